From an optimization exercise on the open Yosys and OpenROAD flow, aimed at small area, a short achievable clock period and few clock cycles per item; shortcuts taken in it are not production practice.
Only simulation tests tie the RTL to the original design; equivalence was not proved.
Order is by start time. A run may have started before the one above it ended, and the first run may already hold edits.
Not every run is shown, and edits may drop behaviour that the tests do not exercise.

[design.v]
`timescale 1ns/1ps
module fc_param_store (
   input  logic        clk,
   input  logic        rst_n,
   input  logic        wb_cyc,
   input  logic        wb_stb,
   input  logic        wb_we,
   input  logic [8:0]  wb_adr,
   input  logic [7:0]  wb_dat_w,
   output logic        wb_ack,
   output logic [7:0]  wb_dat_r,
   input  logic [3:0]  class_idx,
   input  logic [1:0]  step_idx,
   output logic [95:0] step_weights,
   output logic [7:0]  class_bias
);
   localparam int step_len    = 12;
   localparam int step_num    = 4;
   localparam int out_num     = 10;
   localparam int weight_base = 0;
   localparam int bias_base   = 480;
   localparam int map_end     = 490;
   logic [7:0] weight_mem [out_num * step_num][step_len];
   logic [7:0] bias_mem   [out_num];
   logic       bus_req;
   logic       in_weights;
   logic       in_biases;
   logic [9:0] w_off;
   logic [9:0] b_off;
   logic [7:0] rd_dat;
   logic       ack_q;
   logic [7:0] dat_q;
   assign bus_req = wb_cyc && wb_stb && !ack_q;
   assign w_off      = {1'b0, wb_adr} - 10'(weight_base);
   assign b_off      = {1'b0, wb_adr} - 10'(bias_base);
   assign in_weights = (int'(wb_adr) >= weight_base) && (int'(wb_adr) < bias_base);
   assign in_biases  = (int'(wb_adr) >= bias_base) && (int'(wb_adr) < map_end);
   always_comb begin
      rd_dat = '0;
      if (in_weights) begin
         rd_dat = weight_mem[w_off / step_len][w_off % step_len];
      end else if (in_biases) begin
         rd_dat = bias_mem[b_off[3:0]];
      end
   end
   always_ff @(posedge clk) begin
      if (!rst_n) begin
         ack_q <= 1'b0;
      end else begin
         ack_q <= bus_req;
      end
   end
   always_ff @(posedge clk) begin
      if (bus_req && !wb_we) begin
         dat_q <= rd_dat;
      end
   end
   always_ff @(posedge clk) begin
      if (bus_req && wb_we) begin
         if (in_weights) begin
            weight_mem[w_off / step_len][w_off % step_len] <= wb_dat_w;
         end else if (in_biases) begin
            bias_mem[b_off[3:0]] <= wb_dat_w;
         end
      end
   end
   assign wb_ack   = ack_q;
   assign wb_dat_r = dat_q;
   always_comb begin
      for (int i = 0; i < step_len; i++) begin
         step_weights[8*i +: 8] = weight_mem[int'(class_idx) * step_num + int'(step_idx)][i];
      end
   end
   assign class_bias = bias_mem[class_idx];
endmodule
`timescale 1ns/1ps
module fc_input_buffer (
   input  logic         clk,
   input  logic         rst_n,
   input  logic         beat_valid,
   input  logic [35:0]  beat_lane,
   output logic         in_ready,
   output logic         frame_full,
   input  logic         frame_done,
   input  logic [1:0]   step_idx,
   output logic [167:0] step_feats
);
   localparam int in_lanes   = 3;
   localparam int fill_beats = 16;
   localparam int in_num     = in_lanes * fill_beats;
   localparam int step_len   = 12;
   localparam int feat_w     = 12;
   localparam int ext_w      = 14;
   logic              full_q;
   logic [3:0]        beat_cnt;
   logic              accept;
   logic [ext_w-1:0]  feat_buf [in_num];
   assign in_ready   = !full_q;
   assign frame_full = full_q;
   assign accept     = beat_valid && !full_q;
   always_ff @(posedge clk) begin
      if (!rst_n) begin
         full_q   <= 1'b0;
         beat_cnt <= '0;
      end else if (frame_done) begin
         full_q <= 1'b0;
      end else if (accept) begin
         beat_cnt <= beat_cnt + 1'b1;
         if (beat_cnt == 4'(fill_beats - 1)) begin
            full_q <= 1'b1;
         end
      end
   end
   always_ff @(posedge clk) begin
      if (accept) begin
         for (int l = 0; l < in_lanes; l++) begin
            feat_buf[l * fill_beats + int'(beat_cnt)] <=
               {{(ext_w - feat_w){beat_lane[feat_w*l + feat_w-1]}}, beat_lane[feat_w*l +: feat_w]};
         end
      end
   end
   always_comb begin
      for (int i = 0; i < step_len; i++) begin
         step_feats[ext_w*i +: ext_w] = feat_buf[int'(step_idx) * step_len + i];
      end
   end
endmodule
`timescale 1ns/1ps
module fc_mac_engine (
   input  logic         clk,
   input  logic         rst_n,
   input  logic         frame_full,
   input  logic [167:0] step_feats,
   input  logic [95:0]  step_weights,
   input  logic [7:0]   class_bias,
   output logic [1:0]   step_idx,
   output logic [3:0]   class_idx,
   output logic         frame_done,
   output logic         res_valid,
   output logic [3:0]   res_index,
   output logic [11:0]  res_value
);
   localparam int out_num   = 10;
   localparam int step_num  = 4;
   localparam int step_len  = 12;
   localparam int ext_w     = 14;
   localparam int coef_w    = 8;
   localparam int sum_w     = 20;
   localparam int score_lsb = 7;
   logic                    busy;
   logic                    start;
   logic                    last_step;
   logic                    last_class;
   logic signed [sum_w-1:0] prod [step_len];
   logic signed [sum_w-1:0] step_sum;
   logic signed [sum_w-1:0] acc;
   logic signed [sum_w-1:0] acc_next;
   logic signed [sum_w-1:0] bias_ext;
   logic signed [sum_w-1:0] total;
   assign start      = frame_full && !busy && !frame_done;
   assign last_step  = step_idx == 2'(step_num - 1);
   assign last_class = class_idx == 4'(out_num - 1);
   always_comb begin
      for (int i = 0; i < step_len; i++) begin
         prod[i] = $signed(step_feats[ext_w*i +: ext_w]) * $signed(step_weights[coef_w*i +: coef_w]);
      end
   end
   always_comb begin
      step_sum = '0;
      for (int i = 0; i < step_len; i++) begin
         step_sum = step_sum + prod[i];
      end
   end
   always_comb begin
      if (step_idx == '0) begin
         acc_next = step_sum;
      end else begin
         acc_next = acc + step_sum;
      end
      bias_ext = $signed(class_bias);
      total    = acc_next + bias_ext;
   end
   always_ff @(posedge clk) begin
      if (!rst_n) begin
         busy       <= 1'b0;
         step_idx   <= '0;
         class_idx  <= '0;
         frame_done <= 1'b0;
         res_valid  <= 1'b0;
      end else begin
         frame_done <= 1'b0;
         res_valid  <= 1'b0;
         if (start) begin
            busy      <= 1'b1;
            step_idx  <= '0;
            class_idx <= '0;
         end else if (busy) begin
            step_idx <= step_idx + 1'b1;
            if (last_step) begin
               res_valid <= 1'b1;
               if (last_class) begin
                  busy       <= 1'b0;
                  frame_done <= 1'b1;
                  class_idx  <= '0;
               end else begin
                  class_idx <= class_idx + 1'b1;
               end
            end
         end
      end
   end
   always_ff @(posedge clk) begin
      if (busy) begin
         acc <= acc_next;
         if (last_step) begin
            res_index <= class_idx;
            res_value <= total[score_lsb +: 12];
         end
      end
   end
endmodule
`timescale 1ns/1ps
module fc_top (
   input  logic        clk,
   input  logic        rst_n,
   input  logic        beat_valid,
   input  logic [35:0] beat_lane,
   output logic        in_ready,
   input  logic        wb_cyc,
   input  logic        wb_stb,
   input  logic        wb_we,
   input  logic [8:0]  wb_adr,
   input  logic [7:0]  wb_dat_w,
   output logic        wb_ack,
   output logic [7:0]  wb_dat_r,
   output logic        res_valid,
   output logic [3:0]  res_index,
   output logic [11:0] res_value
);
   logic         frame_full;
   logic         frame_done;
   logic [1:0]   step_idx;
   logic [3:0]   class_idx;
   logic [167:0] step_feats;
   logic [95:0]  step_weights;
   logic [7:0]   class_bias;
   fc_param_store u_param_store (
      .clk          (clk),
      .rst_n        (rst_n),
      .wb_cyc       (wb_cyc),
      .wb_stb       (wb_stb),
      .wb_we        (wb_we),
      .wb_adr       (wb_adr),
      .wb_dat_w     (wb_dat_w),
      .wb_ack       (wb_ack),
      .wb_dat_r     (wb_dat_r),
      .class_idx    (class_idx),
      .step_idx     (step_idx),
      .step_weights (step_weights),
      .class_bias   (class_bias)
   );
   fc_input_buffer u_input_buffer (
      .clk        (clk),
      .rst_n      (rst_n),
      .beat_valid (beat_valid),
      .beat_lane  (beat_lane),
      .in_ready   (in_ready),
      .frame_full (frame_full),
      .frame_done (frame_done),
      .step_idx   (step_idx),
      .step_feats (step_feats)
   );
   fc_mac_engine u_mac_engine (
      .clk          (clk),
      .rst_n        (rst_n),
      .frame_full   (frame_full),
      .step_feats   (step_feats),
      .step_weights (step_weights),
      .class_bias   (class_bias),
      .step_idx     (step_idx),
      .class_idx    (class_idx),
      .frame_done   (frame_done),
      .res_valid    (res_valid),
      .res_index    (res_index),
      .res_value    (res_value)
   );
endmodule
[run.sh]
#!/bin/bash
# synth_recipe.tcl (not shown) runs the flow's synth.tcl, then flattens the netlist and writes it again
# the make line also repeats each setting of config.mk as NAME=value (left out here)
make -C /OpenROAD-flow-scripts/flow DESIGN_CONFIG=/design/flow/config.mk WORK_HOME=/design/flow/orfs CLKGATE_MAP_FILE= SYNTH_SCRIPT=/design/flow/synth_recipe.tcl finish
[config.mk]
export PLATFORM = sky130hd
export DESIGN_NAME = fc_top
export DESIGN_NICKNAME = fc_top
export VERILOG_FILES = /design/flow/design.v
export SDC_FILE = /design/flow/constraint.sdc
export NUM_CORES = 8
export LEC_CHECK = 0
export CAP_MARGIN = 20
export CORE_MARGIN = 2
export CORE_UTILIZATION = 22
export PLACE_DENSITY = 0.35
export SLEW_MARGIN = 20
[constraint.sdc]
create_clock -name core_clock -period 18.0 [get_ports {clk}]
set_input_delay 3.6000 -clock core_clock [delete_from_list [all_inputs] [get_ports {clk}]]
set_output_delay 3.6000 -clock core_clock [all_outputs]
set_load 0.01 [all_outputs]
==> impl_metrics.yaml, run 1 <==
cts:
  post_cts.repair.setup_buffers: 0
  cts_root_buffer: "clkbuf_16"
  clk_pin_slew_ns: 0.05
  htree_levels: 6
  tritoncts: "done"
  clock-sinks: 4558
  bufs_on_longest_clock_path: 5
  clk_latency_ns: 1.24
  cts_buffers: 603
synth:
  synth.mux.area_fraction_pct: 35.01
  netlist-cell-type-count: 93
  dominant_combinational_cell_family_by_area_after_synthesis: "multiplexers"
  number_of_enable_flip_flop_cells_after_synthesis: 4539
  synth_instances: 20076
  synth_simple_gate_area_share_pct: 5.318
  synth-seq-cells: 4558
  yosys_warnings: 4
  syn-mean-instance-area_um2: 15.90
  synth_compound_area_share_pct: 3.080
  yosys_most_used_dff: "edfxtp_1"
  synth_sequential_area_ratio_pct: 42.83
  synthArstFlopShare_pct: 0
  synthesis.area_mm2: 0.3191
  adder_cell_area_share_of_the_yosys_netlist_pct: 8.984
  synth_xor_xnor_area_share_pct: 0.5693
critical_path:
  critical_path.max_stage_delay_ns: 0.91
  r2r-start: "u_mac_engine.step_idx[1]"
  critical_path_class: "register to register"
  worst_path_cell_with_the_longest_stage_delay: "xnor2_2"
  crit_start: "u_mac_engine.step_idx[1]"
  crit_path_max_fanout: 27
  critPathCaptureType: "register"
  cp-endpoint: "u_mac_engine.res_value[11]"
  cp.required_ns: 18.87
  ff2ff_setup_slack_ns: 0.46
  critPathLaunchType: "register"
  arrival_time_reported_for_the_critical_path_endpoint_ns: 18.42
  reg2reg_to: "u_mac_engine.res_value[11]"
  worst_r2r_path_depth: 42
timing:
  transition_time_of_the_tightest_slew_check_pin_ns: 1.337
  max-slew-margin-rel_pct: 10.05
  min_period_over_period_pct: 97.46
  final_critical_path_time_including_i_o_delays_and_setup_ns: 17.54
  total_negative_setup_slack_ns: 0
  final_critical_path_setup_slack_ns: 0.4571
  final_max_slew_viol_count: 0
  worst_hold_slack_ns: 0.5049
  setup-violations-final: 0
  final_hold_viol_count: 0
  achievable-frequency_ghz: 0.05700
  grt_setup_unrepaired: "no"
  finClkSkew_ns: 0.1150
floorplanning:
  start_util_pct: 22.05
  placementRows: 442
  floorplan.core_area_mm2: 1.447
  die_height_mm: 1.208
  die_width_mm: 1.208
  num_io_pins: 86
  fp.dieArea_mm2: 1.460
global_route:
  grt_start_max_net_pins: 161
  grt_usage_pct: 25.89
  grt_pass1_vias: 217302
  grt_overflow: 0
  grt_first_pass_wirelength_mm: 2472
  antenna_found_initial: 318
finish:
  finish.instance_area_mm2: 0.3713
  final_common_cell: "edfxtp_1"
  area.growth.synth_to_final_pct: 16.36
  layout_common_cells: "edfxtp_1, mux4_2, nand2_1"
  finish.net_count: 22124
  final.fill_count: 147592
  drive_above_1_share_pct: 35.64
drt:
  drc_errors: 0
  detail_route.first_pass.iterations: 6
  final_antenna_net_count: 0
  total_number_of_vias: 231878
  wire_per_inst_um: 48.02
  totalWireLength_mm: 1955
  routed_via_density: 5.696
  drt_first_iter_violations: 37987
placement:
  dpl_cell_area_mm2: 0.3504
  numPortBuffers: 85
  place.gp.congestion: 0.9911
  dpl_worst_slack_ns: 0.2690
  dp_hpwl_mm: 1479
run_status:
  outcome: "timing/DRC/antenna clean"
hold_path:
  timing.hold.worst.class: "register to register"
job:
  drv_cap: 0
==> state kept, by name (all words and copies together), names as in the netlist, named ones only <==
name and cells:
u_input_buffer.beat_cnt 4, u_input_buffer.feat_buf 576, u_input_buffer.full_q 1, u_mac_engine.acc 19, u_mac_engine.busy 1, u_mac_engine.class_idx 4, u_mac_engine.frame_done 1, u_mac_engine.res_index 4
u_mac_engine.res_valid 1, u_mac_engine.res_value 12, u_mac_engine.step_idx 2, u_param_store.ack_q 1, u_param_store.bias_mem 80, u_param_store.dat_q 8, u_param_store.weight_mem 3840
==> worst max-delay path: cells and delay by family, from the launching register on <==
kind	cells	cell delay, ns
fa+ha+maj	13	7.25
xor+xnor	15	4.86
simple gates	5	2.45
buf+inv	7	1.54
compound gates	2	0.46
flops	1	0.42
==> cells by family after synthesis <==
kind of cell,Yosys count
xor gates and xnor gates,197
DFF,4558
AOI/OAI and AO/OA,1404
buffers and inverters,2900
adders and majority gates,1548
muxes,5558
and+or+nand+nor,3911
==> layout make-up <==
cell class              count  area (um^2)  area share, %
clock buffers             718        15690          4.226
flip-flops and latches   4558       136700          36.81
inverters                1228         4622          1.245
diodes                    394        985.9         0.2655
multi-input cells       12618       171400          46.16
repair buffers           1508        13610          3.665
well taps               19314        24170          6.508
clock inverters           368         4158          1.120
==> timing repair <==
item,4_1_cts,5_1_grt
gates resized for setup,0,3
endpoints found under the setup margin,0,1
hold buffers,0,0
endpoints found under the hold margin,0,0
==> through the flow <==
stage / util (%) / instances
finish: 25.66 / 40706
detailed placement: 24.21 / 39222
CTS: 25.58 / 40308
global route: 25.62 / 40500
global placement: 24.18 / 39202
floorplan: - / 20076
==> synth_stat cells, types with 240 or more instances <==
master,instances,share of area (%)
edfxtp_1,4539,43
mux4_2,4461,31
nand2_1,1710,2.0
fa_1,1239,7.8
inv_1,1222,1.4
nor2_1,1036,1.2
mux2i_1,894,2.8
clkbuf_1,693,0.82
nand3_1,451,0.71
buf_2,410,0.64
ha_1,309,1.2
buf_4,300,0.71
a21oi_1,275,0.43
a221oi_1,240,0.66
==> worst min path at each step <==
stage,to,startpoint,slack [ns],cells after the start
3_3_place_gp,u_param_store.ack_q,u_param_store.ack_q,0.47,1
5_1_grt,u_param_store.ack_q,u_param_store.ack_q,0.53,1
4_1_cts,u_param_store.ack_q,u_param_store.ack_q,0.50,1
3_5_place_dp,u_param_store.ack_q,u_param_store.ack_q,0.48,1
2_1_floorplan,u_input_buffer.full_q,u_mac_engine.frame_done,0.43,1
6_report,u_param_store.ack_q,u_param_store.ack_q,0.50,1
==> per-layer routing <==
metal / share of wire, % / track usage, %
met5: 0.033 / 0
met4: 7.4 / 15.95
met3: 11 / 8.723
met2: 42 / 37.47
met1: 39 / 33.30
Testbench counts, summed over its fixed seeds: cycles 22,272, frames 384.
Power of run 1 is not shown: the default activity estimate is doubtful for this run.
## Run 2: large edit since run 1, in outline
design.v: 287 -> 7105 lines; modules unchanged: 0
  fc_param_store: edited, 74 -> 84 lines
  fc_input_buffer: edited, 51 -> 41 lines
  fc_mac_engine: edited, 93 -> 6893 lines, shown in part
  fc_fa: new, 10 lines
  fc_ha: new, 9 lines
  fc_top: edited, 65 -> 64 lines
==> module fc_param_store as of run 2 <==
module fc_param_store (
   input  logic         clk,
   input  logic         rst_n,
   input  logic         wb_cyc,
   input  logic         wb_stb,
   input  logic         wb_we,
   input  logic [8:0]   wb_adr,
   input  logic [7:0]   wb_dat_w,
   output logic         wb_ack,
   output logic [7:0]   wb_dat_r,
   input  logic [3:0]   phase,
   output logic [239:0] beat_weights,
   output logic [79:0]  biases
);
   localparam int rings = 30;
   localparam logic [1:0] st_idle = 2'd0;
   localparam logic [1:0] st_wait = 2'd1;
   localparam logic [1:0] st_ack  = 2'd2;
   logic [127:0] ring [rings];
   logic [7:0]   bias_mem [10];
   logic [1:0]   st;
   logic [8:0]   adr_q;
   logic         we_q;
   logic [7:0]   dat_q;
   logic [7:0]   rd_q;
   logic         hit;
   logic [4:0]   row;
   logic [3:0]   col;
   logic [7:0]   rd_dat;
   assign row = adr_q[8:4];
   assign col = adr_q[3:0];
   assign hit = (st == st_wait) && (phase == col || row >= 5'd30);
   always_ff @(posedge clk) begin
      if (!rst_n) begin
         st <= st_idle;
      end else begin
         case (st)
            st_idle: if (wb_cyc && wb_stb) st <= st_wait;
            st_wait: if (hit) st <= st_ack;
            default: st <= st_idle;
         endcase
      end
   end
   always_ff @(posedge clk) begin
      if (st == st_idle) begin
         adr_q <= wb_adr;
         we_q  <= wb_we;
         dat_q <= wb_dat_w;
      end
   end
   for (genvar r = 0; r < rings; r++) begin : g_ring
      always_ff @(posedge clk) begin
         if (hit && we_q && row == 5'(r)) begin
            ring[r] <= {dat_q, ring[r][127:8]};
         end else begin
            ring[r] <= {ring[r][7:0], ring[r][127:8]};
         end
      end
      assign beat_weights[8*r +: 8] = ring[r][127:120];
   end
   always_ff @(posedge clk) begin
      if (hit && we_q && row == 5'd30 && col < 4'd10) begin
         bias_mem[col] <= dat_q;
      end
   end
   for (genvar c = 0; c < 10; c++) begin : g_bias
      assign biases[8*c +: 8] = bias_mem[c];
   end
   always_comb begin
      rd_dat = '0;
      if (row < 5'd30) begin
         rd_dat = ring[row][7:0];
      end else if (row == 5'd30 && col < 4'd10) begin
         rd_dat = bias_mem[col];
      end
   end
   always_ff @(posedge clk) begin
      if (hit && !we_q) begin
         rd_q <= rd_dat;
      end
   end
   assign wb_ack   = (st == st_ack);
   assign wb_dat_r = rd_q;
endmodule
==> module fc_input_buffer as of run 2 <==
module fc_input_buffer (
   input  logic        clk,
   input  logic        rst_n,
   input  logic        beat_valid,
   input  logic [35:0] beat_lane,
   output logic        in_ready,
   output logic [3:0]  phase,
   output logic [35:0] feat_q,
   output logic        feat_valid,
   output logic        feat_first,
   output logic        feat_last
);
   logic [3:0] ph;
   logic [3:0] beat_cnt;
   logic       rdy_q;
   logic       accept;
   assign phase    = ph;
   assign in_ready = rdy_q;
   assign accept   = rst_n && beat_valid && rdy_q;
   always_ff @(posedge clk) begin
      ph <= ph + 4'd1;
   end
   always_ff @(posedge clk) begin
      if (!rst_n) begin
         beat_cnt   <= '0;
         rdy_q      <= (ph == 4'd15);
         feat_valid <= 1'b0;
      end else begin
         feat_valid <= accept;
         if (accept) begin
            beat_cnt <= beat_cnt + 4'd1;
         end
         rdy_q <= accept || (beat_cnt == ph + 4'd1);
      end
   end
   always_ff @(posedge clk) begin
      feat_q     <= accept ? beat_lane : 36'd0;
      feat_first <= (beat_cnt == 4'd0);
      feat_last  <= (beat_cnt == 4'd15);
   end
endmodule
==> module fc_mac_engine, changes in run 2, first 50 of 6964 lines <==
@@ -2,80 +2,6878 @@
    input  logic         clk,
    input  logic         rst_n,
-   input  logic         frame_full,
-   input  logic [167:0] step_feats,
-   input  logic [95:0]  step_weights,
-   input  logic [7:0]   class_bias,
-   output logic [1:0]   step_idx,
-   output logic [3:0]   class_idx,
-   output logic         frame_done,
+   input  logic [35:0]  feat_q,
+   input  logic         feat_valid,
+   input  logic         feat_first,
+   input  logic         feat_last,
+   input  logic [239:0] beat_weights,
+   input  logic [79:0]  biases,
    output logic         res_valid,
    output logic [3:0]   res_index,
    output logic [11:0]  res_value
 );
-   localparam int out_num   = 10;
-   localparam int step_num  = 4;
-   localparam int step_len  = 12;
-   localparam int ext_w     = 14;
-   localparam int coef_w    = 8;
-   localparam int sum_w     = 20;
-   localparam int score_lsb = 7;
-   logic                    busy;
-   logic                    start;
-   logic                    last_step;
-   logic                    last_class;
-   logic signed [sum_w-1:0] prod [step_len];
-   logic signed [sum_w-1:0] step_sum;
-   logic signed [sum_w-1:0] acc;
-   logic signed [sum_w-1:0] acc_next;
-   logic signed [sum_w-1:0] bias_ext;
-   logic signed [sum_w-1:0] total;
-   assign start      = frame_full && !busy && !frame_done;
-   assign last_step  = step_idx == 2'(step_num - 1);
-   assign last_class = class_idx == 4'(out_num - 1);
-   always_comb begin
-      for (int i = 0; i < step_len; i++) begin
-         prod[i] = $signed(step_feats[ext_w*i +: ext_w]) * $signed(step_weights[coef_w*i +: coef_w]);
-      end
-   end
-   always_comb begin
-      step_sum = '0;
-      for (int i = 0; i < step_len; i++) begin
-         step_sum = step_sum + prod[i];
-      end
==> module fc_fa as of run 2 <==
module fc_fa (
   input  logic a,
   input  logic b,
   input  logic c,
   output logic s,
   output logic co
);
   assign s  = a ^ b ^ c;
   assign co = (a & b) | (a & c) | (b & c);
endmodule
==> module fc_ha as of run 2 <==
module fc_ha (
   input  logic a,
   input  logic b,
   output logic s,
   output logic co
);
   assign s  = a ^ b;
   assign co = a & b;
endmodule
==> module fc_top as of run 2 <==
module fc_top (
   input  logic        clk,
   input  logic        rst_n,
   input  logic        beat_valid,
   input  logic [35:0] beat_lane,
   output logic        in_ready,
   input  logic        wb_cyc,
   input  logic        wb_stb,
   input  logic        wb_we,
   input  logic [8:0]  wb_adr,
   input  logic [7:0]  wb_dat_w,
   output logic        wb_ack,
   output logic [7:0]  wb_dat_r,
   output logic        res_valid,
   output logic [3:0]  res_index,
   output logic [11:0] res_value
);
   logic [3:0]   phase;
   logic [35:0]  feat_q;
   logic         feat_valid;
   logic         feat_first;
   logic         feat_last;
   logic [239:0] beat_weights;
   logic [79:0]  biases;
   fc_input_buffer u_input_buffer (
      .clk        (clk),
      .rst_n      (rst_n),
      .beat_valid (beat_valid),
      .beat_lane  (beat_lane),
      .in_ready   (in_ready),
      .phase      (phase),
      .feat_q     (feat_q),
      .feat_valid (feat_valid),
      .feat_first (feat_first),
      .feat_last  (feat_last)
   );
   fc_param_store u_param_store (
      .clk          (clk),
      .rst_n        (rst_n),
      .wb_cyc       (wb_cyc),
      .wb_stb       (wb_stb),
      .wb_we        (wb_we),
      .wb_adr       (wb_adr),
      .wb_dat_w     (wb_dat_w),
      .wb_ack       (wb_ack),
      .wb_dat_r     (wb_dat_r),
      .phase        (phase),
      .beat_weights (beat_weights),
      .biases       (biases)
   );
   fc_mac_engine u_mac_engine (
      .clk          (clk),
      .rst_n        (rst_n),
      .feat_q       (feat_q),
      .feat_valid   (feat_valid),
      .feat_first   (feat_first),
      .feat_last    (feat_last),
      .beat_weights (beat_weights),
      .biases       (biases),
      .res_valid    (res_valid),
      .res_index    (res_index),
      .res_value    (res_value)
   );
endmodule
--- a/config.mk
+++ b/config.mk
@@ -6,7 +6,10 @@
 export NUM_CORES = 8
 export LEC_CHECK = 0
+export ABC_CLOCK_PERIOD_IN_PS = 3000
 export CAP_MARGIN = 20
 export CORE_MARGIN = 2
-export CORE_UTILIZATION = 22
-export PLACE_DENSITY = 0.35
+export CORE_UTILIZATION = 50
+export PLACE_DENSITY = 0.6
 export SLEW_MARGIN = 20
+export SYNTH_HIERARCHICAL = 1
+export SYNTH_MINIMUM_KEEP_SIZE = 0
==> run 2 against run 1 <==
Synthesized cell count shrank 32%. Via count decreased by 56%. Clock skew down 0.039 ns. Final cell count is 53% lower. Sequential share of layout area increased by 9.5 points.
==> impl_metrics.yaml, run 2 <==
run_status:
  outcome: "timing/DRC/antenna clean"
timing:
  min_period_over_period_pct: 36.03
  transition_time_of_the_tightest_slew_check_pin_ns: 1.265
  achievable-frequency_ghz: 0.1542
  final_max_slew_viol_count: 0
  finClkSkew_ns: 0.07597
  setup-violations-final: 0
  total_negative_setup_slack_ns: 0
  max-slew-margin-rel_pct: 15.02
  final_critical_path_time_including_i_o_delays_and_setup_ns: 6.486
  final_hold_viol_count: 0
  grt_setup_unrepaired: "no"
finish:
  multi_input_comb_area_mm2: 0.08548
  drive_above_1_share_pct: 10.26
  area.growth.synth_to_final_pct: 10.76
  final.fill_count: 29940
  finish.net_count: 16583
  final_common_cell: "dfxtp_1"
  sequential_cell_area_mm2: 0.09489
  layout_common_cells: "dfxtp_1, fa_1, nand2_1"
  largest_register: "u_param_store.ring"
  largest_register_ff_count: 3840
floorplanning:
  floorplan.core_area_mm2: 0.3689
  placementRows: 223
  fp.dieArea_mm2: 0.3753
  die_height_um: 612.6
  num_io_pins: 86
  start_util_pct: 50.21
  die_width_um: 612.6
synth:
  synth-seq-cells: 4656
  yosys_most_used_dff: "dfxtp_1"
  number_of_enable_flip_flop_cells_after_synthesis: 154
  synthesis.area_mm2: 0.1852
  synthDominantAreaCellType: "dfxtp_1"
  yosys_warnings: 24
  yosys.cell_count.top_type: "dfxtp_1"
  netlist.area_leader.share_pct: 48.67
  synthArstFlopShare_pct: 0
  netlist-cell-type-count: 95
  syn-mean-instance-area_um2: 13.52
  ys_top_cells_by_area: "dfxtp_1, fa_1, nand2_1, edfxtp_1, mux2_2"
  synthTopCellsByCount: "dfxtp_1, fa_1, nand2_1"
  synth_instances: 13696
  synth_sequential_area_ratio_pct: 51.16
cts:
  cts_buffers: 435
  bufs_on_longest_clock_path: 4
  clk_pin_slew_ns: 0.07
  cts_root_buffer: "clkbuf_16"
  tritoncts: "done"
  clk_latency_ns: 1.01
  post_cts.resized_instances: 0
  holdBufCountCts: 0
  clock-sinks: 4656
  htree_levels: 5
  post_cts.repair.setup_buffers: 0
critical_path:
  critPathCaptureType: "register"
  arrival_time_reported_for_the_critical_path_endpoint_ns: 7.32
  crit_path_max_fanout: 36
  critical_path_class: "register to register"
  cp.required_ns: 18.83
  critPathLaunchType: "register"
global_route:
  grt_overflow: 0
  grt_usage_pct: 29.17
  grt_pass1_vias: 111975
  grt_start_max_net_pins: 81
  antenna_found_initial: 85
  grt_first_pass_wirelength_mm: 779.6
drt:
  drt_first_iter_violations: 10096
  totalWireLength_mm: 544.3
  final_antenna_net_count: 0
  detail_route.first_pass.iterations: 9
  drc_errors: 0
  total_number_of_vias: 103156
  routed_via_density: 5.434
  wire_per_inst_um: 28.67
placement:
  numPortBuffers: 85
  place.gp.congestion: 1.000
  dp_hpwl_mm: 382.6
job:
  drv_cap: 0
hold_path:
  timing.hold.worst.class: "register to register"
==> run 2: logic make-up after synthesis <==
group	after synthesis	synth area share (%)
DFF	4656	51.16
and+or+nand+nor	3464	8.376
adders and majority gates	2915	30.64
buffers and inverters	1235	3.042
AOI/OAI and AO/OA	668	2.353
muxes	498	3.201
xor gates and xnor gates	258	1.220
other	2	0.004055
==> run 2: cell type report <==
type / count / share of cell area (%)
clock buffer: 616 / 6.127
timing repair buffer: 284 / 1.177
tap: 4950 / 3.020
sequential: 4656 / 46.26
antenna: 58 / 0.07076
inverter: 291 / 0.5325
clock inverter: 187 / 1.135
multi-input combinational: 7941 / 41.68
==> run 2: per-module statistics from Yosys, one instance, submodules excluded, excerpt <==
| module | flip-flops and latches | area [um^2] |
|---|---|---|
| fc_param_store | 4000 | 90100 |
| fc_mac_engine | 608 | 39290 |
| fc_input_buffer | 48 | 1444 |
| fc_fa | 0 | 20.02 |
| fc_ha | 0 | 12.51 |
==> run 2: metrics by stage <==
step           instances  setup slack, ns  area, um^2  util (%)  hold slack [ns]
2_1_floorplan      13832            13.12      185700         -           0.3096
3_3_place_gp       18119            11.72      190000     51.50           0.3095
3_5_place_dp       18119            11.73      190000     51.50           0.3121
4_1_cts            18922            11.72      204900     55.54           0.2835
5_1_grt            18946            11.51      205000     55.58           0.2888
6_report           18983            11.51      205100     55.61           0.2831
==> run 2: worst paths after layout <==
kind                               from                         end  slack [ns]  cells past startpoint
max           u_input_buffer.feat_q[19]    u_mac_engine.pa_q[0][12]       11.51                     12
min          u_param_store.ring[11][62]  u_param_store.ring[11][54]        0.28                      0
max reg2reg   u_input_buffer.feat_q[19]    u_mac_engine.pa_q[0][12]       11.51                     12
min reg2reg  u_param_store.ring[11][62]  u_param_store.ring[11][54]        0.28                      0
==> run 2: routing by layer <==
layer | routed length (um) | vias to the layer above | track usage, %
met3 | 60310 | 1488 | 9.275
met2 | 231100 | 5953 | 42.61
li1 | - | 42415 | -
met1 | 220400 | 53280 | 38.82
met4 | 32060 | 20 | 15.46
met5 | 414 | - | 0.6328
==> run 2: critical path: stages, from the launching register on <==
cell and delay (ns):
dfxtp_4 0.62, buf_4 0.64, buf_4 0.64, nand2_1 0.17
fa_1 0.53, fa_1 0.45, fa_1 0.48, fa_1 0.40
fa_1 0.42, fa_1 0.46, fa_1 0.40, fa_1 0.41
fa_1 0.46
Testbench counts for the RTL of run 2, summed over its fixed seeds: cycles 6,419, frames 384.
Power of run 2 is not shown: the default activity estimate is doubtful for this run.
--- run 3: outline of the changes from run 2 ---
design.v: 7105 -> 7268 lines; modules unchanged: 2
  fc_param_store: edited, 84 -> 83 lines
  fc_input_buffer: edited, 41 -> 50 lines
  fc_feat_copy: new, 12 lines
  fc_mac_engine: edited, 6893 -> 7024 lines, shown in part
  fc_flags: new, 12 lines
  fc_top: edited, 64 -> 64 lines
==> module fc_param_store, changes in run 3 <==
@@ -25,4 +25,5 @@
    logic [7:0]   rd_q;
    logic         hit;
+   logic         ack_q;
    logic [4:0]   row;
    logic [3:0]   col;
@@ -33,6 +34,8 @@
    always_ff @(posedge clk) begin
       if (!rst_n) begin
-         st <= st_idle;
+         st    <= st_idle;
+         ack_q <= 1'b0;
       end else begin
+         ack_q <= hit;
          case (st)
             st_idle: if (wb_cyc && wb_stb) st <= st_wait;
@@ -43,9 +46,7 @@
    end
    always_ff @(posedge clk) begin
-      if (st == st_idle) begin
-         adr_q <= wb_adr;
-         we_q  <= wb_we;
-         dat_q <= wb_dat_w;
-      end
+      adr_q <= wb_adr;
+      we_q  <= wb_we;
+      dat_q <= wb_dat_w;
    end
    for (genvar r = 0; r < rings; r++) begin : g_ring
@@ -76,9 +77,7 @@
    end
    always_ff @(posedge clk) begin
-      if (hit && !we_q) begin
-         rd_q <= rd_dat;
-      end
+      rd_q <= rd_dat;
    end
-   assign wb_ack   = (st == st_ack);
+   assign wb_ack   = ack_q;
    assign wb_dat_r = rd_q;
 endmodule
==> module fc_input_buffer, changes in run 3 <==
@@ -6,5 +6,5 @@
    output logic        in_ready,
    output logic [3:0]  phase,
-   output logic [35:0] feat_q,
+   output logic [179:0] feat_q,
    output logic        feat_valid,
    output logic        feat_first,
@@ -34,6 +34,15 @@
       end
    end
+   for (genvar k = 0; k < 5; k++) begin : g_copy
+      fc_feat_copy u_copy (
+         .clk        (clk),
+         .rst_n      (rst_n),
+         .beat_valid (beat_valid),
+         .ready      (rdy_q),
+         .lanes      (beat_lane),
+         .q          (feat_q[36*k +: 36])
+      );
+   end
    always_ff @(posedge clk) begin
-      feat_q     <= accept ? beat_lane : 36'd0;
       feat_first <= (beat_cnt == 4'd0);
       feat_last  <= (beat_cnt == 4'd15);
==> module fc_feat_copy as of run 3 <==
module fc_feat_copy (
   input  logic        clk,
   input  logic        rst_n,
   input  logic        beat_valid,
   input  logic        ready,
   input  logic [35:0] lanes,
   output logic [35:0] q
);
   always_ff @(posedge clk) begin
      q <= (rst_n && beat_valid && ready) ? lanes : 36'd0;
   end
endmodule
==> module fc_mac_engine, changes in run 3, first 46 of 12952 lines <==
@@ -2,5 +2,5 @@
    input  logic         clk,
    input  logic         rst_n,
-   input  logic [35:0]  feat_q,
+   input  logic [179:0] feat_q,
    input  logic         feat_valid,
    input  logic         feat_first,
@@ -17,16 +17,12 @@
    logic [18:0]  pa_next [out_num];
    logic [18:0]  pb_next [out_num];
-   logic         first_q;
+   logic [9:0]   first_q;
+   logic [9:0]   load_q;
    logic         last_q;
    logic [18:0]  nacc [out_num];
    logic [18:0]  nacc_next [out_num];
    logic [18:0]  bias_ext [out_num];
-   logic         done_q;
-   logic [119:0] nout_sr;
+   logic [119:0] out_sr;
    logic [3:0]   out_cnt;
-   logic [11:0]  x0, x1, x2;
-   assign x0 = feat_q[11:0];
-   assign x1 = feat_q[23:12];
-   assign x2 = feat_q[35:24];
    for (genvar c = 0; c < out_num; c++) begin : g_bias
       assign bias_ext[c] = 19'($signed(biases[8*c +: 8]));
@@ -35,8 +31,14 @@
    logic [7:0]  w0_0;
    assign w0_0 = beat_weights[7:0];
+   logic [11:0] x0_0;
+   assign x0_0 = feat_q[11:0];
    logic [7:0]  w0_1;
    assign w0_1 = beat_weights[15:8];
+   logic [11:0] x0_1;
+   assign x0_1 = feat_q[23:12];
    logic [7:0]  w0_2;
    assign w0_2 = beat_weights[23:16];
+   logic [11:0] x0_2;
+   assign x0_2 = feat_q[35:24];
    logic p0_0_0_0, p0_0_0_1, p0_0_0_2, p0_0_0_3, p0_0_0_4, p0_0_0_5, p0_0_0_6, p0_0_0_7;
    logic p0_0_1_0, p0_0_1_1, p0_0_1_2, p0_0_1_3, p0_0_1_4, p0_0_1_5, p0_0_1_6, p0_0_1_7;
@@ -75,10 +77,11 @@
    logic p0_2_10_0, p0_2_10_1, p0_2_10_2, p0_2_10_3, p0_2_10_4, p0_2_10_5, p0_2_10_6, p0_2_10_7;
    logic p0_2_11_0, p0_2_11_1, p0_2_11_2, p0_2_11_3, p0_2_11_4, p0_2_11_5, p0_2_11_6, p0_2_11_7;
-   logic a0_f1_s, a0_f1_c, a0_f2_s, a0_f2_c, a0_f3_s, a0_f3_c, a0_f4_s, a0_f4_c;
==> module fc_flags as of run 3 <==
module fc_flags (
   input  logic clk,
   input  logic first,
   input  logic last,
   output logic first_q,
   output logic last_q
);
   always_ff @(posedge clk) begin
      first_q <= first;
      last_q  <= last;
   end
endmodule
==> module fc_top, changes in run 3 <==
@@ -17,5 +17,5 @@
 );
    logic [3:0]   phase;
-   logic [35:0]  feat_q;
+   logic [179:0] feat_q;
    logic         feat_valid;
    logic         feat_first;
--- a/config.mk
+++ b/config.mk
@@ -9,6 +9,8 @@
 export CAP_MARGIN = 20
 export CORE_MARGIN = 2
-export CORE_UTILIZATION = 50
-export PLACE_DENSITY = 0.6
+export CORE_UTILIZATION = 55
+export CTS_CLUSTER_DIAMETER = 100
+export CTS_CLUSTER_SIZE = 24
+export PLACE_DENSITY = 0.65
 export SLEW_MARGIN = 20
 export SYNTH_HIERARCHICAL = 1
==> run 3 against run 2 <==
Routed wire length is 0.21% higher. Core utilization grew 2.8 points. Design area fell by 2.1%. Critical endpoint is now in_ready. Via count increased by 3.0%. Global-route usage rose by 2.3 points. Still clean on timing, DRC and antenna. First-iteration DRC count rose by 8.6%. Synthesized area rose by 2.8%. Largest cell class unchanged. Critical path depth is 11 lower. Worst hold slack barely moved. Flip-flop and latch count up 207.
==> impl_metrics.yaml, run 3 <==
job:
  drv_cap: 0
timing:
  transition_time_of_the_tightest_slew_check_pin_ns: 1.253
  final_critical_path_time_including_i_o_delays_and_setup_ns: 6.464
  final_hold_viol_count: 0
  achievable-frequency_ghz: 0.1547
  worst_hold_slack_ns: 0.2833
  setup-violations-final: 0
  max-slew-margin-rel_pct: 14.27
  grt_setup_unrepaired: "no"
  final_max_slew_viol_count: 0
  min_period_over_period_pct: 35.91
  total_negative_setup_slack_ns: 0
  finClkSkew_ns: 0.1212
floorplanning:
  num_io_pins: 86
  die_width_um: 592.2
  die_height_um: 592.2
  floorplan.core_area_mm2: 0.3438
  fp.dieArea_mm2: 0.3507
  placementRows: 215
  start_util_pct: 55.36
critical_path:
  cp.required_ns: 14.40
  arrival_time_reported_for_the_critical_path_endpoint_ns: 2.86
  critical_path_class: "register to output pin"
  timing.critical_path.depth: 1
  crit_path_max_fanout: 107
  critPathCaptureType: "output pin"
  critPathBufInv: 1
  cp_top_family: "flip-flops"
  worst_path_cell_with_the_longest_stage_delay: "dfxtp_4"
  r2r-start: "u_param_store.adr_q[8]"
  worst_r2r_path_depth: 8
  crit_start: "u_input_buffer.rdy_q"
  path_cells: "clkdlybuf4s50_1"
  critPathLaunchType: "register"
  critical_path.max_stage_delay_ns: 1.09
drt:
  detail_route.first_pass.iterations: 6
  top_layer: "met5"
  drc_errors: 0
  total_number_of_vias: 106297
  met1_length_mm: 210.1
  wire_per_inst_um: 28.99
  final_antenna_net_count: 0
  routed_via_density: 5.650
  drt_first_iter_violations: 10969
  route.met2.wl_mm: 235.0
  met3_length_mm: 57.45
  totalWireLength_mm: 545.4
global_route:
  grt_first_pass_wirelength_mm: 787.2
  grt_start_max_net_pins: 108
  grt_overflow: 0
  grt_pass1_vias: 114576
  grt_usage_pct: 31.51
  antenna_found_initial: 83
cts:
  post_cts.resized_instances: 0
  clk_latency_ns: 1.03
  post_cts.repair.setup_buffers: 0
  htree_levels: 4
  tritoncts: "done"
  bufs_on_longest_clock_path: 4
  clock-sinks: 4863
  clk_pin_slew_ns: 0.10
  cts_root_buffer: "clkbuf_16"
  holdBufCountCts: 0
  cts_buffers: 237
placement:
  dp_hpwl_mm: 403.5
  numPortBuffers: 85
  place.gp.congestion: 0.9920
synth:
  netlist-cell-type-count: 109
  number_of_enable_flip_flop_cells_after_synthesis: 96
  synthTopCellsByCount: "dfxtp_1, fa_1, nand2_1"
  synthArstFlopShare_pct: 0
  synth_sequential_area_ratio_pct: 51.66
  netlist.area_leader.share_pct: 50.15
  synth_instances: 14496
  synthesis.area_mm2: 0.1903
  syn-mean-instance-area_um2: 13.13
  yosys.cell_count.top_type: "dfxtp_1"
  ys_top_cells_by_area: "dfxtp_1, fa_1, nand2_1, ha_1, and2_1"
  yosys_most_used_dff: "dfxtp_1"
  synthDominantAreaCellType: "dfxtp_1"
  yosys_warnings: 26
  synth-seq-cells: 4863
finish:
  area.growth.synth_to_final_pct: 5.521
  finish.net_count: 17106
  sequential_cell_area_mm2: 0.09837
  layout_common_cells: "dfxtp_1, fa_1, nand2_1"
  final.fill_count: 27315
  multi_input_comb_area_mm2: 0.08546
  drive_above_1_share_pct: 6.175
  largest_register_ff_count: 3840
  largest_register: "u_param_store.ring"
  final_common_cell: "dfxtp_1"
hold_path:
  worst_hold_path.num_cells: 0
  hp-start: "u_param_store.ring[3][43]"
  timing.hold.worst.class: "register to register"
run_status:
  outcome: "timing/DRC/antenna clean"
run 3: cell types whose count changed after synthesis, sizes merged, moves of 90 or more:
| cell | before | now |
|---|---|---|
| ha | 215 | 305 |
| and4 | 9 | 189 |
| nor2 | 103 | 216 |
| mux2 | 354 | 249 |
| a21oi | 142 | 242 |
| inv | 290 | 611 |
| clkbuf | 647 | 545 |
| fa | 2700 | 2600 |
| dfxtp | 4502 | 4767 |
run 3: metrics by stage:
stage	util [%]	cells	setup WS (ns)	cell area (um^2)
4_1_cts	58.36	18758	11.55	200600
3_5_place_dp	56.41	18459	11.96	193900
6_report	58.41	18813	11.54	200800
3_3_place_gp	56.41	18459	11.93	193900
5_1_grt	58.39	18780	11.47	200700
2_1_floorplan	-	14511	13.47	190400
run 3: per-module statistics from Yosys, one instance, submodules excluded, a selection:
| module | cells inside | flip-flops and latches | cell area, um^2 | copies in the design |
|---|---|---|---|---|
| fc_input_buffer | 45 | 12 | 488.0 | 1 |
| fc_feat_copy | 81 | 36 | 1089 | 5 |
| fc_flags | 2 | 2 | 40.04 | 10 |
| fc_ha | 1 | 0 | 12.51 | 40 |
| fc_mac_engine | 6381 | 686 | 42700 | 1 |
| fc_param_store | 5005 | 3965 | 88730 | 1 |
| fc_fa | 1 | 0 | 20.02 | 2600 |
run 3: logic make-up after synthesis:
family,count (synthesis),share of synthesized area [%]
buf+inv,1477,3.477
mux,369,2.229
flops,4863,51.66
simple gates,3776,9.231
xor+xnor,266,1.231
compound gates,839,2.813
fa+ha+maj,2905,29.36
other cells,1,0.001970
run 3: cell type report:
cell class                 count  area share [%]
clock buffer                 261           3.034
antenna                       54         0.06729
tap                         4557           2.839
inverter                     612           1.144
clock inverter                38          0.3053
timing repair buffer         257           1.068
sequential                  4863           48.98
multi-input combinational   8171           42.56
run 3: worst paths after layout:
check	endpoint	slack, ns
setup / recovery	in_ready	11.54
hold / removal	u_param_store.ring[3][35]	0.28
setup reg to reg	u_param_store.bias_mem[9][3]	12.77
hold reg to reg	u_param_store.ring[3][35]	0.28
run 3: layer usage:
| layer | vias up | global-route usage (%) |
|---|---|---|
| met5 | - | 0 |
| li1 | 44345 | - |
| met1 | 54667 | 40.59 |
| met3 | 1505 | 8.891 |
| met4 | 28 | 20.73 |
| met2 | 5752 | 46.76 |
Testbench counts for the RTL of run 3, summed over its fixed seeds: cycles 6,403, frames 384.
Power of run 3 is not shown: the default activity estimate is doubtful for this run.
==> run 4, diff against run 3 <==
--- a/design.v
+++ b/design.v
@@ -101,5 +101,4 @@
    logic       accept;
    assign phase    = ph;
-   assign in_ready = rdy_q;
    assign accept   = rst_n && beat_valid && rdy_q;
    always_ff @(posedge clk) begin
@@ -119,4 +118,12 @@
       end
    end
+   fc_ready_copy u_ready_out (
+      .clk      (clk),
+      .rst_n    (rst_n),
+      .accept   (accept),
+      .beat_cnt (beat_cnt),
+      .ph       (ph),
+      .ready_q  (in_ready)
+   );
    for (genvar k = 0; k < 5; k++) begin : g_copy
       fc_feat_copy u_copy (
@@ -146,4 +153,20 @@
    end
 endmodule
+module fc_ready_copy (
+   input  logic       clk,
+   input  logic       rst_n,
+   input  logic       accept,
+   input  logic [3:0] beat_cnt,
+   input  logic [3:0] ph,
+   output logic       ready_q
+);
+   always_ff @(posedge clk) begin
+      if (!rst_n) begin
+         ready_q <= (ph == 4'd15);
+      end else begin
+         ready_q <= accept || (beat_cnt == ph + 4'd1);
+      end
+   end
+endmodule
 `timescale 1ns/1ps
 module fc_mac_engine (
==> flow/run.sh (new file) <==
#!/bin/bash
# Layout flow: the standard ORFS flow (standard.sh, which also runs the
# standard synthesis), with two changes to how the layout is made:
#  - the ports are buffered with buf_4 cells rather than the delay buffer
#    that buffer_ports picks by default (every port still gets a buffer);
#  - repair_timing is asked to keep a setup margin, so that it sizes and
#    buffers the paths it would otherwise leave alone at the 18 ns clock.
# The clock, its period and the SDC are the standard flow's, unchanged.
set -euo pipefail
bash standard.sh \
   "SETUP_SLACK_MARGIN=${FC_SETUP_MARGIN:-12.9}" \
   "BUFFER_PORTS_ARGS=-buffer_cell sky130_fd_sc_hd__buf_4" \
   finish > flow_standard.log 2>&1
==> standard.sh (new file) <==
#!/bin/bash
# synth_recipe.tcl (not shown) runs the flow's synth.tcl, then flattens the netlist and writes it again
# the make line also repeats each setting of config.mk as NAME=value (left out here)
make -C /OpenROAD-flow-scripts/flow DESIGN_CONFIG=/design/flow/config.mk WORK_HOME=/design/flow/orfs CLKGATE_MAP_FILE= SYNTH_SCRIPT=/design/flow/synth_recipe.tcl "${@:-finish}"
removed: run.sh
==> run 4 against run 3 <==
Design area is essentially flat. Synthesized area is essentially flat. Flip-flop and latch count is 1 higher. Synthesized cell count increased by 0.10%. Routed wire length is 0.55% lower. First-iteration DRC count decreased by 1.5%. Sequential share of layout area hardly changed. Die area barely moved. Non-clock buffer count shrank 55. Clock-buffer cell count grew 2. Worst setup slack improved by 1.3 ns. Via count hardly changed. Critical path type unchanged. Still clean.
==> impl_metrics.yaml, run 4 <==
finish:
  final_common_cell: "dfxtp_1"
  area.growth.synth_to_final_pct: 5.485
  largest_register_ff_count: 3840
  final_core_util_pct: 58.16
  drive_above_1_share_pct: 6.328
  layout_common_cells: "dfxtp_1, fa_1, nand2_1"
  finish.instance_area_mm2: 0.2009
  finish.net_count: 17059
  largest_register: "u_param_store.ring"
drt:
  routed_via_density: 5.621
  wire_per_inst_um: 28.70
  top_layer: "met5"
  total_number_of_vias: 106225
  drt_first_iter_violations: 10808
  detail_route.first_pass.iterations: 6
  drc_errors: 0
  met1_length_mm: 215.5
  met3_length_mm: 58.82
  route.met2.wl_mm: 235.6
  final_antenna_net_count: 0
  totalWireLength_mm: 542.4
critical_path:
  critPathBufInv: 1
  critPathCaptureType: "output pin"
  critPathLaunchType: "register"
  crit_path_max_fanout: 1
  critical_path.max_stage_delay_ns: 0.43
  arrival_time_reported_for_the_critical_path_endpoint_ns: 1.56
  worst_path_cell_with_the_longest_stage_delay: "dfxtp_4"
  cp.required_ns: 14.40
  path_cells: "buf_6"
  critical_path_class: "register to output pin"
  cp_top_family: "flip-flops"
timing:
  transition_time_of_the_tightest_slew_check_pin_ns: 1.318
  achievable-frequency_ghz: 0.1939
  finClkSkew_ns: 0.1028
  max-slew-margin-rel_pct: 12.13
  worst_hold_slack_ns: 0.2592
  grt_setup_unrepaired: "yes"
  min_period_over_period_pct: 28.65
  setup-violations-final: 0
  final_max_slew_viol_count: 0
  final_critical_path_time_including_i_o_delays_and_setup_ns: 5.157
  total_negative_setup_slack_ns: 0
  final_hold_viol_count: 0
synth:
  netlist.area_leader.share_pct: 50.13
  yosys.cell_count.top_type: "dfxtp_1"
  synth_xor_xnor_area_share_pct: 1.304
  synth-seq-cells: 4864
  syn-mean-instance-area_um2: 13.12
  synth_simple_gate_area_share_pct: 9.196
  synth_compound_area_share_pct: 2.802
  adder_cell_area_share_of_the_yosys_netlist_pct: 29.34
  synth.mux.area_fraction_pct: 2.238
  synthTopCellsByCount: "dfxtp_1, fa_1, nand2_1"
  ys_top_cells_by_area: "dfxtp_1, fa_1, nand2_1, ha_1, and2_1"
  yosys_most_used_dff: "dfxtp_1"
  number_of_enable_flip_flop_cells_after_synthesis: 96
  netlist-cell-type-count: 101
  yosys_warnings: 27
  dominant_combinational_cell_family_by_area_after_synthesis: "adder cells"
  synth_instances: 14511
  synthArstFlopShare_pct: 0
  synth_sequential_area_ratio_pct: 51.64
  synthDominantAreaCellType: "dfxtp_1"
  synthesis.area_mm2: 0.1904
global_route:
  grt_overflow: 0
  grt_pass1_vias: 112489
  grt_start_max_net_pins: 114
  grt_usage_pct: 31.18
  antenna_found_initial: 125
  grt_first_pass_wirelength_mm: 778.6
cts:
  bufs_on_longest_clock_path: 4
  holdBufCountCts: 0
  clk_latency_ns: 1.03
  htree_levels: 4
  cts_root_buffer: "clkbuf_16"
  clk_pin_slew_ns: 0.10
  cts_buffers: 239
  tritoncts: "done"
  clock-sinks: 4864
placement:
  numPortBuffers: 85
  dpl_cell_area_mm2: 0.1934
  place.gp.congestion: 0.9591
  dp_hpwl_mm: 391.7
floorplanning:
  start_util_pct: 55.13
  num_io_pins: 86
  die_height_um: 592.4
  fp.dieArea_mm2: 0.3510
  die_width_um: 592.4
  floorplan.core_area_mm2: 0.3454
  placementRows: 216
job:
  drv_cap: 0
hold_path:
  timing.hold.worst.class: "register to register"
run_status:
  outcome: "timing/DRC/antenna clean"
-- run 4: cell families (layout without fill, tap and decap cells) --
logic type               after synthesis  after routing
XOR/XNOR                             282            282
adder cells (fa/ha/maj)             2906           2906
other                                  1            178
flip-flops                          4864           4864
multiplexers                         371            371
AO/OA/AOI/OAI                        836            836
buffers and inverters               1476           1109
AND/OR/NAND/NOR                     3775           3775
-- run 4: worst paths after layout --
check                                          startpoint                           to  slack (ns)  depth (start not counted)
worst min-delay path            u_param_store.ring[5][64]    u_param_store.ring[5][56]        0.26                          0
worst max register to register     u_param_store.adr_q[5]  u_param_store.ring[13][123]       12.91                          8
worst min register to register  u_param_store.ring[5][64]    u_param_store.ring[5][56]        0.26                          0
worst max-delay path                u_param_store.rd_q[7]                  wb_dat_r[7]       12.84                          1
-- run 4: layout make-up --
type	instances	area [um^2]
clock buffers	263	6145
fillers	27365	144500
clock inverters	43	744.5
inverters	601	2256
diodes	162	405.4
repair buffers	202	1599
multi-input cells	8186	85560
well taps	4578	5728
flip-flops and latches	4864	98430
-- run 4: layer usage --
layer	up-vias	global-route usage [%]
li1	44428	-
met1	54390	41.27
met2	5975	46.08
met3	1390	9.765
met4	42	16.51
met5	-	0.3517
-- run 4: stage by stage --
step	std cells	setup slack, ns
CTS	18735	12.79
floorplan	14526	13.79
detailed placement	18424	12.12
global route	18801	12.82
global placement	18424	12.17
finish	18899	12.84
-- run 4: modules after synthesis, one instance, submodules excluded, excerpt --
module,times used,area (um^2),flops+latches,cells
fc_param_store,1,88730,3965,5005
fc_mac_engine,1,42690,686,6382
fc_feat_copy,5,1089,36,81
fc_input_buffer,1,490.5,12,46
fc_ready_copy,1,117.6,1,13
fc_flags,10,40.04,2,2
fc_fa,2600,20.02,0,1
fc_ha,40,12.51,0,1
-- run 4: what timing repair did --
action,in CTS,in global routing
setup buffers,5,2
endpoints found under the setup margin,22,15
resized for setup,49,4
Testbench counts for the RTL of run 4, summed over its fixed seeds: cycles 6,403, frames 384.
Power of run 4 is not shown: the default activity estimate is doubtful for this run.
==> run 5, diff against run 4 <==
--- a/design.v
+++ b/design.v
@@ -61,10 +61,10 @@
       assign beat_weights[8*r +: 8] = ring[r][127:120];
    end
-   always_ff @(posedge clk) begin
-      if (hit && we_q && row == 5'd30 && col < 4'd10) begin
-         bias_mem[col] <= dat_q;
-      end
-   end
    for (genvar c = 0; c < 10; c++) begin : g_bias
+      always_ff @(posedge clk) begin
+         if (hit && we_q && row == 5'd30 && col == 4'(c)) begin
+            bias_mem[c] <= dat_q;
+         end
+      end
       assign biases[8*c +: 8] = bias_mem[c];
    end
@@ -73,6 +73,10 @@
       if (row < 5'd30) begin
          rd_dat = ring[row][7:0];
-      end else if (row == 5'd30 && col < 4'd10) begin
-         rd_dat = bias_mem[col];
+      end else if (row == 5'd30) begin
+         for (int c = 0; c < 10; c++) begin
+            if (col == 4'(c)) begin
+               rd_dat = bias_mem[c];
+            end
+         end
       end
    end
@@ -100,4 +104,5 @@
    logic       rdy_q;
    logic       accept;
+   logic [35:0] taken;
    assign phase    = ph;
    assign accept   = rst_n && beat_valid && rdy_q;
@@ -126,12 +131,10 @@
       .ready_q  (in_ready)
    );
+   assign taken = accept ? beat_lane : 36'd0;
    for (genvar k = 0; k < 5; k++) begin : g_copy
       fc_feat_copy u_copy (
-         .clk        (clk),
-         .rst_n      (rst_n),
-         .beat_valid (beat_valid),
-         .ready      (rdy_q),
-         .lanes      (beat_lane),
-         .q          (feat_q[36*k +: 36])
+         .clk (clk),
+         .d   (taken),
+         .q   (feat_q[36*k +: 36])
       );
    end
@@ -143,12 +146,9 @@
 module fc_feat_copy (
    input  logic        clk,
-   input  logic        rst_n,
-   input  logic        beat_valid,
-   input  logic        ready,
-   input  logic [35:0] lanes,
+   input  logic [35:0] d,
    output logic [35:0] q
 );
    always_ff @(posedge clk) begin
-      q <= (rst_n && beat_valid && ready) ? lanes : 36'd0;
+      q <= d;
    end
 endmodule
--- a/config.mk
+++ b/config.mk
@@ -9,8 +9,8 @@
 export CAP_MARGIN = 20
 export CORE_MARGIN = 2
-export CORE_UTILIZATION = 55
+export CORE_UTILIZATION = 65
 export CTS_CLUSTER_DIAMETER = 100
 export CTS_CLUSTER_SIZE = 24
-export PLACE_DENSITY = 0.65
+export PLACE_DENSITY = 0.74
 export SLEW_MARGIN = 20
 export SYNTH_HIERARCHICAL = 1
==> run 5 against run 4 <==
First-iteration DRC count rose by 11%. Flip-flop and latch count fell by 16. Critical path type unchanged. Core utilization rose by 11 points. Non-clock buffer count rose by 96. Largest cell class unchanged.
==> impl_metrics.yaml, run 5 <==
drt:
  final_antenna_net_count: 0
  wire_per_inst_um: 31.27
  totalWireLength_mm: 560.4
  drt_first_iter_violations: 12045
  drc_errors: 0
  routed_via_density: 5.934
  total_number_of_vias: 106332
  detail_route.first_pass.iterations: 7
timing:
  grt_setup_unrepaired: "yes"
  finClkSkew_ns: 0.1257
  achievable-frequency_ghz: 0.1979
  setup-violations-final: 0
  total_negative_setup_slack_ns: 0
  final_max_slew_viol_count: 0
  final_critical_path_time_including_i_o_delays_and_setup_ns: 5.052
  max-slew-margin-rel_pct: 8.268
  final_hold_viol_count: 0
  transition_time_of_the_tightest_slew_check_pin_ns: 1.338
  min_period_over_period_pct: 28.07
synth:
  ys_top_cells_by_area: "dfxtp_1, fa_1, nand2_1, ha_1, and2_1"
  adder_cell_area_share_of_the_yosys_netlist_pct: 29.70
  yosys.cell_count.top_type: "dfxtp_1"
  synth_sequential_area_ratio_pct: 52.01
  dominant_combinational_cell_family_by_area_after_synthesis: "adder cells"
  synth.mux.area_fraction_pct: 2.107
  synth_simple_gate_area_share_pct: 8.575
  netlist.area_leader.share_pct: 50.73
  yosys_most_used_dff: "dfxtp_1"
  synthTopCellsByCount: "dfxtp_1, fa_1, nand2_1"
  synthDominantAreaCellType: "dfxtp_1"
  number_of_enable_flip_flop_cells_after_synthesis: 80
  syn-mean-instance-area_um2: 13.14
  synth_xor_xnor_area_share_pct: 1.329
  synthesis.area_mm2: 0.1881
  synth-seq-cells: 4848
  synth_compound_area_share_pct: 2.907
  yosys_warnings: 28
  synth_instances: 14320
  synthArstFlopShare_pct: 0
  netlist-cell-type-count: 90
placement:
  dp_hpwl_mm: 408.4
  numPortBuffers: 85
  place.gp.congestion: 1.020
cts:
  cts_buffers: 237
  tritoncts: "done"
  htree_levels: 4
  clk_pin_slew_ns: 0.10
  post_cts.repair.setup_buffers: 0
  clock-sinks: 4848
  clk_latency_ns: 1.03
  cts_root_buffer: "clkbuf_16"
  bufs_on_longest_clock_path: 4
job:
  drv_cap: 0
finish:
  sequential_cell_area_mm2: 0.09790
  final_core_util_pct: 68.81
  final_common_cell: "dfxtp_1"
  drive_above_1_share_pct: 6.564
  largest_register: "u_param_store.ring"
  multi_input_comb_area_mm2: 0.08405
  area.growth.synth_to_final_pct: 5.288
  layout_common_cells: "dfxtp_1, fa_1, nand2_1"
  largest_register_ff_count: 3840
  final.fill_count: 19755
  finish.net_count: 16995
critical_path:
  arrival_time_reported_for_the_critical_path_endpoint_ns: 1.45
  critPathBufInv: 1
  critical_path.max_stage_delay_ns: 0.40
  cp_top_family: "flip-flops"
  critPathCaptureType: "output pin"
  crit_path_max_fanout: 7
  cp.required_ns: 14.40
  critical_path_class: "register to output pin"
  path_cells: "buf_4"
  critPathLaunchType: "register"
  worst_path_cell_with_the_longest_stage_delay: "dfxtp_4"
  ff2ff_setup_slack_ns: 12.99
global_route:
  grt_first_pass_wirelength_mm: 800.6
  antenna_found_initial: 91
  grt_overflow: 0
  grt_pass1_vias: 116110
  grt_usage_pct: 38.67
  grt_start_max_net_pins: 44
floorplanning:
  fp.dieArea_mm2: 0.2938
  num_io_pins: 86
  floorplan.core_area_mm2: 0.2879
  start_util_pct: 65.35
  die_width_um: 542.0
  placementRows: 197
  die_height_um: 542.0
run_status:
  outcome: "timing/DRC/antenna clean"
hold_path:
  timing.hold.worst.class: "register to register"
==> run 5: cell count changes in the layout (fill, tap and decap cells not counted), sizes merged, moves of 16 or more <==
cell and change:
and3 -19, conb -16, nor3 +16, and4 -180
and2 +32, nor2 +30, buf +96, edfxtp -16
diode -114
==> run 5: Yosys stat by module, one instance, submodules excluded, excerpt <==
| module | area [um^2] | copies in the design | cells | flops+latches |
|---|---|---|---|---|
| fc_mac_engine | 42460 | 1 | 6379 | 686 |
| fc_ready_copy | 117.6 | 1 | 13 | 1 |
| fc_fa | 20.02 | 2600 | 1 | 0 |
| fc_flags | 40.04 | 10 | 2 | 2 |
| fc_ha | 12.51 | 40 | 1 | 0 |
| fc_input_buffer | 728.2 | 1 | 86 | 12 |
| fc_param_store | 88280 | 1 | 5002 | 3949 |
==> run 5: logic make-up after synthesis <==
group	Yosys count
flip-flops	4848
AND/OR/NAND/NOR	3638
adder cells (fa/ha/maj)	2906
buffers and inverters	1428
AO/OA/AOI/OAI	858
multiplexers	358
XOR/XNOR	284
==> run 5: per-layer routing <==
metal / vias to the layer above / track usage, % / wire [um]
li1: 43537 / - / -
met1: 54562 / 48.46 / 206100
met2: 6218 / 59.01 / 250000
met3: 1983 / 8.567 / 51010
met4: 32 / 29.50 / 53110
met5: - / 0 / 227
==> run 5: cell type report <==
class	count	share of cell area, %
flip-flops and latches	4848	49.42
well taps	3781	2.388
repair buffers	298	1.143
inverters	601	1.139
clock buffers	258	3.060
multi-input cells	8044	42.43
clock inverters	42	0.3588
diodes	48	0.06064
==> run 5: what timing repair did <==
action | CTS | global route
hold buffers | 0 | 0
cloned | 0 | 0
endpoints found under the setup margin | 4 | 5
gates resized for setup | 4 | 5
==> run 5: worst paths after layout <==
check / to / cells after the start / startpoint
max: res_valid / 1 / u_mac_engine.res_valid
min: u_param_store.ring[23][89] / 0 / u_param_store.ring[23][97]
max reg2reg: u_mac_engine.pa_q[8][13] / 10 / u_param_store.ring[25][121]
min reg2reg: u_param_store.ring[23][89] / 0 / u_param_store.ring[23][97]
==> run 5: metrics by stage <==
step | hold WS, ns | instances | area [um^2] | worst slack [ns]
global placement | 0.3095 | 17569 | 191100 | 12.67
global route | 0.2592 | 17895 | 198000 | 12.89
floorplan | 0.3096 | 14320 | 188100 | 13.77
finish | 0.2482 | 17920 | 198100 | 12.95
detailed placement | 0.3121 | 17571 | 191200 | 12.66
CTS | 0.2510 | 17871 | 197900 | 12.88
Testbench counts for the RTL of run 5, summed over its fixed seeds: cycles 6,403, frames 384.
Power of run 5 is not shown: the default activity estimate is doubtful for this run.
==> run 6, diff against run 5 <==
--- a/design.v
+++ b/design.v
@@ -22,5 +22,4 @@
    logic [1:0]   st;
    logic [8:0]   adr_q;
-   logic         we_q;
    logic [7:0]   dat_q;
    logic [7:0]   rd_q;
@@ -30,4 +29,7 @@
    logic [3:0]   col;
    logic [7:0]   rd_dat;
+   logic         wait_next;
+   logic [29:0]  ring_we_q;
+   logic [9:0]   bias_we_q;
    assign row = adr_q[8:4];
    assign col = adr_q[3:0];
@@ -48,10 +50,21 @@
    always_ff @(posedge clk) begin
       adr_q <= wb_adr;
-      we_q  <= wb_we;
       dat_q <= wb_dat_w;
    end
+   assign wait_next = rst_n && ((st == st_idle && wb_cyc && wb_stb) ||
+                                (st == st_wait && !hit));
+   always_ff @(posedge clk) begin
+      for (int r = 0; r < rings; r++) begin
+         ring_we_q[r] <= wait_next && wb_we && wb_adr[8:4] == 5'(r) &&
+                         wb_adr[3:0] == phase + 4'd1;
+      end
+      for (int c = 0; c < 10; c++) begin
+         bias_we_q[c] <= wait_next && wb_we && wb_adr[8:4] == 5'd30 &&
+                         wb_adr[3:0] == 4'(c);
+      end
+   end
    for (genvar r = 0; r < rings; r++) begin : g_ring
       always_ff @(posedge clk) begin
-         if (hit && we_q && row == 5'(r)) begin
+         if (ring_we_q[r]) begin
             ring[r] <= {dat_q, ring[r][127:8]};
          end else begin
@@ -63,5 +76,5 @@
    for (genvar c = 0; c < 10; c++) begin : g_bias
       always_ff @(posedge clk) begin
-         if (hit && we_q && row == 5'd30 && col == 4'(c)) begin
+         if (bias_we_q[c]) begin
             bias_mem[c] <= dat_q;
          end
--- a/flow/run.sh
+++ b/flow/run.sh
@@ -9,5 +9,5 @@
 set -euo pipefail
 bash standard.sh \
-   "SETUP_SLACK_MARGIN=${FC_SETUP_MARGIN:-12.9}" \
+   "SETUP_SLACK_MARGIN=${FC_SETUP_MARGIN:-13.2}" \
    "BUFFER_PORTS_ARGS=-buffer_cell sky130_fd_sc_hd__buf_4" \
    finish > flow_standard.log 2>&1
==> run 6 against run 5 <==
Clock-buffer cell count is 6 higher. Core utilization is 0.11 points lower. Synthesized cell count is 0.79% higher. Flip-flop and latch count is 39 higher. Highest routed layer unchanged.
==> impl_metrics.yaml, run 6 <==
timing:
  max-slew-margin-rel_pct: 9.732
  finClkSkew_ns: 0.1219
  achievable-frequency_ghz: 0.1969
  transition_time_of_the_tightest_slew_check_pin_ns: 1.351
  final_hold_viol_count: 0
  grt_setup_unrepaired: "yes"
  setup-violations-final: 0
  min_period_over_period_pct: 28.22
  final_max_slew_viol_count: 0
  total_negative_setup_slack_ns: 0
  final_critical_path_time_including_i_o_delays_and_setup_ns: 5.079
finish:
  final_common_cell: "dfxtp_1"
  largest_register_ff_count: 3840
  finish.net_count: 17071
  final.fill_count: 20059
  layout_common_cells: "dfxtp_1, fa_1, nand2_1"
  largest_register: "u_param_store.ring"
  drive_above_1_share_pct: 6.618
  area.growth.synth_to_final_pct: 5.381
hold_path:
  timing.hold.worst.class: "register to register"
job:
  drv_cap: 0
drt:
  routed_via_density: 5.919
  final_antenna_net_count: 0
  detail_route.first_pass.iterations: 9
  drt_first_iter_violations: 12576
  total_number_of_vias: 107415
  totalWireLength_mm: 544.7
  wire_per_inst_um: 30.02
  drc_errors: 0
synth:
  yosys_warnings: 28
  number_of_enable_flip_flop_cells_after_synthesis: 80
  synthDominantAreaCellType: "dfxtp_1"
  syn-mean-instance-area_um2: 13.10
  yosys_most_used_dff: "dfxtp_1"
  synth_instances: 14433
  synthTopCellsByCount: "dfxtp_1, fa_1, nand2_1"
  yosys.cell_count.top_type: "dfxtp_1"
  synth-seq-cells: 4887
  synthesis.area_mm2: 0.1891
  netlist.area_leader.share_pct: 50.88
  synthArstFlopShare_pct: 0
  synth_sequential_area_ratio_pct: 52.15
  netlist-cell-type-count: 93
  ys_top_cells_by_area: "dfxtp_1, fa_1, nand2_1, ha_1, and2_1"
placement:
  numPortBuffers: 85
  dp_hpwl_mm: 394.4
  place.gp.congestion: 1.002
critical_path:
  arrival_time_reported_for_the_critical_path_endpoint_ns: 1.48
  worst_path_cell_with_the_longest_stage_delay: "dfxtp_2"
  critPathCaptureType: "output pin"
  critical_path_class: "register to output pin"
  cp.required_ns: 14.40
  critPathBufInv: 1
  critical_path.max_stage_delay_ns: 0.36
  crit_path_max_fanout: 1
  path_cells: "buf_6"
  cp_top_family: "flip-flops"
  critPathLaunchType: "register"
run_status:
  outcome: "timing/DRC/antenna clean"
global_route:
  grt_start_max_net_pins: 63
  grt_usage_pct: 37.36
  grt_pass1_vias: 114693
  antenna_found_initial: 126
  grt_overflow: 0
  grt_first_pass_wirelength_mm: 779.9
cts:
  htree_levels: 4
  holdBufCountCts: 0
  tritoncts: "done"
  bufs_on_longest_clock_path: 4
  cts_buffers: 241
  clk_pin_slew_ns: 0.09
  clk_latency_ns: 1.03
  cts_root_buffer: "clkbuf_16"
  clock-sinks: 4887
floorplanning:
  floorplan.core_area_mm2: 0.2901
  fp.dieArea_mm2: 0.2953
  die_width_um: 543.4
  placementRows: 198
  start_util_pct: 65.19
  num_io_pins: 86
  die_height_um: 543.4
run 6: cell types whose count changed in the layout (fill, tap and decap cells not counted), moves of 13 or more:
cell,change
and3_1,+13
buf_6,+26
o21ai_1,+15
inv_1,+17
dfxtp_2,+44
diode_2,+26
a211oi_1,-13
buf_4,-46
nor3_4,-17
run 6: worst paths after layout:
kind         depth (start not counted)                         from  slack [ns]                          to
min reg2reg                          0   u_param_store.ring[26][83]        0.25  u_param_store.ring[26][75]
max                                  1        u_param_store.rd_q[5]       12.92                 wb_dat_r[5]
min                                  0   u_param_store.ring[26][83]        0.25  u_param_store.ring[26][75]
max reg2reg                         10  u_param_store.ring[10][120]       13.21    u_mac_engine.pb_q[3][11]
run 6: what timing repair did:
action / 4_1_cts / 5_1_grt
cloned: 0 / 0
setup buffers: 4 / 1
endpoints found under the hold margin: 0 / 0
setup endpoints to repair: 28 / 63
gates resized for setup: 53 / 30
run 6: Yosys stat by module (local to each module, per instance), excerpt:
| module | flops+latches | cell area, um^2 |
|---|---|---|
| fc_param_store | 3988 | 89000 |
| fc_mac_engine | 686 | 42720 |
| fc_input_buffer | 12 | 728.2 |
| fc_feat_copy | 36 | 720.7 |
| fc_ready_copy | 1 | 117.6 |
| fc_flags | 2 | 40.04 |
| fc_fa | 0 | 20.02 |
| fc_ha | 0 | 12.51 |
run 6: layer usage:
layer  global-route usage [%]  part of all wire (%)  vias to the layer above
met2                    53.10                    42                     7017
met1                    49.13                    38                    54572
met3                    12.88                    13                     1856
li1                         -                     -                    43916
met4                    23.71                   7.6                       54
met5                   0.5519                  0.11                        -
run 6: worst reg2reg max path, cell delays in order, from the launching register on:
cell	delay, ns
dfxtp_1	1.04
and2_1	0.30
fa_1	0.46
fa_1	0.52
fa_1	0.50
inv_1	0.05
ha_1	0.27
inv_1	0.05
fa_1	0.56
fa_1	0.45
fa_1	0.44
run 6: final cells by class:
type	count	area, um^2	share of cell area (%)
antenna	74	185.2	0.09292
clock buffer	264	6148	3.085
clock inverter	48	789.5	0.3961
inverter	618	2320	1.164
multi-input combinational	8078	84000	42.15
sequential	4887	98750	49.55
tap	3900	4880	2.448
timing repair buffer	279	2232	1.120
run 6: through the flow:
stage          worst slack (ns)  hold slack (ns)  std cells  instance area, um^2  util, %
6_report                  12.92           0.2523      18148               199300    68.70
5_1_grt                   12.88           0.2624      18097               199200    68.66
4_1_cts                   12.88           0.2441      18072               199000    68.61
3_5_place_dp              12.33           0.3121      17756               191900    66.17
3_3_place_gp              11.99           0.3095      17754               191900    66.14
2_1_floorplan             13.13           0.3096      14433               189100        -
run 6: logic make-up after synthesis:
logic type      after synthesis  share of synthesized area, %
buf+inv                    1468                         3.444
compound gates              866                         2.909
xor+xnor                    276                         1.289
simple gates               3662                         8.505
mux                         367                         2.146
flops                      4887                         52.15
fa+ha+maj                  2907                         29.55
Testbench counts for the RTL of run 6, summed over its fixed seeds: cycles 6,403, frames 384.
Power of run 6 is not shown: the default activity estimate is doubtful for this run.
==> run 7, diff against run 6 <==
--- a/design.v
+++ b/design.v
@@ -208,5 +208,6 @@
    logic [18:0]  bias_ext [out_num];
    logic [119:0] out_sr;
-   logic [3:0]   out_cnt;
+   logic         busy_q, busy_d;
+   logic [3:0]   cnt_q, cnt_d;
    for (genvar c = 0; c < out_num; c++) begin : g_bias
       assign bias_ext[c] = 19'($signed(biases[8*c +: 8]));
@@ -7178,22 +7179,36 @@
       end
    end
+   always_comb begin
+      busy_d = busy_q;
+      cnt_d  = cnt_q;
+      if (last_q) begin
+         busy_d = 1'b1;
+         cnt_d  = '0;
+      end else if (busy_q) begin
+         cnt_d = cnt_q + 4'd1;
+         if (cnt_q == 4'(out_num - 1)) begin
+            busy_d = 1'b0;
+         end
+      end
+   end
    always_ff @(posedge clk) begin
       if (!rst_n) begin
-         last_q    <= 1'b0;
-         res_valid <= 1'b0;
-         out_cnt   <= '0;
+         last_q <= 1'b0;
+         busy_q <= 1'b0;
+         cnt_q  <= '0;
       end else begin
          last_q <= feat_valid && feat_last;
-         if (last_q) begin
-            res_valid <= 1'b1;
-            out_cnt   <= '0;
-         end else if (res_valid) begin
-            out_cnt <= out_cnt + 4'd1;
-            if (out_cnt == 4'(out_num - 1)) begin
-               res_valid <= 1'b0;
-            end
-         end
+         busy_q <= busy_d;
+         cnt_q  <= cnt_d;
       end
    end
+   fc_res_flags u_res_flags (
+      .clk     (clk),
+      .rst_n   (rst_n),
+      .valid_d (busy_d),
+      .index_d (cnt_d),
+      .valid_q (res_valid),
+      .index_q (res_index)
+   );
    always_ff @(posedge clk) begin
       out_sr <= {12'd0, out_sr[119:12]};
@@ -7204,7 +7219,24 @@
       end
    end
-   assign res_index = out_cnt;
    assign res_value = out_sr[11:0];
 endmodule
+module fc_res_flags (
+   input  logic       clk,
+   input  logic       rst_n,
+   input  logic       valid_d,
+   input  logic [3:0] index_d,
+   output logic       valid_q,
+   output logic [3:0] index_q
+);
+   always_ff @(posedge clk) begin
+      if (!rst_n) begin
+         valid_q <= 1'b0;
+         index_q <= '0;
+      end else begin
+         valid_q <= valid_d;
+         index_q <= index_d;
+      end
+   end
+endmodule
 module fc_flags (
    input  logic clk,
--- a/flow/run.sh
+++ b/flow/run.sh
@@ -9,5 +9,5 @@
 set -euo pipefail
 bash standard.sh \
-   "SETUP_SLACK_MARGIN=${FC_SETUP_MARGIN:-13.2}" \
+   "SETUP_SLACK_MARGIN=${FC_SETUP_MARGIN:-13.0}" \
    "BUFFER_PORTS_ARGS=-buffer_cell sky130_fd_sc_hd__buf_4" \
    finish > flow_standard.log 2>&1
==> run 7 against run 6 <==
Still clean. Clock-buffer cell count down 6. Via count down 0.49%. Flip-flop and latch count up 5. Non-clock buffer count down 27. Register-to-register slack worse by 0.06 ns. Design area down 0.20%. Synthesized cell count up 0.30%. Global-route usage up 0.15 points. Critical endpoint is now wb_dat_r[7].
==> impl_metrics.yaml, run 7 <==
critical_path:
  ff2ff_setup_slack_ns: 13.15
  critPathBufInv: 1
  worst_r2r_path_depth: 10
  critical_path.max_stage_delay_ns: 0.45
  critPathCaptureType: "output pin"
  worst_path_cell_with_the_longest_stage_delay: "dfxtp_4"
  path_cells: "buf_6"
  crit_path_max_fanout: 1
  arrival_time_reported_for_the_critical_path_endpoint_ns: 1.54
  critPathLaunchType: "register"
  cp.required_ns: 14.40
  r2r-start: "u_param_store.ring[10][127]"
  critical_path_class: "register to output pin"
  cp_top_family: "flip-flops"
  reg2reg_to: "u_mac_engine.pb_q[3][11]"
timing:
  transition_time_of_the_tightest_slew_check_pin_ns: 1.287
  min_period_over_period_pct: 28.56
  achievable-frequency_ghz: 0.1946
  total_negative_setup_slack_ns: 0
  final_critical_path_time_including_i_o_delays_and_setup_ns: 5.140
  finClkSkew_ns: 0.08123
  max-slew-margin-rel_pct: 14.08
  final_max_slew_viol_count: 0
  final_critical_path_setup_slack_ns: 12.86
  worst_hold_slack_ns: 0.2675
  setup-violations-final: 0
  grt_setup_unrepaired: "yes"
  final_hold_viol_count: 0
drt:
  final_antenna_net_count: 0
  drt_first_iter_violations: 12619
  totalWireLength_mm: 547.3
  drc_errors: 0
  wire_per_inst_um: 30.21
  detail_route.first_pass.iterations: 8
  routed_via_density: 5.899
  total_number_of_vias: 106894
hold_path:
  hp-start: "u_param_store.ring[18][65]"
  worst_hold_path.num_cells: 0
  worstHoldEndpoint: "u_param_store.ring[18][57]"
  timing.hold.worst.class: "register to register"
floorplanning:
  placementRows: 198
  die_width_um: 543.8
  die_height_um: 543.8
  num_io_pins: 86
  floorplan.core_area_mm2: 0.2903
  fp.dieArea_mm2: 0.2958
  start_util_pct: 65.24
synth:
  number_of_enable_flip_flop_cells_after_synthesis: 80
  synthesis.area_mm2: 0.1894
  syn-mean-instance-area_um2: 13.09
  yosys.cell_count.top_type: "dfxtp_1"
  ys_top_cells_by_area: "dfxtp_1, fa_1, nand2_1, ha_1, and2_1"
  yosys_most_used_dff: "dfxtp_1"
  synth_instances: 14476
  synth-seq-cells: 4892
  synthArstFlopShare_pct: 0
  netlist-cell-type-count: 90
  synthTopCellsByCount: "dfxtp_1, fa_1, nand2_1"
  netlist.area_leader.share_pct: 50.85
  yosys_warnings: 29
  synthDominantAreaCellType: "dfxtp_1"
  synth_sequential_area_ratio_pct: 52.12
cts:
  cts_buffers: 236
  htree_levels: 4
  clk_latency_ns: 0.98
  bufs_on_longest_clock_path: 4
  cts_root_buffer: "clkbuf_16"
  clock-sinks: 4892
  clk_pin_slew_ns: 0.11
  post_cts.repair.setup_buffers: 0
  tritoncts: "done"
finish:
  layout_common_cells: "dfxtp_1, fa_1, nand2_1"
  largest_register: "u_param_store.ring"
  area.growth.synth_to_final_pct: 5.001
  largest_register_ff_count: 3840
  final.fill_count: 20186
  finish.net_count: 17080
  final_common_cell: "dfxtp_1"
  drive_above_1_share_pct: 6.140
  final_core_util_pct: 68.51
global_route:
  grt_overflow: 0
  antenna_found_initial: 96
  grt_first_pass_wirelength_mm: 785.4
  grt_usage_pct: 37.51
  grt_pass1_vias: 115239
  grt_start_max_net_pins: 50
run_status:
  outcome: "timing/DRC/antenna clean"
placement:
  dp_hpwl_mm: 403.2
  numPortBuffers: 85
  place.gp.congestion: 1.009
  dpl_worst_slack_ns: 12.43
job:
  drv_cap: 0
[run 7: cell count changes in the layout (fill, tap and decap cells not counted), sizes merged, moves of 17 or more]
cell / delta
nand2: +22
buf: -26
nor2: -26
a21oi: -39
diode: -23
and2: +17
nand4: +19
[run 7: cell families (layout without fill, tap and decap cells)]
kind of cell	count (synthesis)	after routing	share of synthesized area (%)
xor gates and xnor gates	286	286	1.334
adders and majority gates	2907	2907	29.50
other	0	51	0
buffers and inverters	1468	1161	3.440
DFF	4892	4892	52.12
muxes	360	360	2.106
and+or+nand+nor	3717	3717	8.673
AOI/OAI and AO/OA	846	846	2.822
[run 7: layer usage]
metal  global-route usage [%]  wire, um  vias to the layer above
met5                        0       176                        -
met4                    24.19     42220                       22
met3                    11.83     66350                     1718
met2                    53.28    229800                     6715
met1                    50.02    208800                    54514
li1                         -         -                    43925
[run 7: layout make-up]
type	count	area, um^2	area share [%]
repair buffers	252	1993	1.002
clock buffers	258	6061	3.047
flip-flops and latches	4892	98820	49.68
well taps	3900	4880	2.453
diodes	51	127.6	0.06416
clock inverters	35	511.7	0.2573
multi-input cells	8116	84200	42.33
inverters	616	2312	1.162
[run 7: Yosys stat by module (local to each module, per instance), excerpt]
module           flip-flops and latches  times used  cells inside  area, um^2
fc_input_buffer                      12           1            86       728.2
fc_res_flags                          5           1            10       131.4
fc_flags                              2          10             2       40.04
fc_feat_copy                         36           5            36       720.7
fc_ready_copy                         1           1            13       117.6
fc_mac_engine                       686           1          6426       42900
fc_param_store                     3988           1          5101       89000
fc_ha                                 0          40             1       12.51
fc_fa                                 0        2600             1       20.02
[run 7: repair_timing]
action                                  CTS  global route
pin swaps                                 0             0
hold endpoints to repair                  0             0
endpoints found under the setup margin   27            26
gates cloned                              0             0
gates resized for setup                  50             7
hold buffers                              0             0
[run 7: metrics by stage]
stage	instances	instance area, um^2
final	18120	198900
after global placement	17776	192000
after floorplan	14476	189400
after global routing	18090	198800
after CTS	18069	198800
after detailed placement	17776	192000
[run 7: worst max path at each step]
stage | from | endpoint | slack (ns) | cells after the start
2_1_floorplan | wb_adr[2] | u_param_store.ring_we_q[24] | 13.05 | 6
3_3_place_gp | rst_n | u_input_buffer.g_copy[0].u_copy.q[8] | 12.46 | 5
3_5_place_dp | rst_n | u_input_buffer.g_copy[0].u_copy.q[8] | 12.43 | 5
4_1_cts | u_param_store.rd_q[7] | wb_dat_r[7] | 12.84 | 1
5_1_grt | u_param_store.rd_q[7] | wb_dat_r[7] | 12.82 | 1
6_report | u_param_store.rd_q[7] | wb_dat_r[7] | 12.86 | 1
Testbench counts for the RTL of run 7, summed over its fixed seeds: cycles 6,403, frames 384.
Power of run 7 is not shown: the default activity estimate is doubtful for this run.
==> run 8, diff against run 7 <==
--- a/flow/run.sh
+++ b/flow/run.sh
@@ -9,5 +9,5 @@
 set -euo pipefail
 bash standard.sh \
-   "SETUP_SLACK_MARGIN=${FC_SETUP_MARGIN:-13.0}" \
+   "SETUP_SLACK_MARGIN=${FC_SETUP_MARGIN:-13.3}" \
    "BUFFER_PORTS_ARGS=-buffer_cell sky130_fd_sc_hd__buf_4" \
    finish > flow_standard.log 2>&1
==> run 8 against run 7 <==
Synthesized cell count unchanged. Fmax up 0.88%. Worst setup slack better by 0.045 ns. Critical path depth unchanged. Synthesized area unchanged. Critical endpoint is now wb_dat_r[6].
==> impl_metrics.yaml, run 8 <==
run_status:
  outcome: "timing/DRC/antenna clean"
drt:
  totalWireLength_mm: 541.2
  met1_length_mm: 203.0
  wire_per_inst_um: 29.89
  top_layer: "met5"
  drc_errors: 0
  route.met2.wl_mm: 224.4
  total_number_of_vias: 106469
  met3_length_mm: 69.22
  drt_first_iter_violations: 12069
  final_antenna_net_count: 0
  detail_route.first_pass.iterations: 7
  routed_via_density: 5.879
critical_path:
  timing.critical_path.depth: 1
  critPathCaptureType: "output pin"
  cp-endpoint: "wb_dat_r[6]"
  crit_path_max_fanout: 1
  r2r-start: "u_param_store.ring[21][121]"
  reg2reg_to: "u_mac_engine.pb_q[7][11]"
  critPathBufInv: 1
  crit_start: "u_param_store.rd_q[6]"
  critPathLaunchType: "register"
  worst_r2r_path_depth: 10
  path_cells: "buf_6"
  arrival_time_reported_for_the_critical_path_endpoint_ns: 1.50
  ff2ff_setup_slack_ns: 13.30
  cp_top_family: "flip-flops"
  critical_path.max_stage_delay_ns: 0.42
  worst_path_cell_with_the_longest_stage_delay: "dfxtp_4"
  critical_path_class: "register to output pin"
  cp.required_ns: 14.40
floorplanning:
  die_height_um: 543.8
  num_io_pins: 86
  placementRows: 198
  fp.dieArea_mm2: 0.2958
  floorplan.core_area_mm2: 0.2903
  die_width_um: 543.8
  start_util_pct: 65.24
synth:
  synthTopCellsByCount: "dfxtp_1, fa_1, nand2_1"
  ys_top_cells_by_area: "dfxtp_1, fa_1, nand2_1, ha_1, and2_1"
  synthDominantAreaCellType: "dfxtp_1"
  yosys_warnings: 29
  synth_instances: 14476
  yosys.cell_count.top_type: "dfxtp_1"
  syn-mean-instance-area_um2: 13.09
  synth_sequential_area_ratio_pct: 52.12
  netlist-cell-type-count: 90
  synthesis.area_mm2: 0.1894
  yosys_most_used_dff: "dfxtp_1"
  netlist.area_leader.share_pct: 50.85
  synth-seq-cells: 4892
  number_of_enable_flip_flop_cells_after_synthesis: 80
  synthArstFlopShare_pct: 0
timing:
  grt_setup_unrepaired: "yes"
  setup-violations-final: 0
  final_max_slew_viol_count: 0
  transition_time_of_the_tightest_slew_check_pin_ns: 1.329
  max-slew-margin-rel_pct: 11.42
  worst_hold_slack_ns: 0.2800
  achievable-frequency_ghz: 0.1963
  total_negative_setup_slack_ns: 0
  min_period_over_period_pct: 28.31
  final_critical_path_time_including_i_o_delays_and_setup_ns: 5.095
  final_hold_viol_count: 0
  finClkSkew_ns: 0.08673
finish:
  largest_register: "u_param_store.ring"
  final_common_cell: "dfxtp_1"
  area.growth.synth_to_final_pct: 5.020
  drive_above_1_share_pct: 6.843
  layout_common_cells: "dfxtp_1, fa_1, nand2_1"
  finish.net_count: 17071
  largest_register_ff_count: 3840
cts:
  clk_pin_slew_ns: 0.10
  holdBufCountCts: 0
  cts_root_buffer: "clkbuf_16"
  htree_levels: 4
  cts_buffers: 235
  post_cts.repair.setup_buffers: 0
  clock-sinks: 4892
  bufs_on_longest_clock_path: 4
  clk_latency_ns: 0.98
  tritoncts: "done"
hold_path:
  timing.hold.worst.class: "register to register"
global_route:
  grt_usage_pct: 37.21
  antenna_found_initial: 89
  grt_overflow: 0
  grt_first_pass_wirelength_mm: 780.9
  grt_start_max_net_pins: 48
  grt_pass1_vias: 115204
job:
  drv_cap: 0
placement:
  place.gp.congestion: 1.007
  dp_hpwl_mm: 397.5
  numPortBuffers: 85
## run 8: cells by family after synthesis
| group | share of synthesized area (%) |
|---|---|
| DFF | 52.12 |
| muxes | 2.106 |
| AOI/OAI and AO/OA | 2.822 |
| and+or+nand+nor | 8.673 |
| xor gates and xnor gates | 1.334 |
| buffers and inverters | 3.440 |
| adders and majority gates | 29.50 |
## run 8: stage by stage
step	instances	setup WS (ns)	utilization, %	area [um^2]
CTS	18059	12.87	68.42	198700
detailed placement	17766	12.17	66.12	192000
global route	18077	12.86	68.49	198900
finish	18109	12.90	68.52	198900
floorplan	14476	13.13	-	189400
global placement	17766	12.19	66.12	192000
## run 8: area by class of cell
class                           count  area (um^2)
Clock buffer                      256         5959
Timing Repair Buffer              244         1948
Fill cell                       20253        91410
Tap cell                         3900         4880
Clock inverter                     37        568.0
Sequential cell                  4892        98950
Inverter                          616         2312
Multi-Input combinational cell   8116        84200
Antenna cell                       48        120.1
## run 8: timing repair
action                                  CTS  global route
pin swaps                                 0             0
resized for setup                        80            85
endpoints found under the setup margin   62           140
endpoints found under the hold margin     0             0
## run 8: worst min-delay path by stage
stage                                       end  slack (ns)                        start  cells past startpoint
finish                u_param_store.ring[3][33]        0.28    u_param_store.ring[3][41]                      0
global route          u_param_store.ring[3][90]        0.25    u_param_store.ring[3][98]                      0
CTS                   u_param_store.ring[3][33]        0.25    u_param_store.ring[3][41]                      0
detailed placement    u_param_store.ring[0][69]        0.31    u_param_store.ring[0][77]                      0
global placement    u_param_store.ring[22][105]        0.31  u_param_store.ring[22][113]                      0
floorplan              u_param_store.ring[0][0]        0.31     u_param_store.ring[0][8]                      0
## run 8: modules after synthesis, one instance, submodules excluded, a selection
module | copies in the design | flops+latches
fc_ready_copy | 1 | 1
fc_param_store | 1 | 3988
fc_mac_engine | 1 | 686
fc_input_buffer | 1 | 12
fc_ha | 40 | 0
fc_flags | 10 | 2
fc_res_flags | 1 | 5
fc_feat_copy | 5 | 36
fc_fa | 2600 | 0
## run 8: worst reg2reg max path, delay by kind of cell (launching register included)
kind	cells	cell delay [ns]
DFF	1	0.97
adders and majority gates	7	3.28
buffers and inverters	2	0.10
and+or+nand+nor	1	0.22
## run 8: per-layer routing
metal,track usage [%],vias to the layer above
met4,25.30,38
met5,0,-
met3,13.14,1720
li1,-,43912
met1,48.56,54028
met2,52.39,6771
Power of run 8 is not shown: the default activity estimate is doubtful for this run.
==> run 9, diff against run 8 <==
--- a/design.v
+++ b/design.v
@@ -24,4 +24,7 @@
    logic [7:0]   dat_q;
    logic [7:0]   rd_q;
+   logic [7:0]   rd_out_q;
+   logic [4:0]   rd_row;
+   logic [3:0]   rd_col;
    logic         hit;
    logic         ack_q;
@@ -82,11 +85,13 @@
       assign biases[8*c +: 8] = bias_mem[c];
    end
+   assign rd_row = wb_adr[8:4];
+   assign rd_col = wb_adr[3:0];
    always_comb begin
       rd_dat = '0;
-      if (row < 5'd30) begin
-         rd_dat = ring[row][7:0];
-      end else if (row == 5'd30) begin
+      if (rd_row < 5'd30) begin
+         rd_dat = ring[rd_row][15:8];
+      end else if (rd_row == 5'd30) begin
          for (int c = 0; c < 10; c++) begin
-            if (col == 4'(c)) begin
+            if (rd_col == 4'(c)) begin
                rd_dat = bias_mem[c];
             end
@@ -95,8 +100,9 @@
    end
    always_ff @(posedge clk) begin
-      rd_q <= rd_dat;
+      rd_q     <= rd_dat;
+      rd_out_q <= rd_q;
    end
    assign wb_ack   = ack_q;
-   assign wb_dat_r = rd_q;
+   assign wb_dat_r = rd_out_q;
 endmodule
 `timescale 1ns/1ps
==> run 9 against run 8 <==
Register-to-register slack got worse by 0.05 ns. Flip-flop and latch count rose by 7. Sequential share of layout area down 0.18 points. Routed wire length increased by 4.4%. Clock-buffer cell count rose by 1. Global-route usage up 1.5 points. Final cell count up 0.12%. Critical path depth unchanged. Worst hold slack got worse by 0.047 ns. Worst setup slack lost 0.046 ns. Synthesized area about the same. Highest routed layer unchanged.
==> impl_metrics.yaml, run 9 <==
synth:
  netlist-cell-type-count: 94
  synthDominantAreaCellType: "dfxtp_1"
  synthTopCellsByCount: "dfxtp_1, fa_1, nand2_1"
  netlist.area_leader.share_pct: 50.90
  ys_top_cells_by_area: "dfxtp_1, fa_1, nand2_1, ha_1, and2_1"
  yosys_most_used_dff: "dfxtp_1"
  synth_instances: 14471
  syn-mean-instance-area_um2: 13.10
  synth_sequential_area_ratio_pct: 52.17
  yosys.cell_count.top_type: "dfxtp_1"
  synth-seq-cells: 4899
  number_of_enable_flip_flop_cells_after_synthesis: 80
  synthesis.area_mm2: 0.1895
  synthArstFlopShare_pct: 0
  yosys_warnings: 29
cts:
  htree_levels: 4
  cts_root_buffer: "clkbuf_16"
  clk_pin_slew_ns: 0.10
  bufs_on_longest_clock_path: 4
  holdBufCountCts: 0
  clock-sinks: 4899
  tritoncts: "done"
  clk_latency_ns: 1.03
  cts_buffers: 239
critical_path:
  reg2reg_to: "u_mac_engine.pb_q[3][16]"
  critPathCaptureType: "output pin"
  critPathLaunchType: "register"
  cp_top_family: "flip-flops"
  worst_r2r_path_depth: 7
  crit_path_max_fanout: 1
  r2r-start: "u_param_store.ring[11][124]"
  critical_path.max_stage_delay_ns: 0.48
  path_cells: "buf_6"
  critPathBufInv: 1
  critical_path_class: "register to output pin"
  arrival_time_reported_for_the_critical_path_endpoint_ns: 1.54
  ff2ff_setup_slack_ns: 13.25
  cp.required_ns: 14.40
  worst_path_cell_with_the_longest_stage_delay: "dfxtp_4"
global_route:
  met1_usage_pct: 49.79
  grt_pass1_vias: 115065
  routing_layer_with_the_top_usage_in_global_route: "met2"
  global_route.usage.met3_pct: 13.43
  grt_start_max_net_pins: 52
  grt_overflow: 0
  antenna_found_initial: 134
  grt_first_pass_wirelength_mm: 803.1
  grt_usage_pct: 38.68
  grt.met2_usage_pct: 55.67
drt:
  final_antenna_net_count: 0
  drc_errors: 0
  total_number_of_vias: 107179
  drt_first_iter_violations: 12818
  wire_per_inst_um: 31.15
  totalWireLength_mm: 564.7
  detail_route.first_pass.iterations: 9
  routed_via_density: 5.912
hold_path:
  worst_hold_path.num_cells: 0
  worstHoldEndpoint: "u_param_store.ring[16][52]"
  timing.hold.worst.class: "register to register"
  hp-start: "u_param_store.ring[16][60]"
finish:
  area.growth.synth_to_final_pct: 5.504
  finish.instance_area_mm2: 0.2000
  largest_register: "u_param_store.ring"
  largest_register_ff_count: 3840
  finish.net_count: 17071
  layout_common_cells: "dfxtp_1, fa_1, nand2_1"
  drive_above_1_share_pct: 7.465
  final.fill_count: 19840
  final_common_cell: "dfxtp_1"
timing:
  max-slew-margin-rel_pct: 15.57
  final_critical_path_time_including_i_o_delays_and_setup_ns: 5.141
  transition_time_of_the_tightest_slew_check_pin_ns: 1.265
  finClkSkew_ns: 0.1176
  final_hold_viol_count: 0
  grt_setup_unrepaired: "yes"
  min_period_over_period_pct: 28.56
  achievable-frequency_ghz: 0.1945
  total_negative_setup_slack_ns: 0
  final_max_slew_viol_count: 0
  setup-violations-final: 0
placement:
  dpl_cell_area_mm2: 0.1922
  place.gp.congestion: 1.015
  dp_hpwl_mm: 415.2
  numPortBuffers: 85
floorplanning:
  die_height_um: 544
  die_width_um: 544
  placementRows: 198
  fp.dieArea_mm2: 0.2959
  start_util_pct: 65.23
  num_io_pins: 86
  floorplan.core_area_mm2: 0.2906
run_status:
  outcome: "timing/DRC/antenna clean"
job:
  drv_cap: 0
==> run 9: cell types whose count changed after synthesis, moves of 17 or more <==
cell / change
a21oi_1: +57
xnor2_1: +17
clkbuf_1: +26
nand2_1: -22
o21ai_1: +26
o21ai_0: -53
==> run 9: worst reg2reg max path: stages (launching register included) <==
cell and delay, ns:
dfxtp_1 1.17, nand2_1 0.20, fa_1 0.47, fa_1 0.46, fa_1 0.49, fa_1 0.54, fa_1 0.43, fa_1 0.86
==> run 9: kinds of logic after synthesis <==
kind of cell / synth area share [%]
flip-flops: 52.17
AND/OR/NAND/NOR: 8.385
adder cells (fa/ha/maj): 29.49
buffers and inverters: 3.448
AO/OA/AOI/OAI: 2.967
multiplexers: 2.191
XOR/XNOR: 1.357
==> run 9: what timing repair did <==
action	4_1_cts	5_1_grt
endpoints found under the hold margin	0	0
gates cloned	2	1
setup endpoints to repair	119	130
setup buffers	8	4
resized for setup	131	108
pin swaps	1	3
==> run 9: metrics by stage <==
step | cells | setup slack, ns | hold WS [ns] | util, %
global route | 18089 | 12.84 | 0.2450 | 68.78
floorplan | 14471 | 13.04 | 0.3096 | -
global placement | 17747 | 11.20 | 0.3096 | 66.14
CTS | 18054 | 12.87 | 0.2328 | 68.66
finish | 18130 | 12.86 | 0.2331 | 68.82
detailed placement | 17748 | 11.24 | 0.3121 | 66.15
==> run 9: how the worst max path moves through the flow <==
stage                                         start  slack [ns]               endpoint  cells past startpoint
after CTS                 u_param_store.rd_out_q[0]       12.87            wb_dat_r[0]                      1
final                     u_param_store.rd_out_q[0]       12.86            wb_dat_r[0]                      1
after global routing      u_param_store.rd_out_q[0]       12.84            wb_dat_r[0]                      1
after detailed placement                  wb_adr[8]       11.24  u_param_store.rd_q[3]                      8
after global placement                    wb_adr[8]       11.20  u_param_store.rd_q[3]                      8
after floorplan                           wb_adr[6]       13.04  u_param_store.rd_q[1]                      8
==> run 9: final cells by class <==
| type | instances | area [um^2] | area share [%] |
|---|---|---|---|
| antenna | 70 | 175.2 | 0.08760 |
| clock buffer | 257 | 6111 | 3.056 |
| clock inverter | 39 | 719.4 | 0.3598 |
| inverter | 604 | 2292 | 1.146 |
| multi-input combinational | 8094 | 84410 | 42.21 |
| sequential | 4899 | 99110 | 49.56 |
| tap | 3900 | 4880 | 2.440 |
| timing repair buffer | 267 | 2286 | 1.143 |
==> run 9: per-layer routing <==
layer  vias to the layer above  wire (um)
met5                         -        378
met4                        58      45220
met3                      1771      69280
met2                      6736     238500
met1                     54689     211400
li1                      43925          -
==> run 9: modules after synthesis (local to each module, per instance), a selection <==
module,area [um^2],cells
fc_mac_engine,42890,6416
fc_fa,20.02,1
fc_input_buffer,728.2,86
fc_flags,40.04,2
fc_res_flags,131.4,10
fc_feat_copy,720.7,36
fc_ha,12.51,1
fc_param_store,89120,5106
fc_ready_copy,117.6,13
Testbench counts for the RTL of run 9, summed over its fixed seeds: cycles 6,403, frames 384.
Power of run 9 is not shown: the default activity estimate is doubtful for this run.
==> run 10, diff against run 9 <==
--- a/design.v
+++ b/design.v
@@ -114,5 +114,5 @@
    output logic        in_ready,
    output logic [3:0]  phase,
-   output logic [179:0] feat_q,
+   output logic [107:0] feat_q,
    output logic        feat_valid,
    output logic        feat_first,
@@ -151,5 +151,5 @@
    );
    assign taken = accept ? beat_lane : 36'd0;
-   for (genvar k = 0; k < 5; k++) begin : g_copy
+   for (genvar k = 0; k < 3; k++) begin : g_copy
       fc_feat_copy u_copy (
          .clk (clk),
@@ -192,5 +192,5 @@
    input  logic         clk,
    input  logic         rst_n,
-   input  logic [179:0] feat_q,
+   input  logic [107:0] feat_q,
    input  logic         feat_valid,
    input  logic         feat_first,
@@ -1613,13 +1613,13 @@
    assign w2_0 = beat_weights[55:48];
    logic [11:0] x2_0;
-   assign x2_0 = feat_q[47:36];
+   assign x2_0 = feat_q[11:0];
    logic [7:0]  w2_1;
    assign w2_1 = beat_weights[63:56];
    logic [11:0] x2_1;
-   assign x2_1 = feat_q[59:48];
+   assign x2_1 = feat_q[23:12];
    logic [7:0]  w2_2;
    assign w2_2 = beat_weights[71:64];
    logic [11:0] x2_2;
-   assign x2_2 = feat_q[71:60];
+   assign x2_2 = feat_q[35:24];
    logic p2_0_0_0, p2_0_0_1, p2_0_0_2, p2_0_0_3, p2_0_0_4, p2_0_0_5, p2_0_0_6, p2_0_0_7;
    logic p2_0_1_0, p2_0_1_1, p2_0_1_2, p2_0_1_3, p2_0_1_4, p2_0_1_5, p2_0_1_6, p2_0_1_7;
@@ -2308,13 +2308,13 @@
    assign w3_0 = beat_weights[79:72];
    logic [11:0] x3_0;
-   assign x3_0 = feat_q[47:36];
+   assign x3_0 = feat_q[11:0];
    logic [7:0]  w3_1;
    assign w3_1 = beat_weights[87:80];
    logic [11:0] x3_1;
-   assign x3_1 = feat_q[59:48];
+   assign x3_1 = feat_q[23:12];
    logic [7:0]  w3_2;
    assign w3_2 = beat_weights[95:88];
    logic [11:0] x3_2;
-   assign x3_2 = feat_q[71:60];
+   assign x3_2 = feat_q[35:24];
    logic p3_0_0_0, p3_0_0_1, p3_0_0_2, p3_0_0_3, p3_0_0_4, p3_0_0_5, p3_0_0_6, p3_0_0_7;
    logic p3_0_1_0, p3_0_1_1, p3_0_1_2, p3_0_1_3, p3_0_1_4, p3_0_1_5, p3_0_1_6, p3_0_1_7;
@@ -3003,13 +3003,13 @@
    assign w4_0 = beat_weights[103:96];
    logic [11:0] x4_0;
-   assign x4_0 = feat_q[83:72];
+   assign x4_0 = feat_q[47:36];
    logic [7:0]  w4_1;
    assign w4_1 = beat_weights[111:104];
    logic [11:0] x4_1;
-   assign x4_1 = feat_q[95:84];
+   assign x4_1 = feat_q[59:48];
    logic [7:0]  w4_2;
    assign w4_2 = beat_weights[119:112];
    logic [11:0] x4_2;
-   assign x4_2 = feat_q[107:96];
+   assign x4_2 = feat_q[71:60];
    logic p4_0_0_0, p4_0_0_1, p4_0_0_2, p4_0_0_3, p4_0_0_4, p4_0_0_5, p4_0_0_6, p4_0_0_7;
    logic p4_0_1_0, p4_0_1_1, p4_0_1_2, p4_0_1_3, p4_0_1_4, p4_0_1_5, p4_0_1_6, p4_0_1_7;
@@ -3698,13 +3698,13 @@
    assign w5_0 = beat_weights[127:120];
    logic [11:0] x5_0;
-   assign x5_0 = feat_q[83:72];
+   assign x5_0 = feat_q[47:36];
    logic [7:0]  w5_1;
    assign w5_1 = beat_weights[135:128];
    logic [11:0] x5_1;
-   assign x5_1 = feat_q[95:84];
+   assign x5_1 = feat_q[59:48];
    logic [7:0]  w5_2;
    assign w5_2 = beat_weights[143:136];
    logic [11:0] x5_2;
-   assign x5_2 = feat_q[107:96];
+   assign x5_2 = feat_q[71:60];
    logic p5_0_0_0, p5_0_0_1, p5_0_0_2, p5_0_0_3, p5_0_0_4, p5_0_0_5, p5_0_0_6, p5_0_0_7;
    logic p5_0_1_0, p5_0_1_1, p5_0_1_2, p5_0_1_3, p5_0_1_4, p5_0_1_5, p5_0_1_6, p5_0_1_7;
@@ -4393,13 +4393,13 @@
    assign w6_0 = beat_weights[151:144];
    logic [11:0] x6_0;
-   assign x6_0 = feat_q[119:108];
+   assign x6_0 = feat_q[47:36];
    logic [7:0]  w6_1;
    assign w6_1 = beat_weights[159:152];
    logic [11:0] x6_1;
-   assign x6_1 = feat_q[131:120];
+   assign x6_1 = feat_q[59:48];
    logic [7:0]  w6_2;
    assign w6_2 = beat_weights[167:160];
    logic [11:0] x6_2;
-   assign x6_2 = feat_q[143:132];
+   assign x6_2 = feat_q[71:60];
    logic p6_0_0_0, p6_0_0_1, p6_0_0_2, p6_0_0_3, p6_0_0_4, p6_0_0_5, p6_0_0_6, p6_0_0_7;
    logic p6_0_1_0, p6_0_1_1, p6_0_1_2, p6_0_1_3, p6_0_1_4, p6_0_1_5, p6_0_1_6, p6_0_1_7;
@@ -5088,13 +5088,13 @@
    assign w7_0 = beat_weights[175:168];
    logic [11:0] x7_0;
-   assign x7_0 = feat_q[119:108];
+   assign x7_0 = feat_q[83:72];
    logic [7:0]  w7_1;
    assign w7_1 = beat_weights[183:176];
    logic [11:0] x7_1;
-   assign x7_1 = feat_q[131:120];
+   assign x7_1 = feat_q[95:84];
    logic [7:0]  w7_2;
    assign w7_2 = beat_weights[191:184];
    logic [11:0] x7_2;
-   assign x7_2 = feat_q[143:132];
+   assign x7_2 = feat_q[107:96];
    logic p7_0_0_0, p7_0_0_1, p7_0_0_2, p7_0_0_3, p7_0_0_4, p7_0_0_5, p7_0_0_6, p7_0_0_7;
    logic p7_0_1_0, p7_0_1_1, p7_0_1_2, p7_0_1_3, p7_0_1_4, p7_0_1_5, p7_0_1_6, p7_0_1_7;
@@ -5783,13 +5783,13 @@
    assign w8_0 = beat_weights[199:192];
    logic [11:0] x8_0;
-   assign x8_0 = feat_q[155:144];
+   assign x8_0 = feat_q[83:72];
    logic [7:0]  w8_1;
    assign w8_1 = beat_weights[207:200];
    logic [11:0] x8_1;
-   assign x8_1 = feat_q[167:156];
+   assign x8_1 = feat_q[95:84];
    logic [7:0]  w8_2;
    assign w8_2 = beat_weights[215:208];
    logic [11:0] x8_2;
-   assign x8_2 = feat_q[179:168];
+   assign x8_2 = feat_q[107:96];
    logic p8_0_0_0, p8_0_0_1, p8_0_0_2, p8_0_0_3, p8_0_0_4, p8_0_0_5, p8_0_0_6, p8_0_0_7;
    logic p8_0_1_0, p8_0_1_1, p8_0_1_2, p8_0_1_3, p8_0_1_4, p8_0_1_5, p8_0_1_6, p8_0_1_7;
@@ -6478,13 +6478,13 @@
    assign w9_0 = beat_weights[223:216];
    logic [11:0] x9_0;
-   assign x9_0 = feat_q[155:144];
+   assign x9_0 = feat_q[83:72];
    logic [7:0]  w9_1;
    assign w9_1 = beat_weights[231:224];
    logic [11:0] x9_1;
-   assign x9_1 = feat_q[167:156];
+   assign x9_1 = feat_q[95:84];
    logic [7:0]  w9_2;
    assign w9_2 = beat_weights[239:232];
    logic [11:0] x9_2;
-   assign x9_2 = feat_q[179:168];
+   assign x9_2 = feat_q[107:96];
    logic p9_0_0_0, p9_0_0_1, p9_0_0_2, p9_0_0_3, p9_0_0_4, p9_0_0_5, p9_0_0_6, p9_0_0_7;
    logic p9_0_1_0, p9_0_1_1, p9_0_1_2, p9_0_1_3, p9_0_1_4, p9_0_1_5, p9_0_1_6, p9_0_1_7;
@@ -7295,5 +7295,5 @@
 );
    logic [3:0]   phase;
-   logic [179:0] feat_q;
+   logic [107:0] feat_q;
    logic         feat_valid;
    logic         feat_first;
==> run 10 against run 9 <==
Critical endpoint is now wb_ack. Synthesized area shrank 0.62%. Die area down 0.61%. Worst setup slack improved by 0.051 ns. Critical path depth unchanged. Synthesized cell count unchanged. Still clean on timing, DRC and antenna. Highest routed layer unchanged. Critical path type unchanged.
==> impl_metrics.yaml, run 10 <==
run_status:
  outcome: "timing/DRC/antenna clean"
cts:
  bufs_on_longest_clock_path: 4
  cts_root_buffer: "clkbuf_16"
  clk_latency_ns: 0.95
  holdBufCountCts: 0
  clk_pin_slew_ns: 0.11
  htree_levels: 4
  cts_buffers: 232
  tritoncts: "done"
  clock-sinks: 4827
floorplanning:
  start_util_pct: 65.37
  fp.dieArea_mm2: 0.2941
  placementRows: 197
  die_width_um: 542.3
  floorplan.core_area_mm2: 0.2881
  die_height_um: 542.3
  num_io_pins: 86
synth:
  synthTopCellsByCount: "dfxtp_1, fa_1, nand2_1"
  ys_top_cells_by_area: "dfxtp_1, fa_1, nand2_1, ha_1, and2_1"
  yosys_most_used_dff: "dfxtp_1"
  number_of_enable_flip_flop_cells_after_synthesis: 80
  netlist-cell-type-count: 94
  synthDominantAreaCellType: "dfxtp_1"
  synthArstFlopShare_pct: 0
  netlist.area_leader.share_pct: 50.45
  synth_instances: 14471
  yosys.cell_count.top_type: "dfxtp_1"
  synthesis.area_mm2: 0.1884
  yosys_warnings: 29
  synth_sequential_area_ratio_pct: 51.72
  syn-mean-instance-area_um2: 13.02
  synth-seq-cells: 4827
global_route:
  grt_start_max_net_pins: 48
  grt_first_pass_wirelength_mm: 809.2
  grt_usage_pct: 39.11
  grt_overflow: 0
  antenna_found_initial: 118
  grt_pass1_vias: 117507
finish:
  area.growth.synth_to_final_pct: 5.386
  largest_register_ff_count: 3840
  final_common_cell: "dfxtp_1"
  drive_above_1_share_pct: 7.492
  layout_common_cells: "dfxtp_1, fa_1, nand2_1"
  finish.net_count: 17025
  largest_register: "u_param_store.ring"
placement:
  place.gp.congestion: 0.9867
  dpl_worst_slack_ns: 11.36
  dp_hpwl_mm: 400.4
  numPortBuffers: 85
critical_path:
  path_cells: "buf_6"
  worst_r2r_path_depth: 7
  critPathCaptureType: "output pin"
  critical_path_class: "register to output pin"
  ff2ff_setup_slack_ns: 13.29
  cp.required_ns: 14.40
  critPathLaunchType: "register"
  arrival_time_reported_for_the_critical_path_endpoint_ns: 1.49
  worst_path_cell_with_the_longest_stage_delay: "dfxtp_4"
  crit_path_max_fanout: 1
  timing.critical_path.depth: 1
  critical_path.max_stage_delay_ns: 0.43
  cp_top_family: "flip-flops"
  critPathBufInv: 1
timing:
  max-slew-margin-rel_pct: 16.01
  achievable-frequency_ghz: 0.1964
  final_critical_path_time_including_i_o_delays_and_setup_ns: 5.091
  finClkSkew_ns: 0.07275
  grt_setup_unrepaired: "yes"
  final_max_slew_viol_count: 0
  final_hold_viol_count: 0
  setup-violations-final: 0
  min_period_over_period_pct: 28.28
  final_critical_path_setup_slack_ns: 12.91
  transition_time_of_the_tightest_slew_check_pin_ns: 1.258
  total_negative_setup_slack_ns: 0
drt:
  totalWireLength_mm: 566.1
  routed_via_density: 6.008
  detail_route.first_pass.iterations: 9
  total_number_of_vias: 108053
  final_antenna_net_count: 0
  drc_errors: 0
  drt_first_iter_violations: 11528
  wire_per_inst_um: 31.48
hold_path:
  timing.hold.worst.class: "register to register"
  worst_hold_path.num_cells: 0
job:
  drv_cap: 0
==> run 10: cell types whose count changed after synthesis <==
cell / previous run / this run
clkbuf_1: 584 / 656
dfxtp_1: 4819 / 4747
==> run 10: layout make-up <==
cell class,count,area (um^2)
Sequential cell,4827,97680
Fill cell,19613,89630
Multi-Input combinational cell,8094,84440
Clock buffer,246,5912
Tap cell,3781,4731
Timing Repair Buffer,299,2600
Inverter,604,2292
Clock inverter,37,610.6
Antenna cell,96,240.2
Timing Repair inverter,1,7.507
==> run 10: worst paths after layout <==
check	start	endpoint
max	u_param_store.ack_q	wb_ack
max reg2reg	u_param_store.ring[29][126]	u_mac_engine.pb_q[9][14]
min	u_param_store.ring[28][29]	u_param_store.ring[28][21]
min reg2reg	u_param_store.ring[28][29]	u_param_store.ring[28][21]
==> run 10: layer usage <==
layer	up-vias	part of all wire, %	GRT usage, %
met4	36	9.3	29.33
met2	7155	44	59.64
met1	54919	36	48.01
li1	43751	-	-
met5	-	0.042	0
met3	2192	11	10.44
==> run 10: metrics by stage <==
step	cells	util, %	hold WS (ns)	instance area (um^2)
3_3_place_gp	17595	66.27	0.3095	191000
6_report	17985	68.90	0.2813	198500
2_1_floorplan	14471	-	0.3096	188700
3_5_place_dp	17595	66.27	0.3121	191000
4_1_cts	17887	68.72	0.2653	198000
5_1_grt	17948	68.86	0.2766	198400
==> run 10: repair_timing <==
item | in CTS | in global routing
setup buffers | 6 | 1
setup endpoints to repair | 107 | 131
gates cloned | 3 | 0
resized for setup | 136 | 84
pin swaps | 5 | 6
==> run 10: kinds of logic (layout without fill, tap and decap cells) <==
family / count (synthesis) / in the layout / synth area share (%)
mux: 378 / 378 / 2.205
other cells: 0 / 96 / 0
flops: 4827 / 4827 / 51.72
compound gates: 887 / 887 / 2.985
simple gates: 3630 / 3630 / 8.437
fa+ha+maj: 2907 / 2907 / 29.67
xor+xnor: 292 / 292 / 1.365
buf+inv: 1550 / 1187 / 3.613
==> run 10: Yosys stat by module (local to each module, per instance), excerpt <==
module | cells inside | flip-flops and latches | copies in the design
fc_mac_engine | 6488 | 686 | 1
fc_ready_copy | 13 | 1 | 1
fc_res_flags | 10 | 5 | 1
fc_input_buffer | 86 | 12 | 1
fc_ha | 1 | 0 | 40
fc_param_store | 5106 | 3995 | 1
fc_feat_copy | 36 | 36 | 3
fc_fa | 1 | 0 | 2600
fc_flags | 2 | 2 | 10
Testbench counts for the RTL of run 10, summed over its fixed seeds: cycles 6,403, frames 384.
Power of run 10 is not shown: the default activity estimate is doubtful for this run.
==> run 11, diff against run 10 <==
--- a/design.v
+++ b/design.v
@@ -210,6 +210,6 @@
    logic [9:0]   load_q;
    logic         last_q;
-   logic [18:0]  nacc [out_num];
-   logic [18:0]  nacc_next [out_num];
+   logic [18:0]  acc [out_num];
+   logic [18:0]  acc_next [out_num];
    logic [18:0]  bias_ext [out_num];
    logic [119:0] out_sr;
@@ -776,10 +776,10 @@
    fc_fa u_a0_f146 (.a(a0_f89_c), .b(a0_f90_c), .c(a0_f91_c), .s(a0_f146_s), .co(a0_f146_c));
    fc_fa u_a0_f147 (.a(a0_f33_s), .b(a0_f92_s), .c(a0_f93_s), .s(a0_f147_s), .co(a0_f147_c));
-   assign a0_h1_s = ~(a0_f94_s ^ a0_f95_s);
-   assign a0_h1_c = a0_f94_s | a0_f95_s;
+   fc_xnor u_a0_h1x (.a(a0_f94_s), .b(a0_f95_s), .y(a0_h1_s));
+   fc_or u_a0_h1o (.a(a0_f94_s), .b(a0_f95_s), .y(a0_h1_c));
    fc_fa u_a0_f148 (.a(a0_f92_c), .b(a0_f93_c), .c(a0_f94_c), .s(a0_f148_s), .co(a0_f148_c));
    fc_fa u_a0_f149 (.a(a0_f96_s), .b(a0_f95_c), .c(a0_f97_s), .s(a0_f149_s), .co(a0_f149_c));
-   assign a0_h2_s = ~(a0_f98_s ^ a0_f99_s);
-   assign a0_h2_c = a0_f98_s | a0_f99_s;
+   fc_xnor u_a0_h2x (.a(a0_f98_s), .b(a0_f99_s), .y(a0_h2_s));
+   fc_or u_a0_h2o (.a(a0_f98_s), .b(a0_f99_s), .y(a0_h2_c));
    fc_fa u_a0_f150 (.a(a0_f96_c), .b(a0_f97_c), .c(a0_f100_s), .s(a0_f150_s), .co(a0_f150_c));
    fc_fa u_a0_f151 (.a(a0_f43_s), .b(a0_f98_c), .c(a0_f99_c), .s(a0_f151_s), .co(a0_f151_c));
@@ -787,6 +787,6 @@
    fc_fa u_a0_f153 (.a(a0_f100_c), .b(a0_f101_c), .c(a0_f102_c), .s(a0_f153_s), .co(a0_f153_c));
    fc_fa u_a0_f154 (.a(a0_f103_c), .b(a0_f104_s), .c(a0_f105_s), .s(a0_f154_s), .co(a0_f154_c));
-   assign a0_h3_s = ~(a0_f106_s ^ a0_f107_s);
-   assign a0_h3_c = a0_f106_s | a0_f107_s;
+   fc_xnor u_a0_h3x (.a(a0_f106_s), .b(a0_f107_s), .y(a0_h3_s));
+   fc_or u_a0_h3o (.a(a0_f106_s), .b(a0_f107_s), .y(a0_h3_c));
    fc_fa u_a0_f155 (.a(a0_f104_c), .b(a0_f105_c), .c(a0_f108_s), .s(a0_f155_s), .co(a0_f155_c));
    fc_fa u_a0_f156 (.a(a0_f109_s), .b(a0_f55_s), .c(a0_f106_c), .s(a0_f156_s), .co(a0_f156_c));
@@ -797,10 +797,10 @@
    fc_fa u_a0_f161 (.a(a0_f112_c), .b(a0_f113_c), .c(a0_f116_s), .s(a0_f161_s), .co(a0_f161_c));
    fc_fa u_a0_f162 (.a(a0_f114_c), .b(a0_f117_s), .c(a0_f115_c), .s(a0_f162_s), .co(a0_f162_c));
-   assign a0_h4_s = ~(a0_f118_s ^ a0_f119_s);
-   assign a0_h4_c = a0_f118_s | a0_f119_s;
+   fc_xnor u_a0_h4x (.a(a0_f118_s), .b(a0_f119_s), .y(a0_h4_s));
+   fc_or u_a0_h4o (.a(a0_f118_s), .b(a0_f119_s), .y(a0_h4_c));
    fc_fa u_a0_f163 (.a(a0_f116_c), .b(a0_f120_s), .c(a0_f117_c), .s(a0_f163_s), .co(a0_f163_c));
    fc_fa u_a0_f164 (.a(a0_f118_c), .b(a0_f121_s), .c(a0_f119_c), .s(a0_f164_s), .co(a0_f164_c));
-   assign a0_h5_s = ~(a0_f122_s ^ a0_f123_s);
-   assign a0_h5_c = a0_f122_s | a0_f123_s;
+   fc_xnor u_a0_h5x (.a(a0_f122_s), .b(a0_f123_s), .y(a0_h5_s));
+   fc_or u_a0_h5o (.a(a0_f122_s), .b(a0_f123_s), .y(a0_h5_c));
    fc_fa u_a0_f165 (.a(a0_f120_c), .b(a0_f124_s), .c(a0_f125_s), .s(a0_f165_s), .co(a0_f165_c));
    fc_fa u_a0_f166 (.a(a0_f79_s), .b(a0_f121_c), .c(a0_f122_c), .s(a0_f166_s), .co(a0_f166_c));
@@ -823,6 +823,6 @@
    fc_fa u_a0_f183 (.a(a0_f142_s), .b(a0_f87_s), .c(a0_f88_s), .s(a0_f183_s), .co(a0_f183_c));
    fc_fa u_a0_f184 (.a(a0_f141_c), .b(a0_f142_c), .c(a0_f143_s), .s(a0_f184_s), .co(a0_f184_c));
-   assign a0_h6_s = ~(a0_f144_s ^ a0_f145_s);
-   assign a0_h6_c = a0_f144_s | a0_f145_s;
+   fc_xnor u_a0_h6x (.a(a0_f144_s), .b(a0_f145_s), .y(a0_h6_s));
+   fc_or u_a0_h6o (.a(a0_f144_s), .b(a0_f145_s), .y(a0_h6_c));
    fc_fa u_a0_f185 (.a(a0_f143_c), .b(a0_f144_c), .c(a0_f145_c), .s(a0_f185_s), .co(a0_f185_c));
    fc_fa u_a0_f186 (.a(a0_f146_s), .b(a0_f147_s), .c(a0_h1_s), .s(a0_f186_s), .co(a0_f186_c));
@@ -872,9 +872,9 @@
    assign a0_f230_s = a0_f211_s ^ a0_f209_c ^ a0_f212_s;
    fc_fa u_a0_f231 (.a(p0_0_0_0), .b(p0_1_0_0), .c(p0_2_0_0), .s(a0_f231_s), .co(a0_f231_c));
-   assign a0_h7_s = ~(a0_f180_s ^ a0_f213_s);
-   assign a0_h7_c = a0_f180_s | a0_f213_s;
+   fc_xnor u_a0_h7x (.a(a0_f180_s), .b(a0_f213_s), .y(a0_h7_s));
+   fc_or u_a0_h7o (.a(a0_f180_s), .b(a0_f213_s), .y(a0_h7_c));
    fc_fa u_a0_f232 (.a(a0_f213_c), .b(a0_f181_s), .c(a0_f214_s), .s(a0_f232_s), .co(a0_f232_c));
-   assign a0_h8_s = ~(a0_f214_c ^ a0_f215_s);
-   assign a0_h8_c = a0_f214_c | a0_f215_s;
+   fc_xnor u_a0_h8x (.a(a0_f214_c), .b(a0_f215_s), .y(a0_h8_s));
+   fc_or u_a0_h8o (.a(a0_f214_c), .b(a0_f215_s), .y(a0_h8_c));
    fc_fa u_a0_f233 (.a(a0_h6_s), .b(a0_f215_c), .c(a0_f216_s), .s(a0_f233_s), .co(a0_f233_c));
    fc_fa u_a0_f234 (.a(a0_f216_c), .b(a0_f186_s), .c(a0_f217_s), .s(a0_f234_s), .co(a0_f234_c));
@@ -912,6 +912,6 @@
    assign pa_next[0] = {a0_f247_s, a0_f246_s, a0_f244_c, a0_f243_c, a0_f242_c, a0_f241_c, a0_f240_c, a0_f239_c, a0_f238_c, a0_f237_c, a0_f236_c, a0_f235_c, a0_f234_c, a0_f233_c, a0_h8_c, a0_f232_c, a0_h7_c, a0_f231_c, a0_f231_s};
    assign pb_next[0] = {a0_f246_c, a0_f245_c, a0_f245_s, a0_f244_s, a0_f243_s, a0_f242_s, a0_f241_s, a0_f240_s, a0_f239_s, a0_f238_s, a0_f237_s, a0_f236_s, a0_f235_s, a0_f234_s, a0_f233_s, a0_h8_s, a0_f232_s, a0_h7_s, 1'b1};
-   assign nbase0 = first_q[0] ? ~bias_ext[0] : nacc[0];
-   assign nacc_next[0] = {b0_f17_c, b0_f16_c, b0_f15_c, b0_f14_c, b0_f13_c, b0_f12_c, b0_f11_c, b0_f10_c, b0_f9_c, b0_f8_c, b0_f7_c, b0_f6_c, b0_f5_c, b0_f4_c, b0_f3_c, b0_f2_c, b0_f1_c, b0_f1_s, pa_q[0][0]} + {b0_f18_s, b0_f17_s, b0_f16_s, b0_f15_s, b0_f14_s, b0_f13_s, b0_f12_s, b0_f11_s, b0_f10_s, b0_f9_s, b0_f8_s, b0_f7_s, b0_f6_s, b0_f5_s, b0_f4_s, b0_f3_s, b0_f2_s, 1'b1, nbase0[0]} + 19'd1;
+   assign nbase0 = ~(first_q[0] ? bias_ext[0] : acc[0]);
+   assign acc_next[0] = ~({b0_f17_c, b0_f16_c, b0_f15_c, b0_f14_c, b0_f13_c, b0_f12_c, b0_f11_c, b0_f10_c, b0_f9_c, b0_f8_c, b0_f7_c, b0_f6_c, b0_f5_c, b0_f4_c, b0_f3_c, b0_f2_c, b0_f1_c, b0_f1_s, pa_q[0][0]} + {b0_f18_s, b0_f17_s, b0_f16_s, b0_f15_s, b0_f14_s, b0_f13_s, b0_f12_s, b0_f11_s, b0_f10_s, b0_f9_s, b0_f8_s, b0_f7_s, b0_f6_s, b0_f5_s, b0_f4_s, b0_f3_s, b0_f2_s, 1'b1, nbase0[0]} + 19'd1);
    logic [18:0] nbase1;
    logic [7:0]  w1_0;
@@ -1471,10 +1471,10 @@
    fc_fa u_a1_f146 (.a(a1_f89_c), .b(a1_f90_c), .c(a1_f91_c), .s(a1_f146_s), .co(a1_f146_c));
    fc_fa u_a1_f147 (.a(a1_f33_s), .b(a1_f92_s), .c(a1_f93_s), .s(a1_f147_s), .co(a1_f147_c));
-   assign a1_h1_s = ~(a1_f94_s ^ a1_f95_s);
-   assign a1_h1_c = a1_f94_s | a1_f95_s;
+   fc_xnor u_a1_h1x (.a(a1_f94_s), .b(a1_f95_s), .y(a1_h1_s));
+   fc_or u_a1_h1o (.a(a1_f94_s), .b(a1_f95_s), .y(a1_h1_c));
    fc_fa u_a1_f148 (.a(a1_f92_c), .b(a1_f93_c), .c(a1_f94_c), .s(a1_f148_s), .co(a1_f148_c));
    fc_fa u_a1_f149 (.a(a1_f96_s), .b(a1_f95_c), .c(a1_f97_s), .s(a1_f149_s), .co(a1_f149_c));
-   assign a1_h2_s = ~(a1_f98_s ^ a1_f99_s);
-   assign a1_h2_c = a1_f98_s | a1_f99_s;
+   fc_xnor u_a1_h2x (.a(a1_f98_s), .b(a1_f99_s), .y(a1_h2_s));
+   fc_or u_a1_h2o (.a(a1_f98_s), .b(a1_f99_s), .y(a1_h2_c));
    fc_fa u_a1_f150 (.a(a1_f96_c), .b(a1_f97_c), .c(a1_f100_s), .s(a1_f150_s), .co(a1_f150_c));
    fc_fa u_a1_f151 (.a(a1_f43_s), .b(a1_f98_c), .c(a1_f99_c), .s(a1_f151_s), .co(a1_f151_c));
@@ -1482,6 +1482,6 @@
    fc_fa u_a1_f153 (.a(a1_f100_c), .b(a1_f101_c), .c(a1_f102_c), .s(a1_f153_s), .co(a1_f153_c));
    fc_fa u_a1_f154 (.a(a1_f103_c), .b(a1_f104_s), .c(a1_f105_s), .s(a1_f154_s), .co(a1_f154_c));
-   assign a1_h3_s = ~(a1_f106_s ^ a1_f107_s);
-   assign a1_h3_c = a1_f106_s | a1_f107_s;
+   fc_xnor u_a1_h3x (.a(a1_f106_s), .b(a1_f107_s), .y(a1_h3_s));
+   fc_or u_a1_h3o (.a(a1_f106_s), .b(a1_f107_s), .y(a1_h3_c));
    fc_fa u_a1_f155 (.a(a1_f104_c), .b(a1_f105_c), .c(a1_f108_s), .s(a1_f155_s), .co(a1_f155_c));
    fc_fa u_a1_f156 (.a(a1_f109_s), .b(a1_f55_s), .c(a1_f106_c), .s(a1_f156_s), .co(a1_f156_c));
@@ -1492,10 +1492,10 @@
    fc_fa u_a1_f161 (.a(a1_f112_c), .b(a1_f113_c), .c(a1_f116_s), .s(a1_f161_s), .co(a1_f161_c));
    fc_fa u_a1_f162 (.a(a1_f114_c), .b(a1_f117_s), .c(a1_f115_c), .s(a1_f162_s), .co(a1_f162_c));
-   assign a1_h4_s = ~(a1_f118_s ^ a1_f119_s);
-   assign a1_h4_c = a1_f118_s | a1_f119_s;
+   fc_xnor u_a1_h4x (.a(a1_f118_s), .b(a1_f119_s), .y(a1_h4_s));
+   fc_or u_a1_h4o (.a(a1_f118_s), .b(a1_f119_s), .y(a1_h4_c));
    fc_fa u_a1_f163 (.a(a1_f116_c), .b(a1_f120_s), .c(a1_f117_c), .s(a1_f163_s), .co(a1_f163_c));
    fc_fa u_a1_f164 (.a(a1_f118_c), .b(a1_f121_s), .c(a1_f119_c), .s(a1_f164_s), .co(a1_f164_c));
-   assign a1_h5_s = ~(a1_f122_s ^ a1_f123_s);
-   assign a1_h5_c = a1_f122_s | a1_f123_s;
+   fc_xnor u_a1_h5x (.a(a1_f122_s), .b(a1_f123_s), .y(a1_h5_s));
+   fc_or u_a1_h5o (.a(a1_f122_s), .b(a1_f123_s), .y(a1_h5_c));
    fc_fa u_a1_f165 (.a(a1_f120_c), .b(a1_f124_s), .c(a1_f125_s), .s(a1_f165_s), .co(a1_f165_c));
    fc_fa u_a1_f166 (.a(a1_f79_s), .b(a1_f121_c), .c(a1_f122_c), .s(a1_f166_s), .co(a1_f166_c));
@@ -1518,6 +1518,6 @@
    fc_fa u_a1_f183 (.a(a1_f142_s), .b(a1_f87_s), .c(a1_f88_s), .s(a1_f183_s), .co(a1_f183_c));
    fc_fa u_a1_f184 (.a(a1_f141_c), .b(a1_f142_c), .c(a1_f143_s), .s(a1_f184_s), .co(a1_f184_c));
-   assign a1_h6_s = ~(a1_f144_s ^ a1_f145_s);
-   assign a1_h6_c = a1_f144_s | a1_f145_s;
+   fc_xnor u_a1_h6x (.a(a1_f144_s), .b(a1_f145_s), .y(a1_h6_s));
+   fc_or u_a1_h6o (.a(a1_f144_s), .b(a1_f145_s), .y(a1_h6_c));
    fc_fa u_a1_f185 (.a(a1_f143_c), .b(a1_f144_c), .c(a1_f145_c), .s(a1_f185_s), .co(a1_f185_c));
    fc_fa u_a1_f186 (.a(a1_f146_s), .b(a1_f147_s), .c(a1_h1_s), .s(a1_f186_s), .co(a1_f186_c));
@@ -1567,9 +1567,9 @@
    assign a1_f230_s = a1_f211_s ^ a1_f209_c ^ a1_f212_s;
    fc_fa u_a1_f231 (.a(p1_0_0_0), .b(p1_1_0_0), .c(p1_2_0_0), .s(a1_f231_s), .co(a1_f231_c));
-   assign a1_h7_s = ~(a1_f180_s ^ a1_f213_s);
-   assign a1_h7_c = a1_f180_s | a1_f213_s;
+   fc_xnor u_a1_h7x (.a(a1_f180_s), .b(a1_f213_s), .y(a1_h7_s));
+   fc_or u_a1_h7o (.a(a1_f180_s), .b(a1_f213_s), .y(a1_h7_c));
    fc_fa u_a1_f232 (.a(a1_f213_c), .b(a1_f181_s), .c(a1_f214_s), .s(a1_f232_s), .co(a1_f232_c));
-   assign a1_h8_s = ~(a1_f214_c ^ a1_f215_s);
-   assign a1_h8_c = a1_f214_c | a1_f215_s;
+   fc_xnor u_a1_h8x (.a(a1_f214_c), .b(a1_f215_s), .y(a1_h8_s));
+   fc_or u_a1_h8o (.a(a1_f214_c), .b(a1_f215_s), .y(a1_h8_c));
    fc_fa u_a1_f233 (.a(a1_h6_s), .b(a1_f215_c), .c(a1_f216_s), .s(a1_f233_s), .co(a1_f233_c));
    fc_fa u_a1_f234 (.a(a1_f216_c), .b(a1_f186_s), .c(a1_f217_s), .s(a1_f234_s), .co(a1_f234_c));
@@ -1607,6 +1607,6 @@
    assign pa_next[1] = {a1_f247_s, a1_f246_s, a1_f244_c, a1_f243_c, a1_f242_c, a1_f241_c, a1_f240_c, a1_f239_c, a1_f238_c, a1_f237_c, a1_f236_c, a1_f235_c, a1_f234_c, a1_f233_c, a1_h8_c, a1_f232_c, a1_h7_c, a1_f231_c, a1_f231_s};
    assign pb_next[1] = {a1_f246_c, a1_f245_c, a1_f245_s, a1_f244_s, a1_f243_s, a1_f242_s, a1_f241_s, a1_f240_s, a1_f239_s, a1_f238_s, a1_f237_s, a1_f236_s, a1_f235_s, a1_f234_s, a1_f233_s, a1_h8_s, a1_f232_s, a1_h7_s, 1'b1};
-   assign nbase1 = first_q[1] ? ~bias_ext[1] : nacc[1];
-   assign nacc_next[1] = {b1_f17_c, b1_f16_c, b1_f15_c, b1_f14_c, b1_f13_c, b1_f12_c, b1_f11_c, b1_f10_c, b1_f9_c, b1_f8_c, b1_f7_c, b1_f6_c, b1_f5_c, b1_f4_c, b1_f3_c, b1_f2_c, b1_f1_c, b1_f1_s, pa_q[1][0]} + {b1_f18_s, b1_f17_s, b1_f16_s, b1_f15_s, b1_f14_s, b1_f13_s, b1_f12_s, b1_f11_s, b1_f10_s, b1_f9_s, b1_f8_s, b1_f7_s, b1_f6_s, b1_f5_s, b1_f4_s, b1_f3_s, b1_f2_s, 1'b1, nbase1[0]} + 19'd1;
+   assign nbase1 = ~(first_q[1] ? bias_ext[1] : acc[1]);
+   assign acc_next[1] = ~({b1_f17_c, b1_f16_c, b1_f15_c, b1_f14_c, b1_f13_c, b1_f12_c, b1_f11_c, b1_f10_c, b1_f9_c, b1_f8_c, b1_f7_c, b1_f6_c, b1_f5_c, b1_f4_c, b1_f3_c, b1_f2_c, b1_f1_c, b1_f1_s, pa_q[1][0]} + {b1_f18_s, b1_f17_s, b1_f16_s, b1_f15_s, b1_f14_s, b1_f13_s, b1_f12_s, b1_f11_s, b1_f10_s, b1_f9_s, b1_f8_s, b1_f7_s, b1_f6_s, b1_f5_s, b1_f4_s, b1_f3_s, b1_f2_s, 1'b1, nbase1[0]} + 19'd1);
    logic [18:0] nbase2;
    logic [7:0]  w2_0;
@@ -2166,10 +2166,10 @@
    fc_fa u_a2_f146 (.a(a2_f89_c), .b(a2_f90_c), .c(a2_f91_c), .s(a2_f146_s), .co(a2_f146_c));
    fc_fa u_a2_f147 (.a(a2_f33_s), .b(a2_f92_s), .c(a2_f93_s), .s(a2_f147_s), .co(a2_f147_c));
-   assign a2_h1_s = ~(a2_f94_s ^ a2_f95_s);
-   assign a2_h1_c = a2_f94_s | a2_f95_s;
+   fc_xnor u_a2_h1x (.a(a2_f94_s), .b(a2_f95_s), .y(a2_h1_s));
+   fc_or u_a2_h1o (.a(a2_f94_s), .b(a2_f95_s), .y(a2_h1_c));
    fc_fa u_a2_f148 (.a(a2_f92_c), .b(a2_f93_c), .c(a2_f94_c), .s(a2_f148_s), .co(a2_f148_c));
    fc_fa u_a2_f149 (.a(a2_f96_s), .b(a2_f95_c), .c(a2_f97_s), .s(a2_f149_s), .co(a2_f149_c));
-   assign a2_h2_s = ~(a2_f98_s ^ a2_f99_s);
-   assign a2_h2_c = a2_f98_s | a2_f99_s;
+   fc_xnor u_a2_h2x (.a(a2_f98_s), .b(a2_f99_s), .y(a2_h2_s));
+   fc_or u_a2_h2o (.a(a2_f98_s), .b(a2_f99_s), .y(a2_h2_c));
    fc_fa u_a2_f150 (.a(a2_f96_c), .b(a2_f97_c), .c(a2_f100_s), .s(a2_f150_s), .co(a2_f150_c));
    fc_fa u_a2_f151 (.a(a2_f43_s), .b(a2_f98_c), .c(a2_f99_c), .s(a2_f151_s), .co(a2_f151_c));
@@ -2177,6 +2177,6 @@
    fc_fa u_a2_f153 (.a(a2_f100_c), .b(a2_f101_c), .c(a2_f102_c), .s(a2_f153_s), .co(a2_f153_c));
    fc_fa u_a2_f154 (.a(a2_f103_c), .b(a2_f104_s), .c(a2_f105_s), .s(a2_f154_s), .co(a2_f154_c));
-   assign a2_h3_s = ~(a2_f106_s ^ a2_f107_s);
-   assign a2_h3_c = a2_f106_s | a2_f107_s;
+   fc_xnor u_a2_h3x (.a(a2_f106_s), .b(a2_f107_s), .y(a2_h3_s));
+   fc_or u_a2_h3o (.a(a2_f106_s), .b(a2_f107_s), .y(a2_h3_c));
    fc_fa u_a2_f155 (.a(a2_f104_c), .b(a2_f105_c), .c(a2_f108_s), .s(a2_f155_s), .co(a2_f155_c));
    fc_fa u_a2_f156 (.a(a2_f109_s), .b(a2_f55_s), .c(a2_f106_c), .s(a2_f156_s), .co(a2_f156_c));
@@ -2187,10 +2187,10 @@
    fc_fa u_a2_f161 (.a(a2_f112_c), .b(a2_f113_c), .c(a2_f116_s), .s(a2_f161_s), .co(a2_f161_c));
    fc_fa u_a2_f162 (.a(a2_f114_c), .b(a2_f117_s), .c(a2_f115_c), .s(a2_f162_s), .co(a2_f162_c));
-   assign a2_h4_s = ~(a2_f118_s ^ a2_f119_s);
-   assign a2_h4_c = a2_f118_s | a2_f119_s;
+   fc_xnor u_a2_h4x (.a(a2_f118_s), .b(a2_f119_s), .y(a2_h4_s));
+   fc_or u_a2_h4o (.a(a2_f118_s), .b(a2_f119_s), .y(a2_h4_c));
    fc_fa u_a2_f163 (.a(a2_f116_c), .b(a2_f120_s), .c(a2_f117_c), .s(a2_f163_s), .co(a2_f163_c));
    fc_fa u_a2_f164 (.a(a2_f118_c), .b(a2_f121_s), .c(a2_f119_c), .s(a2_f164_s), .co(a2_f164_c));
-   assign a2_h5_s = ~(a2_f122_s ^ a2_f123_s);
-   assign a2_h5_c = a2_f122_s | a2_f123_s;
+   fc_xnor u_a2_h5x (.a(a2_f122_s), .b(a2_f123_s), .y(a2_h5_s));
+   fc_or u_a2_h5o (.a(a2_f122_s), .b(a2_f123_s), .y(a2_h5_c));
    fc_fa u_a2_f165 (.a(a2_f120_c), .b(a2_f124_s), .c(a2_f125_s), .s(a2_f165_s), .co(a2_f165_c));
    fc_fa u_a2_f166 (.a(a2_f79_s), .b(a2_f121_c), .c(a2_f122_c), .s(a2_f166_s), .co(a2_f166_c));
@@ -2213,6 +2213,6 @@
    fc_fa u_a2_f183 (.a(a2_f142_s), .b(a2_f87_s), .c(a2_f88_s), .s(a2_f183_s), .co(a2_f183_c));
    fc_fa u_a2_f184 (.a(a2_f141_c), .b(a2_f142_c), .c(a2_f143_s), .s(a2_f184_s), .co(a2_f184_c));
-   assign a2_h6_s = ~(a2_f144_s ^ a2_f145_s);
-   assign a2_h6_c = a2_f144_s | a2_f145_s;
+   fc_xnor u_a2_h6x (.a(a2_f144_s), .b(a2_f145_s), .y(a2_h6_s));
+   fc_or u_a2_h6o (.a(a2_f144_s), .b(a2_f145_s), .y(a2_h6_c));
    fc_fa u_a2_f185 (.a(a2_f143_c), .b(a2_f144_c), .c(a2_f145_c), .s(a2_f185_s), .co(a2_f185_c));
    fc_fa u_a2_f186 (.a(a2_f146_s), .b(a2_f147_s), .c(a2_h1_s), .s(a2_f186_s), .co(a2_f186_c));
@@ -2262,9 +2262,9 @@
    assign a2_f230_s = a2_f211_s ^ a2_f209_c ^ a2_f212_s;
    fc_fa u_a2_f231 (.a(p2_0_0_0), .b(p2_1_0_0), .c(p2_2_0_0), .s(a2_f231_s), .co(a2_f231_c));
-   assign a2_h7_s = ~(a2_f180_s ^ a2_f213_s);
-   assign a2_h7_c = a2_f180_s | a2_f213_s;
+   fc_xnor u_a2_h7x (.a(a2_f180_s), .b(a2_f213_s), .y(a2_h7_s));
+   fc_or u_a2_h7o (.a(a2_f180_s), .b(a2_f213_s), .y(a2_h7_c));
    fc_fa u_a2_f232 (.a(a2_f213_c), .b(a2_f181_s), .c(a2_f214_s), .s(a2_f232_s), .co(a2_f232_c));
-   assign a2_h8_s = ~(a2_f214_c ^ a2_f215_s);
-   assign a2_h8_c = a2_f214_c | a2_f215_s;
+   fc_xnor u_a2_h8x (.a(a2_f214_c), .b(a2_f215_s), .y(a2_h8_s));
+   fc_or u_a2_h8o (.a(a2_f214_c), .b(a2_f215_s), .y(a2_h8_c));
    fc_fa u_a2_f233 (.a(a2_h6_s), .b(a2_f215_c), .c(a2_f216_s), .s(a2_f233_s), .co(a2_f233_c));
    fc_fa u_a2_f234 (.a(a2_f216_c), .b(a2_f186_s), .c(a2_f217_s), .s(a2_f234_s), .co(a2_f234_c));
@@ -2302,6 +2302,6 @@
    assign pa_next[2] = {a2_f247_s, a2_f246_s, a2_f244_c, a2_f243_c, a2_f242_c, a2_f241_c, a2_f240_c, a2_f239_c, a2_f238_c, a2_f237_c, a2_f236_c, a2_f235_c, a2_f234_c, a2_f233_c, a2_h8_c, a2_f232_c, a2_h7_c, a2_f231_c, a2_f231_s};
    assign pb_next[2] = {a2_f246_c, a2_f245_c, a2_f245_s, a2_f244_s, a2_f243_s, a2_f242_s, a2_f241_s, a2_f240_s, a2_f239_s, a2_f238_s, a2_f237_s, a2_f236_s, a2_f235_s, a2_f234_s, a2_f233_s, a2_h8_s, a2_f232_s, a2_h7_s, 1'b1};
-   assign nbase2 = first_q[2] ? ~bias_ext[2] : nacc[2];
-   assign nacc_next[2] = {b2_f17_c, b2_f16_c, b2_f15_c, b2_f14_c, b2_f13_c, b2_f12_c, b2_f11_c, b2_f10_c, b2_f9_c, b2_f8_c, b2_f7_c, b2_f6_c, b2_f5_c, b2_f4_c, b2_f3_c, b2_f2_c, b2_f1_c, b2_f1_s, pa_q[2][0]} + {b2_f18_s, b2_f17_s, b2_f16_s, b2_f15_s, b2_f14_s, b2_f13_s, b2_f12_s, b2_f11_s, b2_f10_s, b2_f9_s, b2_f8_s, b2_f7_s, b2_f6_s, b2_f5_s, b2_f4_s, b2_f3_s, b2_f2_s, 1'b1, nbase2[0]} + 19'd1;
+   assign nbase2 = ~(first_q[2] ? bias_ext[2] : acc[2]);
+   assign acc_next[2] = ~({b2_f17_c, b2_f16_c, b2_f15_c, b2_f14_c, b2_f13_c, b2_f12_c, b2_f11_c, b2_f10_c, b2_f9_c, b2_f8_c, b2_f7_c, b2_f6_c, b2_f5_c, b2_f4_c, b2_f3_c, b2_f2_c, b2_f1_c, b2_f1_s, pa_q[2][0]} + {b2_f18_s, b2_f17_s, b2_f16_s, b2_f15_s, b2_f14_s, b2_f13_s, b2_f12_s, b2_f11_s, b2_f10_s, b2_f9_s, b2_f8_s, b2_f7_s, b2_f6_s, b2_f5_s, b2_f4_s, b2_f3_s, b2_f2_s, 1'b1, nbase2[0]} + 19'd1);
    logic [18:0] nbase3;
    logic [7:0]  w3_0;
@@ -2861,10 +2861,10 @@
    fc_fa u_a3_f146 (.a(a3_f89_c), .b(a3_f90_c), .c(a3_f91_c), .s(a3_f146_s), .co(a3_f146_c));
    fc_fa u_a3_f147 (.a(a3_f33_s), .b(a3_f92_s), .c(a3_f93_s), .s(a3_f147_s), .co(a3_f147_c));
-   assign a3_h1_s = ~(a3_f94_s ^ a3_f95_s);
-   assign a3_h1_c = a3_f94_s | a3_f95_s;
+   fc_xnor u_a3_h1x (.a(a3_f94_s), .b(a3_f95_s), .y(a3_h1_s));
+   fc_or u_a3_h1o (.a(a3_f94_s), .b(a3_f95_s), .y(a3_h1_c));
    fc_fa u_a3_f148 (.a(a3_f92_c), .b(a3_f93_c), .c(a3_f94_c), .s(a3_f148_s), .co(a3_f148_c));
    fc_fa u_a3_f149 (.a(a3_f96_s), .b(a3_f95_c), .c(a3_f97_s), .s(a3_f149_s), .co(a3_f149_c));
-   assign a3_h2_s = ~(a3_f98_s ^ a3_f99_s);
-   assign a3_h2_c = a3_f98_s | a3_f99_s;
+   fc_xnor u_a3_h2x (.a(a3_f98_s), .b(a3_f99_s), .y(a3_h2_s));
+   fc_or u_a3_h2o (.a(a3_f98_s), .b(a3_f99_s), .y(a3_h2_c));
    fc_fa u_a3_f150 (.a(a3_f96_c), .b(a3_f97_c), .c(a3_f100_s), .s(a3_f150_s), .co(a3_f150_c));
    fc_fa u_a3_f151 (.a(a3_f43_s), .b(a3_f98_c), .c(a3_f99_c), .s(a3_f151_s), .co(a3_f151_c));
@@ -2872,6 +2872,6 @@
    fc_fa u_a3_f153 (.a(a3_f100_c), .b(a3_f101_c), .c(a3_f102_c), .s(a3_f153_s), .co(a3_f153_c));
    fc_fa u_a3_f154 (.a(a3_f103_c), .b(a3_f104_s), .c(a3_f105_s), .s(a3_f154_s), .co(a3_f154_c));
-   assign a3_h3_s = ~(a3_f106_s ^ a3_f107_s);
-   assign a3_h3_c = a3_f106_s | a3_f107_s;
+   fc_xnor u_a3_h3x (.a(a3_f106_s), .b(a3_f107_s), .y(a3_h3_s));
+   fc_or u_a3_h3o (.a(a3_f106_s), .b(a3_f107_s), .y(a3_h3_c));
    fc_fa u_a3_f155 (.a(a3_f104_c), .b(a3_f105_c), .c(a3_f108_s), .s(a3_f155_s), .co(a3_f155_c));
    fc_fa u_a3_f156 (.a(a3_f109_s), .b(a3_f55_s), .c(a3_f106_c), .s(a3_f156_s), .co(a3_f156_c));
@@ -2882,10 +2882,10 @@
    fc_fa u_a3_f161 (.a(a3_f112_c), .b(a3_f113_c), .c(a3_f116_s), .s(a3_f161_s), .co(a3_f161_c));
    fc_fa u_a3_f162 (.a(a3_f114_c), .b(a3_f117_s), .c(a3_f115_c), .s(a3_f162_s), .co(a3_f162_c));
-   assign a3_h4_s = ~(a3_f118_s ^ a3_f119_s);
-   assign a3_h4_c = a3_f118_s | a3_f119_s;
+   fc_xnor u_a3_h4x (.a(a3_f118_s), .b(a3_f119_s), .y(a3_h4_s));
+   fc_or u_a3_h4o (.a(a3_f118_s), .b(a3_f119_s), .y(a3_h4_c));
    fc_fa u_a3_f163 (.a(a3_f116_c), .b(a3_f120_s), .c(a3_f117_c), .s(a3_f163_s), .co(a3_f163_c));
    fc_fa u_a3_f164 (.a(a3_f118_c), .b(a3_f121_s), .c(a3_f119_c), .s(a3_f164_s), .co(a3_f164_c));
-   assign a3_h5_s = ~(a3_f122_s ^ a3_f123_s);
-   assign a3_h5_c = a3_f122_s | a3_f123_s;
+   fc_xnor u_a3_h5x (.a(a3_f122_s), .b(a3_f123_s), .y(a3_h5_s));
+   fc_or u_a3_h5o (.a(a3_f122_s), .b(a3_f123_s), .y(a3_h5_c));
    fc_fa u_a3_f165 (.a(a3_f120_c), .b(a3_f124_s), .c(a3_f125_s), .s(a3_f165_s), .co(a3_f165_c));
    fc_fa u_a3_f166 (.a(a3_f79_s), .b(a3_f121_c), .c(a3_f122_c), .s(a3_f166_s), .co(a3_f166_c));
@@ -2908,6 +2908,6 @@
    fc_fa u_a3_f183 (.a(a3_f142_s), .b(a3_f87_s), .c(a3_f88_s), .s(a3_f183_s), .co(a3_f183_c));
    fc_fa u_a3_f184 (.a(a3_f141_c), .b(a3_f142_c), .c(a3_f143_s), .s(a3_f184_s), .co(a3_f184_c));
-   assign a3_h6_s = ~(a3_f144_s ^ a3_f145_s);
-   assign a3_h6_c = a3_f144_s | a3_f145_s;
+   fc_xnor u_a3_h6x (.a(a3_f144_s), .b(a3_f145_s), .y(a3_h6_s));
+   fc_or u_a3_h6o (.a(a3_f144_s), .b(a3_f145_s), .y(a3_h6_c));
    fc_fa u_a3_f185 (.a(a3_f143_c), .b(a3_f144_c), .c(a3_f145_c), .s(a3_f185_s), .co(a3_f185_c));
    fc_fa u_a3_f186 (.a(a3_f146_s), .b(a3_f147_s), .c(a3_h1_s), .s(a3_f186_s), .co(a3_f186_c));
@@ -2957,9 +2957,9 @@
    assign a3_f230_s = a3_f211_s ^ a3_f209_c ^ a3_f212_s;
    fc_fa u_a3_f231 (.a(p3_0_0_0), .b(p3_1_0_0), .c(p3_2_0_0), .s(a3_f231_s), .co(a3_f231_c));
-   assign a3_h7_s = ~(a3_f180_s ^ a3_f213_s);
-   assign a3_h7_c = a3_f180_s | a3_f213_s;
+   fc_xnor u_a3_h7x (.a(a3_f180_s), .b(a3_f213_s), .y(a3_h7_s));
+   fc_or u_a3_h7o (.a(a3_f180_s), .b(a3_f213_s), .y(a3_h7_c));
    fc_fa u_a3_f232 (.a(a3_f213_c), .b(a3_f181_s), .c(a3_f214_s), .s(a3_f232_s), .co(a3_f232_c));
-   assign a3_h8_s = ~(a3_f214_c ^ a3_f215_s);
-   assign a3_h8_c = a3_f214_c | a3_f215_s;
+   fc_xnor u_a3_h8x (.a(a3_f214_c), .b(a3_f215_s), .y(a3_h8_s));
+   fc_or u_a3_h8o (.a(a3_f214_c), .b(a3_f215_s), .y(a3_h8_c));
    fc_fa u_a3_f233 (.a(a3_h6_s), .b(a3_f215_c), .c(a3_f216_s), .s(a3_f233_s), .co(a3_f233_c));
    fc_fa u_a3_f234 (.a(a3_f216_c), .b(a3_f186_s), .c(a3_f217_s), .s(a3_f234_s), .co(a3_f234_c));
@@ -2997,6 +2997,6 @@
    assign pa_next[3] = {a3_f247_s, a3_f246_s, a3_f244_c, a3_f243_c, a3_f242_c, a3_f241_c, a3_f240_c, a3_f239_c, a3_f238_c, a3_f237_c, a3_f236_c, a3_f235_c, a3_f234_c, a3_f233_c, a3_h8_c, a3_f232_c, a3_h7_c, a3_f231_c, a3_f231_s};
    assign pb_next[3] = {a3_f246_c, a3_f245_c, a3_f245_s, a3_f244_s, a3_f243_s, a3_f242_s, a3_f241_s, a3_f240_s, a3_f239_s, a3_f238_s, a3_f237_s, a3_f236_s, a3_f235_s, a3_f234_s, a3_f233_s, a3_h8_s, a3_f232_s, a3_h7_s, 1'b1};
-   assign nbase3 = first_q[3] ? ~bias_ext[3] : nacc[3];
-   assign nacc_next[3] = {b3_f17_c, b3_f16_c, b3_f15_c, b3_f14_c, b3_f13_c, b3_f12_c, b3_f11_c, b3_f10_c, b3_f9_c, b3_f8_c, b3_f7_c, b3_f6_c, b3_f5_c, b3_f4_c, b3_f3_c, b3_f2_c, b3_f1_c, b3_f1_s, pa_q[3][0]} + {b3_f18_s, b3_f17_s, b3_f16_s, b3_f15_s, b3_f14_s, b3_f13_s, b3_f12_s, b3_f11_s, b3_f10_s, b3_f9_s, b3_f8_s, b3_f7_s, b3_f6_s, b3_f5_s, b3_f4_s, b3_f3_s, b3_f2_s, 1'b1, nbase3[0]} + 19'd1;
+   assign nbase3 = ~(first_q[3] ? bias_ext[3] : acc[3]);
+   assign acc_next[3] = ~({b3_f17_c, b3_f16_c, b3_f15_c, b3_f14_c, b3_f13_c, b3_f12_c, b3_f11_c, b3_f10_c, b3_f9_c, b3_f8_c, b3_f7_c, b3_f6_c, b3_f5_c, b3_f4_c, b3_f3_c, b3_f2_c, b3_f1_c, b3_f1_s, pa_q[3][0]} + {b3_f18_s, b3_f17_s, b3_f16_s, b3_f15_s, b3_f14_s, b3_f13_s, b3_f12_s, b3_f11_s, b3_f10_s, b3_f9_s, b3_f8_s, b3_f7_s, b3_f6_s, b3_f5_s, b3_f4_s, b3_f3_s, b3_f2_s, 1'b1, nbase3[0]} + 19'd1);
    logic [18:0] nbase4;
    logic [7:0]  w4_0;
@@ -3556,10 +3556,10 @@
    fc_fa u_a4_f146 (.a(a4_f89_c), .b(a4_f90_c), .c(a4_f91_c), .s(a4_f146_s), .co(a4_f146_c));
    fc_fa u_a4_f147 (.a(a4_f33_s), .b(a4_f92_s), .c(a4_f93_s), .s(a4_f147_s), .co(a4_f147_c));
-   assign a4_h1_s = ~(a4_f94_s ^ a4_f95_s);
-   assign a4_h1_c = a4_f94_s | a4_f95_s;
+   fc_xnor u_a4_h1x (.a(a4_f94_s), .b(a4_f95_s), .y(a4_h1_s));
+   fc_or u_a4_h1o (.a(a4_f94_s), .b(a4_f95_s), .y(a4_h1_c));
    fc_fa u_a4_f148 (.a(a4_f92_c), .b(a4_f93_c), .c(a4_f94_c), .s(a4_f148_s), .co(a4_f148_c));
    fc_fa u_a4_f149 (.a(a4_f96_s), .b(a4_f95_c), .c(a4_f97_s), .s(a4_f149_s), .co(a4_f149_c));
-   assign a4_h2_s = ~(a4_f98_s ^ a4_f99_s);
-   assign a4_h2_c = a4_f98_s | a4_f99_s;
+   fc_xnor u_a4_h2x (.a(a4_f98_s), .b(a4_f99_s), .y(a4_h2_s));
+   fc_or u_a4_h2o (.a(a4_f98_s), .b(a4_f99_s), .y(a4_h2_c));
    fc_fa u_a4_f150 (.a(a4_f96_c), .b(a4_f97_c), .c(a4_f100_s), .s(a4_f150_s), .co(a4_f150_c));
    fc_fa u_a4_f151 (.a(a4_f43_s), .b(a4_f98_c), .c(a4_f99_c), .s(a4_f151_s), .co(a4_f151_c));
@@ -3567,6 +3567,6 @@
    fc_fa u_a4_f153 (.a(a4_f100_c), .b(a4_f101_c), .c(a4_f102_c), .s(a4_f153_s), .co(a4_f153_c));
    fc_fa u_a4_f154 (.a(a4_f103_c), .b(a4_f104_s), .c(a4_f105_s), .s(a4_f154_s), .co(a4_f154_c));
-   assign a4_h3_s = ~(a4_f106_s ^ a4_f107_s);
-   assign a4_h3_c = a4_f106_s | a4_f107_s;
+   fc_xnor u_a4_h3x (.a(a4_f106_s), .b(a4_f107_s), .y(a4_h3_s));
+   fc_or u_a4_h3o (.a(a4_f106_s), .b(a4_f107_s), .y(a4_h3_c));
    fc_fa u_a4_f155 (.a(a4_f104_c), .b(a4_f105_c), .c(a4_f108_s), .s(a4_f155_s), .co(a4_f155_c));
    fc_fa u_a4_f156 (.a(a4_f109_s), .b(a4_f55_s), .c(a4_f106_c), .s(a4_f156_s), .co(a4_f156_c));
@@ -3577,10 +3577,10 @@
    fc_fa u_a4_f161 (.a(a4_f112_c), .b(a4_f113_c), .c(a4_f116_s), .s(a4_f161_s), .co(a4_f161_c));
    fc_fa u_a4_f162 (.a(a4_f114_c), .b(a4_f117_s), .c(a4_f115_c), .s(a4_f162_s), .co(a4_f162_c));
-   assign a4_h4_s = ~(a4_f118_s ^ a4_f119_s);
-   assign a4_h4_c = a4_f118_s | a4_f119_s;
+   fc_xnor u_a4_h4x (.a(a4_f118_s), .b(a4_f119_s), .y(a4_h4_s));
+   fc_or u_a4_h4o (.a(a4_f118_s), .b(a4_f119_s), .y(a4_h4_c));
    fc_fa u_a4_f163 (.a(a4_f116_c), .b(a4_f120_s), .c(a4_f117_c), .s(a4_f163_s), .co(a4_f163_c));
    fc_fa u_a4_f164 (.a(a4_f118_c), .b(a4_f121_s), .c(a4_f119_c), .s(a4_f164_s), .co(a4_f164_c));
-   assign a4_h5_s = ~(a4_f122_s ^ a4_f123_s);
-   assign a4_h5_c = a4_f122_s | a4_f123_s;
+   fc_xnor u_a4_h5x (.a(a4_f122_s), .b(a4_f123_s), .y(a4_h5_s));
+   fc_or u_a4_h5o (.a(a4_f122_s), .b(a4_f123_s), .y(a4_h5_c));
    fc_fa u_a4_f165 (.a(a4_f120_c), .b(a4_f124_s), .c(a4_f125_s), .s(a4_f165_s), .co(a4_f165_c));
    fc_fa u_a4_f166 (.a(a4_f79_s), .b(a4_f121_c), .c(a4_f122_c), .s(a4_f166_s), .co(a4_f166_c));
@@ -3603,6 +3603,6 @@
    fc_fa u_a4_f183 (.a(a4_f142_s), .b(a4_f87_s), .c(a4_f88_s), .s(a4_f183_s), .co(a4_f183_c));
    fc_fa u_a4_f184 (.a(a4_f141_c), .b(a4_f142_c), .c(a4_f143_s), .s(a4_f184_s), .co(a4_f184_c));
-   assign a4_h6_s = ~(a4_f144_s ^ a4_f145_s);
-   assign a4_h6_c = a4_f144_s | a4_f145_s;
+   fc_xnor u_a4_h6x (.a(a4_f144_s), .b(a4_f145_s), .y(a4_h6_s));
+   fc_or u_a4_h6o (.a(a4_f144_s), .b(a4_f145_s), .y(a4_h6_c));
    fc_fa u_a4_f185 (.a(a4_f143_c), .b(a4_f144_c), .c(a4_f145_c), .s(a4_f185_s), .co(a4_f185_c));
    fc_fa u_a4_f186 (.a(a4_f146_s), .b(a4_f147_s), .c(a4_h1_s), .s(a4_f186_s), .co(a4_f186_c));
@@ -3652,9 +3652,9 @@
    assign a4_f230_s = a4_f211_s ^ a4_f209_c ^ a4_f212_s;
    fc_fa u_a4_f231 (.a(p4_0_0_0), .b(p4_1_0_0), .c(p4_2_0_0), .s(a4_f231_s), .co(a4_f231_c));
-   assign a4_h7_s = ~(a4_f180_s ^ a4_f213_s);
-   assign a4_h7_c = a4_f180_s | a4_f213_s;
+   fc_xnor u_a4_h7x (.a(a4_f180_s), .b(a4_f213_s), .y(a4_h7_s));
+   fc_or u_a4_h7o (.a(a4_f180_s), .b(a4_f213_s), .y(a4_h7_c));
    fc_fa u_a4_f232 (.a(a4_f213_c), .b(a4_f181_s), .c(a4_f214_s), .s(a4_f232_s), .co(a4_f232_c));
-   assign a4_h8_s = ~(a4_f214_c ^ a4_f215_s);
-   assign a4_h8_c = a4_f214_c | a4_f215_s;
+   fc_xnor u_a4_h8x (.a(a4_f214_c), .b(a4_f215_s), .y(a4_h8_s));
+   fc_or u_a4_h8o (.a(a4_f214_c), .b(a4_f215_s), .y(a4_h8_c));
    fc_fa u_a4_f233 (.a(a4_h6_s), .b(a4_f215_c), .c(a4_f216_s), .s(a4_f233_s), .co(a4_f233_c));
    fc_fa u_a4_f234 (.a(a4_f216_c), .b(a4_f186_s), .c(a4_f217_s), .s(a4_f234_s), .co(a4_f234_c));
@@ -3692,6 +3692,6 @@
    assign pa_next[4] = {a4_f247_s, a4_f246_s, a4_f244_c, a4_f243_c, a4_f242_c, a4_f241_c, a4_f240_c, a4_f239_c, a4_f238_c, a4_f237_c, a4_f236_c, a4_f235_c, a4_f234_c, a4_f233_c, a4_h8_c, a4_f232_c, a4_h7_c, a4_f231_c, a4_f231_s};
    assign pb_next[4] = {a4_f246_c, a4_f245_c, a4_f245_s, a4_f244_s, a4_f243_s, a4_f242_s, a4_f241_s, a4_f240_s, a4_f239_s, a4_f238_s, a4_f237_s, a4_f236_s, a4_f235_s, a4_f234_s, a4_f233_s, a4_h8_s, a4_f232_s, a4_h7_s, 1'b1};
-   assign nbase4 = first_q[4] ? ~bias_ext[4] : nacc[4];
-   assign nacc_next[4] = {b4_f17_c, b4_f16_c, b4_f15_c, b4_f14_c, b4_f13_c, b4_f12_c, b4_f11_c, b4_f10_c, b4_f9_c, b4_f8_c, b4_f7_c, b4_f6_c, b4_f5_c, b4_f4_c, b4_f3_c, b4_f2_c, b4_f1_c, b4_f1_s, pa_q[4][0]} + {b4_f18_s, b4_f17_s, b4_f16_s, b4_f15_s, b4_f14_s, b4_f13_s, b4_f12_s, b4_f11_s, b4_f10_s, b4_f9_s, b4_f8_s, b4_f7_s, b4_f6_s, b4_f5_s, b4_f4_s, b4_f3_s, b4_f2_s, 1'b1, nbase4[0]} + 19'd1;
+   assign nbase4 = ~(first_q[4] ? bias_ext[4] : acc[4]);
+   assign acc_next[4] = ~({b4_f17_c, b4_f16_c, b4_f15_c, b4_f14_c, b4_f13_c, b4_f12_c, b4_f11_c, b4_f10_c, b4_f9_c, b4_f8_c, b4_f7_c, b4_f6_c, b4_f5_c, b4_f4_c, b4_f3_c, b4_f2_c, b4_f1_c, b4_f1_s, pa_q[4][0]} + {b4_f18_s, b4_f17_s, b4_f16_s, b4_f15_s, b4_f14_s, b4_f13_s, b4_f12_s, b4_f11_s, b4_f10_s, b4_f9_s, b4_f8_s, b4_f7_s, b4_f6_s, b4_f5_s, b4_f4_s, b4_f3_s, b4_f2_s, 1'b1, nbase4[0]} + 19'd1);
    logic [18:0] nbase5;
    logic [7:0]  w5_0;
@@ -4251,10 +4251,10 @@
    fc_fa u_a5_f146 (.a(a5_f89_c), .b(a5_f90_c), .c(a5_f91_c), .s(a5_f146_s), .co(a5_f146_c));
    fc_fa u_a5_f147 (.a(a5_f33_s), .b(a5_f92_s), .c(a5_f93_s), .s(a5_f147_s), .co(a5_f147_c));
-   assign a5_h1_s = ~(a5_f94_s ^ a5_f95_s);
-   assign a5_h1_c = a5_f94_s | a5_f95_s;
+   fc_xnor u_a5_h1x (.a(a5_f94_s), .b(a5_f95_s), .y(a5_h1_s));
+   fc_or u_a5_h1o (.a(a5_f94_s), .b(a5_f95_s), .y(a5_h1_c));
    fc_fa u_a5_f148 (.a(a5_f92_c), .b(a5_f93_c), .c(a5_f94_c), .s(a5_f148_s), .co(a5_f148_c));
    fc_fa u_a5_f149 (.a(a5_f96_s), .b(a5_f95_c), .c(a5_f97_s), .s(a5_f149_s), .co(a5_f149_c));
-   assign a5_h2_s = ~(a5_f98_s ^ a5_f99_s);
-   assign a5_h2_c = a5_f98_s | a5_f99_s;
+   fc_xnor u_a5_h2x (.a(a5_f98_s), .b(a5_f99_s), .y(a5_h2_s));
+   fc_or u_a5_h2o (.a(a5_f98_s), .b(a5_f99_s), .y(a5_h2_c));
    fc_fa u_a5_f150 (.a(a5_f96_c), .b(a5_f97_c), .c(a5_f100_s), .s(a5_f150_s), .co(a5_f150_c));
    fc_fa u_a5_f151 (.a(a5_f43_s), .b(a5_f98_c), .c(a5_f99_c), .s(a5_f151_s), .co(a5_f151_c));
@@ -4262,6 +4262,6 @@
    fc_fa u_a5_f153 (.a(a5_f100_c), .b(a5_f101_c), .c(a5_f102_c), .s(a5_f153_s), .co(a5_f153_c));
    fc_fa u_a5_f154 (.a(a5_f103_c), .b(a5_f104_s), .c(a5_f105_s), .s(a5_f154_s), .co(a5_f154_c));
-   assign a5_h3_s = ~(a5_f106_s ^ a5_f107_s);
-   assign a5_h3_c = a5_f106_s | a5_f107_s;
+   fc_xnor u_a5_h3x (.a(a5_f106_s), .b(a5_f107_s), .y(a5_h3_s));
+   fc_or u_a5_h3o (.a(a5_f106_s), .b(a5_f107_s), .y(a5_h3_c));
    fc_fa u_a5_f155 (.a(a5_f104_c), .b(a5_f105_c), .c(a5_f108_s), .s(a5_f155_s), .co(a5_f155_c));
    fc_fa u_a5_f156 (.a(a5_f109_s), .b(a5_f55_s), .c(a5_f106_c), .s(a5_f156_s), .co(a5_f156_c));
@@ -4272,10 +4272,10 @@
    fc_fa u_a5_f161 (.a(a5_f112_c), .b(a5_f113_c), .c(a5_f116_s), .s(a5_f161_s), .co(a5_f161_c));
    fc_fa u_a5_f162 (.a(a5_f114_c), .b(a5_f117_s), .c(a5_f115_c), .s(a5_f162_s), .co(a5_f162_c));
-   assign a5_h4_s = ~(a5_f118_s ^ a5_f119_s);
-   assign a5_h4_c = a5_f118_s | a5_f119_s;
+   fc_xnor u_a5_h4x (.a(a5_f118_s), .b(a5_f119_s), .y(a5_h4_s));
+   fc_or u_a5_h4o (.a(a5_f118_s), .b(a5_f119_s), .y(a5_h4_c));
    fc_fa u_a5_f163 (.a(a5_f116_c), .b(a5_f120_s), .c(a5_f117_c), .s(a5_f163_s), .co(a5_f163_c));
    fc_fa u_a5_f164 (.a(a5_f118_c), .b(a5_f121_s), .c(a5_f119_c), .s(a5_f164_s), .co(a5_f164_c));
-   assign a5_h5_s = ~(a5_f122_s ^ a5_f123_s);
-   assign a5_h5_c = a5_f122_s | a5_f123_s;
+   fc_xnor u_a5_h5x (.a(a5_f122_s), .b(a5_f123_s), .y(a5_h5_s));
+   fc_or u_a5_h5o (.a(a5_f122_s), .b(a5_f123_s), .y(a5_h5_c));
    fc_fa u_a5_f165 (.a(a5_f120_c), .b(a5_f124_s), .c(a5_f125_s), .s(a5_f165_s), .co(a5_f165_c));
    fc_fa u_a5_f166 (.a(a5_f79_s), .b(a5_f121_c), .c(a5_f122_c), .s(a5_f166_s), .co(a5_f166_c));
@@ -4298,6 +4298,6 @@
    fc_fa u_a5_f183 (.a(a5_f142_s), .b(a5_f87_s), .c(a5_f88_s), .s(a5_f183_s), .co(a5_f183_c));
    fc_fa u_a5_f184 (.a(a5_f141_c), .b(a5_f142_c), .c(a5_f143_s), .s(a5_f184_s), .co(a5_f184_c));
-   assign a5_h6_s = ~(a5_f144_s ^ a5_f145_s);
-   assign a5_h6_c = a5_f144_s | a5_f145_s;
+   fc_xnor u_a5_h6x (.a(a5_f144_s), .b(a5_f145_s), .y(a5_h6_s));
+   fc_or u_a5_h6o (.a(a5_f144_s), .b(a5_f145_s), .y(a5_h6_c));
    fc_fa u_a5_f185 (.a(a5_f143_c), .b(a5_f144_c), .c(a5_f145_c), .s(a5_f185_s), .co(a5_f185_c));
    fc_fa u_a5_f186 (.a(a5_f146_s), .b(a5_f147_s), .c(a5_h1_s), .s(a5_f186_s), .co(a5_f186_c));
@@ -4347,9 +4347,9 @@
    assign a5_f230_s = a5_f211_s ^ a5_f209_c ^ a5_f212_s;
    fc_fa u_a5_f231 (.a(p5_0_0_0), .b(p5_1_0_0), .c(p5_2_0_0), .s(a5_f231_s), .co(a5_f231_c));
-   assign a5_h7_s = ~(a5_f180_s ^ a5_f213_s);
-   assign a5_h7_c = a5_f180_s | a5_f213_s;
+   fc_xnor u_a5_h7x (.a(a5_f180_s), .b(a5_f213_s), .y(a5_h7_s));
+   fc_or u_a5_h7o (.a(a5_f180_s), .b(a5_f213_s), .y(a5_h7_c));
    fc_fa u_a5_f232 (.a(a5_f213_c), .b(a5_f181_s), .c(a5_f214_s), .s(a5_f232_s), .co(a5_f232_c));
-   assign a5_h8_s = ~(a5_f214_c ^ a5_f215_s);
-   assign a5_h8_c = a5_f214_c | a5_f215_s;
+   fc_xnor u_a5_h8x (.a(a5_f214_c), .b(a5_f215_s), .y(a5_h8_s));
+   fc_or u_a5_h8o (.a(a5_f214_c), .b(a5_f215_s), .y(a5_h8_c));
    fc_fa u_a5_f233 (.a(a5_h6_s), .b(a5_f215_c), .c(a5_f216_s), .s(a5_f233_s), .co(a5_f233_c));
    fc_fa u_a5_f234 (.a(a5_f216_c), .b(a5_f186_s), .c(a5_f217_s), .s(a5_f234_s), .co(a5_f234_c));
@@ -4387,6 +4387,6 @@
    assign pa_next[5] = {a5_f247_s, a5_f246_s, a5_f244_c, a5_f243_c, a5_f242_c, a5_f241_c, a5_f240_c, a5_f239_c, a5_f238_c, a5_f237_c, a5_f236_c, a5_f235_c, a5_f234_c, a5_f233_c, a5_h8_c, a5_f232_c, a5_h7_c, a5_f231_c, a5_f231_s};
    assign pb_next[5] = {a5_f246_c, a5_f245_c, a5_f245_s, a5_f244_s, a5_f243_s, a5_f242_s, a5_f241_s, a5_f240_s, a5_f239_s, a5_f238_s, a5_f237_s, a5_f236_s, a5_f235_s, a5_f234_s, a5_f233_s, a5_h8_s, a5_f232_s, a5_h7_s, 1'b1};
-   assign nbase5 = first_q[5] ? ~bias_ext[5] : nacc[5];
-   assign nacc_next[5] = {b5_f17_c, b5_f16_c, b5_f15_c, b5_f14_c, b5_f13_c, b5_f12_c, b5_f11_c, b5_f10_c, b5_f9_c, b5_f8_c, b5_f7_c, b5_f6_c, b5_f5_c, b5_f4_c, b5_f3_c, b5_f2_c, b5_f1_c, b5_f1_s, pa_q[5][0]} + {b5_f18_s, b5_f17_s, b5_f16_s, b5_f15_s, b5_f14_s, b5_f13_s, b5_f12_s, b5_f11_s, b5_f10_s, b5_f9_s, b5_f8_s, b5_f7_s, b5_f6_s, b5_f5_s, b5_f4_s, b5_f3_s, b5_f2_s, 1'b1, nbase5[0]} + 19'd1;
+   assign nbase5 = ~(first_q[5] ? bias_ext[5] : acc[5]);
+   assign acc_next[5] = ~({b5_f17_c, b5_f16_c, b5_f15_c, b5_f14_c, b5_f13_c, b5_f12_c, b5_f11_c, b5_f10_c, b5_f9_c, b5_f8_c, b5_f7_c, b5_f6_c, b5_f5_c, b5_f4_c, b5_f3_c, b5_f2_c, b5_f1_c, b5_f1_s, pa_q[5][0]} + {b5_f18_s, b5_f17_s, b5_f16_s, b5_f15_s, b5_f14_s, b5_f13_s, b5_f12_s, b5_f11_s, b5_f10_s, b5_f9_s, b5_f8_s, b5_f7_s, b5_f6_s, b5_f5_s, b5_f4_s, b5_f3_s, b5_f2_s, 1'b1, nbase5[0]} + 19'd1);
    logic [18:0] nbase6;
    logic [7:0]  w6_0;
@@ -4946,10 +4946,10 @@
    fc_fa u_a6_f146 (.a(a6_f89_c), .b(a6_f90_c), .c(a6_f91_c), .s(a6_f146_s), .co(a6_f146_c));
    fc_fa u_a6_f147 (.a(a6_f33_s), .b(a6_f92_s), .c(a6_f93_s), .s(a6_f147_s), .co(a6_f147_c));
-   assign a6_h1_s = ~(a6_f94_s ^ a6_f95_s);
-   assign a6_h1_c = a6_f94_s | a6_f95_s;
+   fc_xnor u_a6_h1x (.a(a6_f94_s), .b(a6_f95_s), .y(a6_h1_s));
+   fc_or u_a6_h1o (.a(a6_f94_s), .b(a6_f95_s), .y(a6_h1_c));
    fc_fa u_a6_f148 (.a(a6_f92_c), .b(a6_f93_c), .c(a6_f94_c), .s(a6_f148_s), .co(a6_f148_c));
    fc_fa u_a6_f149 (.a(a6_f96_s), .b(a6_f95_c), .c(a6_f97_s), .s(a6_f149_s), .co(a6_f149_c));
-   assign a6_h2_s = ~(a6_f98_s ^ a6_f99_s);
-   assign a6_h2_c = a6_f98_s | a6_f99_s;
+   fc_xnor u_a6_h2x (.a(a6_f98_s), .b(a6_f99_s), .y(a6_h2_s));
+   fc_or u_a6_h2o (.a(a6_f98_s), .b(a6_f99_s), .y(a6_h2_c));
    fc_fa u_a6_f150 (.a(a6_f96_c), .b(a6_f97_c), .c(a6_f100_s), .s(a6_f150_s), .co(a6_f150_c));
    fc_fa u_a6_f151 (.a(a6_f43_s), .b(a6_f98_c), .c(a6_f99_c), .s(a6_f151_s), .co(a6_f151_c));
@@ -4957,6 +4957,6 @@
    fc_fa u_a6_f153 (.a(a6_f100_c), .b(a6_f101_c), .c(a6_f102_c), .s(a6_f153_s), .co(a6_f153_c));
    fc_fa u_a6_f154 (.a(a6_f103_c), .b(a6_f104_s), .c(a6_f105_s), .s(a6_f154_s), .co(a6_f154_c));
-   assign a6_h3_s = ~(a6_f106_s ^ a6_f107_s);
-   assign a6_h3_c = a6_f106_s | a6_f107_s;
+   fc_xnor u_a6_h3x (.a(a6_f106_s), .b(a6_f107_s), .y(a6_h3_s));
+   fc_or u_a6_h3o (.a(a6_f106_s), .b(a6_f107_s), .y(a6_h3_c));
    fc_fa u_a6_f155 (.a(a6_f104_c), .b(a6_f105_c), .c(a6_f108_s), .s(a6_f155_s), .co(a6_f155_c));
    fc_fa u_a6_f156 (.a(a6_f109_s), .b(a6_f55_s), .c(a6_f106_c), .s(a6_f156_s), .co(a6_f156_c));
@@ -4967,10 +4967,10 @@
    fc_fa u_a6_f161 (.a(a6_f112_c), .b(a6_f113_c), .c(a6_f116_s), .s(a6_f161_s), .co(a6_f161_c));
    fc_fa u_a6_f162 (.a(a6_f114_c), .b(a6_f117_s), .c(a6_f115_c), .s(a6_f162_s), .co(a6_f162_c));
-   assign a6_h4_s = ~(a6_f118_s ^ a6_f119_s);
-   assign a6_h4_c = a6_f118_s | a6_f119_s;
+   fc_xnor u_a6_h4x (.a(a6_f118_s), .b(a6_f119_s), .y(a6_h4_s));
+   fc_or u_a6_h4o (.a(a6_f118_s), .b(a6_f119_s), .y(a6_h4_c));
    fc_fa u_a6_f163 (.a(a6_f116_c), .b(a6_f120_s), .c(a6_f117_c), .s(a6_f163_s), .co(a6_f163_c));
    fc_fa u_a6_f164 (.a(a6_f118_c), .b(a6_f121_s), .c(a6_f119_c), .s(a6_f164_s), .co(a6_f164_c));
-   assign a6_h5_s = ~(a6_f122_s ^ a6_f123_s);
-   assign a6_h5_c = a6_f122_s | a6_f123_s;
+   fc_xnor u_a6_h5x (.a(a6_f122_s), .b(a6_f123_s), .y(a6_h5_s));
+   fc_or u_a6_h5o (.a(a6_f122_s), .b(a6_f123_s), .y(a6_h5_c));
    fc_fa u_a6_f165 (.a(a6_f120_c), .b(a6_f124_s), .c(a6_f125_s), .s(a6_f165_s), .co(a6_f165_c));
    fc_fa u_a6_f166 (.a(a6_f79_s), .b(a6_f121_c), .c(a6_f122_c), .s(a6_f166_s), .co(a6_f166_c));
@@ -4993,6 +4993,6 @@
    fc_fa u_a6_f183 (.a(a6_f142_s), .b(a6_f87_s), .c(a6_f88_s), .s(a6_f183_s), .co(a6_f183_c));
    fc_fa u_a6_f184 (.a(a6_f141_c), .b(a6_f142_c), .c(a6_f143_s), .s(a6_f184_s), .co(a6_f184_c));
-   assign a6_h6_s = ~(a6_f144_s ^ a6_f145_s);
-   assign a6_h6_c = a6_f144_s | a6_f145_s;
+   fc_xnor u_a6_h6x (.a(a6_f144_s), .b(a6_f145_s), .y(a6_h6_s));
+   fc_or u_a6_h6o (.a(a6_f144_s), .b(a6_f145_s), .y(a6_h6_c));
    fc_fa u_a6_f185 (.a(a6_f143_c), .b(a6_f144_c), .c(a6_f145_c), .s(a6_f185_s), .co(a6_f185_c));
    fc_fa u_a6_f186 (.a(a6_f146_s), .b(a6_f147_s), .c(a6_h1_s), .s(a6_f186_s), .co(a6_f186_c));
@@ -5042,9 +5042,9 @@
    assign a6_f230_s = a6_f211_s ^ a6_f209_c ^ a6_f212_s;
    fc_fa u_a6_f231 (.a(p6_0_0_0), .b(p6_1_0_0), .c(p6_2_0_0), .s(a6_f231_s), .co(a6_f231_c));
-   assign a6_h7_s = ~(a6_f180_s ^ a6_f213_s);
-   assign a6_h7_c = a6_f180_s | a6_f213_s;
+   fc_xnor u_a6_h7x (.a(a6_f180_s), .b(a6_f213_s), .y(a6_h7_s));
+   fc_or u_a6_h7o (.a(a6_f180_s), .b(a6_f213_s), .y(a6_h7_c));
    fc_fa u_a6_f232 (.a(a6_f213_c), .b(a6_f181_s), .c(a6_f214_s), .s(a6_f232_s), .co(a6_f232_c));
-   assign a6_h8_s = ~(a6_f214_c ^ a6_f215_s);
-   assign a6_h8_c = a6_f214_c | a6_f215_s;
+   fc_xnor u_a6_h8x (.a(a6_f214_c), .b(a6_f215_s), .y(a6_h8_s));
+   fc_or u_a6_h8o (.a(a6_f214_c), .b(a6_f215_s), .y(a6_h8_c));
    fc_fa u_a6_f233 (.a(a6_h6_s), .b(a6_f215_c), .c(a6_f216_s), .s(a6_f233_s), .co(a6_f233_c));
    fc_fa u_a6_f234 (.a(a6_f216_c), .b(a6_f186_s), .c(a6_f217_s), .s(a6_f234_s), .co(a6_f234_c));
@@ -5082,6 +5082,6 @@
    assign pa_next[6] = {a6_f247_s, a6_f246_s, a6_f244_c, a6_f243_c, a6_f242_c, a6_f241_c, a6_f240_c, a6_f239_c, a6_f238_c, a6_f237_c, a6_f236_c, a6_f235_c, a6_f234_c, a6_f233_c, a6_h8_c, a6_f232_c, a6_h7_c, a6_f231_c, a6_f231_s};
    assign pb_next[6] = {a6_f246_c, a6_f245_c, a6_f245_s, a6_f244_s, a6_f243_s, a6_f242_s, a6_f241_s, a6_f240_s, a6_f239_s, a6_f238_s, a6_f237_s, a6_f236_s, a6_f235_s, a6_f234_s, a6_f233_s, a6_h8_s, a6_f232_s, a6_h7_s, 1'b1};
-   assign nbase6 = first_q[6] ? ~bias_ext[6] : nacc[6];
-   assign nacc_next[6] = {b6_f17_c, b6_f16_c, b6_f15_c, b6_f14_c, b6_f13_c, b6_f12_c, b6_f11_c, b6_f10_c, b6_f9_c, b6_f8_c, b6_f7_c, b6_f6_c, b6_f5_c, b6_f4_c, b6_f3_c, b6_f2_c, b6_f1_c, b6_f1_s, pa_q[6][0]} + {b6_f18_s, b6_f17_s, b6_f16_s, b6_f15_s, b6_f14_s, b6_f13_s, b6_f12_s, b6_f11_s, b6_f10_s, b6_f9_s, b6_f8_s, b6_f7_s, b6_f6_s, b6_f5_s, b6_f4_s, b6_f3_s, b6_f2_s, 1'b1, nbase6[0]} + 19'd1;
+   assign nbase6 = ~(first_q[6] ? bias_ext[6] : acc[6]);
+   assign acc_next[6] = ~({b6_f17_c, b6_f16_c, b6_f15_c, b6_f14_c, b6_f13_c, b6_f12_c, b6_f11_c, b6_f10_c, b6_f9_c, b6_f8_c, b6_f7_c, b6_f6_c, b6_f5_c, b6_f4_c, b6_f3_c, b6_f2_c, b6_f1_c, b6_f1_s, pa_q[6][0]} + {b6_f18_s, b6_f17_s, b6_f16_s, b6_f15_s, b6_f14_s, b6_f13_s, b6_f12_s, b6_f11_s, b6_f10_s, b6_f9_s, b6_f8_s, b6_f7_s, b6_f6_s, b6_f5_s, b6_f4_s, b6_f3_s, b6_f2_s, 1'b1, nbase6[0]} + 19'd1);
    logic [18:0] nbase7;
    logic [7:0]  w7_0;
@@ -5641,10 +5641,10 @@
    fc_fa u_a7_f146 (.a(a7_f89_c), .b(a7_f90_c), .c(a7_f91_c), .s(a7_f146_s), .co(a7_f146_c));
    fc_fa u_a7_f147 (.a(a7_f33_s), .b(a7_f92_s), .c(a7_f93_s), .s(a7_f147_s), .co(a7_f147_c));
-   assign a7_h1_s = ~(a7_f94_s ^ a7_f95_s);
-   assign a7_h1_c = a7_f94_s | a7_f95_s;
+   fc_xnor u_a7_h1x (.a(a7_f94_s), .b(a7_f95_s), .y(a7_h1_s));
+   fc_or u_a7_h1o (.a(a7_f94_s), .b(a7_f95_s), .y(a7_h1_c));
    fc_fa u_a7_f148 (.a(a7_f92_c), .b(a7_f93_c), .c(a7_f94_c), .s(a7_f148_s), .co(a7_f148_c));
    fc_fa u_a7_f149 (.a(a7_f96_s), .b(a7_f95_c), .c(a7_f97_s), .s(a7_f149_s), .co(a7_f149_c));
-   assign a7_h2_s = ~(a7_f98_s ^ a7_f99_s);
-   assign a7_h2_c = a7_f98_s | a7_f99_s;
+   fc_xnor u_a7_h2x (.a(a7_f98_s), .b(a7_f99_s), .y(a7_h2_s));
+   fc_or u_a7_h2o (.a(a7_f98_s), .b(a7_f99_s), .y(a7_h2_c));
    fc_fa u_a7_f150 (.a(a7_f96_c), .b(a7_f97_c), .c(a7_f100_s), .s(a7_f150_s), .co(a7_f150_c));
    fc_fa u_a7_f151 (.a(a7_f43_s), .b(a7_f98_c), .c(a7_f99_c), .s(a7_f151_s), .co(a7_f151_c));
@@ -5652,6 +5652,6 @@
    fc_fa u_a7_f153 (.a(a7_f100_c), .b(a7_f101_c), .c(a7_f102_c), .s(a7_f153_s), .co(a7_f153_c));
    fc_fa u_a7_f154 (.a(a7_f103_c), .b(a7_f104_s), .c(a7_f105_s), .s(a7_f154_s), .co(a7_f154_c));
-   assign a7_h3_s = ~(a7_f106_s ^ a7_f107_s);
-   assign a7_h3_c = a7_f106_s | a7_f107_s;
+   fc_xnor u_a7_h3x (.a(a7_f106_s), .b(a7_f107_s), .y(a7_h3_s));
+   fc_or u_a7_h3o (.a(a7_f106_s), .b(a7_f107_s), .y(a7_h3_c));
    fc_fa u_a7_f155 (.a(a7_f104_c), .b(a7_f105_c), .c(a7_f108_s), .s(a7_f155_s), .co(a7_f155_c));
    fc_fa u_a7_f156 (.a(a7_f109_s), .b(a7_f55_s), .c(a7_f106_c), .s(a7_f156_s), .co(a7_f156_c));
@@ -5662,10 +5662,10 @@
    fc_fa u_a7_f161 (.a(a7_f112_c), .b(a7_f113_c), .c(a7_f116_s), .s(a7_f161_s), .co(a7_f161_c));
    fc_fa u_a7_f162 (.a(a7_f114_c), .b(a7_f117_s), .c(a7_f115_c), .s(a7_f162_s), .co(a7_f162_c));
-   assign a7_h4_s = ~(a7_f118_s ^ a7_f119_s);
-   assign a7_h4_c = a7_f118_s | a7_f119_s;
+   fc_xnor u_a7_h4x (.a(a7_f118_s), .b(a7_f119_s), .y(a7_h4_s));
+   fc_or u_a7_h4o (.a(a7_f118_s), .b(a7_f119_s), .y(a7_h4_c));
    fc_fa u_a7_f163 (.a(a7_f116_c), .b(a7_f120_s), .c(a7_f117_c), .s(a7_f163_s), .co(a7_f163_c));
    fc_fa u_a7_f164 (.a(a7_f118_c), .b(a7_f121_s), .c(a7_f119_c), .s(a7_f164_s), .co(a7_f164_c));
-   assign a7_h5_s = ~(a7_f122_s ^ a7_f123_s);
-   assign a7_h5_c = a7_f122_s | a7_f123_s;
+   fc_xnor u_a7_h5x (.a(a7_f122_s), .b(a7_f123_s), .y(a7_h5_s));
+   fc_or u_a7_h5o (.a(a7_f122_s), .b(a7_f123_s), .y(a7_h5_c));
    fc_fa u_a7_f165 (.a(a7_f120_c), .b(a7_f124_s), .c(a7_f125_s), .s(a7_f165_s), .co(a7_f165_c));
    fc_fa u_a7_f166 (.a(a7_f79_s), .b(a7_f121_c), .c(a7_f122_c), .s(a7_f166_s), .co(a7_f166_c));
@@ -5688,6 +5688,6 @@
    fc_fa u_a7_f183 (.a(a7_f142_s), .b(a7_f87_s), .c(a7_f88_s), .s(a7_f183_s), .co(a7_f183_c));
    fc_fa u_a7_f184 (.a(a7_f141_c), .b(a7_f142_c), .c(a7_f143_s), .s(a7_f184_s), .co(a7_f184_c));
-   assign a7_h6_s = ~(a7_f144_s ^ a7_f145_s);
-   assign a7_h6_c = a7_f144_s | a7_f145_s;
+   fc_xnor u_a7_h6x (.a(a7_f144_s), .b(a7_f145_s), .y(a7_h6_s));
+   fc_or u_a7_h6o (.a(a7_f144_s), .b(a7_f145_s), .y(a7_h6_c));
    fc_fa u_a7_f185 (.a(a7_f143_c), .b(a7_f144_c), .c(a7_f145_c), .s(a7_f185_s), .co(a7_f185_c));
    fc_fa u_a7_f186 (.a(a7_f146_s), .b(a7_f147_s), .c(a7_h1_s), .s(a7_f186_s), .co(a7_f186_c));
@@ -5737,9 +5737,9 @@
    assign a7_f230_s = a7_f211_s ^ a7_f209_c ^ a7_f212_s;
    fc_fa u_a7_f231 (.a(p7_0_0_0), .b(p7_1_0_0), .c(p7_2_0_0), .s(a7_f231_s), .co(a7_f231_c));
-   assign a7_h7_s = ~(a7_f180_s ^ a7_f213_s);
-   assign a7_h7_c = a7_f180_s | a7_f213_s;
+   fc_xnor u_a7_h7x (.a(a7_f180_s), .b(a7_f213_s), .y(a7_h7_s));
+   fc_or u_a7_h7o (.a(a7_f180_s), .b(a7_f213_s), .y(a7_h7_c));
    fc_fa u_a7_f232 (.a(a7_f213_c), .b(a7_f181_s), .c(a7_f214_s), .s(a7_f232_s), .co(a7_f232_c));
-   assign a7_h8_s = ~(a7_f214_c ^ a7_f215_s);
-   assign a7_h8_c = a7_f214_c | a7_f215_s;
+   fc_xnor u_a7_h8x (.a(a7_f214_c), .b(a7_f215_s), .y(a7_h8_s));
+   fc_or u_a7_h8o (.a(a7_f214_c), .b(a7_f215_s), .y(a7_h8_c));
    fc_fa u_a7_f233 (.a(a7_h6_s), .b(a7_f215_c), .c(a7_f216_s), .s(a7_f233_s), .co(a7_f233_c));
    fc_fa u_a7_f234 (.a(a7_f216_c), .b(a7_f186_s), .c(a7_f217_s), .s(a7_f234_s), .co(a7_f234_c));
@@ -5777,6 +5777,6 @@
    assign pa_next[7] = {a7_f247_s, a7_f246_s, a7_f244_c, a7_f243_c, a7_f242_c, a7_f241_c, a7_f240_c, a7_f239_c, a7_f238_c, a7_f237_c, a7_f236_c, a7_f235_c, a7_f234_c, a7_f233_c, a7_h8_c, a7_f232_c, a7_h7_c, a7_f231_c, a7_f231_s};
    assign pb_next[7] = {a7_f246_c, a7_f245_c, a7_f245_s, a7_f244_s, a7_f243_s, a7_f242_s, a7_f241_s, a7_f240_s, a7_f239_s, a7_f238_s, a7_f237_s, a7_f236_s, a7_f235_s, a7_f234_s, a7_f233_s, a7_h8_s, a7_f232_s, a7_h7_s, 1'b1};
-   assign nbase7 = first_q[7] ? ~bias_ext[7] : nacc[7];
-   assign nacc_next[7] = {b7_f17_c, b7_f16_c, b7_f15_c, b7_f14_c, b7_f13_c, b7_f12_c, b7_f11_c, b7_f10_c, b7_f9_c, b7_f8_c, b7_f7_c, b7_f6_c, b7_f5_c, b7_f4_c, b7_f3_c, b7_f2_c, b7_f1_c, b7_f1_s, pa_q[7][0]} + {b7_f18_s, b7_f17_s, b7_f16_s, b7_f15_s, b7_f14_s, b7_f13_s, b7_f12_s, b7_f11_s, b7_f10_s, b7_f9_s, b7_f8_s, b7_f7_s, b7_f6_s, b7_f5_s, b7_f4_s, b7_f3_s, b7_f2_s, 1'b1, nbase7[0]} + 19'd1;
+   assign nbase7 = ~(first_q[7] ? bias_ext[7] : acc[7]);
+   assign acc_next[7] = ~({b7_f17_c, b7_f16_c, b7_f15_c, b7_f14_c, b7_f13_c, b7_f12_c, b7_f11_c, b7_f10_c, b7_f9_c, b7_f8_c, b7_f7_c, b7_f6_c, b7_f5_c, b7_f4_c, b7_f3_c, b7_f2_c, b7_f1_c, b7_f1_s, pa_q[7][0]} + {b7_f18_s, b7_f17_s, b7_f16_s, b7_f15_s, b7_f14_s, b7_f13_s, b7_f12_s, b7_f11_s, b7_f10_s, b7_f9_s, b7_f8_s, b7_f7_s, b7_f6_s, b7_f5_s, b7_f4_s, b7_f3_s, b7_f2_s, 1'b1, nbase7[0]} + 19'd1);
    logic [18:0] nbase8;
    logic [7:0]  w8_0;
@@ -6336,10 +6336,10 @@
    fc_fa u_a8_f146 (.a(a8_f89_c), .b(a8_f90_c), .c(a8_f91_c), .s(a8_f146_s), .co(a8_f146_c));
    fc_fa u_a8_f147 (.a(a8_f33_s), .b(a8_f92_s), .c(a8_f93_s), .s(a8_f147_s), .co(a8_f147_c));
-   assign a8_h1_s = ~(a8_f94_s ^ a8_f95_s);
-   assign a8_h1_c = a8_f94_s | a8_f95_s;
+   fc_xnor u_a8_h1x (.a(a8_f94_s), .b(a8_f95_s), .y(a8_h1_s));
+   fc_or u_a8_h1o (.a(a8_f94_s), .b(a8_f95_s), .y(a8_h1_c));
    fc_fa u_a8_f148 (.a(a8_f92_c), .b(a8_f93_c), .c(a8_f94_c), .s(a8_f148_s), .co(a8_f148_c));
    fc_fa u_a8_f149 (.a(a8_f96_s), .b(a8_f95_c), .c(a8_f97_s), .s(a8_f149_s), .co(a8_f149_c));
-   assign a8_h2_s = ~(a8_f98_s ^ a8_f99_s);
-   assign a8_h2_c = a8_f98_s | a8_f99_s;
+   fc_xnor u_a8_h2x (.a(a8_f98_s), .b(a8_f99_s), .y(a8_h2_s));
+   fc_or u_a8_h2o (.a(a8_f98_s), .b(a8_f99_s), .y(a8_h2_c));
    fc_fa u_a8_f150 (.a(a8_f96_c), .b(a8_f97_c), .c(a8_f100_s), .s(a8_f150_s), .co(a8_f150_c));
    fc_fa u_a8_f151 (.a(a8_f43_s), .b(a8_f98_c), .c(a8_f99_c), .s(a8_f151_s), .co(a8_f151_c));
@@ -6347,6 +6347,6 @@
    fc_fa u_a8_f153 (.a(a8_f100_c), .b(a8_f101_c), .c(a8_f102_c), .s(a8_f153_s), .co(a8_f153_c));
    fc_fa u_a8_f154 (.a(a8_f103_c), .b(a8_f104_s), .c(a8_f105_s), .s(a8_f154_s), .co(a8_f154_c));
-   assign a8_h3_s = ~(a8_f106_s ^ a8_f107_s);
-   assign a8_h3_c = a8_f106_s | a8_f107_s;
+   fc_xnor u_a8_h3x (.a(a8_f106_s), .b(a8_f107_s), .y(a8_h3_s));
+   fc_or u_a8_h3o (.a(a8_f106_s), .b(a8_f107_s), .y(a8_h3_c));
    fc_fa u_a8_f155 (.a(a8_f104_c), .b(a8_f105_c), .c(a8_f108_s), .s(a8_f155_s), .co(a8_f155_c));
    fc_fa u_a8_f156 (.a(a8_f109_s), .b(a8_f55_s), .c(a8_f106_c), .s(a8_f156_s), .co(a8_f156_c));
@@ -6357,10 +6357,10 @@
    fc_fa u_a8_f161 (.a(a8_f112_c), .b(a8_f113_c), .c(a8_f116_s), .s(a8_f161_s), .co(a8_f161_c));
    fc_fa u_a8_f162 (.a(a8_f114_c), .b(a8_f117_s), .c(a8_f115_c), .s(a8_f162_s), .co(a8_f162_c));
-   assign a8_h4_s = ~(a8_f118_s ^ a8_f119_s);
-   assign a8_h4_c = a8_f118_s | a8_f119_s;
+   fc_xnor u_a8_h4x (.a(a8_f118_s), .b(a8_f119_s), .y(a8_h4_s));
+   fc_or u_a8_h4o (.a(a8_f118_s), .b(a8_f119_s), .y(a8_h4_c));
    fc_fa u_a8_f163 (.a(a8_f116_c), .b(a8_f120_s), .c(a8_f117_c), .s(a8_f163_s), .co(a8_f163_c));
    fc_fa u_a8_f164 (.a(a8_f118_c), .b(a8_f121_s), .c(a8_f119_c), .s(a8_f164_s), .co(a8_f164_c));
-   assign a8_h5_s = ~(a8_f122_s ^ a8_f123_s);
-   assign a8_h5_c = a8_f122_s | a8_f123_s;
+   fc_xnor u_a8_h5x (.a(a8_f122_s), .b(a8_f123_s), .y(a8_h5_s));
+   fc_or u_a8_h5o (.a(a8_f122_s), .b(a8_f123_s), .y(a8_h5_c));
    fc_fa u_a8_f165 (.a(a8_f120_c), .b(a8_f124_s), .c(a8_f125_s), .s(a8_f165_s), .co(a8_f165_c));
    fc_fa u_a8_f166 (.a(a8_f79_s), .b(a8_f121_c), .c(a8_f122_c), .s(a8_f166_s), .co(a8_f166_c));
@@ -6383,6 +6383,6 @@
    fc_fa u_a8_f183 (.a(a8_f142_s), .b(a8_f87_s), .c(a8_f88_s), .s(a8_f183_s), .co(a8_f183_c));
    fc_fa u_a8_f184 (.a(a8_f141_c), .b(a8_f142_c), .c(a8_f143_s), .s(a8_f184_s), .co(a8_f184_c));
-   assign a8_h6_s = ~(a8_f144_s ^ a8_f145_s);
-   assign a8_h6_c = a8_f144_s | a8_f145_s;
+   fc_xnor u_a8_h6x (.a(a8_f144_s), .b(a8_f145_s), .y(a8_h6_s));
+   fc_or u_a8_h6o (.a(a8_f144_s), .b(a8_f145_s), .y(a8_h6_c));
    fc_fa u_a8_f185 (.a(a8_f143_c), .b(a8_f144_c), .c(a8_f145_c), .s(a8_f185_s), .co(a8_f185_c));
    fc_fa u_a8_f186 (.a(a8_f146_s), .b(a8_f147_s), .c(a8_h1_s), .s(a8_f186_s), .co(a8_f186_c));
@@ -6432,9 +6432,9 @@
    assign a8_f230_s = a8_f211_s ^ a8_f209_c ^ a8_f212_s;
    fc_fa u_a8_f231 (.a(p8_0_0_0), .b(p8_1_0_0), .c(p8_2_0_0), .s(a8_f231_s), .co(a8_f231_c));
-   assign a8_h7_s = ~(a8_f180_s ^ a8_f213_s);
-   assign a8_h7_c = a8_f180_s | a8_f213_s;
+   fc_xnor u_a8_h7x (.a(a8_f180_s), .b(a8_f213_s), .y(a8_h7_s));
+   fc_or u_a8_h7o (.a(a8_f180_s), .b(a8_f213_s), .y(a8_h7_c));
    fc_fa u_a8_f232 (.a(a8_f213_c), .b(a8_f181_s), .c(a8_f214_s), .s(a8_f232_s), .co(a8_f232_c));
-   assign a8_h8_s = ~(a8_f214_c ^ a8_f215_s);
-   assign a8_h8_c = a8_f214_c | a8_f215_s;
+   fc_xnor u_a8_h8x (.a(a8_f214_c), .b(a8_f215_s), .y(a8_h8_s));
+   fc_or u_a8_h8o (.a(a8_f214_c), .b(a8_f215_s), .y(a8_h8_c));
    fc_fa u_a8_f233 (.a(a8_h6_s), .b(a8_f215_c), .c(a8_f216_s), .s(a8_f233_s), .co(a8_f233_c));
    fc_fa u_a8_f234 (.a(a8_f216_c), .b(a8_f186_s), .c(a8_f217_s), .s(a8_f234_s), .co(a8_f234_c));
@@ -6472,6 +6472,6 @@
    assign pa_next[8] = {a8_f247_s, a8_f246_s, a8_f244_c, a8_f243_c, a8_f242_c, a8_f241_c, a8_f240_c, a8_f239_c, a8_f238_c, a8_f237_c, a8_f236_c, a8_f235_c, a8_f234_c, a8_f233_c, a8_h8_c, a8_f232_c, a8_h7_c, a8_f231_c, a8_f231_s};
    assign pb_next[8] = {a8_f246_c, a8_f245_c, a8_f245_s, a8_f244_s, a8_f243_s, a8_f242_s, a8_f241_s, a8_f240_s, a8_f239_s, a8_f238_s, a8_f237_s, a8_f236_s, a8_f235_s, a8_f234_s, a8_f233_s, a8_h8_s, a8_f232_s, a8_h7_s, 1'b1};
-   assign nbase8 = first_q[8] ? ~bias_ext[8] : nacc[8];
-   assign nacc_next[8] = {b8_f17_c, b8_f16_c, b8_f15_c, b8_f14_c, b8_f13_c, b8_f12_c, b8_f11_c, b8_f10_c, b8_f9_c, b8_f8_c, b8_f7_c, b8_f6_c, b8_f5_c, b8_f4_c, b8_f3_c, b8_f2_c, b8_f1_c, b8_f1_s, pa_q[8][0]} + {b8_f18_s, b8_f17_s, b8_f16_s, b8_f15_s, b8_f14_s, b8_f13_s, b8_f12_s, b8_f11_s, b8_f10_s, b8_f9_s, b8_f8_s, b8_f7_s, b8_f6_s, b8_f5_s, b8_f4_s, b8_f3_s, b8_f2_s, 1'b1, nbase8[0]} + 19'd1;
+   assign nbase8 = ~(first_q[8] ? bias_ext[8] : acc[8]);
+   assign acc_next[8] = ~({b8_f17_c, b8_f16_c, b8_f15_c, b8_f14_c, b8_f13_c, b8_f12_c, b8_f11_c, b8_f10_c, b8_f9_c, b8_f8_c, b8_f7_c, b8_f6_c, b8_f5_c, b8_f4_c, b8_f3_c, b8_f2_c, b8_f1_c, b8_f1_s, pa_q[8][0]} + {b8_f18_s, b8_f17_s, b8_f16_s, b8_f15_s, b8_f14_s, b8_f13_s, b8_f12_s, b8_f11_s, b8_f10_s, b8_f9_s, b8_f8_s, b8_f7_s, b8_f6_s, b8_f5_s, b8_f4_s, b8_f3_s, b8_f2_s, 1'b1, nbase8[0]} + 19'd1);
    logic [18:0] nbase9;
    logic [7:0]  w9_0;
@@ -7031,10 +7031,10 @@
    fc_fa u_a9_f146 (.a(a9_f89_c), .b(a9_f90_c), .c(a9_f91_c), .s(a9_f146_s), .co(a9_f146_c));
    fc_fa u_a9_f147 (.a(a9_f33_s), .b(a9_f92_s), .c(a9_f93_s), .s(a9_f147_s), .co(a9_f147_c));
-   assign a9_h1_s = ~(a9_f94_s ^ a9_f95_s);
-   assign a9_h1_c = a9_f94_s | a9_f95_s;
+   fc_xnor u_a9_h1x (.a(a9_f94_s), .b(a9_f95_s), .y(a9_h1_s));
+   fc_or u_a9_h1o (.a(a9_f94_s), .b(a9_f95_s), .y(a9_h1_c));
    fc_fa u_a9_f148 (.a(a9_f92_c), .b(a9_f93_c), .c(a9_f94_c), .s(a9_f148_s), .co(a9_f148_c));
    fc_fa u_a9_f149 (.a(a9_f96_s), .b(a9_f95_c), .c(a9_f97_s), .s(a9_f149_s), .co(a9_f149_c));
-   assign a9_h2_s = ~(a9_f98_s ^ a9_f99_s);
-   assign a9_h2_c = a9_f98_s | a9_f99_s;
+   fc_xnor u_a9_h2x (.a(a9_f98_s), .b(a9_f99_s), .y(a9_h2_s));
+   fc_or u_a9_h2o (.a(a9_f98_s), .b(a9_f99_s), .y(a9_h2_c));
    fc_fa u_a9_f150 (.a(a9_f96_c), .b(a9_f97_c), .c(a9_f100_s), .s(a9_f150_s), .co(a9_f150_c));
    fc_fa u_a9_f151 (.a(a9_f43_s), .b(a9_f98_c), .c(a9_f99_c), .s(a9_f151_s), .co(a9_f151_c));
@@ -7042,6 +7042,6 @@
    fc_fa u_a9_f153 (.a(a9_f100_c), .b(a9_f101_c), .c(a9_f102_c), .s(a9_f153_s), .co(a9_f153_c));
    fc_fa u_a9_f154 (.a(a9_f103_c), .b(a9_f104_s), .c(a9_f105_s), .s(a9_f154_s), .co(a9_f154_c));
-   assign a9_h3_s = ~(a9_f106_s ^ a9_f107_s);
-   assign a9_h3_c = a9_f106_s | a9_f107_s;
+   fc_xnor u_a9_h3x (.a(a9_f106_s), .b(a9_f107_s), .y(a9_h3_s));
+   fc_or u_a9_h3o (.a(a9_f106_s), .b(a9_f107_s), .y(a9_h3_c));
    fc_fa u_a9_f155 (.a(a9_f104_c), .b(a9_f105_c), .c(a9_f108_s), .s(a9_f155_s), .co(a9_f155_c));
    fc_fa u_a9_f156 (.a(a9_f109_s), .b(a9_f55_s), .c(a9_f106_c), .s(a9_f156_s), .co(a9_f156_c));
@@ -7052,10 +7052,10 @@
    fc_fa u_a9_f161 (.a(a9_f112_c), .b(a9_f113_c), .c(a9_f116_s), .s(a9_f161_s), .co(a9_f161_c));
    fc_fa u_a9_f162 (.a(a9_f114_c), .b(a9_f117_s), .c(a9_f115_c), .s(a9_f162_s), .co(a9_f162_c));
-   assign a9_h4_s = ~(a9_f118_s ^ a9_f119_s);
-   assign a9_h4_c = a9_f118_s | a9_f119_s;
+   fc_xnor u_a9_h4x (.a(a9_f118_s), .b(a9_f119_s), .y(a9_h4_s));
+   fc_or u_a9_h4o (.a(a9_f118_s), .b(a9_f119_s), .y(a9_h4_c));
    fc_fa u_a9_f163 (.a(a9_f116_c), .b(a9_f120_s), .c(a9_f117_c), .s(a9_f163_s), .co(a9_f163_c));
    fc_fa u_a9_f164 (.a(a9_f118_c), .b(a9_f121_s), .c(a9_f119_c), .s(a9_f164_s), .co(a9_f164_c));
-   assign a9_h5_s = ~(a9_f122_s ^ a9_f123_s);
-   assign a9_h5_c = a9_f122_s | a9_f123_s;
+   fc_xnor u_a9_h5x (.a(a9_f122_s), .b(a9_f123_s), .y(a9_h5_s));
+   fc_or u_a9_h5o (.a(a9_f122_s), .b(a9_f123_s), .y(a9_h5_c));
    fc_fa u_a9_f165 (.a(a9_f120_c), .b(a9_f124_s), .c(a9_f125_s), .s(a9_f165_s), .co(a9_f165_c));
    fc_fa u_a9_f166 (.a(a9_f79_s), .b(a9_f121_c), .c(a9_f122_c), .s(a9_f166_s), .co(a9_f166_c));
@@ -7078,6 +7078,6 @@
    fc_fa u_a9_f183 (.a(a9_f142_s), .b(a9_f87_s), .c(a9_f88_s), .s(a9_f183_s), .co(a9_f183_c));
    fc_fa u_a9_f184 (.a(a9_f141_c), .b(a9_f142_c), .c(a9_f143_s), .s(a9_f184_s), .co(a9_f184_c));
-   assign a9_h6_s = ~(a9_f144_s ^ a9_f145_s);
-   assign a9_h6_c = a9_f144_s | a9_f145_s;
+   fc_xnor u_a9_h6x (.a(a9_f144_s), .b(a9_f145_s), .y(a9_h6_s));
+   fc_or u_a9_h6o (.a(a9_f144_s), .b(a9_f145_s), .y(a9_h6_c));
    fc_fa u_a9_f185 (.a(a9_f143_c), .b(a9_f144_c), .c(a9_f145_c), .s(a9_f185_s), .co(a9_f185_c));
    fc_fa u_a9_f186 (.a(a9_f146_s), .b(a9_f147_s), .c(a9_h1_s), .s(a9_f186_s), .co(a9_f186_c));
@@ -7127,9 +7127,9 @@
    assign a9_f230_s = a9_f211_s ^ a9_f209_c ^ a9_f212_s;
    fc_fa u_a9_f231 (.a(p9_0_0_0), .b(p9_1_0_0), .c(p9_2_0_0), .s(a9_f231_s), .co(a9_f231_c));
-   assign a9_h7_s = ~(a9_f180_s ^ a9_f213_s);
-   assign a9_h7_c = a9_f180_s | a9_f213_s;
+   fc_xnor u_a9_h7x (.a(a9_f180_s), .b(a9_f213_s), .y(a9_h7_s));
+   fc_or u_a9_h7o (.a(a9_f180_s), .b(a9_f213_s), .y(a9_h7_c));
    fc_fa u_a9_f232 (.a(a9_f213_c), .b(a9_f181_s), .c(a9_f214_s), .s(a9_f232_s), .co(a9_f232_c));
-   assign a9_h8_s = ~(a9_f214_c ^ a9_f215_s);
-   assign a9_h8_c = a9_f214_c | a9_f215_s;
+   fc_xnor u_a9_h8x (.a(a9_f214_c), .b(a9_f215_s), .y(a9_h8_s));
+   fc_or u_a9_h8o (.a(a9_f214_c), .b(a9_f215_s), .y(a9_h8_c));
    fc_fa u_a9_f233 (.a(a9_h6_s), .b(a9_f215_c), .c(a9_f216_s), .s(a9_f233_s), .co(a9_f233_c));
    fc_fa u_a9_f234 (.a(a9_f216_c), .b(a9_f186_s), .c(a9_f217_s), .s(a9_f234_s), .co(a9_f234_c));
@@ -7167,6 +7167,6 @@
    assign pa_next[9] = {a9_f247_s, a9_f246_s, a9_f244_c, a9_f243_c, a9_f242_c, a9_f241_c, a9_f240_c, a9_f239_c, a9_f238_c, a9_f237_c, a9_f236_c, a9_f235_c, a9_f234_c, a9_f233_c, a9_h8_c, a9_f232_c, a9_h7_c, a9_f231_c, a9_f231_s};
    assign pb_next[9] = {a9_f246_c, a9_f245_c, a9_f245_s, a9_f244_s, a9_f243_s, a9_f242_s, a9_f241_s, a9_f240_s, a9_f239_s, a9_f238_s, a9_f237_s, a9_f236_s, a9_f235_s, a9_f234_s, a9_f233_s, a9_h8_s, a9_f232_s, a9_h7_s, 1'b1};
-   assign nbase9 = first_q[9] ? ~bias_ext[9] : nacc[9];
-   assign nacc_next[9] = {b9_f17_c, b9_f16_c, b9_f15_c, b9_f14_c, b9_f13_c, b9_f12_c, b9_f11_c, b9_f10_c, b9_f9_c, b9_f8_c, b9_f7_c, b9_f6_c, b9_f5_c, b9_f4_c, b9_f3_c, b9_f2_c, b9_f1_c, b9_f1_s, pa_q[9][0]} + {b9_f18_s, b9_f17_s, b9_f16_s, b9_f15_s, b9_f14_s, b9_f13_s, b9_f12_s, b9_f11_s, b9_f10_s, b9_f9_s, b9_f8_s, b9_f7_s, b9_f6_s, b9_f5_s, b9_f4_s, b9_f3_s, b9_f2_s, 1'b1, nbase9[0]} + 19'd1;
+   assign nbase9 = ~(first_q[9] ? bias_ext[9] : acc[9]);
+   assign acc_next[9] = ~({b9_f17_c, b9_f16_c, b9_f15_c, b9_f14_c, b9_f13_c, b9_f12_c, b9_f11_c, b9_f10_c, b9_f9_c, b9_f8_c, b9_f7_c, b9_f6_c, b9_f5_c, b9_f4_c, b9_f3_c, b9_f2_c, b9_f1_c, b9_f1_s, pa_q[9][0]} + {b9_f18_s, b9_f17_s, b9_f16_s, b9_f15_s, b9_f14_s, b9_f13_s, b9_f12_s, b9_f11_s, b9_f10_s, b9_f9_s, b9_f8_s, b9_f7_s, b9_f6_s, b9_f5_s, b9_f4_s, b9_f3_s, b9_f2_s, 1'b1, nbase9[0]} + 19'd1);
    for (genvar c = 0; c < out_num; c++) begin : g_flags
       fc_flags u_flags (
@@ -7182,5 +7182,5 @@
          pa_q[c] <= pa_next[c];
          pb_q[c] <= pb_next[c];
-         nacc[c] <= nacc_next[c];
+         acc[c] <= acc_next[c];
       end
    end
@@ -7221,5 +7221,5 @@
       for (int c = 0; c < out_num; c++) begin
          if (load_q[c]) begin
-            out_sr[12*c +: 12] <= ~nacc_next[c][18:7];
+            out_sr[12*c +: 12] <= acc_next[c][18:7];
          end
       end
@@ -7276,4 +7276,18 @@
    assign co = a & b;
 endmodule
+module fc_xnor (
+   input  logic a,
+   input  logic b,
+   output logic y
+);
+   assign y = ~(a ^ b);
+endmodule
+module fc_or (
+   input  logic a,
+   input  logic b,
+   output logic y
+);
+   assign y = a | b;
+endmodule
 `timescale 1ns/1ps
 module fc_top (
==> run 11 against run 10 <==
Critical path depth stayed put. Die area is 0.96% lower. Final cell count is 3.6% lower. Clock skew increased by 0.057 ns. Critical endpoint is now wb_dat_r[7].
==> impl_metrics.yaml, run 11 <==
run_status:
  outcome: "timing/DRC/antenna clean"
critical_path:
  critical_path_class: "register to output pin"
  arrival_time_reported_for_the_critical_path_endpoint_ns: 1.51
  cp.required_ns: 14.40
  path_cells: "buf_6"
  critPathBufInv: 1
  critical_path.max_stage_delay_ns: 0.43
  r2r-start: "u_param_store.ring[22][126]"
  crit_path_max_fanout: 1
  critPathCaptureType: "output pin"
  critPathLaunchType: "register"
  worst_path_cell_with_the_longest_stage_delay: "dfxtp_4"
  cp_top_family: "flip-flops"
  worst_r2r_path_depth: 8
  ff2ff_setup_slack_ns: 13.31
  reg2reg_to: "u_mac_engine.pa_q[7][15]"
global_route:
  grt_usage_pct: 37.96
  grt_overflow: 0
  grt_pass1_vias: 113778
  grt_start_max_net_pins: 48
  grt_first_pass_wirelength_mm: 784.6
  antenna_found_initial: 117
drt:
  totalWireLength_mm: 549.7
  detail_route.first_pass.iterations: 7
  drt_first_iter_violations: 12740
  final_antenna_net_count: 0
  total_number_of_vias: 104031
  drc_errors: 0
  routed_via_density: 5.998
  wire_per_inst_um: 31.69
timing:
  achievable-frequency_ghz: 0.1956
  final_critical_path_setup_slack_ns: 12.89
  finClkSkew_ns: 0.1294
  max-slew-margin-rel_pct: 16.70
  min_period_over_period_pct: 28.40
  setup-violations-final: 0
  final_max_slew_viol_count: 0
  worst_hold_slack_ns: 0.2440
  grt_setup_unrepaired: "yes"
  final_critical_path_time_including_i_o_delays_and_setup_ns: 5.111
  final_hold_viol_count: 0
  total_negative_setup_slack_ns: 0
  transition_time_of_the_tightest_slew_check_pin_ns: 1.249
floorplanning:
  start_util_pct: 65.41
  num_io_pins: 86
  die_height_um: 539.7
  die_width_um: 539.7
  fp.dieArea_mm2: 0.2913
  floorplan.core_area_mm2: 0.2852
  placementRows: 196
placement:
  place.gp.congestion: 0.9636
  dp_hpwl_mm: 393.0
  dpl_worst_slack_ns: 11.52
  numPortBuffers: 85
cts:
  holdBufCountCts: 0
  cts_root_buffer: "clkbuf_16"
  clk_latency_ns: 0.99
  cts_buffers: 231
  clock-sinks: 4827
  tritoncts: "done"
  clk_pin_slew_ns: 0.09
  bufs_on_longest_clock_path: 4
  htree_levels: 4
finish:
  multi_input_comb_area_mm2: 0.08469
  sequential_cell_area_mm2: 0.09766
  finish.net_count: 16375
  largest_register_ff_count: 3840
  layout_common_cells: "dfxtp_1, fa_1, nand2_1"
  largest_register: "u_param_store.ring"
  area.growth.synth_to_final_pct: 5.304
  final_common_cell: "dfxtp_1"
  final.fill_count: 19084
  drive_above_1_share_pct: 8.595
synth:
  synthDominantAreaCellType: "dfxtp_1"
  number_of_enable_flip_flop_cells_after_synthesis: 80
  netlist.area_leader.share_pct: 50.94
  synthTopCellsByCount: "dfxtp_1, fa_1, nand2_1"
  yosys.cell_count.top_type: "dfxtp_1"
  yosys_warnings: 29
  netlist-cell-type-count: 90
  ys_top_cells_by_area: "dfxtp_1, fa_1, nand2_1, mux2_2, and2_1"
  synthArstFlopShare_pct: 0
  synth_sequential_area_ratio_pct: 52.23
  syn-mean-instance-area_um2: 13.42
  synthesis.area_mm2: 0.1865
  synth_instances: 13901
  yosys_most_used_dff: "dfxtp_1"
  synth-seq-cells: 4827
hold_path:
  worst_hold_path.num_cells: 0
  timing.hold.worst.class: "register to register"
  worstHoldEndpoint: "u_param_store.ring[6][32]"
  hp-start: "u_param_store.ring[6][40]"
job:
  drv_cap: 0
## run 11: cell count changes in the layout (fill, tap and decap cells not counted), moves of 35 or more
cell,delta
nand2_1,+35
diode_2,-56
o21ai_0,-88
inv_1,-526
a21o_1,-39
a21oi_1,+55
nor2_1,-95
ha_1,-80
or2_1,+79
xnor2_1,+61
mux2_2,+110
## run 11: modules after synthesis, one instance, submodules excluded, excerpt
| module | times used | flops+latches |
|---|---|---|
| fc_input_buffer | 1 | 12 |
| fc_res_flags | 1 | 5 |
| fc_mac_engine | 1 | 686 |
| fc_flags | 10 | 2 |
| fc_feat_copy | 3 | 36 |
| fc_ha | 40 | 0 |
| fc_param_store | 1 | 3995 |
| fc_ready_copy | 1 | 1 |
## run 11: timing repair
item,CTS,global route
resized for setup,140,98
endpoints found under the setup margin,129,131
pin swaps,3,5
cloned,1,2
setup buffers,7,0
## run 11: final cells by class
| cell class | instances | share of cell area [%] |
|---|---|---|
| Antenna cell | 40 | 0.05095 |
| Clock inverter | 34 | 0.3121 |
| Tap cell | 3762 | 2.396 |
| Multi-Input combinational cell | 8079 | 43.11 |
| Clock buffer | 253 | 3.032 |
| Inverter | 77 | 0.1599 |
| Sequential cell | 4827 | 49.72 |
| Timing Repair Buffer | 273 | 1.220 |
## run 11: logic make-up after synthesis
kind of cell               after synthesis  synth area share (%)
adders and majority gates             2827                 29.42
buffers and inverters                  995                 2.539
AOI/OAI and AO/OA                      770                 2.611
and+or+nand+nor                       3633                 8.615
DFF                                   4827                 52.23
muxes                                  470                 2.794
xor gates and xnor gates               379                 1.787
## run 11: worst max-delay path by stage
stage	startpoint	to	slack [ns]	cells past startpoint
6_report	u_param_store.rd_out_q[7]	wb_dat_r[7]	12.89	1
5_1_grt	u_param_store.rd_out_q[7]	wb_dat_r[7]	12.88	1
4_1_cts	u_param_store.rd_out_q[7]	wb_dat_r[7]	12.86	1
3_5_place_dp	wb_adr[8]	u_param_store.rd_q[1]	11.52	7
3_3_place_gp	wb_adr[8]	u_param_store.rd_q[1]	11.40	7
2_1_floorplan	wb_adr[6]	u_param_store.rd_q[1]	13.04	8
## run 11: metrics by stage
stage / std cells / instance area [um^2] / util (%)
after global routing: 17308 / 196300 / 68.84
final: 17345 / 196400 / 68.88
after CTS: 17303 / 196000 / 68.73
after detailed placement: 17008 / 189000 / 66.26
after global placement: 17007 / 189000 / 66.26
after floorplan: 13901 / 186900 / -
## run 11: per-layer routing
| metal | global-route usage [%] | part of all wire, % | vias up |
|---|---|---|---|
| li1 | - | - | 42406 |
| met1 | 51.82 | 39 | 53403 |
| met2 | 57.12 | 44 | 6623 |
| met3 | 10.15 | 11 | 1577 |
| met4 | 17.60 | 5.8 | 22 |
| met5 | 0 | 0.029 | - |
Testbench counts for the RTL of run 11, summed over its fixed seeds: cycles 6,403, frames 384.
Power of run 11 is not shown: the default activity estimate is doubtful for this run.
==> run 12, diff against run 11 <==
--- a/config.mk
+++ b/config.mk
@@ -9,8 +9,8 @@
 export CAP_MARGIN = 20
 export CORE_MARGIN = 2
-export CORE_UTILIZATION = 65
+export CORE_UTILIZATION = 68
 export CTS_CLUSTER_DIAMETER = 100
 export CTS_CLUSTER_SIZE = 24
-export PLACE_DENSITY = 0.74
+export PLACE_DENSITY = 0.76
 export SLEW_MARGIN = 20
 export SYNTH_HIERARCHICAL = 1
==> run 12 against run 11 <==
Synthesized cell count unchanged. Clock-buffer cell count increased by 6. Worst setup slack improved by 0.064 ns. Sequential share of layout area increased by 0.051 points. Final cell count decreased by 0.94%. Synthesized area unchanged. Design area decreased by 0.10%. Die area decreased by 4.4%. Flip-flop and latch count unchanged. First-iteration DRC count increased by 3.3%.
==> impl_metrics.yaml, run 12 <==
run_status:
  outcome: "timing/DRC/antenna clean"
critical_path:
  cp.required_ns: 14.40
  path_cells: "buf_6"
  worst_path_cell_with_the_longest_stage_delay: "dfxtp_2"
  timing.critical_path.depth: 1
  critPathCaptureType: "output pin"
  ff2ff_setup_slack_ns: 13.28
  reg2reg_to: "u_mac_engine.pb_q[7][15]"
  critPathLaunchType: "register"
  critPathBufInv: 1
  worst_r2r_path_depth: 9
  crit_path_max_fanout: 1
  cp_top_family: "flip-flops"
  cp-endpoint: "wb_dat_r[6]"
  crit_start: "u_param_store.rd_out_q[6]"
  r2r-start: "u_input_buffer.g_copy[2].u_copy.q[22]"
  arrival_time_reported_for_the_critical_path_endpoint_ns: 1.45
  critical_path.max_stage_delay_ns: 0.37
  critical_path_class: "register to output pin"
synth:
  synth_sequential_area_ratio_pct: 52.23
  synthDominantAreaCellType: "dfxtp_1"
  synth_instances: 13901
  synthTopCellsByCount: "dfxtp_1, fa_1, nand2_1"
  synthesis.area_mm2: 0.1865
  ys_top_cells_by_area: "dfxtp_1, fa_1, nand2_1, mux2_2, and2_1"
  synth-seq-cells: 4827
  number_of_enable_flip_flop_cells_after_synthesis: 80
  netlist.area_leader.share_pct: 50.94
  yosys_most_used_dff: "dfxtp_1"
  yosys_warnings: 29
  syn-mean-instance-area_um2: 13.42
  netlist-cell-type-count: 90
  yosys.cell_count.top_type: "dfxtp_1"
  synthArstFlopShare_pct: 0
placement:
  dp_hpwl_mm: 382.0
  place.gp.congestion: 0.9689
  numPortBuffers: 85
floorplanning:
  die_height_um: 527.8
  placementRows: 192
  die_width_um: 527.8
  fp.dieArea_mm2: 0.2785
  start_util_pct: 68.30
  floorplan.core_area_mm2: 0.2731
  num_io_pins: 86
finish:
  drive_above_1_share_pct: 8.365
  largest_register_ff_count: 3840
  largest_register: "u_param_store.ring"
  finish.net_count: 16368
  final.fill_count: 17460
  final_common_cell: "dfxtp_1"
  layout_common_cells: "dfxtp_1, fa_1, nand2_1"
  area.growth.synth_to_final_pct: 5.195
global_route:
  grt_usage_pct: 39.34
  grt_first_pass_wirelength_mm: 777.0
  antenna_found_initial: 118
  grt_pass1_vias: 114305
  grt_start_max_net_pins: 52
  grt_overflow: 0
cts:
  cts_root_buffer: "clkbuf_16"
  cts_buffers: 238
  htree_levels: 4
  clk_pin_slew_ns: 0.09
  clk_latency_ns: 0.99
  bufs_on_longest_clock_path: 4
  clock-sinks: 4827
  tritoncts: "done"
timing:
  achievable-frequency_ghz: 0.1981
  final_max_slew_viol_count: 0
  total_negative_setup_slack_ns: 0
  final_critical_path_time_including_i_o_delays_and_setup_ns: 5.047
  min_period_over_period_pct: 28.04
  transition_time_of_the_tightest_slew_check_pin_ns: 1.253
  final_hold_viol_count: 0
  max-slew-margin-rel_pct: 16.36
  grt_setup_unrepaired: "yes"
  finClkSkew_ns: 0.08631
  worst_hold_slack_ns: 0.2586
  setup-violations-final: 0
drt:
  wire_per_inst_um: 31.70
  totalWireLength_mm: 544.7
  routed_via_density: 6.104
  drt_first_iter_violations: 13159
  final_antenna_net_count: 0
  drc_errors: 0
  total_number_of_vias: 104877
  detail_route.first_pass.iterations: 8
job:
  drv_cap: 0
hold_path:
  timing.hold.worst.class: "register to register"
## run 12: cell counts after synthesis
No cell type changed its count.
## run 12: worst min path at each step
| stage | cells past startpoint | start | slack (ns) | endpoint |
|---|---|---|---|---|
| floorplan | 0 | u_param_store.rd_q[0] | 0.31 | u_param_store.rd_out_q[0] |
| global placement | 0 | u_param_store.ring[2][70] | 0.31 | u_param_store.ring[2][62] |
| detailed placement | 0 | u_param_store.ring[12][117] | 0.31 | u_param_store.ring[12][109] |
| CTS | 0 | u_param_store.ring[17][105] | 0.26 | u_param_store.ring[17][97] |
| global route | 0 | u_param_store.ring[12][98] | 0.26 | u_param_store.ring[12][90] |
| finish | 0 | u_param_store.ring[15][49] | 0.26 | u_param_store.ring[15][41] |
## run 12: cell type report
type                       count  area, um^2  area share, %
antenna                       49       122.6        0.06248
clock buffer                 259        6096          3.106
clock inverter                43       724.4         0.3692
inverter                      77       311.5         0.1588
multi-input combinational   8079       84630          43.13
sequential                  4827       97660          49.77
tap                         3589        4491          2.288
timing repair buffer         259        2200          1.121
## run 12: through the flow
step                      instances  setup slack [ns]  instance area, um^2  utilization [%]
after floorplan               13901             13.04               186900                -
after global placement        16818             11.66               188700            69.07
after detailed placement      16818             11.74               188700            69.08
after CTS                     17123             12.92               195800            71.70
after global routing          17152             12.92               196200            71.82
final                         17182             12.95               196200            71.84
## run 12: metal layers
layer | vias to the layer above | global-route usage, % | part of all wire, %
met5 | - | 0 | 0.048
met4 | 40 | 23.91 | 7.3
met3 | 1934 | 10.82 | 12
met2 | 7139 | 58.10 | 43
met1 | 53360 | 52.28 | 38
li1 | 42404 | - | -
## run 12: modules after synthesis (local to each module, per instance), a selection
module	cell area (um^2)	cells inside	copies in the design	flip-flops and latches
fc_mac_engine	40130	5758	1	686
fc_ha	12.51	1	40	0
fc_xnor	8.758	1	80	0
fc_fa	20.02	1	2600	0
fc_ready_copy	117.6	13	1	1
fc_res_flags	131.4	10	1	5
fc_flags	40.04	2	10	2
fc_feat_copy	720.7	36	3	36
fc_input_buffer	728.2	86	1	12
fc_or	6.256	1	80	0
fc_param_store	89120	5106	1	3995
## run 12: repair_timing
action	CTS	global route
setup endpoints to repair	92	124
setup buffers	2	9
hold buffers	0	0
pin swaps	3	7
gates cloned	1	0
gates resized for setup	99	69
## run 12: cell families (layout without fill, tap and decap cells)
family / Yosys count / after routing / synth area share (%)
adders and majority gates: 2827 / 2827 / 29.42
muxes: 470 / 470 / 2.794
xor gates and xnor gates: 379 / 379 / 1.787
AOI/OAI and AO/OA: 770 / 770 / 2.611
buffers and inverters: 995 / 638 / 2.539
other: 0 / 49 / 0
and+or+nand+nor: 3633 / 3633 / 8.615
DFF: 4827 / 4827 / 52.23
Power of run 12 is not shown: the default activity estimate is doubtful for this run.
==> run 13, diff against run 12 <==
--- a/design.v
+++ b/design.v
@@ -22,9 +22,7 @@
    logic [1:0]   st;
    logic [8:0]   adr_q;
+   logic         we_q;
    logic [7:0]   dat_q;
    logic [7:0]   rd_q;
-   logic [7:0]   rd_out_q;
-   logic [4:0]   rd_row;
-   logic [3:0]   rd_col;
    logic         hit;
    logic         ack_q;
@@ -32,7 +30,4 @@
    logic [3:0]   col;
    logic [7:0]   rd_dat;
-   logic         wait_next;
-   logic [29:0]  ring_we_q;
-   logic [9:0]   bias_we_q;
    assign row = adr_q[8:4];
    assign col = adr_q[3:0];
@@ -53,21 +48,10 @@
    always_ff @(posedge clk) begin
       adr_q <= wb_adr;
+      we_q  <= wb_we;
       dat_q <= wb_dat_w;
    end
-   assign wait_next = rst_n && ((st == st_idle && wb_cyc && wb_stb) ||
-                                (st == st_wait && !hit));
-   always_ff @(posedge clk) begin
-      for (int r = 0; r < rings; r++) begin
-         ring_we_q[r] <= wait_next && wb_we && wb_adr[8:4] == 5'(r) &&
-                         wb_adr[3:0] == phase + 4'd1;
-      end
-      for (int c = 0; c < 10; c++) begin
-         bias_we_q[c] <= wait_next && wb_we && wb_adr[8:4] == 5'd30 &&
-                         wb_adr[3:0] == 4'(c);
-      end
-   end
    for (genvar r = 0; r < rings; r++) begin : g_ring
       always_ff @(posedge clk) begin
-         if (ring_we_q[r]) begin
+         if (hit && we_q && row == 5'(r)) begin
             ring[r] <= {dat_q, ring[r][127:8]};
          end else begin
@@ -79,5 +63,5 @@
    for (genvar c = 0; c < 10; c++) begin : g_bias
       always_ff @(posedge clk) begin
-         if (bias_we_q[c]) begin
+         if (hit && we_q && row == 5'd30 && col == 4'(c)) begin
             bias_mem[c] <= dat_q;
          end
@@ -85,13 +69,11 @@
       assign biases[8*c +: 8] = bias_mem[c];
    end
-   assign rd_row = wb_adr[8:4];
-   assign rd_col = wb_adr[3:0];
    always_comb begin
       rd_dat = '0;
-      if (rd_row < 5'd30) begin
-         rd_dat = ring[rd_row][15:8];
-      end else if (rd_row == 5'd30) begin
+      if (row < 5'd30) begin
+         rd_dat = ring[row][7:0];
+      end else if (row == 5'd30) begin
          for (int c = 0; c < 10; c++) begin
-            if (rd_col == 4'(c)) begin
+            if (col == 4'(c)) begin
                rd_dat = bias_mem[c];
             end
@@ -100,9 +82,8 @@
    end
    always_ff @(posedge clk) begin
-      rd_q     <= rd_dat;
-      rd_out_q <= rd_q;
+      rd_q <= rd_dat;
    end
    assign wb_ack   = ack_q;
-   assign wb_dat_r = rd_out_q;
+   assign wb_dat_r = rd_q;
 endmodule
 `timescale 1ns/1ps
==> run 13 against run 12 <==
Via count down 0.41%. Global-route usage down 0.47 points. Flip-flop and latch count down 46. First-iteration DRC count down 2.4%. Highest routed layer unchanged. Synthesized cell count down 1.2%. Still clean on timing, DRC and antenna.
==> impl_metrics.yaml, run 13 <==
cts:
  bufs_on_longest_clock_path: 4
  clk_pin_slew_ns: 0.10
  cts_buffers: 232
  tritoncts: "done"
  clock-sinks: 4781
  htree_levels: 4
  cts_root_buffer: "clkbuf_16"
  clk_latency_ns: 0.99
placement:
  dp_hpwl_mm: 376.3
  place.gp.congestion: 0.9921
  numPortBuffers: 85
  dpl_worst_slack_ns: 13.20
  post-place-cells: 16696
critical_path:
  crit_path_max_fanout: 1
  path_cells: "buf_6"
  worst_path_cell_with_the_longest_stage_delay: "dfxtp_2"
  critical_path.max_stage_delay_ns: 0.33
  critPathBufInv: 1
  critical_path_class: "register to output pin"
  crit_start: "u_param_store.rd_q[4]"
  r2r-start: "u_input_buffer.g_copy[1].u_copy.q[7]"
  critPathLaunchType: "register"
  arrival_time_reported_for_the_critical_path_endpoint_ns: 1.44
  cp.required_ns: 14.40
  critPathCaptureType: "output pin"
  ff2ff_setup_slack_ns: 13.34
  worst_r2r_path_depth: 8
  reg2reg_to: "u_mac_engine.pb_q[5][11]"
  cp_top_family: "flip-flops"
timing:
  finClkSkew_ns: 0.1277
  transition_time_of_the_tightest_slew_check_pin_ns: 1.373
  total_negative_setup_slack_ns: 0
  achievable-frequency_ghz: 0.1985
  grt_setup_unrepaired: "yes"
  final_hold_viol_count: 0
  final_critical_path_time_including_i_o_delays_and_setup_ns: 5.038
  final_max_slew_viol_count: 0
  final_critical_path_setup_slack_ns: 12.96
  max-slew-margin-rel_pct: 8.107
  setup-violations-final: 0
  min_period_over_period_pct: 27.99
finish:
  final_core_util_pct: 71.88
  area.growth.synth_to_final_pct: 5.000
  finish.net_count: 16247
  largest_register: "u_param_store.ring"
  layout_common_cells: "dfxtp_1, fa_1, nand2_1"
  largest_register_ff_count: 3840
  multi_input_comb_area_mm2: 0.08450
  final.fill_count: 17395
  stdcell_count: 17055
  drive_above_1_share_pct: 7.913
  sequential_cell_area_mm2: 0.09665
  final_common_cell: "dfxtp_1"
synth:
  yosys.cell_count.top_type: "dfxtp_1"
  yosys_most_used_dff: "dfxtp_1"
  synthTopCellsByCount: "dfxtp_1, fa_1, nand2_1"
  synth-seq-cells: 4781
  yosys_warnings: 29
  synth_instances: 13738
  netlist-cell-type-count: 97
  synthesis.area_mm2: 0.1855
  syn-mean-instance-area_um2: 13.50
  number_of_enable_flip_flop_cells_after_synthesis: 80
  synthArstFlopShare_pct: 0
  synth_sequential_area_ratio_pct: 52.02
  synthDominantAreaCellType: "dfxtp_1"
  netlist.area_leader.share_pct: 50.73
  ys_top_cells_by_area: "dfxtp_1, fa_1, nand2_1, mux2_2, and2_1"
drt:
  wire_per_inst_um: 31.31
  drt_first_iter_violations: 12841
  totalWireLength_mm: 534.1
  final_antenna_net_count: 0
  detail_route.first_pass.iterations: 12
  drc_errors: 0
  routed_via_density: 6.124
  total_number_of_vias: 104450
hold_path:
  hp-start: "u_param_store.ring[9][95]"
  worst_hold_path.num_cells: 0
  timing.hold.worst.class: "register to register"
  worstHoldEndpoint: "u_param_store.ring[9][87]"
global_route:
  antenna_found_initial: 106
  grt_first_pass_wirelength_mm: 765.8
  grt_start_max_net_pins: 65
  grt_pass1_vias: 113120
  grt_usage_pct: 38.87
  grt_overflow: 0
job:
  drv_cap: 0
floorplanning:
  num_io_pins: 86
  floorplan.core_area_mm2: 0.2710
  start_util_pct: 68.45
  fp.dieArea_mm2: 0.2770
  die_height_um: 526.3
  placementRows: 191
  die_width_um: 526.3
run_status:
  outcome: "timing/DRC/antenna clean"
-- run 13: changes by cell type after synthesis, sizes merged, moves of 11 or more --
cell / delta
dfxtp: -46
nand2: -32
nor2: -29
clkbuf: -26
nand2b: +21
nand3: -21
a21oi: -20
nor3: +14
buf: -12
o21bai: -12
mux2i: -11
-- run 13: worst max path at each step --
| stage | endpoint | slack, ns | cells after the start |
|---|---|---|---|
| floorplan | u_input_buffer.rdy_q | 13.77 | 5 |
| global placement | u_input_buffer.g_copy[1].u_copy.q[16] | 13.33 | 5 |
| detailed placement | u_param_store.bias_mem[0][1] | 13.20 | 8 |
| CTS | wb_dat_r[4] | 12.90 | 1 |
| global route | wb_dat_r[5] | 12.92 | 1 |
| finish | wb_dat_r[4] | 12.96 | 1 |
-- run 13: stage by stage --
step,hold slack (ns),instance area [um^2]
after floorplan,0.3096,185500
final,0.2226,194800
after global placement,0.3095,187800
after detailed placement,0.3121,187800
after global routing,0.2253,194700
after CTS,0.2191,194600
-- run 13: cell families after synthesis --
| group | share of synthesized area, % |
|---|---|
| AO/OA/AOI/OAI | 2.703 |
| XOR/XNOR | 1.759 |
| multiplexers | 2.750 |
| AND/OR/NAND/NOR | 8.736 |
| buffers and inverters | 2.446 |
| adder cells (fa/ha/maj) | 29.58 |
| flip-flops | 52.02 |
-- run 13: layer usage --
layer	vias up	wire, um	track usage, %
met3	2002	65880	12.31
met5	-	432	0.4675
met2	7116	226000	55.80
met4	34	43580	25.65
met1	53201	198200	51.11
li1	42097	-	-
-- run 13: what timing repair did --
| item | 4_1_cts | 5_1_grt |
|---|---|---|
| hold buffers | 0 | 0 |
| setup endpoints to repair | 43 | 48 |
| pin swaps | 1 | 0 |
| gates resized for setup | 46 | 24 |
| setup buffers | 2 | 0 |
-- run 13: area by class of cell --
class                           instances  share of cell area, %
Antenna cell                           64                0.08222
Clock buffer                          255                  3.057
Clock inverter                         38                 0.3353
Inverter                               68                 0.1310
Multi-Input combinational cell       8010                  43.38
Sequential cell                      4781                  49.62
Tap cell                             3570                  2.293
Timing Repair Buffer                  269                  1.101
-- run 13: per-module statistics from Yosys, one instance, submodules excluded, excerpt --
module	times used	flops+latches	cells inside	cell area [um^2]
fc_xnor	80	0	1	8.758
fc_ready_copy	1	1	13	117.6
fc_feat_copy	3	36	36	720.7
fc_mac_engine	1	686	5699	39940
fc_input_buffer	1	12	86	728.2
fc_flags	10	2	2	40.04
fc_fa	2600	0	1	20.02
fc_or	80	0	1	6.256
fc_res_flags	1	5	10	131.4
fc_param_store	1	3949	5002	88280
fc_ha	40	0	1	12.51
Testbench counts for the RTL of run 13, summed over its fixed seeds: cycles 6,403, frames 384.
Power of run 13 is not shown: the default activity estimate is doubtful for this run.
==> run 14, diff against run 13 <==
--- a/design.v
+++ b/design.v
@@ -95,5 +95,5 @@
    output logic        in_ready,
    output logic [3:0]  phase,
-   output logic [107:0] feat_q,
+   output logic [71:0] feat_q,
    output logic        feat_valid,
    output logic        feat_first,
@@ -132,5 +132,5 @@
    );
    assign taken = accept ? beat_lane : 36'd0;
-   for (genvar k = 0; k < 3; k++) begin : g_copy
+   for (genvar k = 0; k < 2; k++) begin : g_copy
       fc_feat_copy u_copy (
          .clk (clk),
@@ -173,5 +173,5 @@
    input  logic         clk,
    input  logic         rst_n,
-   input  logic [107:0] feat_q,
+   input  logic [71:0]  feat_q,
    input  logic         feat_valid,
    input  logic         feat_first,
@@ -2984,13 +2984,13 @@
    assign w4_0 = beat_weights[103:96];
    logic [11:0] x4_0;
-   assign x4_0 = feat_q[47:36];
+   assign x4_0 = feat_q[11:0];
    logic [7:0]  w4_1;
    assign w4_1 = beat_weights[111:104];
    logic [11:0] x4_1;
-   assign x4_1 = feat_q[59:48];
+   assign x4_1 = feat_q[23:12];
    logic [7:0]  w4_2;
    assign w4_2 = beat_weights[119:112];
    logic [11:0] x4_2;
-   assign x4_2 = feat_q[71:60];
+   assign x4_2 = feat_q[35:24];
    logic p4_0_0_0, p4_0_0_1, p4_0_0_2, p4_0_0_3, p4_0_0_4, p4_0_0_5, p4_0_0_6, p4_0_0_7;
    logic p4_0_1_0, p4_0_1_1, p4_0_1_2, p4_0_1_3, p4_0_1_4, p4_0_1_5, p4_0_1_6, p4_0_1_7;
@@ -5069,13 +5069,13 @@
    assign w7_0 = beat_weights[175:168];
    logic [11:0] x7_0;
-   assign x7_0 = feat_q[83:72];
+   assign x7_0 = feat_q[47:36];
    logic [7:0]  w7_1;
    assign w7_1 = beat_weights[183:176];
    logic [11:0] x7_1;
-   assign x7_1 = feat_q[95:84];
+   assign x7_1 = feat_q[59:48];
    logic [7:0]  w7_2;
    assign w7_2 = beat_weights[191:184];
    logic [11:0] x7_2;
-   assign x7_2 = feat_q[107:96];
+   assign x7_2 = feat_q[71:60];
    logic p7_0_0_0, p7_0_0_1, p7_0_0_2, p7_0_0_3, p7_0_0_4, p7_0_0_5, p7_0_0_6, p7_0_0_7;
    logic p7_0_1_0, p7_0_1_1, p7_0_1_2, p7_0_1_3, p7_0_1_4, p7_0_1_5, p7_0_1_6, p7_0_1_7;
@@ -5764,13 +5764,13 @@
    assign w8_0 = beat_weights[199:192];
    logic [11:0] x8_0;
-   assign x8_0 = feat_q[83:72];
+   assign x8_0 = feat_q[47:36];
    logic [7:0]  w8_1;
    assign w8_1 = beat_weights[207:200];
    logic [11:0] x8_1;
-   assign x8_1 = feat_q[95:84];
+   assign x8_1 = feat_q[59:48];
    logic [7:0]  w8_2;
    assign w8_2 = beat_weights[215:208];
    logic [11:0] x8_2;
-   assign x8_2 = feat_q[107:96];
+   assign x8_2 = feat_q[71:60];
    logic p8_0_0_0, p8_0_0_1, p8_0_0_2, p8_0_0_3, p8_0_0_4, p8_0_0_5, p8_0_0_6, p8_0_0_7;
    logic p8_0_1_0, p8_0_1_1, p8_0_1_2, p8_0_1_3, p8_0_1_4, p8_0_1_5, p8_0_1_6, p8_0_1_7;
@@ -6459,13 +6459,13 @@
    assign w9_0 = beat_weights[223:216];
    logic [11:0] x9_0;
-   assign x9_0 = feat_q[83:72];
+   assign x9_0 = feat_q[47:36];
    logic [7:0]  w9_1;
    assign w9_1 = beat_weights[231:224];
    logic [11:0] x9_1;
-   assign x9_1 = feat_q[95:84];
+   assign x9_1 = feat_q[59:48];
    logic [7:0]  w9_2;
    assign w9_2 = beat_weights[239:232];
    logic [11:0] x9_2;
-   assign x9_2 = feat_q[107:96];
+   assign x9_2 = feat_q[71:60];
    logic p9_0_0_0, p9_0_0_1, p9_0_0_2, p9_0_0_3, p9_0_0_4, p9_0_0_5, p9_0_0_6, p9_0_0_7;
    logic p9_0_1_0, p9_0_1_1, p9_0_1_2, p9_0_1_3, p9_0_1_4, p9_0_1_5, p9_0_1_6, p9_0_1_7;
@@ -7290,5 +7290,5 @@
 );
    logic [3:0]   phase;
-   logic [107:0] feat_q;
+   logic [71:0]  feat_q;
    logic         feat_valid;
    logic         feat_first;
==> run 14 against run 13 <==
Still clean. First-iteration DRC count increased by 6.6%. Sequential share of layout area fell by 0.25 points. Worst setup slack improved by 0.023 ns. Routed wire length rose by 2.3%. Design area is 0.17% lower. Die area fell by 0.31%. Global-route usage increased by 1.1 points.
==> impl_metrics.yaml, run 14 <==
cts:
  cts_root_buffer: "clkbuf_16"
  clk_latency_ns: 0.98
  htree_levels: 4
  cts_buffers: 232
  bufs_on_longest_clock_path: 4
  clk_pin_slew_ns: 0.09
  clock-sinks: 4745
  holdBufCountCts: 0
  tritoncts: "done"
synth:
  synthArstFlopShare_pct: 0
  synthTopCellsByCount: "dfxtp_1, fa_1, nand2_1"
  syn-mean-instance-area_um2: 13.46
  netlist.area_leader.share_pct: 50.50
  netlist-cell-type-count: 97
  synthesis.area_mm2: 0.1849
  yosys_warnings: 29
  number_of_enable_flip_flop_cells_after_synthesis: 80
  yosys.cell_count.top_type: "dfxtp_1"
  ys_top_cells_by_area: "dfxtp_1, fa_1, nand2_1, mux2_2, and2_1"
  synth_instances: 13738
  synthDominantAreaCellType: "dfxtp_1"
  synth_sequential_area_ratio_pct: 51.80
  yosys_most_used_dff: "dfxtp_1"
  synth-seq-cells: 4745
global_route:
  grt_pass1_vias: 115441
  grt_start_max_net_pins: 54
  antenna_found_initial: 140
  grt_overflow: 0
  grt_first_pass_wirelength_mm: 785.7
  grt_usage_pct: 39.93
critical_path:
  worst_path_cell_with_the_longest_stage_delay: "dfxtp_2"
  ff2ff_setup_slack_ns: 13.26
  critical_path_class: "register to output pin"
  critical_path.max_stage_delay_ns: 0.37
  arrival_time_reported_for_the_critical_path_endpoint_ns: 1.41
  cp.required_ns: 14.40
  critPathLaunchType: "register"
  crit_path_max_fanout: 1
  critPathBufInv: 1
  critPathCaptureType: "output pin"
  path_cells: "buf_6"
  cp_top_family: "flip-flops"
finish:
  stdcell_count: 17036
  layout_common_cells: "dfxtp_1, fa_1, nand2_1"
  finish.net_count: 16244
  largest_register: "u_param_store.ring"
  drive_above_1_share_pct: 8.753
  final.fill_count: 17200
  largest_register_ff_count: 3840
  final_common_cell: "dfxtp_1"
  area.growth.synth_to_final_pct: 5.156
placement:
  post-place-cells: 16693
  place.gp.congestion: 0.9809
  numPortBuffers: 85
  dp_hpwl_mm: 374.0
timing:
  grt_setup_unrepaired: "yes"
  final_max_slew_viol_count: 0
  transition_time_of_the_tightest_slew_check_pin_ns: 1.330
  max-slew-margin-rel_pct: 11.20
  total_negative_setup_slack_ns: 0
  final_critical_path_time_including_i_o_delays_and_setup_ns: 5.014
  final_hold_viol_count: 0
  setup-violations-final: 0
  achievable-frequency_ghz: 0.1994
  finClkSkew_ns: 0.08286
  worst_hold_slack_ns: 0.2785
  min_period_over_period_pct: 27.86
drt:
  total_number_of_vias: 105367
  drt_first_iter_violations: 13687
  routed_via_density: 6.185
  detail_route.first_pass.iterations: 7
  wire_per_inst_um: 32.08
  final_antenna_net_count: 0
  drc_errors: 0
  totalWireLength_mm: 546.5
floorplanning:
  die_height_um: 525.5
  placementRows: 191
  fp.dieArea_mm2: 0.2761
  floorplan.core_area_mm2: 0.2708
  start_util_pct: 68.30
  num_io_pins: 86
  die_width_um: 525.5
hold_path:
  timing.hold.worst.class: "register to register"
run_status:
  outcome: "timing/DRC/antenna clean"
job:
  drv_cap: 0
[run 14: cell types whose count changed after synthesis, sizes merged]
cell / change
clkbuf: +36
dfxtp: -36
[run 14: cell type report]
class	count	area (um^2)	share of cell area (%)
well taps	3570	4467	2.297
clock buffers	249	5943	3.056
inverters	68	255.2	0.1313
flip-flops and latches	4745	96010	49.37
repair buffers	302	2519	1.295
multi-input cells	8010	84550	43.48
diodes	53	132.6	0.06820
clock inverters	39	585.6	0.3011
[run 14: final timing paths]
path,from,cells after the start,end
min,u_param_store.ring[29][15],0,u_param_store.ring[29][7]
max reg2reg,u_input_buffer.g_copy[0].u_copy.q[34],9,u_mac_engine.pb_q[0][14]
max,u_param_store.rd_q[0],1,wb_dat_r[0]
min reg2reg,u_param_store.ring[29][15],0,u_param_store.ring[29][7]
[run 14: through the flow]
stage / instance area (um^2) / utilization [%] / setup slack (ns)
2_1_floorplan: 184900 / - / 13.77
5_1_grt: 194400 / 71.79 / 12.96
3_3_place_gp: 187400 / 69.20 / 13.03
3_5_place_dp: 187400 / 69.21 / 13.01
6_report: 194500 / 71.82 / 12.99
4_1_cts: 194100 / 71.69 / 12.95
[run 14: layer usage]
layer | track usage (%) | routed length, um | vias up
li1 | - | - | 42008
met1 | 52.01 | 201600 | 53513
met2 | 57.79 | 231600 | 7778
met3 | 14.76 | 73700 | 2048
met4 | 23.11 | 39360 | 20
met5 | 0.03463 | 127 | -
[run 14: Yosys stat by module, one instance, submodules excluded, excerpt]
module           flip-flops and latches  cells  cell area, um^2
fc_param_store                     3949   5002            88280
fc_mac_engine                       686   5735            40070
fc_input_buffer                      12     86            728.2
fc_feat_copy                         36     36            720.7
fc_res_flags                          5     10            131.4
fc_ready_copy                         1     13            117.6
fc_fa                                 0      1            20.02
fc_ha                                 0      1            12.51
fc_or                                 0      1            6.256
[run 14: cells by family after synthesis]
group,Yosys count,share of synthesized area [%]
AO/OA/AOI/OAI,768,2.711
XOR/XNOR,371,1.765
adder cells (fa/ha/maj),2826,29.68
buffers and inverters,983,2.527
flip-flops,4745,51.80
multiplexers,457,2.758
AND/OR/NAND/NOR,3588,8.764
[run 14: timing repair]
item / 4_1_cts / 5_1_grt
setup buffers: 2 / 0
endpoints found under the setup margin: 118 / 113
pin swaps: 1 / 0
gates resized for setup: 65 / 96
cloned: 0 / 0
Testbench counts for the RTL of run 14, summed over its fixed seeds: cycles 6,403, frames 384.
Power of run 14 is not shown: the default activity estimate is doubtful for this run.
==> run 15, diff against run 14 <==
--- a/config.mk
+++ b/config.mk
@@ -11,5 +11,5 @@
 export CORE_UTILIZATION = 68
 export CTS_CLUSTER_DIAMETER = 100
-export CTS_CLUSTER_SIZE = 24
+export CTS_CLUSTER_SIZE = 20
 export PLACE_DENSITY = 0.76
 export SLEW_MARGIN = 20
==> run 15 against run 14 <==
Final cell count is 0.44% higher. First-iteration DRC count up 1.9%. Register-to-register slack gained 0.05 ns. Still clean. Fmax fell by 0.14%.
==> impl_metrics.yaml, run 15 <==
floorplanning:
  num_io_pins: 86
  start_util_pct: 68.30
  floorplan.core_area_mm2: 0.2708
  fp.dieArea_mm2: 0.2761
  die_width_um: 525.5
  placementRows: 191
  die_height_um: 525.5
critical_path:
  critical_path.max_stage_delay_ns: 0.37
  cp_top_family: "flip-flops"
  path_cells: "buf_6"
  critPathCaptureType: "output pin"
  cp.required_ns: 14.40
  critPathLaunchType: "register"
  critPathBufInv: 1
  worst_path_cell_with_the_longest_stage_delay: "dfxtp_2"
  crit_path_max_fanout: 1
  critical_path_class: "register to output pin"
  arrival_time_reported_for_the_critical_path_endpoint_ns: 1.42
placement:
  dpl_worst_slack_ns: 13.01
  numPortBuffers: 85
  dp_hpwl_mm: 374.0
  place.gp.congestion: 0.9809
cts:
  clk_latency_ns: 0.95
  clock-sinks: 4745
  tritoncts: "done"
  htree_levels: 5
  cts_root_buffer: "clkbuf_16"
  bufs_on_longest_clock_path: 4
  cts_buffers: 283
  holdBufCountCts: 0
  clk_pin_slew_ns: 0.08
run_status:
  outcome: "timing/DRC/antenna clean"
synth:
  yosys_most_used_dff: "dfxtp_1"
  synthDominantAreaCellType: "dfxtp_1"
  number_of_enable_flip_flop_cells_after_synthesis: 80
  synth_sequential_area_ratio_pct: 51.80
  synth-seq-cells: 4745
  netlist.area_leader.share_pct: 50.50
  yosys.cell_count.top_type: "dfxtp_1"
  netlist-cell-type-count: 97
  synthTopCellsByCount: "dfxtp_1, fa_1, nand2_1"
  syn-mean-instance-area_um2: 13.46
  synth_instances: 13738
  synthesis.area_mm2: 0.1849
  synthArstFlopShare_pct: 0
  ys_top_cells_by_area: "dfxtp_1, fa_1, nand2_1, mux2_2, and2_1"
  yosys_warnings: 29
drt:
  total_number_of_vias: 106379
  detail_route.first_pass.iterations: 16
  final_antenna_net_count: 0
  wire_per_inst_um: 32.32
  routed_via_density: 6.217
  totalWireLength_mm: 553.1
  drc_errors: 0
  drt_first_iter_violations: 13941
finish:
  layout_common_cells: "dfxtp_1, fa_1, nand2_1"
  final.fill_count: 17000
  final_common_cell: "dfxtp_1"
  largest_register: "u_param_store.ring"
  largest_register_ff_count: 3840
  drive_above_1_share_pct: 9.096
  final_core_util_pct: 72.36
  finish.net_count: 16296
  area.growth.synth_to_final_pct: 5.946
  sequential_cell_area_mm2: 0.09600
  multi_input_comb_area_mm2: 0.08455
global_route:
  grt_pass1_vias: 116874
  antenna_found_initial: 136
  grt_first_pass_wirelength_mm: 795.9
  grt_start_max_net_pins: 54
  grt_usage_pct: 40.45
  grt_overflow: 0
timing:
  achievable-frequency_ghz: 0.1991
  transition_time_of_the_tightest_slew_check_pin_ns: 1.359
  max-slew-margin-rel_pct: 9.251
  final_critical_path_setup_slack_ns: 12.98
  finClkSkew_ns: 0.06337
  final_max_slew_viol_count: 0
  final_critical_path_time_including_i_o_delays_and_setup_ns: 5.021
  grt_setup_unrepaired: "yes"
  setup-violations-final: 0
  min_period_over_period_pct: 27.90
  final_hold_viol_count: 0
  total_negative_setup_slack_ns: 0
hold_path:
  timing.hold.worst.class: "register to register"
job:
  drv_cap: 0
==> run 15: cell count changes in the layout (fill, tap and decap cells not counted), moves of 4 or more <==
cell | before | now
diode_2 | 53 | 63
inv_6 | 2 | 10
clkbuf_1 | 13 | 18
dfxtp_2 | 143 | 135
buf_6 | 61 | 65
clkinv_16 | 3 | 7
clkbuf_8 | 1 | 5
clkinv_4 | 7 | 3
clkbuf_16 | 235 | 288
dfxtp_1 | 4511 | 4519
inv_16 | 8 | 4
==> run 15: cell families (layout without fill, tap and decap cells) <==
logic type                 Yosys count  after routing  share of synthesized area (%)
adders and majority gates         2826           2826                          29.68
AOI/OAI and AO/OA                  768            768                          2.711
muxes                              457            457                          2.758
buffers and inverters              983            723                          2.527
xor gates and xnor gates           371            371                          1.765
other                                0             63                              0
DFF                               4745           4745                          51.80
and+or+nand+nor                   3588           3588                          8.764
==> run 15: routing by layer <==
layer / global-route usage (%) / wire [um] / vias up
li1: - / - / 42126
met1: 52.19 / 201200 / 54187
met2: 58.50 / 236000 / 7926
met3: 15.04 / 75670 / 2126
met4: 24.46 / 40000 / 14
met5: 0.4329 / 233 / -
==> run 15: stage by stage <==
step	instances	hold slack, ns	area (um^2)
finish	17111	0.2936	195900
detailed placement	16693	0.3121	187400
floorplan	13738	0.3096	184900
CTS	17047	0.2870	195500
global placement	16693	0.3095	187400
global route	17071	0.3008	195800
==> run 15: worst paths after layout <==
path / from / to / slack [ns] / depth (start not counted)
setup / recovery: u_param_store.rd_q[0] / wb_dat_r[0] / 12.98 / 1
hold / removal: u_param_store.ring[22][113] / u_param_store.ring[22][105] / 0.29 / 0
setup reg to reg: u_param_store.ring[28][121] / u_mac_engine.pb_q[9][14] / 13.31 / 8
hold reg to reg: u_param_store.ring[22][113] / u_param_store.ring[22][105] / 0.29 / 0
==> run 15: timing repair <==
item,4_1_cts,5_1_grt
setup buffers,2,0
resized for setup,68,90
setup endpoints to repair,106,131
hold endpoints to repair,0,0
pin swaps,1,0
==> run 15: per-module statistics from Yosys, one instance, submodules excluded, excerpt <==
module           flip-flops and latches  cells
fc_fa                                 0      1
fc_feat_copy                         36     36
fc_flags                              2      2
fc_ha                                 0      1
fc_input_buffer                      12     86
fc_mac_engine                       686   5735
fc_or                                 0      1
fc_param_store                     3949   5002
fc_ready_copy                         1     13
fc_res_flags                          5     10
fc_xnor                               0      1
==> run 15: area by class of cell <==
class                           count  area share, %
Multi-Input combinational cell   8010          43.15
Clock buffer                      311          3.748
Timing Repair Buffer              303          1.293
Tap cell                         3570          2.280
Clock inverter                     41         0.3148
Inverter                           68         0.1303
Sequential cell                  4745          49.00
Antenna cell                       63        0.08047
Power of run 15 is not shown: the default activity estimate is doubtful for this run.
==> run 16, diff against run 15 <==
--- a/config.mk
+++ b/config.mk
@@ -11,5 +11,5 @@
 export CORE_UTILIZATION = 68
 export CTS_CLUSTER_DIAMETER = 100
-export CTS_CLUSTER_SIZE = 20
+export CTS_CLUSTER_SIZE = 22
 export PLACE_DENSITY = 0.76
 export SLEW_MARGIN = 20
==> run 16 against run 15 <==
Synthesized area unchanged. Clock-buffer cell count shrank 27. Fmax fell by 0.18%. Still clean. Sequential share of layout area grew 0.091 points. Register-to-register slack hardly changed. Critical endpoint unchanged. Flip-flop and latch count did not move. Worst hold slack improved by 0.0055 ns.
==> impl_metrics.yaml, run 16 <==
timing:
  final_hold_viol_count: 0
  setup-violations-final: 0
  transition_time_of_the_tightest_slew_check_pin_ns: 1.297
  total_negative_setup_slack_ns: 0
  grt_setup_unrepaired: "yes"
  final_critical_path_time_including_i_o_delays_and_setup_ns: 5.030
  final_max_slew_viol_count: 0
  finClkSkew_ns: 0.04650
  min_period_over_period_pct: 27.95
  final_critical_path_setup_slack_ns: 12.97
  achievable-frequency_ghz: 0.1988
  max-slew-margin-rel_pct: 13.43
run_status:
  outcome: "timing/DRC/antenna clean"
hold_path:
  timing.hold.worst.class: "register to register"
synth:
  number_of_enable_flip_flop_cells_after_synthesis: 80
  yosys_most_used_dff: "dfxtp_1"
  synthTopCellsByCount: "dfxtp_1, fa_1, nand2_1"
  synthArstFlopShare_pct: 0
  synth-seq-cells: 4745
  syn-mean-instance-area_um2: 13.46
  synthesis.area_mm2: 0.1849
  ys_top_cells_by_area: "dfxtp_1, fa_1, nand2_1, mux2_2, and2_1"
  yosys.cell_count.top_type: "dfxtp_1"
  yosys_warnings: 29
  synth_sequential_area_ratio_pct: 51.80
  netlist.area_leader.share_pct: 50.50
  netlist-cell-type-count: 97
  synth_instances: 13738
  synthDominantAreaCellType: "dfxtp_1"
floorplanning:
  floorplan.core_area_mm2: 0.2708
  die_width_um: 525.5
  num_io_pins: 86
  die_height_um: 525.5
  placementRows: 191
  start_util_pct: 68.30
  fp.dieArea_mm2: 0.2761
critical_path:
  cp_top_family: "flip-flops"
  path_cells: "buf_6"
  arrival_time_reported_for_the_critical_path_endpoint_ns: 1.43
  critPathLaunchType: "register"
  crit_path_max_fanout: 1
  critical_path.max_stage_delay_ns: 0.37
  critical_path_class: "register to output pin"
  critPathCaptureType: "output pin"
  critPathBufInv: 1
  worst_path_cell_with_the_longest_stage_delay: "dfxtp_2"
  cp.required_ns: 14.40
drt:
  drt_first_iter_violations: 13301
  total_number_of_vias: 105723
  detail_route.first_pass.iterations: 7
  final_antenna_net_count: 0
  routed_via_density: 6.186
  totalWireLength_mm: 549.7
  wire_per_inst_um: 32.16
  drc_errors: 0
finish:
  final_common_cell: "dfxtp_1"
  largest_register_ff_count: 3840
  finish.instance_area_mm2: 0.1956
  largest_register: "u_param_store.ring"
  drive_above_1_share_pct: 8.977
  finish.net_count: 16275
  layout_common_cells: "dfxtp_1, fa_1, nand2_1"
  area.growth.synth_to_final_pct: 5.749
global_route:
  grt_start_max_net_pins: 54
  grt_usage_pct: 40.20
  grt_first_pass_wirelength_mm: 791.2
  antenna_found_initial: 138
  grt_pass1_vias: 116168
  grt_overflow: 0
job:
  drv_cap: 0
cts:
  clock-sinks: 4745
  bufs_on_longest_clock_path: 4
  cts_root_buffer: "clkbuf_16"
  clk_latency_ns: 0.93
  tritoncts: "done"
  clk_pin_slew_ns: 0.09
  cts_buffers: 263
  htree_levels: 5
placement:
  place.gp.congestion: 0.9809
  dpl_cell_area_mm2: 0.1874
  numPortBuffers: 85
  dp_hpwl_mm: 374.0
  dpl_worst_slack_ns: 13.01
[run 16: repair_timing]
action                                  4_1_cts  5_1_grt
gates resized for setup                      63       92
setup buffers                                 2        0
hold buffers                                  0        0
endpoints found under the setup margin      113      132
pin swaps                                     1        0
[run 16: per-layer routing]
| layer | part of all wire (%) | GRT usage (%) | vias to the layer above | wire (um) |
|---|---|---|---|---|
| li1 | - | - | 42097 | - |
| met1 | 36 | 51.74 | 53681 | 200600 |
| met2 | 42 | 58.09 | 7875 | 233100 |
| met3 | 14 | 15.51 | 2049 | 75600 |
| met4 | 7.3 | 23.81 | 21 | 40140 |
| met5 | 0.048 | 0 | - | 262 |
[run 16: final timing paths]
check	start	slack [ns]	endpoint	depth (start not counted)
min	u_param_store.ring[27][28]	0.30	u_param_store.ring[27][20]	0
max reg2reg	u_param_store.ring[22][123]	13.31	u_mac_engine.pb_q[7][11]	8
max	u_param_store.rd_q[0]	12.97	wb_dat_r[0]	1
min reg2reg	u_param_store.ring[27][28]	0.30	u_param_store.ring[27][20]	0
[run 16: final cells by class]
type	instances	area (um^2)
clock inverter	48	812.0
fill	17055	75200
clock buffer	284	6788
timing repair buffer	302	2525
inverter	68	255.2
antenna	65	162.7
sequential	4745	96000
tap	3570	4467
multi-input combinational	8010	84550
[run 16: cells by family after synthesis]
| kind of cell | count (synthesis) | synth area share [%] |
|---|---|---|
| and+or+nand+nor | 3588 | 8.764 |
| muxes | 457 | 2.758 |
| AOI/OAI and AO/OA | 768 | 2.711 |
| xor gates and xnor gates | 371 | 1.765 |
| buffers and inverters | 983 | 2.527 |
| adders and majority gates | 2826 | 29.68 |
| DFF | 4745 | 51.80 |
[run 16: Yosys stat by module (local to each module, per instance), excerpt]
module / flip-flops and latches / cell area (um^2) / cells inside / times used
fc_param_store: 3949 / 88280 / 5002 / 1
fc_mac_engine: 686 / 40070 / 5735 / 1
fc_input_buffer: 12 / 728.2 / 86 / 1
fc_feat_copy: 36 / 720.7 / 36 / 2
fc_res_flags: 5 / 131.4 / 10 / 1
fc_ready_copy: 1 / 117.6 / 13 / 1
fc_flags: 2 / 40.04 / 2 / 10
fc_fa: 0 / 20.02 / 1 / 2600
fc_ha: 0 / 12.51 / 1 / 40
fc_xnor: 0 / 8.758 / 1 / 80
fc_or: 0 / 6.256 / 1 / 80
[run 16: through the flow]
step / util [%] / hold slack [ns] / std cells
finish: 72.23 / 0.2991 / 17092
CTS: 72.08 / 0.2945 / 17027
detailed placement: 69.21 / 0.3121 / 16693
floorplan: - / 0.3096 / 13738
global route: 72.19 / 0.3022 / 17052
global placement: 69.20 / 0.3095 / 16693
Power of run 16 is not shown: the default activity estimate is doubtful for this run.

[separate check: timing with driven ports]
In the flow no input, the clock included, has a driving cell. The finished layouts below were timed again as built, in two steps. Step 1: set_driving_cell puts a clkbuf_16 on clk and a buf_2 on each other input, an assumption about the parent block. Step 2 also shifts input and output timing later by t, the mid clock arrival at the registers, as if the neighbouring blocks saw the same clock. a / b / c = ideal / step 1 / step 2; a / b = the first two.
run	t (ns)	setup slack, ns	worst slew at a driven data input, ns
run 1	1.355	0.457 / 0.457 / 0.457	0.21
run 2	1.083	11.514 / 11.514 / 11.514	0.08
run 3	1.072	11.536 / 11.430 / 11.866	0.19
run 4	1.103	12.843 / 12.724 / 12.040	0.26
run 5	1.072	12.948 / 12.844 / 12.525	0.05
run 6	1.072	12.921 / 12.816 / 12.181	0.24
run 7	1.052	12.860 / 12.752 / 12.225	0.46
run 8	1.046	12.905 / 12.794 / 12.378	0.40
run 9	1.059	12.859 / 12.772 / 12.132	0.40
run 10	1.026	12.909 / 12.801 / 11.997	0.42
run 11	1.025	12.889 / 12.787 / 12.016	0.41
run 12	1.044	12.953 / 12.858 / 12.036	0.26
run 13	1.027	12.962 / 12.858 / 13.128	0.23
run 14	1.044	12.986 / 12.876 / 12.943	0.27
run 15	1.011	12.979 / 12.880 / 12.944	0.25
run 16	1.010	12.970 / 12.870 / 12.955	0.29
After both steps every run listed still meets setup and hold. For run 12, which loses most, drivers alone change the setup slack by -0.095 ns; drivers and shift together by -0.917 ns.
